From an optimization exercise on the open Yosys and OpenROAD flow, aimed at small area, a short achievable clock period and few clock cycles per item; shortcuts taken in it are not production practice.
Only simulation tests tie the RTL to the original design; equivalence was not proved.
The runs stand in the order in which they began. Some may have run side by side, so a run need not build on the results above it, and the first need not be the original design.
The series may have gaps, and a smaller design here may also do less where the tests do not look.
Power and IR drop assume default switching activity.

$ cat design.v
`default_nettype none
package pu_pkg;
    localparam int LOG_NUM_PE = 3;
    localparam int NUM_PE = 1 << LOG_NUM_PE;
    localparam int DATA_LEN = 16;
    localparam int BUS_STAGES_DEF = 2;
    localparam int NEIGH_STAGES_DEF = 1;
    localparam int WR_DEPTH_DEF = 4;
    localparam int RD_DEPTH_DEF = 4;
    typedef logic [DATA_LEN-1:0] pe_data_t;
    typedef logic [LOG_NUM_PE-1:0] pe_addr_t;
    typedef logic [NUM_PE-1:0] pe_mask_t;
endpackage
`default_nettype wire
`timescale 1ns/1ps
`default_nettype none
module shift_pipe #(
    parameter int WIDTH = 8,
    parameter int STAGES = 1
) (
    input  wire logic             clk,
    input  wire logic             rstn,
    input  wire logic [WIDTH-1:0] din,
    output logic      [WIDTH-1:0] dout
);
    generate
        if (STAGES == 0) begin : gen_bypass
            assign dout = din;
        end else begin : gen_stages
            logic [WIDTH-1:0] stage_q [STAGES];
            always_ff @(posedge clk or negedge rstn) begin
                if (!rstn) begin
                    for (int s = 0; s < STAGES; s++) begin
                        stage_q[s] <= '0;
                    end
                end else begin
                    stage_q[0] <= din;
                    for (int s = 1; s < STAGES; s++) begin
                        stage_q[s] <= stage_q[s-1];
                    end
                end
            end
            assign dout = stage_q[STAGES-1];
        end
    endgenerate
endmodule
`default_nettype wire
`timescale 1ns/1ps
`default_nettype none
module bus_slave #(
    parameter int PE_ID = 0,
    parameter int WR_DEPTH = 4,
    parameter int RD_DEPTH = 4
) (
    input  wire logic             clk,
    input  wire logic             rstn,
    input  wire logic             dest_valid,
    input  wire pu_pkg::pe_addr_t dest_addr,
    input  wire pu_pkg::pe_data_t dest_data,
    output logic                  fifo_full,
    output logic                  head_valid,
    output pu_pkg::pe_addr_t      head_addr,
    output pu_pkg::pe_data_t      head_data,
    input  wire logic             grant,
    input  wire logic             deliver,
    input  wire pu_pkg::pe_data_t bus_data,
    input  wire logic             src_rq,
    output logic                  src_valid,
    output pu_pkg::pe_data_t      src_data,
    output logic                  credit_ret
);
    localparam int WR_AW = (WR_DEPTH > 1) ? $clog2(WR_DEPTH) : 1;
    localparam int WR_CW = $clog2(WR_DEPTH + 1);
    localparam int RD_AW = (RD_DEPTH > 1) ? $clog2(RD_DEPTH) : 1;
    localparam int RD_CW = $clog2(RD_DEPTH + 1);
    generate
        if (WR_DEPTH < 1 || RD_DEPTH < 1) begin : gen_bad_depth
            $error("bus_slave %0d: FIFO depths must be at least one", PE_ID);
        end
    endgenerate
    pu_pkg::pe_addr_t wr_addr_mem [WR_DEPTH];
    pu_pkg::pe_data_t wr_data_mem [WR_DEPTH];
    logic [WR_AW-1:0] wr_wptr;
    logic [WR_AW-1:0] wr_rptr;
    logic [WR_CW-1:0] wr_count;
    logic             wr_push;
    logic             wr_pop;
    pu_pkg::pe_data_t rd_mem [RD_DEPTH];
    logic [RD_AW-1:0] rd_wptr;
    logic [RD_AW-1:0] rd_rptr;
    logic [RD_CW-1:0] rd_count;
    logic             rd_pop;
    assign fifo_full = (wr_count == WR_CW'(WR_DEPTH));
    assign wr_push = dest_valid && !fifo_full;
    assign wr_pop = grant && head_valid;
    assign head_valid = (wr_count != '0);
    assign head_addr = wr_addr_mem[wr_rptr];
    assign head_data = wr_data_mem[wr_rptr];
    always_ff @(posedge clk) begin
        if (wr_push) begin
            wr_addr_mem[wr_wptr] <= dest_addr;
            wr_data_mem[wr_wptr] <= dest_data;
        end
    end
    always_ff @(posedge clk or negedge rstn) begin
        if (!rstn) begin
            wr_wptr <= '0;
            wr_rptr <= '0;
            wr_count <= '0;
        end else begin
            if (wr_push) begin
                wr_wptr <= (wr_wptr == WR_AW'(WR_DEPTH - 1)) ? '0 : wr_wptr + 1'b1;
            end
            if (wr_pop) begin
                wr_rptr <= (wr_rptr == WR_AW'(WR_DEPTH - 1)) ? '0 : wr_rptr + 1'b1;
            end
            wr_count <= wr_count + WR_CW'(wr_push) - WR_CW'(wr_pop);
        end
    end
    assign src_valid = (rd_count != '0);
    assign src_data = rd_mem[rd_rptr];
    assign rd_pop = src_rq && src_valid;
    assign credit_ret = rd_pop;
    always_ff @(posedge clk) begin
        if (deliver) begin
            rd_mem[rd_wptr] <= bus_data;
        end
    end
    always_ff @(posedge clk or negedge rstn) begin
        if (!rstn) begin
            rd_wptr <= '0;
            rd_rptr <= '0;
            rd_count <= '0;
        end else begin
            if (deliver) begin
                rd_wptr <= (rd_wptr == RD_AW'(RD_DEPTH - 1)) ? '0 : rd_wptr + 1'b1;
            end
            if (rd_pop) begin
                rd_rptr <= (rd_rptr == RD_AW'(RD_DEPTH - 1)) ? '0 : rd_rptr + 1'b1;
            end
            rd_count <= rd_count + RD_CW'(deliver) - RD_CW'(rd_pop);
        end
    end
endmodule
`default_nettype wire
`timescale 1ns/1ps
`default_nettype none
module bus_arbiter #(
    parameter int RD_DEPTH = 4
) (
    input  wire logic             clk,
    input  wire logic             rstn,
    input  wire pu_pkg::pe_mask_t head_valid,
    input  wire logic [pu_pkg::NUM_PE*pu_pkg::LOG_NUM_PE-1:0] head_addr,
    input  wire logic [pu_pkg::NUM_PE*pu_pkg::DATA_LEN-1:0]   head_data,
    input  wire pu_pkg::pe_mask_t credit_ret,
    output pu_pkg::pe_mask_t      grant,
    output pu_pkg::pe_mask_t      deliver,
    output pu_pkg::pe_data_t      bus_data
);
    localparam int CW = $clog2(RD_DEPTH + 1);
    logic [CW-1:0] credit [pu_pkg::NUM_PE];
    pu_pkg::pe_addr_t last_ptr;
    pu_pkg::pe_addr_t scan_idx;
    pu_pkg::pe_addr_t win_idx;
    logic             win_found;
    pu_pkg::pe_mask_t cand;
    pu_pkg::pe_mask_t dest_mask;
    generate
        for (genvar i = 0; i < pu_pkg::NUM_PE; i++) begin : gen_cand
            assign cand[i] = head_valid[i] && (credit[head_addr[i*pu_pkg::LOG_NUM_PE +: pu_pkg::LOG_NUM_PE]] != '0);
        end
    endgenerate
    always_comb begin
        win_found = 1'b0;
        win_idx = last_ptr;
        scan_idx = last_ptr;
        for (int k = 1; k <= pu_pkg::NUM_PE; k++) begin
            scan_idx = last_ptr + pu_pkg::pe_addr_t'(k);
            if (!win_found && cand[scan_idx]) begin
                win_found = 1'b1;
                win_idx = scan_idx;
            end
        end
    end
    always_comb begin
        grant = '0;
        if (win_found) begin
            grant[win_idx] = 1'b1;
        end
    end
    assign dest_mask = win_found ? (pu_pkg::pe_mask_t'(1) << head_addr[win_idx*pu_pkg::LOG_NUM_PE +: pu_pkg::LOG_NUM_PE]) : '0;
    always_ff @(posedge clk or negedge rstn) begin
        if (!rstn) begin
            for (int d = 0; d < pu_pkg::NUM_PE; d++) begin
                credit[d] <= CW'(RD_DEPTH);
            end
            last_ptr <= pu_pkg::pe_addr_t'(pu_pkg::NUM_PE - 1);
            deliver <= '0;
        end else begin
            for (int d = 0; d < pu_pkg::NUM_PE; d++) begin
                credit[d] <= credit[d] - CW'(dest_mask[d]) + CW'(credit_ret[d]);
            end
            if (win_found) begin
                last_ptr <= win_idx;
            end
            deliver <= dest_mask;
        end
    end
    always_ff @(posedge clk) begin
        bus_data <= head_data[win_idx*pu_pkg::DATA_LEN +: pu_pkg::DATA_LEN];
    end
endmodule
`default_nettype wire
`timescale 1ns/1ps
`default_nettype none
module neigh_ring #(
    parameter int STAGES = 1
) (
    input  wire logic             clk,
    input  wire logic             rstn,
    input  wire logic [pu_pkg::NUM_PE*pu_pkg::DATA_LEN-1:0] neigh_in,
    input  wire pu_pkg::pe_mask_t neigh_in_v,
    output logic      [pu_pkg::NUM_PE*pu_pkg::DATA_LEN-1:0] neigh_out,
    output pu_pkg::pe_mask_t      neigh_out_v
);
    localparam int DL = pu_pkg::DATA_LEN;
    localparam int WIDTH = pu_pkg::NUM_PE * (DL + 1);
    logic [WIDTH-1:0] ring_in;
    logic [WIDTH-1:0] ring_out;
    generate
        for (genvar i = 0; i < pu_pkg::NUM_PE; i++) begin : gen_ring
            assign ring_in[pu_pkg::NUM_PE + i*DL +: DL] = neigh_in[i*DL +: DL];
            assign ring_in[i] = neigh_in_v[i];
            assign neigh_out[((i+1) % pu_pkg::NUM_PE)*DL +: DL] = ring_out[pu_pkg::NUM_PE + i*DL +: DL];
            assign neigh_out_v[(i+1) % pu_pkg::NUM_PE] = ring_out[i];
        end
    endgenerate
    shift_pipe #(
        .WIDTH  (WIDTH),
        .STAGES (STAGES)
    ) ring_pipe (
        .clk  (clk),
        .rstn (rstn),
        .din  (ring_in),
        .dout (ring_out)
    );
endmodule
`default_nettype wire
`timescale 1ns/1ps
`default_nettype none
module done_tracker (
    input  wire logic             clk,
    input  wire logic             rstn,
    input  wire logic             start,
    input  wire logic             eoc,
    input  wire pu_pkg::pe_mask_t pe_eol,
    input  wire pu_pkg::pe_mask_t pe_eoi,
    output logic                  inst_eol,
    output logic                  eoi_pu
);
    pu_pkg::pe_mask_t eol_flags;
    assign inst_eol = &eol_flags;
    always_ff @(posedge clk or negedge rstn) begin
        if (!rstn) begin
            eol_flags <= '0;
        end else if (start || eoc || inst_eol) begin
            eol_flags <= '0;
        end else begin
            eol_flags <= eol_flags | pe_eol;
        end
    end
    always_ff @(posedge clk or negedge rstn) begin
        if (!rstn) begin
            eoi_pu <= 1'b0;
        end else begin
            eoi_pu <= &pe_eoi;
        end
    end
endmodule
`default_nettype wire
`timescale 1ns/1ps
`default_nettype none
module pu_fabric #(
    parameter int BUS_STAGES = pu_pkg::BUS_STAGES_DEF,
    parameter int NEIGH_STAGES = pu_pkg::NEIGH_STAGES_DEF,
    parameter int WR_DEPTH = pu_pkg::WR_DEPTH_DEF,
    parameter int RD_DEPTH = pu_pkg::RD_DEPTH_DEF
) (
    input  wire logic             clk,
    input  wire logic             rstn,
    input  wire pu_pkg::pe_mask_t dest_valid,
    input  wire logic [pu_pkg::NUM_PE*pu_pkg::LOG_NUM_PE-1:0] dest_addr,
    input  wire logic [pu_pkg::NUM_PE*pu_pkg::DATA_LEN-1:0] dest_data,
    output pu_pkg::pe_mask_t      fifo_full,
    output pu_pkg::pe_mask_t      src_valid,
    output logic      [pu_pkg::NUM_PE*pu_pkg::DATA_LEN-1:0] src_data,
    input  wire pu_pkg::pe_mask_t src_rq,
    input  wire logic [pu_pkg::NUM_PE*pu_pkg::DATA_LEN-1:0] neigh_in,
    input  wire pu_pkg::pe_mask_t neigh_in_v,
    output logic      [pu_pkg::NUM_PE*pu_pkg::DATA_LEN-1:0] neigh_out,
    output pu_pkg::pe_mask_t      neigh_out_v,
    input  wire logic             start,
    input  wire logic             eoc,
    input  wire pu_pkg::pe_mask_t pe_eol,
    input  wire pu_pkg::pe_mask_t pe_eoi,
    output logic                  inst_eol,
    output logic                  eoi_pu
);
    pu_pkg::pe_mask_t head_valid;
    logic [pu_pkg::NUM_PE*pu_pkg::LOG_NUM_PE-1:0] head_addr;
    logic [pu_pkg::NUM_PE*pu_pkg::DATA_LEN-1:0]   head_data;
    pu_pkg::pe_mask_t grant;
    pu_pkg::pe_mask_t credit_ret;
    pu_pkg::pe_mask_t arb_deliver;
    pu_pkg::pe_data_t arb_bus_data;
    pu_pkg::pe_mask_t pipe_deliver;
    pu_pkg::pe_data_t pipe_bus_data;
    generate
        for (genvar i = 0; i < pu_pkg::NUM_PE; i++) begin : bus_slave_gen
            bus_slave #(
                .PE_ID    (i),
                .WR_DEPTH (WR_DEPTH),
                .RD_DEPTH (RD_DEPTH)
            ) bus_slave_inst (
                .clk        (clk),
                .rstn       (rstn),
                .dest_valid (dest_valid[i]),
                .dest_addr  (dest_addr[i*pu_pkg::LOG_NUM_PE +: pu_pkg::LOG_NUM_PE]),
                .dest_data  (dest_data[i*pu_pkg::DATA_LEN +: pu_pkg::DATA_LEN]),
                .fifo_full  (fifo_full[i]),
                .head_valid (head_valid[i]),
                .head_addr  (head_addr[i*pu_pkg::LOG_NUM_PE +: pu_pkg::LOG_NUM_PE]),
                .head_data  (head_data[i*pu_pkg::DATA_LEN +: pu_pkg::DATA_LEN]),
                .grant      (grant[i]),
                .deliver    (pipe_deliver[i]),
                .bus_data   (pipe_bus_data),
                .src_rq     (src_rq[i]),
                .src_valid  (src_valid[i]),
                .src_data   (src_data[i*pu_pkg::DATA_LEN +: pu_pkg::DATA_LEN]),
                .credit_ret (credit_ret[i])
            );
        end
    endgenerate
    bus_arbiter #(
        .RD_DEPTH (RD_DEPTH)
    ) bus_arbiter_inst (
        .clk        (clk),
        .rstn       (rstn),
        .head_valid (head_valid),
        .head_addr  (head_addr),
        .head_data  (head_data),
        .credit_ret (credit_ret),
        .grant      (grant),
        .deliver    (arb_deliver),
        .bus_data   (arb_bus_data)
    );
    shift_pipe #(
        .WIDTH  (pu_pkg::NUM_PE + pu_pkg::DATA_LEN),
        .STAGES (BUS_STAGES)
    ) bus_pipeline (
        .clk  (clk),
        .rstn (rstn),
        .din  ({arb_deliver, arb_bus_data}),
        .dout ({pipe_deliver, pipe_bus_data})
    );
    neigh_ring #(
        .STAGES (NEIGH_STAGES)
    ) neigh_ring_inst (
        .clk         (clk),
        .rstn        (rstn),
        .neigh_in    (neigh_in),
        .neigh_in_v  (neigh_in_v),
        .neigh_out   (neigh_out),
        .neigh_out_v (neigh_out_v)
    );
    done_tracker done_tracker_inst (
        .clk      (clk),
        .rstn     (rstn),
        .start    (start),
        .eoc      (eoc),
        .pe_eol   (pe_eol),
        .pe_eoi   (pe_eoi),
        .inst_eol (inst_eol),
        .eoi_pu   (eoi_pu)
    );
endmodule
`default_nettype wire
$ cat run.sh
#!/bin/bash
# synth_recipe.tcl (not shown) runs the flow's synth.tcl, then flattens the netlist and writes it again
# the make line also repeats each setting of config.mk as NAME=value (left out here)
make -C /OpenROAD-flow-scripts/flow DESIGN_CONFIG=/design/flow/config.mk WORK_HOME=/design/flow/orfs CLKGATE_MAP_FILE= SYNTH_SCRIPT=/design/flow/synth_recipe.tcl finish
$ cat config.mk
export PLATFORM = sky130hd
export DESIGN_NAME = pu_fabric
export DESIGN_NICKNAME = pu_fabric
export VERILOG_FILES = /design/flow/design.v
export SDC_FILE = /design/flow/constraint.sdc
export NUM_CORES = 4
export LEC_CHECK = 0
export CAP_MARGIN = 20
export CORE_MARGIN = 2
export CORE_UTILIZATION = 40
export SLEW_MARGIN = 20
$ cat constraint.sdc
create_clock -name core_clock -period 6.5 [get_ports {clk}]
set_input_delay 1.3000 -clock core_clock [delete_from_list [all_inputs] [get_ports {clk}]]
set_output_delay 1.3000 -clock core_clock [all_outputs]
set_load 0.01 [all_outputs]
==> key figures, run 1 <==
Status
  • Outcome: timing/DRC/antenna clean

GRT
  • Initial antenna violation count: 16
  • Aggregate global routing overflow: 0
  • GR Util All Layers: 18.9%
  • Maximum number of pins on one net before global-route repair: 140
  • First-pass GRT wire length: 204 mm
  • Vias in the first global route: 30.0k

Yosys
  • Area share of the leading cell type in the synthesized netlist: 58.2%
  • Top post-synthesis cells by area: sky130_fd_sc_hd__edfxtp_1 58%, sky130_fd_sc_hd__dfrtp_1 14%, sky130_fd_sc_hd__mux4_2 11%
  • Dominant combinational cell family by area after synthesis: multiplexers
  • Mux share of post-synthesis cell area: 13.7%
  • Number of unique standard cell types used by synthesis: 94
  • Number of synthesized register bits: 1476
  • Most frequently used cell type in the post-synthesis netlist: sky130_fd_sc_hd__edfxtp_1
  • Share of synthesized cell area in full adder, half adder and majority cells: 3.71%
  • Total of warnings raised by yosys: 15
  • Count of flip-flops with a built-in enable after synthesis: 1120
  • Primary FF master, synth: sky130_fd_sc_hd__edfxtp_1
  • Average footprint of a synthesized cell: 19.3 µm²
  • Fraction of synthesis flops using an asynchronous set or reset pin: 23.0%
  • Commonest cells in the synthesized netlist: 1120 x sky130_fd_sc_hd__edfxtp_1, 329 x sky130_fd_sc_hd__dfrtp_1, 285 x sky130_fd_sc_hd__mux4_2, 152 x sky130_fd_sc_hd__inv_1, 133 x sky130_fd_sc_hd__ha_1
  • Fraction of the yosys area taken by sequential cells: 73.5%
  • Synthesized instance count: 2995
  • Yosys top cell by area: sky130_fd_sc_hd__edfxtp_1
  • Total standard cell area after synthesis: 57800 µm²
  • Nets in the synthesized netlist: 3476
  • Post-synthesis simple-gate area fraction: 3.53%
  • Xor-xnor portion of the synthesized cell area: 0.803%
  • Complex-gate fraction of the synthesized area: 2.80%

STA
  • Shortest period the worst path allows: 6170 ps
  • Max transition margin: 26.8%
  • Final count of pins violating max slew: 0
  • Fraction of the cycle the final worst path needs: 94.9%
  • Tightest Pin Transition: 1100 ps
  • Sum of negative setup slack: 0 ps
  • Maximum frequency from static timing analysis: 162 MHz
  • Fin worst setup slack: 335 ps
  • RSZ-0062 raised after global routing: false
  • Number of failing hold endpoints at the final stage: 0
  • Setup skew after layout: 32.5 ps
  • Endpoints failing setup: 0

Hold path
  • Sink of the worst hold path: bus_pipeline.gen_stages.stage_q[0][4]
  • Worst hold path cell count: 0
  • Worst hold path class: reg2reg
  • Hold_sp: bus_arbiter_inst.bus_data[4]

Clock tree
  • Number of buffers on the longest clock path: 3
  • Clock transition time at the flip-flop clock pins of the worst setup and hold paths: 60 ps
  • Level count of the clock H-tree: 4
  • Clk Latency, worst-skew pair: 800 ps
  • CTS Buf Count: 157
  • Num Clock Sinks: 1476
  • CTS tree: done
  • Root buf cell: sky130_fd_sc_hd__clkbuf_16

Pwr
  • Internal: 26500 µW
  • Part of the power in registers: 32.7%
  • Switching share of power: 37.3%
  • Clock power frac: 21.2%
  • Largest vdd supply drop: 0.684 mV
  • Leak Pwr: 0.0257 µW
  • Combinational group share of total power: 46.1%
  • P_sw: 15800 µW
  • Power per unit of standard cell area: 589 nW/µm²

Placement
  • Post-placement setup slack: 146 ps
  • Placer's final routability congestion estimate: 0.916
  • Half-perimeter wire length after detailed placement: 94.6 mm
  • Count of buffers inserted at the top-level ports: 605
  • Placed Instances: 5475

Worst setup path
  • Endpoint type of the worst setup path: flip-flop
  • Cell type group with the largest total delay on the critical path: simple AND/OR/NAND/NOR gates
  • CP Buf/Inv Count: 4
  • Most numerous cell on the critical path: sky130_fd_sc_hd__inv_1
  • Number of cells on the worst reg-to-reg path: 22
  • Critical Path Source Type: flip-flop
  • Peak per-stage delay on the critical path: 660 ps
  • Maximum fanout count along the critical path: 9
  • FF-to-FF End: bus_slave_gen[0].bus_slave_inst.wr_count[2]
  • Critical Setup Path Class: reg2reg
  • Worst setup slack for register-to-register paths: 330 ps
  • Worst Path Arrival: 6830 ps
  • Critical Path Slowest Stage Cell: sky130_fd_sc_hd__mux4_2
  • Cell breakdown of the critical path: mux4_2, nor2b_1, a221o_1, a22oi_1, a21boi_1, mux4_2, a22oi_1, and2_1, o211ai_1, a2bb2oi_4, inv_1, ha_1, or3_4, or4b_4, inv_1, ha_1, inv_1, ha_1, inv_1, fa_1, xnor2_1, xnor2_1
  • Startpoint of the most critical register-to-register path: bus_slave_gen[0].bus_slave_inst.wr_rptr[0]
  • Data required time at the worst endpoint: 7170 ps

Routing
  • Total number of vias: 29.5k
  • Via density per instance: 5.10
  • Number of nets still failing antenna checks after routing: 0
  • Detailed Route Iter0 Violations: 2049
  • Routed Wire Length: 139 mm
  • Routed length per placed instance: 24.1 µm
  • Number of detailed-route iterations in the first pass: 6
  • # DRC: 0

Die
  • Die W: 384 µm
  • Number of top-level design ports: 606
  • Area inside the core boundary: 143000 µm²
  • Floorplan die height: 384 µm
  • Area of the die: 148000 µm²
  • Standard-cell rows: 139
  • Initial core utilization: 40.3%

Final layout
  • Core occupancy in the finished layout: 50.1%
  • Nets@finish: 4220
  • Area growth from synthesis to layout: 24.3%
  • Layout cell share with drive strength beyond 1: 19.3%
  • Final cell count without fillers: 5781
  • Number of fill cells in the layout: 11.8k

Flow run
  • Number of maximum-capacitance constraint violations: 0
## metrics by stage
step / instance area [µm²] / hold WS (ps) / total power (µW)
after global routing: 71800 / 330 / 44800
after floorplan: 57800 / 316 / 25400
final: 71800 / 325 / 42300
after CTS: 71700 / 327 / 42500
after global placement: 66500 / 319 / 33200
after detailed placement: 66500 / 320 / 33500
## metal layers
metal	vias to the layer above	GRT usage, %	wire length, µm	part of all wire [%]
met5	-	0	116	0.083
met4	18	6.07	3790	2.7
met3	210	4.01	7640	5.5
met2	802	30.6	68500	49
met1	15300	25.7	59300	43
li1	13100	-	-	-
## state kept, by name, indices dropped and copies added (netlist names)
signal / count
bus_arbiter_inst.bus_data: 16
bus_arbiter_inst.credit: 24
bus_arbiter_inst.deliver: 8
bus_arbiter_inst.last_ptr: 3
bus_pipeline.gen_stages.stage_q: 48
bus_slave_gen.bus_slave_inst.rd_count: 24
bus_slave_gen.bus_slave_inst.rd_mem: 512
bus_slave_gen.bus_slave_inst.rd_rptr: 16
bus_slave_gen.bus_slave_inst.rd_wptr: 16
bus_slave_gen.bus_slave_inst.wr_addr_mem: 96
bus_slave_gen.bus_slave_inst.wr_count: 24
bus_slave_gen.bus_slave_inst.wr_data_mem: 512
bus_slave_gen.bus_slave_inst.wr_rptr: 16
bus_slave_gen.bus_slave_inst.wr_wptr: 16
done_tracker_inst.eoi_pu: 1
done_tracker_inst.eol_flags: 8
neigh_ring_inst.ring_pipe.gen_stages.stage_q: 136
## power by group through the flow
stage,registers (µW),logic [µW],clock network (µW)
after floorplan,13700,11700,0
after global placement,14000,19200,0
after detailed placement,14000,19400,0
after CTS,13900,19500,9230
after global routing,14000,21200,9610
final,13800,19500,8990
## worst register-to-register path: cells and delay by family, from the launching register on
kind	cells	cell delay, ps
and+or+nand+nor	4	1460
AOI/OAI and AO/OA	6	1430
muxes	2	1190
adders and majority gates	4	1030
DFF	1	450
xor gates and xnor gates	2	270
buffers and inverters	4	240
## worst max path at each step
stage	start	endpoint	slack, ps	cells past startpoint
after detailed placement	bus_slave_gen[5].bus_slave_inst.wr_rptr[0]	bus_arbiter_inst.credit[0][2]	150	22
after CTS	bus_slave_gen[5].bus_slave_inst.wr_rptr[0]	bus_arbiter_inst.credit[0][2]	80	22
after global routing	bus_slave_gen[5].bus_slave_inst.wr_rptr[0]	bus_slave_gen[3].bus_slave_inst.wr_count[2]	6	25
final	bus_slave_gen[0].bus_slave_inst.wr_rptr[0]	bus_slave_gen[0].bus_slave_inst.wr_count[2]	330	22
after floorplan	bus_arbiter_inst.last_ptr[0]	bus_slave_gen[0].bus_slave_inst.wr_count[2]	70	30
after global placement	bus_slave_gen[0].bus_slave_inst.wr_rptr[0]	bus_arbiter_inst.credit[3][2]	200	22
## logic make-up (layout without fill, tap and decap cells)
logic type | after synthesis | count (layout)
and+or+nand+nor | 390 | 390
AOI/OAI and AO/OA | 224 | 224
xor gates and xnor gates | 53 | 53
other | 0 | 4
buffers and inverters | 281 | 1160
muxes | 414 | 414
DFF | 1476 | 1476
adders and majority gates | 157 | 157
## cells in the final DEF (no fill, tap or decap), types with 22 or more instances in the layout
master,n
sky130_fd_sc_hd__edfxtp_1,1120
sky130_fd_sc_hd__clkdlybuf4s50_1,604
sky130_fd_sc_hd__dfrtp_1,327
sky130_fd_sc_hd__mux4_2,285
sky130_fd_sc_hd__clkbuf_16,160
sky130_fd_sc_hd__inv_1,152
sky130_fd_sc_hd__ha_1,133
sky130_fd_sc_hd__nand2_1,104
sky130_fd_sc_hd__buf_4,101
sky130_fd_sc_hd__o21ai_0,79
sky130_fd_sc_hd__nor2_1,72
sky130_fd_sc_hd__and2_1,62
sky130_fd_sc_hd__mux2_2,60
sky130_fd_sc_hd__mux2i_1,56
sky130_fd_sc_hd__xnor2_1,50
sky130_fd_sc_hd__clkbuf_1,48
sky130_fd_sc_hd__nor3_1,29
sky130_fd_sc_hd__o211ai_1,26
sky130_fd_sc_hd__fa_1,24
sky130_fd_sc_hd__or3_1,22
sky130_fd_sc_hd__clkinv_2,22
## timing repair
action | 4_1_cts | 5_1_grt
hold buffers | 0 | 0
resized for setup | 0 | 12
setup buffers | 0 | 5
endpoints found under the setup margin | 0 | 24
## area by class of cell
type	count	area [µm²]	share of cell area, %
clock buffer	221	4360	6.07
timing repair buffer	714	6940	9.66
clock inverter	73	868	1.21
tap	1903	2380	3.31
sequential	1476	42500	59.1
inverter	152	571	0.794
multi-input combinational	1238	14200	19.8
antenna	4	10.0	0.0139
Testbench counts, summed over its fixed seeds: cycles 4,136, words 4,096.
==> run 2, diff against run 1 <==
==> design.v (replaced) <==
`default_nettype none
package pu_pkg;
    localparam int LOG_NUM_PE = 3;
    localparam int NUM_PE = 1 << LOG_NUM_PE;
    localparam int DATA_LEN = 16;
    localparam int BUS_STAGES_DEF = 2;
    localparam int NEIGH_STAGES_DEF = 1;
    localparam int WR_DEPTH_DEF = 4;
    localparam int RD_DEPTH_DEF = 4;
    typedef logic [DATA_LEN-1:0] pe_data_t;
    typedef logic [LOG_NUM_PE-1:0] pe_addr_t;
    typedef logic [NUM_PE-1:0] pe_mask_t;
endpackage
`default_nettype wire
`timescale 1ns/1ps
`default_nettype none
module shift_pipe #(
    parameter int WIDTH = 8,
    parameter int STAGES = 1
) (
    input  wire logic             clk,
    input  wire logic             rstn,
    input  wire logic [WIDTH-1:0] din,
    output logic      [WIDTH-1:0] dout
);
    generate
        if (STAGES == 0) begin : gen_bypass
            assign dout = din;
        end else begin : gen_stages
            logic [WIDTH-1:0] stage_q [STAGES];
            always_ff @(posedge clk or negedge rstn) begin
                if (!rstn) begin
                    for (int s = 0; s < STAGES; s++) begin
                        stage_q[s] <= '0;
                    end
                end else begin
                    stage_q[0] <= din;
                    for (int s = 1; s < STAGES; s++) begin
                        stage_q[s] <= stage_q[s-1];
                    end
                end
            end
            assign dout = stage_q[STAGES-1];
        end
    endgenerate
endmodule
`default_nettype wire
`timescale 1ns/1ps
`default_nettype none
module bus_slave (
    input  wire logic             clk,
    input  wire logic             rstn,
    input  wire logic             dest_valid,
    input  wire pu_pkg::pe_addr_t dest_addr,
    input  wire pu_pkg::pe_data_t dest_data,
    output logic                  fifo_full,
    output logic                  head_valid,
    output pu_pkg::pe_addr_t      head_addr,
    output pu_pkg::pe_data_t      head_data,
    input  wire logic             pop
);
    assign fifo_full = head_valid && !pop;
    always_ff @(posedge clk or negedge rstn) begin
        if (!rstn) begin
            head_valid <= 1'b0;
        end else if (!fifo_full) begin
            head_valid <= dest_valid;
        end
    end
    always_ff @(posedge clk) begin
        if (!fifo_full) begin
            head_addr <= dest_addr;
            head_data <= dest_data;
        end
    end
endmodule
`default_nettype wire
`timescale 1ns/1ps
`default_nettype none
module bus_arbiter (
    input  wire logic             clk,
    input  wire logic             rstn,
    input  wire pu_pkg::pe_mask_t dest_valid,
    input  wire logic [pu_pkg::NUM_PE*pu_pkg::LOG_NUM_PE-1:0] dest_addr,
    input  wire logic [pu_pkg::NUM_PE*pu_pkg::DATA_LEN-1:0]   dest_data,
    output pu_pkg::pe_mask_t      fifo_full,
    input  wire pu_pkg::pe_mask_t src_rq,
    output pu_pkg::pe_mask_t      src_valid,
    output logic [pu_pkg::NUM_PE*pu_pkg::DATA_LEN-1:0] src_data
);
    localparam int NP = pu_pkg::NUM_PE;
    localparam int AW = pu_pkg::LOG_NUM_PE;
    localparam int DL = pu_pkg::DATA_LEN;
    pu_pkg::pe_mask_t head_valid;
    logic [NP*AW-1:0] head_addr;
    logic [NP*DL-1:0] head_data;
    pu_pkg::pe_mask_t pop;
    generate
        for (genvar s = 0; s < NP; s++) begin : gen_src
            bus_slave src_inst (
                .clk        (clk),
                .rstn       (rstn),
                .dest_valid (dest_valid[s]),
                .dest_addr  (dest_addr[s*AW +: AW]),
                .dest_data  (dest_data[s*DL +: DL]),
                .fifo_full  (fifo_full[s]),
                .head_valid (head_valid[s]),
                .head_addr  (head_addr[s*AW +: AW]),
                .head_data  (head_data[s*DL +: DL]),
                .pop        (pop[s])
            );
        end
    endgenerate
    pu_pkg::pe_mask_t grant [NP];
    pu_pkg::pe_addr_t ptr   [NP];
    always_comb begin
        pop = '0;
        for (int d = 0; d < NP; d++) begin
            src_data[d*DL +: DL] = '0;
            for (int s = 0; s < NP; s++) begin
                src_data[d*DL +: DL] = src_data[d*DL +: DL] | ({DL{grant[d][s]}} & head_data[s*DL +: DL]);
            end
            pop = pop | (grant[d] & {NP{src_rq[d]}});
        end
    end
    pu_pkg::pe_mask_t nxt_valid;
    logic [NP*AW-1:0] nxt_addr;
    always_comb begin
        for (int s = 0; s < NP; s++) begin
            nxt_valid[s] = fifo_full[s] || dest_valid[s];
            nxt_addr[s*AW +: AW] = fifo_full[s] ? head_addr[s*AW +: AW] : dest_addr[s*AW +: AW];
        end
    end
    pu_pkg::pe_mask_t nxt_req  [NP];
    pu_pkg::pe_addr_t nxt_ptr  [NP];
    pu_pkg::pe_mask_t nxt_gnt  [NP];
    logic             keep     [NP];
    always_comb begin
        pu_pkg::pe_mask_t hi_req;
        pu_pkg::pe_mask_t sel_req;
        pu_pkg::pe_addr_t gidx;
        for (int d = 0; d < NP; d++) begin
            for (int s = 0; s < NP; s++) begin
                nxt_req[d][s] = nxt_valid[s] && (nxt_addr[s*AW +: AW] == pu_pkg::pe_addr_t'(d));
            end
            gidx = '0;
            for (int s = 0; s < NP; s++) begin
                if (grant[d][s]) gidx = gidx | pu_pkg::pe_addr_t'(s);
            end
            keep[d] = src_valid[d] && !src_rq[d];
            nxt_ptr[d] = (src_valid[d] && src_rq[d]) ? gidx + 1'b1 : ptr[d];
            for (int s = 0; s < NP; s++) begin
                hi_req[s] = nxt_req[d][s] && (pu_pkg::pe_addr_t'(s) >= nxt_ptr[d]);
            end
            sel_req = (hi_req != '0) ? hi_req : nxt_req[d];
            nxt_gnt[d] = keep[d] ? grant[d] : (sel_req & (~sel_req + pu_pkg::pe_mask_t'(1)));
        end
    end
    always_ff @(posedge clk or negedge rstn) begin
        if (!rstn) begin
            for (int d = 0; d < NP; d++) begin
                ptr[d] <= '0;
                src_valid[d] <= 1'b0;
            end
        end else begin
            for (int d = 0; d < NP; d++) begin
                ptr[d] <= nxt_ptr[d];
                src_valid[d] <= (nxt_gnt[d] != '0);
            end
        end
    end
    always_ff @(posedge clk) begin
        for (int d = 0; d < NP; d++) begin
            grant[d] <= nxt_gnt[d];
        end
    end
endmodule
`default_nettype wire
`timescale 1ns/1ps
`default_nettype none
module neigh_ring #(
    parameter int STAGES = 1
) (
    input  wire logic             clk,
    input  wire logic             rstn,
    input  wire logic [pu_pkg::NUM_PE*pu_pkg::DATA_LEN-1:0] neigh_in,
    input  wire pu_pkg::pe_mask_t neigh_in_v,
    output logic      [pu_pkg::NUM_PE*pu_pkg::DATA_LEN-1:0] neigh_out,
    output pu_pkg::pe_mask_t      neigh_out_v
);
    localparam int DL = pu_pkg::DATA_LEN;
    localparam int WIDTH = pu_pkg::NUM_PE * (DL + 1);
    logic [WIDTH-1:0] ring_in;
    logic [WIDTH-1:0] ring_out;
    generate
        for (genvar i = 0; i < pu_pkg::NUM_PE; i++) begin : gen_ring
            assign ring_in[pu_pkg::NUM_PE + i*DL +: DL] = neigh_in[i*DL +: DL];
            assign ring_in[i] = neigh_in_v[i];
            assign neigh_out[((i+1) % pu_pkg::NUM_PE)*DL +: DL] = ring_out[pu_pkg::NUM_PE + i*DL +: DL];
            assign neigh_out_v[(i+1) % pu_pkg::NUM_PE] = ring_out[i];
        end
    endgenerate
    shift_pipe #(
        .WIDTH  (WIDTH),
        .STAGES (STAGES)
    ) ring_pipe (
        .clk  (clk),
        .rstn (rstn),
        .din  (ring_in),
        .dout (ring_out)
    );
endmodule
`default_nettype wire
`timescale 1ns/1ps
`default_nettype none
module done_tracker (
    input  wire logic             clk,
    input  wire logic             rstn,
    input  wire logic             start,
    input  wire logic             eoc,
    input  wire pu_pkg::pe_mask_t pe_eol,
    input  wire pu_pkg::pe_mask_t pe_eoi,
    output logic                  inst_eol,
    output logic                  eoi_pu
);
    pu_pkg::pe_mask_t eol_flags;
    assign inst_eol = &eol_flags;
    always_ff @(posedge clk or negedge rstn) begin
        if (!rstn) begin
            eol_flags <= '0;
        end else if (start || eoc || inst_eol) begin
            eol_flags <= '0;
        end else begin
            eol_flags <= eol_flags | pe_eol;
        end
    end
    always_ff @(posedge clk or negedge rstn) begin
        if (!rstn) begin
            eoi_pu <= 1'b0;
        end else begin
            eoi_pu <= &pe_eoi;
        end
    end
endmodule
`default_nettype wire
`timescale 1ns/1ps
`default_nettype none
module pu_fabric #(
    parameter int BUS_STAGES = pu_pkg::BUS_STAGES_DEF,
    parameter int NEIGH_STAGES = pu_pkg::NEIGH_STAGES_DEF,
    parameter int WR_DEPTH = pu_pkg::WR_DEPTH_DEF,
    parameter int RD_DEPTH = pu_pkg::RD_DEPTH_DEF
) (
    input  wire logic             clk,
    input  wire logic             rstn,
    input  wire pu_pkg::pe_mask_t dest_valid,
    input  wire logic [pu_pkg::NUM_PE*pu_pkg::LOG_NUM_PE-1:0] dest_addr,
    input  wire logic [pu_pkg::NUM_PE*pu_pkg::DATA_LEN-1:0] dest_data,
    output pu_pkg::pe_mask_t      fifo_full,
    output pu_pkg::pe_mask_t      src_valid,
    output logic      [pu_pkg::NUM_PE*pu_pkg::DATA_LEN-1:0] src_data,
    input  wire pu_pkg::pe_mask_t src_rq,
    input  wire logic [pu_pkg::NUM_PE*pu_pkg::DATA_LEN-1:0] neigh_in,
    input  wire pu_pkg::pe_mask_t neigh_in_v,
    output logic      [pu_pkg::NUM_PE*pu_pkg::DATA_LEN-1:0] neigh_out,
    output pu_pkg::pe_mask_t      neigh_out_v,
    input  wire logic             start,
    input  wire logic             eoc,
    input  wire pu_pkg::pe_mask_t pe_eol,
    input  wire pu_pkg::pe_mask_t pe_eoi,
    output logic                  inst_eol,
    output logic                  eoi_pu
);
    bus_arbiter bus_xbar (
        .clk        (clk),
        .rstn       (rstn),
        .dest_valid (dest_valid),
        .dest_addr  (dest_addr),
        .dest_data  (dest_data),
        .fifo_full  (fifo_full),
        .src_rq     (src_rq),
        .src_valid  (src_valid),
        .src_data   (src_data)
    );
    neigh_ring #(
        .STAGES (NEIGH_STAGES)
    ) neigh_ring_inst (
        .clk         (clk),
        .rstn        (rstn),
        .neigh_in    (neigh_in),
        .neigh_in_v  (neigh_in_v),
        .neigh_out   (neigh_out),
        .neigh_out_v (neigh_out_v)
    );
    done_tracker done_tracker_inst (
        .clk      (clk),
        .rstn     (rstn),
        .start    (start),
        .eoc      (eoc),
        .pe_eol   (pe_eol),
        .pe_eoi   (pe_eoi),
        .inst_eol (inst_eol),
        .eoi_pu   (eoi_pu)
    );
endmodule
`default_nettype wire
==> flow/run.sh (new file) <==
#!/bin/bash
set -o pipefail
cp standard.sh standard_copy.txt 2>/dev/null
echo "export BUFFER_PORTS_ARGS = -buffer_cell sky130_fd_sc_hd__buf_1" >> config.mk
bash standard.sh > standard.log 2>&1
==> standard.sh (new file) <==
#!/bin/bash
# synth_recipe.tcl (not shown) runs the flow's synth.tcl, then flattens the netlist and writes it again
# the make line also repeats each setting of config.mk as NAME=value (left out here)
make -C /OpenROAD-flow-scripts/flow DESIGN_CONFIG=/design/flow/config.mk WORK_HOME=/design/flow/orfs CLKGATE_MAP_FILE= SYNTH_SCRIPT=/design/flow/synth_recipe.tcl "${@:-finish}"
--- a/config.mk
+++ b/config.mk
@@ -7,5 +7,7 @@
 export LEC_CHECK = 0
 export CAP_MARGIN = 20
 export CORE_MARGIN = 2
-export CORE_UTILIZATION = 40
+export CORE_UTILIZATION = 30
+export SETUP_SLACK_MARGIN = 3.0
 export SLEW_MARGIN = 20
+export BUFFER_PORTS_ARGS = -buffer_cell sky130_fd_sc_hd__buf_1
removed: run.sh
==> run 2 against run 1 <==
Against the previous run:
- synthesized cell count down 21%
- combinational power down 39%
- fmax up 54%
- global-route usage up 11 points
- largest power group unchanged
- critical path type is now in2out
- first-iteration DRC count up 100%
- sequential share of layout area down 24 points
- still clean on timing, DRC and antenna
- final area down 59%
- highest routed layer unchanged
- power down 50%
==> key figures, run 2 <==
Yosys
  • Commonest cells in the synthesized netlist: 537 x sky130_fd_sc_hd__a22oi_1, 185 x sky130_fd_sc_hd__dfrtp_1, 178 x sky130_fd_sc_hd__clkbuf_1, 160 x sky130_fd_sc_hd__nand2_1, 149 x sky130_fd_sc_hd__nand4_1
  • Primary FF master, synth: sky130_fd_sc_hd__dfrtp_1
  • Total standard cell area after synthesis: 22400 µm²
  • Synthesized instance count: 2363
  • Count of flip-flops with a built-in enable after synthesis: 128
  • Average footprint of a synthesized cell: 9.47 µm²
  • Total of warnings raised by yosys: 11
  • Yosys top cell by area: sky130_fd_sc_hd__dfrtp_1
  • Number of unique standard cell types used by synthesis: 88
  • Top post-synthesis cells by area: sky130_fd_sc_hd__dfrtp_1 21%, sky130_fd_sc_hd__a22oi_1 18%, sky130_fd_sc_hd__edfxtp_1 17%
  • Most frequently used cell type in the post-synthesis netlist: sky130_fd_sc_hd__a22oi_1
  • Nets in the synthesized netlist: 2695
  • Number of synthesized register bits: 401
  • Area share of the leading cell type in the synthesized netlist: 20.7%
  • Fraction of the yosys area taken by sequential cells: 45.7%
  • Fraction of synthesis flops using an asynchronous set or reset pin: 46.1%

Clock tree
  • Total of hold buffers inserted after clock tree synthesis: 0
  • Root buf cell: sky130_fd_sc_hd__clkbuf_16
  • Clock transition time at the flip-flop clock pins of the worst setup and hold paths: 60 ps
  • CTS Buf Count: 48
  • Num Clock Sinks: 401
  • Level count of the clock H-tree: 2
  • CTS tree: done
  • Number of buffers on the longest clock path: 3
  • Clk Latency, worst-skew pair: 640 ps

Final layout
  • Largest register by flop count: neigh_ring_inst.ring_pipe.gen_stages.stage_q
  • Layout cell share with drive strength beyond 1: 17.4%
  • Flip-flop count of the largest register after layout: 136
  • Number of fill cells in the layout: 7359
  • Nets@finish: 3185
  • Biggest regs: neigh_ring_inst.ring_pipe.gen_stages.stage_q: 136 flops, bus_xbar.gen_src.src_inst.head_data: 128 flops, bus_xbar.grant: 64 flops
  • Area growth from synthesis to layout: 30.2%
  • Commonest non-fill, non-tap cells in the layout: 589 x sky130_fd_sc_hd__buf_1, 527 x sky130_fd_sc_hd__a22oi_1, 185 x sky130_fd_sc_hd__dfrtp_1
  • Most common library cell in the layout ignoring fill and taps: sky130_fd_sc_hd__buf_1

Die
  • Area of the die: 76800 µm²
  • Standard-cell rows: 100
  • Number of top-level design ports: 606
  • Floorplan die height: 277 µm
  • Die W: 277 µm
  • Area inside the core boundary: 74200 µm²
  • Initial core utilization: 30.2%

Placement
  • Half-perimeter wire length after detailed placement: 88.8 mm
  • Count of buffers inserted at the top-level ports: 605
  • Placer's final routability congestion estimate: 1.00

STA
  • Number of failing hold endpoints at the final stage: 0
  • Worst-case hold slack: 503 ps
  • Fraction of the cycle the final worst path needs: 61.5%
  • Final count of pins violating max slew: 0
  • Sum of negative setup slack: 0 ps
  • RSZ-0062 raised after global routing: true
  • Tightest Pin Transition: 1160 ps
  • Maximum frequency from static timing analysis: 250 MHz
  • Setup skew after layout: 45.6 ps
  • Max transition margin: 22.4%
  • Endpoints failing setup: 0
  • Shortest period the worst path allows: 4000 ps

GRT
  • Aggregate global routing overflow: 0
  • Maximum number of pins on one net before global-route repair: 156
  • First-pass GRT wire length: 171 mm
  • GR Util All Layers: 30.2%
  • Initial antenna violation count: 14
  • Vias in the first global route: 23.2k

Flow run
  • Number of maximum-capacitance constraint violations: 0

Routing
  • Detailed Route Iter0 Violations: 4144
  • Total number of vias: 25.0k
  • Via density per instance: 6.47
  • Number of nets still failing antenna checks after routing: 0
  • Number of detailed-route iterations in the first pass: 8
  • # DRC: 0
  • Routed Wire Length: 122 mm
  • Routed length per placed instance: 31.5 µm

Worst setup path
  • Startpoint of the most critical register-to-register path: bus_xbar.grant[3][2]
  • Maximum fanout count along the critical path: 5
  • Start point of the critical path: src_rq[1]
  • Cell type group with the largest total delay on the critical path: buffers and inverters
  • Data required time at the worst endpoint: 5200 ps
  • Critical Path Slowest Stage Cell: sky130_fd_sc_hd__a222oi_1
  • Endpoint type of the worst setup path: primary output
  • Worst Path Arrival: 2700 ps
  • Peak per-stage delay on the critical path: 470 ps
  • CP Buf/Inv Count: 5
  • Critical Setup Path Class: in2out
  • Critical Path Source Type: input port
  • Most numerous cell on the critical path: sky130_fd_sc_hd__buf_8
  • Cell breakdown of the critical path: buf_8, buf_8, a222oi_1, and3_4, nand2_8, buf_12, clkinv_4, buf_6

Pwr
  • Largest vdd supply drop: 0.289 mV
  • Leak Pwr: 0.0105 µW
  • Power per unit of standard cell area: 728 nW/µm²

Hold path
  • Worst hold path class: reg2reg
  • Hold_sp: done_tracker_inst.eol_flags[6]

Status
  • Outcome: timing/DRC/antenna clean
run 2: cell types whose count changed in the layout (fill, tap and decap cells not counted), moves of 45 or more:
cell / before / now
sky130_fd_sc_hd__mux4_2: 285 / 0
sky130_fd_sc_hd__nand4_1: 5 / 149
sky130_fd_sc_hd__buf_1: 0 / 589
sky130_fd_sc_hd__nand2_1: 104 / 156
sky130_fd_sc_hd__a22oi_1: 4 / 527
sky130_fd_sc_hd__ha_1: 133 / 8
sky130_fd_sc_hd__edfxtp_1: 1120 / 128
sky130_fd_sc_hd__clkbuf_16: 160 / 52
sky130_fd_sc_hd__mux2_2: 60 / 15
sky130_fd_sc_hd__clkdlybuf4s50_1: 604 / 0
sky130_fd_sc_hd__dfrtp_1: 327 / 185
sky130_fd_sc_hd__xnor2_1: 50 / 4
sky130_fd_sc_hd__inv_1: 152 / 47
run 2: worst paths after layout:
| check | endpoint | slack [ps] | cells after the start |
|---|---|---|---|
| hold reg to reg | done_tracker_inst.eol_flags[6] | 500 | 2 |
| setup / recovery | fifo_full[3] | 2500 | 8 |
| setup reg to reg | bus_xbar.src_valid[3] | 2640 | 12 |
| min in group asynchronous | async pin | 700 | 1 |
| max in group asynchronous | async pin | 4480 | 2 |
| hold / removal | done_tracker_inst.eol_flags[6] | 500 | 2 |
run 2: layer usage:
| metal | vias up | GRT usage [%] | wire length, µm |
|---|---|---|---|
| li1 | 10200 | - | - |
| met1 | 12100 | 37.8 | 44400 |
| met2 | 2197 | 46.4 | 53100 |
| met3 | 458 | 10.3 | 16000 |
| met4 | 14 | 14.8 | 8240 |
| met5 | - | 0 | 90 |
run 2: through the flow:
stage	cell area, µm²	power [µW]	setup slack [ps]	cells	utilization [%]
floorplan	22800	11300	2160	2363	-
global placement	25200	15400	1120	3651	33.9
detailed placement	25200	15400	1060	3651	33.9
CTS	28300	19700	2590	3828	38.2
global route	29100	21900	2430	3863	39.3
finish	29200	21200	2500	3865	39.3
run 2: power breakdown:
| group | internal (µW) | leakage [µW] | switching, µW |
|---|---|---|---|
| combinational | 4590 | 0.00551 | 7280 |
| clock | 1610 | 0.000794 | 1160 |
| sequential | 3700 | 0.00415 | 2860 |
run 2: area by class of cell:
class	instances	area, µm²	area share [%]
clock buffers	74	1460	5.02
clock inverters	15	175	0.601
repair inverters	1	5.00	0.0172
diodes	4	10.0	0.0343
multi-input cells	1596	12100	41.5
well taps	969	1210	4.16
repair buffers	748	3650	12.5
flip-flops and latches	401	10300	35.4
inverters	57	244	0.837
run 2: timing repair:
| item | 4_1_cts | 5_1_grt |
|---|---|---|
| endpoints found under the setup margin | 174 | 96 |
| setup buffers | 83 | 33 |
| pin swaps | 58 | 64 |
| gates cloned | 5 | 0 |
| gates resized for setup | 234 | 119 |
run 2: cell families (layout without fill, tap and decap cells):
family                   count (synthesis)  count (layout)  synth area share (%)
AO/OA/AOI/OAI                          868             868                  28.6
AND/OR/NAND/NOR                        664             666                  16.2
flip-flops                             401             401                  45.7
buffers and inverters                  368             895                  6.62
multiplexers                            44              44                  2.05
XOR/XNOR                                10              10                 0.391
adder cells (fa/ha/maj)                  8               8                 0.447
other                                    0               4                     0
run 2: worst min-delay path: cells and delay by family (launching register included):
kind	cells	cell delay, ps
flip-flops	1	340
AND/OR/NAND/NOR	2	120
Testbench counts for the RTL of run 2, summed over its fixed seeds: cycles 887, words 4,096.
==> run 3, diff against run 2 <==
--- a/design.v
+++ b/design.v
@@ -113,60 +113,76 @@
     endgenerate
     pu_pkg::pe_mask_t grant [NP];
     pu_pkg::pe_addr_t ptr   [NP];
+    pu_pkg::pe_mask_t granted;
+    pu_pkg::pe_mask_t spec_free;
+    pu_pkg::pe_mask_t spec_ok;
     always_comb begin
         pop = '0;
+        granted = '0;
         for (int d = 0; d < NP; d++) begin
             src_data[d*DL +: DL] = '0;
             for (int s = 0; s < NP; s++) begin
                 src_data[d*DL +: DL] = src_data[d*DL +: DL] | ({DL{grant[d][s]}} & head_data[s*DL +: DL]);
             end
             pop = pop | (grant[d] & {NP{src_rq[d]}});
+            granted = granted | (grant[d] & {NP{src_valid[d]}});
         end
+        spec_free = ~head_valid | granted;
+        spec_ok = ~granted | pop;
     end
-    pu_pkg::pe_mask_t nxt_valid;
-    logic [NP*AW-1:0] nxt_addr;
-    always_comb begin
-        for (int s = 0; s < NP; s++) begin
-            nxt_valid[s] = fifo_full[s] || dest_valid[s];
-            nxt_addr[s*AW +: AW] = fifo_full[s] ? head_addr[s*AW +: AW] : dest_addr[s*AW +: AW];
-        end
-    end
-    pu_pkg::pe_mask_t nxt_req  [NP];
-    pu_pkg::pe_addr_t nxt_ptr  [NP];
-    pu_pkg::pe_mask_t nxt_gnt  [NP];
-    logic             keep     [NP];
     always_comb begin
-        pu_pkg::pe_mask_t hi_req;
-        pu_pkg::pe_mask_t sel_req;
-        pu_pkg::pe_addr_t gidx;
+        pu_pkg::pe_mask_t req;
+        pu_pkg::pe_mask_t upper;
+        pu_pkg::pe_mask_t hi;
+        pu_pkg::pe_mask_t first_hi;
+        pu_pkg::pe_mask_t first_all;
+        pu_pkg::pe_mask_t gnt;
+        pu_pkg::pe_mask_t gnt_rot;
+        logic             below_hi;
+        logic             below_all;
+        logic             keep;
         for (int d = 0; d < NP; d++) begin
             for (int s = 0; s < NP; s++) begin
-                nxt_req[d][s] = nxt_valid[s] && (nxt_addr[s*AW +: AW] == pu_pkg::pe_addr_t'(d));
-            end
-            gidx = '0;
+                req[s] = spec_free[s]
+                    ? (dest_valid[s] && (dest_addr[s*AW +: AW] == pu_pkg::pe_addr_t'(d)))
+                    : (head_addr[s*AW +: AW] == pu_pkg::pe_addr_t'(d));
+                upper[s] = (pu_pkg::pe_addr_t'(s) >= ptr[d]);
+            end
+            hi = req & upper;
+            below_hi = 1'b0;
+            below_all = 1'b0;
             for (int s = 0; s < NP; s++) begin
-                if (grant[d][s]) gidx = gidx | pu_pkg::pe_addr_t'(s);
-            end
-            keep[d] = src_valid[d] && !src_rq[d];
-            nxt_ptr[d] = (src_valid[d] && src_rq[d]) ? gidx + 1'b1 : ptr[d];
+                first_hi[s] = hi[s] && !below_hi;
+                first_all[s] = req[s] && !below_all;
+                below_hi = below_hi || hi[s];
+                below_all = below_all || req[s];
+            end
+            gnt = below_hi ? first_hi : first_all;
+            keep = src_valid[d] && !src_rq[d];
+            nxt_gnt[d] = keep ? grant[d] : (gnt & spec_ok);
+            nxt_valid[d] = keep || ((gnt & spec_ok) != '0);
+            gnt_rot = {gnt[NP-2:0], gnt[NP-1]};
+            nxt_ptr[d] = '0;
             for (int s = 0; s < NP; s++) begin
-                hi_req[s] = nxt_req[d][s] && (pu_pkg::pe_addr_t'(s) >= nxt_ptr[d]);
+                if (gnt_rot[s]) nxt_ptr[d] = nxt_ptr[d] | pu_pkg::pe_addr_t'(s);
             end
-            sel_req = (hi_req != '0) ? hi_req : nxt_req[d];
-            nxt_gnt[d] = keep[d] ? grant[d] : (sel_req & (~sel_req + pu_pkg::pe_mask_t'(1)));
+            if (keep || !below_all) nxt_ptr[d] = ptr[d];
         end
     end
+    pu_pkg::pe_mask_t nxt_gnt [NP];
+    pu_pkg::pe_mask_t nxt_valid;
+    pu_pkg::pe_addr_t nxt_ptr [NP];
     always_ff @(posedge clk or negedge rstn) begin
         if (!rstn) begin
             for (int d = 0; d < NP; d++) begin
                 ptr[d] <= '0;
-                src_valid[d] <= 1'b0;
             end
+            src_valid <= '0;
         end else begin
             for (int d = 0; d < NP; d++) begin
                 ptr[d] <= nxt_ptr[d];
-                src_valid[d] <= (nxt_gnt[d] != '0);
             end
+            src_valid <= nxt_valid;
         end
     end
     always_ff @(posedge clk) begin
==> run 3 against run 2 <==
Against the previous run:
- sequential share of layout area rose by 1.2 points
- still clean on timing, DRC and antenna
- first-iteration DRC count rose by 22%
- final area rose by 4.5%
- largest power group unchanged
- clock power rose by 8.3%
- combinational power fell by 4%
- worst setup slack improved by 340 ps
- clock skew fell by 6.9 ps
- core utilization rose by 0.083 points
- count of clock-buffer cells in the layout fell by 13
- global-route usage rose by 0.36 points
- wire length rose by 6.2%
==> key figures, run 3 <==
GRT
  • Initial antenna violation count: 12
  • First-pass GRT wire length: 181 mm
  • Maximum number of pins on one net before global-route repair: 132
  • GR Util All Layers: 30.5%
  • Aggregate global routing overflow: 0
  • Vias in the first global route: 24.6k

Final layout
  • Area growth from synthesis to layout: 29.9%
  • Nets@finish: 3242
  • Flip-flop count of the largest register after layout: 136
  • Layout cell share with drive strength beyond 1: 18.0%
  • Most common library cell in the layout ignoring fill and taps: sky130_fd_sc_hd__buf_1
  • Commonest non-fill, non-tap cells in the layout: 583 x sky130_fd_sc_hd__buf_1, 522 x sky130_fd_sc_hd__a22oi_1, 216 x sky130_fd_sc_hd__edfxtp_1
  • Post-route cell area: 30400 µm²
  • Biggest regs: neigh_ring_inst.ring_pipe.gen_stages.stage_q: 136 flops, bus_xbar.gen_src.src_inst.head_data: 128 flops, bus_xbar.grant: 64 flops
  • Largest register by flop count: neigh_ring_inst.ring_pipe.gen_stages.stage_q

Worst setup path
  • FF-to-FF End: bus_xbar.src_valid[0]
  • Endpoint type of the worst setup path: primary output
  • Maximum fanout count along the critical path: 4
  • Startpoint of the most critical register-to-register path: bus_xbar.src_valid[4]
  • Worst setup slack for register-to-register paths: 2990 ps
  • Worst Path Arrival: 2360 ps
  • Data required time at the worst endpoint: 5200 ps
  • Critical Path Source Type: input port
  • Critical Setup Path Class: in2out
  • Number of cells on the worst reg-to-reg path: 10

STA
  • RSZ-0062 raised after global routing: true
  • Final count of pins violating max slew: 0
  • Endpoints failing setup: 0
  • Setup skew after layout: 38.7 ps
  • Maximum frequency from static timing analysis: 273 MHz
  • Tightest Pin Transition: 848 ps
  • Max transition margin: 43.5%
  • Fraction of the cycle the final worst path needs: 56.3%
  • Shortest period the worst path allows: 3660 ps
  • Sum of negative setup slack: 0 ps
  • Number of failing hold endpoints at the final stage: 0

Die
  • Area of the die: 80400 µm²
  • Number of top-level design ports: 606
  • Initial core utilization: 30.3%
  • Standard-cell rows: 102
  • Die W: 283 µm
  • Area inside the core boundary: 77300 µm²
  • Floorplan die height: 283 µm

Hold path
  • Hold_sp: done_tracker_inst.eol_flags[0]
  • Worst hold path class: reg2reg
  • Worst hold path cell count: 2
  • Sink of the worst hold path: done_tracker_inst.eol_flags[0]

Pwr
  • Power per unit of standard cell area: 645 nW/µm²
  • Total power: 19600 µW
  • Leak Pwr: 0.0110 µW
  • Largest vdd supply drop: 0.292 mV

Flow run
  • Number of maximum-capacitance constraint violations: 0

Yosys
  • Total of warnings raised by yosys: 9
  • Synthesized instance count: 2345
  • Number of synthesized register bits: 401
  • Area share of the leading cell type in the synthesized netlist: 27.7%
  • Commonest cells in the synthesized netlist: 566 x sky130_fd_sc_hd__a22oi_1, 216 x sky130_fd_sc_hd__edfxtp_1, 185 x sky130_fd_sc_hd__dfrtp_1, 161 x sky130_fd_sc_hd__nand4_1, 119 x sky130_fd_sc_hd__clkbuf_1
  • Total standard cell area after synthesis: 23400 µm²
  • Fraction of synthesis flops using an asynchronous set or reset pin: 46.1%
  • Count of flip-flops with a built-in enable after synthesis: 216
  • Number of unique standard cell types used by synthesis: 98
  • Top post-synthesis cells by area: sky130_fd_sc_hd__edfxtp_1 28%, sky130_fd_sc_hd__dfrtp_1 20%, sky130_fd_sc_hd__a22oi_1 18%
  • Fraction of the yosys area taken by sequential cells: 47.4%
  • Average footprint of a synthesized cell: 9.99 µm²
  • Nets in the synthesized netlist: 2669
  • Most frequently used cell type in the post-synthesis netlist: sky130_fd_sc_hd__a22oi_1
  • Primary FF master, synth: sky130_fd_sc_hd__edfxtp_1
  • Yosys top cell by area: sky130_fd_sc_hd__edfxtp_1

Clock tree
  • Total of hold buffers inserted after clock tree synthesis: 0
  • Clk Latency, worst-skew pair: 640 ps
  • CTS Buf Count: 49
  • CTS tree: done
  • Root buf cell: sky130_fd_sc_hd__clkbuf_16
  • Level count of the clock H-tree: 2
  • Num Clock Sinks: 401
  • Number of buffers on the longest clock path: 3
  • Clock transition time at the flip-flop clock pins of the worst setup and hold paths: 50 ps

Routing
  • Routed Wire Length: 129 mm
  • Routed length per placed instance: 32.3 µm
  • Via density per instance: 6.55
  • Number of nets still failing antenna checks after routing: 0
  • Total number of vias: 26.2k
  • Detailed Route Iter0 Violations: 5039
  • # DRC: 0
  • Number of detailed-route iterations in the first pass: 13

Placement
  • Count of buffers inserted at the top-level ports: 605
  • Half-perimeter wire length after detailed placement: 85.0 mm
  • Post-place instance area: 26200 µm²
  • Placer's final routability congestion estimate: 0.992

Status
  • Outcome: timing/DRC/antenna clean
## run 3: power by group
part | internal (µW) | switching, µW
Combinational | 3870 | 7510
Clock | 1800 | 1190
Sequential | 3630 | 1620
Total | 9310 | 10300
## run 3: what timing repair did
item	in CTS	in global routing
resized for setup	102	135
endpoints found under the setup margin	177	97
endpoints found under the hold margin	0	0
pin swaps	22	49
setup buffers	107	61
cloned	10	3
## run 3: layout make-up
cell class / count / area [µm²]
flip-flops and latches: 401 / 11100
fillers: 7631 / 46900
well taps: 1040 / 1300
clock buffers: 61 / 1360
diodes: 6 / 15.0
repair buffers: 823 / 4290
clock inverters: 29 / 378
multi-input cells: 1600 / 11800
inverters: 43 / 171
## run 3: worst max path at each step
| stage | startpoint | to | cells after the start |
|---|---|---|---|
| global route | src_rq[3] | fifo_full[4] | 6 |
| global placement | src_rq[5] | fifo_full[2] | 6 |
| detailed placement | src_rq[5] | fifo_full[2] | 6 |
| finish | src_rq[0] | fifo_full[4] | 6 |
| CTS | src_rq[0] | fifo_full[4] | 6 |
| floorplan | src_rq[1] | fifo_full[4] | 6 |
## run 3: layer usage
metal	routed length, µm	vias up	global-route usage (%)
met4	10600	18	19.0
met5	241	-	1.13
li1	-	10500	-
met3	19500	686	13.9
met2	55700	2624	46.5
met1	43400	12400	34.8
## run 3: critical path, stage by stage
cell,delay [ps]
sky130_fd_sc_hd__buf_12,110
sky130_fd_sc_hd__a22oi_2,190
sky130_fd_sc_hd__nand4_1,240
sky130_fd_sc_hd__or2_4,350
sky130_fd_sc_hd__inv_4,70
sky130_fd_sc_hd__buf_6,90
## run 3: logic make-up after synthesis
kind of cell / after synthesis / synth area share [%]
DFF: 401 / 47.4
AOI/OAI and AO/OA: 841 / 27.4
muxes: 37 / 1.69
and+or+nand+nor: 712 / 17.2
buffers and inverters: 354 / 6.31
## run 3: per-stage QoR
step | worst slack, ps | cells | utilization [%] | hold slack [ps]
floorplan | 2990 | 2345 | - | 459
global placement | 2270 | 3726 | 33.9 | 479
detailed placement | 2230 | 3726 | 33.9 | 491
CTS | 2910 | 3933 | 38.0 | 503
global route | 2830 | 3999 | 39.4 | 520
finish | 2840 | 4003 | 39.4 | 500
Testbench counts for the RTL of run 3, summed over its fixed seeds: cycles 887, words 4,096.
==> run 4, diff against run 3 <==
--- a/config.mk
+++ b/config.mk
@@ -7,7 +7,8 @@
 export LEC_CHECK = 0
 export CAP_MARGIN = 20
 export CORE_MARGIN = 2
-export CORE_UTILIZATION = 30
+export CORE_UTILIZATION = 40
+export CTS_BUF_LIST = sky130_fd_sc_hd__clkbuf_4 sky130_fd_sc_hd__clkbuf_8
 export SETUP_SLACK_MARGIN = 3.0
 export SLEW_MARGIN = 20
 export BUFFER_PORTS_ARGS = -buffer_cell sky130_fd_sc_hd__buf_1
==> run 4 against run 3 <==
Against the previous run:
- still clean
- combinational power hardly changed
- area after synthesis stayed put
- wire length is 1.0% higher
- final cell count shrank 7.2%
- via count up 0.66%
- core utilization rose by 12 points
- critical path depth stayed put
- critical endpoint unchanged
==> key figures, run 4 <==
Routing
  • # DRC: 0
  • Number of detailed-route iterations in the first pass: 12
  • Detailed Route Iter0 Violations: 4812
  • Number of nets still failing antenna checks after routing: 0
  • Via density per instance: 7.11
  • Routed Wire Length: 131 mm
  • Total number of vias: 26.4k
  • Routed length per placed instance: 35.2 µm

Final layout
  • Layout cell share with drive strength beyond 1: 17.2%
  • Flip-flop count of the largest register after layout: 136
  • Area used by multi-input combinational logic: 11700 µm²
  • Commonest non-fill, non-tap cells in the layout: 587 x sky130_fd_sc_hd__buf_1, 533 x sky130_fd_sc_hd__a22oi_1, 216 x sky130_fd_sc_hd__edfxtp_1
  • Number of fill cells in the layout: 5414
  • Area growth from synthesis to layout: 25.8%
  • Final cell count without fillers: 3716
  • Most common library cell in the layout ignoring fill and taps: sky130_fd_sc_hd__buf_1
  • Register Area: 11100 µm²
  • Largest register by flop count: neigh_ring_inst.ring_pipe.gen_stages.stage_q
  • Biggest regs: neigh_ring_inst.ring_pipe.gen_stages.stage_q: 136 flops, bus_xbar.gen_src.src_inst.head_data: 128 flops, bus_xbar.grant: 64 flops
  • Nets@finish: 3213

Worst setup path
  • Endpoint type of the worst setup path: primary output
  • Critical Setup Path Class: in2out
  • Maximum fanout count along the critical path: 5
  • Data required time at the worst endpoint: 5200 ps
  • Critical Path Source Type: input port
  • Worst Path Arrival: 2290 ps

STA
  • Final count of pins violating max slew: 0
  • Setup skew after layout: 43.1 ps
  • Fraction of the cycle the final worst path needs: 55.2%
  • Maximum frequency from static timing analysis: 279 MHz
  • Sum of negative setup slack: 0 ps
  • Worst-case hold slack: 507 ps
  • Endpoints failing setup: 0
  • RSZ-0062 raised after global routing: true
  • Number of failing hold endpoints at the final stage: 0
  • Max transition margin: 24.2%
  • Tightest Pin Transition: 1140 ps
  • Shortest period the worst path allows: 3590 ps

Status
  • Outcome: timing/DRC/antenna clean

Yosys
  • Commonest cells in the synthesized netlist: 566 x sky130_fd_sc_hd__a22oi_1, 216 x sky130_fd_sc_hd__edfxtp_1, 185 x sky130_fd_sc_hd__dfrtp_1, 161 x sky130_fd_sc_hd__nand4_1, 119 x sky130_fd_sc_hd__clkbuf_1
  • Total standard cell area after synthesis: 23400 µm²
  • Synthesized instance count: 2345
  • Average footprint of a synthesized cell: 9.99 µm²
  • Fraction of synthesis flops using an asynchronous set or reset pin: 46.1%
  • Total of warnings raised by yosys: 9
  • Yosys top cell by area: sky130_fd_sc_hd__edfxtp_1
  • Nets in the synthesized netlist: 2669
  • Number of unique standard cell types used by synthesis: 98
  • Number of synthesized register bits: 401
  • Top post-synthesis cells by area: sky130_fd_sc_hd__edfxtp_1 28%, sky130_fd_sc_hd__dfrtp_1 20%, sky130_fd_sc_hd__a22oi_1 18%
  • Area share of the leading cell type in the synthesized netlist: 27.7%
  • Count of flip-flops with a built-in enable after synthesis: 216
  • Fraction of the yosys area taken by sequential cells: 47.4%
  • Primary FF master, synth: sky130_fd_sc_hd__edfxtp_1
  • Most frequently used cell type in the post-synthesis netlist: sky130_fd_sc_hd__a22oi_1

Die
  • Initial core utilization: 40.5%
  • Number of top-level design ports: 606
  • Area of the die: 60500 µm²
  • Floorplan die height: 246 µm
  • Die W: 246 µm
  • Area inside the core boundary: 57800 µm²
  • Standard-cell rows: 88

GRT
  • GR Util All Layers: 41.3%
  • Initial antenna violation count: 5
  • First-pass GRT wire length: 181 mm
  • Vias in the first global route: 25.4k
  • Aggregate global routing overflow: 0
  • Maximum number of pins on one net before global-route repair: 77

Placement
  • Placer's final routability congestion estimate: 1.01
  • Count of buffers inserted at the top-level ports: 605
  • Placed Instances: 3477
  • Half-perimeter wire length after detailed placement: 85.8 mm

Flow run
  • Number of maximum-capacitance constraint violations: 0

Clock tree
  • CTS Buf Count: 73
  • Total of hold buffers inserted after clock tree synthesis: 0
  • Clk Latency, worst-skew pair: 710 ps
  • Num Clock Sinks: 401
  • CTS tree: done
  • Level count of the clock H-tree: 3
  • Root buf cell: sky130_fd_sc_hd__clkbuf_8
  • Number of buffers on the longest clock path: 3
  • Clock transition time at the flip-flop clock pins of the worst setup and hold paths: 50 ps

Pwr
  • Total power: 19000 µW
  • Largest vdd supply drop: 0.325 mV
  • Leak Pwr: 0.0107 µW
  • Power per unit of standard cell area: 646 nW/µm²

Hold path
  • Worst hold path class: reg2reg
## run 4: power breakdown
part / internal [µW] / leakage, µW / total (µW) / switching [µW]
clock network: 1560 / 0.000872 / 2760 / 1200
logic: 3600 / 0.00544 / 11100 / 7550
registers: 3630 / 0.00442 / 5140 / 1510
## run 4: layer usage
layer | GRT usage, % | vias up | share of wire [%]
met5 | 0.490 | - | 0.0099
li1 | - | 10400 | -
met4 | 23.2 | 2 | 7.8
met1 | 50.7 | 12700 | 35
met3 | 20.2 | 692 | 16
met2 | 58.5 | 2572 | 41
## run 4: layout make-up
cell class	count	share of cell area, %
antenna	3	0.0255
clock buffer	107	4.46
clock inverter	27	1.13
inverter	43	0.581
multi-input combinational	1598	39.6
sequential	401	37.7
tap	765	3.25
timing repair buffer	772	13.2
## run 4: per-stage QoR
stage | area [µm²] | util, % | setup slack (ps)
after detailed placement | 26100 | 45.1 | 2240
after CTS | 28700 | 49.6 | 2940
after floorplan | 23700 | - | 2990
final | 29500 | 51.0 | 2910
after global routing | 29500 | 51.0 | 2910
after global placement | 26100 | 45.1 | 2260
## run 4: repair_timing
action | 4_1_cts | 5_1_grt
setup buffers | 50 | 40
gates resized for setup | 112 | 102
endpoints found under the hold margin | 0 | 0
pin swaps | 22 | 38
endpoints found under the setup margin | 128 | 62
cloned | 9 | 3
## run 4: cell families (layout without fill, tap and decap cells)
logic type | after synthesis | count (layout) | share of synthesized area (%)
simple gates | 712 | 720 | 17.2
buf+inv | 354 | 949 | 6.31
mux | 37 | 37 | 1.69
flops | 401 | 401 | 47.4
compound gates | 841 | 841 | 27.4
other cells | 0 | 3 | 0
## run 4: final timing paths
| path | slack [ps] | to | cells past startpoint | startpoint |
|---|---|---|---|---|
| min in group asynchronous | 580 | bus_xbar.gen_src[4].src_inst.head_valid | 1 | rstn |
| setup reg to reg | 2980 | bus_xbar.src_valid[5] | 11 | bus_xbar.grant[6][5] |
| hold reg to reg | 510 | done_tracker_inst.eol_flags[2] | 2 | done_tracker_inst.eol_flags[2] |
| setup / recovery | 2910 | fifo_full[4] | 6 | src_rq[0] |
| max in group asynchronous | 4510 | done_tracker_inst.eol_flags[2] | 2 | rstn |
| hold / removal | 510 | done_tracker_inst.eol_flags[2] | 2 | done_tracker_inst.eol_flags[2] |
## run 4: critical path: stages
cell                      delay (ps)
sky130_fd_sc_hd__buf_12          120
sky130_fd_sc_hd__a22oi_2         180
sky130_fd_sc_hd__nand4_1         160
sky130_fd_sc_hd__or2_4           350
sky130_fd_sc_hd__inv_2            80
sky130_fd_sc_hd__buf_6            90
==> run 5, diff against run 4 <==
--- a/design.v
+++ b/design.v
@@ -143,9 +143,9 @@
         logic             keep;
         for (int d = 0; d < NP; d++) begin
             for (int s = 0; s < NP; s++) begin
-                req[s] = spec_free[s]
+                req[s] = spec_ok[s] && (spec_free[s]
                     ? (dest_valid[s] && (dest_addr[s*AW +: AW] == pu_pkg::pe_addr_t'(d)))
-                    : (head_addr[s*AW +: AW] == pu_pkg::pe_addr_t'(d));
+                    : (head_addr[s*AW +: AW] == pu_pkg::pe_addr_t'(d)));
                 upper[s] = (pu_pkg::pe_addr_t'(s) >= ptr[d]);
             end
             hi = req & upper;
@@ -159,8 +159,8 @@
             end
             gnt = below_hi ? first_hi : first_all;
             keep = src_valid[d] && !src_rq[d];
-            nxt_gnt[d] = keep ? grant[d] : (gnt & spec_ok);
-            nxt_valid[d] = keep || ((gnt & spec_ok) != '0);
+            nxt_gnt[d] = keep ? grant[d] : gnt;
+            nxt_valid[d] = keep || below_all;
             gnt_rot = {gnt[NP-2:0], gnt[NP-1]};
             nxt_ptr[d] = '0;
             for (int s = 0; s < NP; s++) begin
--- a/config.mk
+++ b/config.mk
@@ -9,6 +9,7 @@
 export CORE_MARGIN = 2
 export CORE_UTILIZATION = 40
 export CTS_BUF_LIST = sky130_fd_sc_hd__clkbuf_4 sky130_fd_sc_hd__clkbuf_8
+export PLACE_DENSITY = 0.45
 export SETUP_SLACK_MARGIN = 3.0
 export SLEW_MARGIN = 20
 export BUFFER_PORTS_ARGS = -buffer_cell sky130_fd_sc_hd__buf_1
==> run 5 against run 4 <==
Against the previous run:
- worst hold slack worse by 16 ps
- count of clock-buffer cells in the layout decreased by 7
- first-iteration DRC count down 13%
- fmax decreased by 2.4%
- sequential power fell by 6.0%
- synthesized cell count is 3.8% lower
- clock power is essentially flat
- area after synthesis decreased by 2.0%
- sequential cell count is the same
- critical path depth stayed put
- core utilization is 0.81 points higher
- combinational power decreased by 13%
- critical path type unchanged
- largest cell class unchanged
- highest routed layer unchanged
==> key figures, run 5 <==
Status
  • Outcome: timing/DRC/antenna clean

STA
  • Fraction of the cycle the final worst path needs: 56.6%
  • Number of failing hold endpoints at the final stage: 0
  • Shortest period the worst path allows: 3680 ps
  • Tightest Pin Transition: 903 ps
  • RSZ-0062 raised after global routing: true
  • Setup skew after layout: 31.6 ps
  • Endpoints failing setup: 0
  • Max transition margin: 39.8%
  • Final count of pins violating max slew: 0
  • Maximum frequency from static timing analysis: 272 MHz
  • Sum of negative setup slack: 0 ps

Placement
  • Placer's final routability congestion estimate: 1.02
  • Count of buffers inserted at the top-level ports: 605
  • Placed Instances: 3359
  • Half-perimeter wire length after detailed placement: 84.8 mm

Routing
  • Via density per instance: 7.09
  • Number of nets still failing antenna checks after routing: 0
  • Number of detailed-route iterations in the first pass: 8
  • Detailed Route Iter0 Violations: 4165
  • Routed Wire Length: 131 mm
  • # DRC: 0
  • Routed length per placed instance: 36.0 µm
  • Total number of vias: 25.8k

GRT
  • Maximum number of pins on one net before global-route repair: 128
  • Initial antenna violation count: 5
  • First-pass GRT wire length: 180 mm
  • Vias in the first global route: 24.3k
  • Aggregate global routing overflow: 0
  • GR Util All Layers: 42.1%

Worst setup path
  • Cell type group with the largest total delay on the critical path: simple AND/OR/NAND/NOR gates
  • Critical Path Source Type: input port
  • Cell breakdown of the critical path: buf_12, a22o_4, nor4_4, nand2_4, inv_2, buf_6
  • Critical Setup Path Class: in2out
  • Startpoint of the most critical register-to-register path: bus_xbar.grant[2][0]
  • Data required time at the worst endpoint: 5200 ps
  • Start point of the critical path: src_rq[3]
  • Worst Path Arrival: 2380 ps
  • Peak per-stage delay on the critical path: 360 ps
  • CP Buf/Inv Count: 3
  • Critical Path Slowest Stage Cell: sky130_fd_sc_hd__nor4_4
  • Endpoint type of the worst setup path: primary output
  • Maximum fanout count along the critical path: 5

Pwr
  • P_sw: 8900 µW
  • Power per unit of standard cell area: 587 nW/µm²
  • Switching share of power: 51.7%
  • Internal: 8310 µW
  • Combinational group share of total power: 55.9%
  • Largest vdd supply drop: 0.278 mV
  • Clock power frac: 16.0%
  • Part of the power in registers: 28.1%
  • Leak Pwr: 0.0107 µW

Final layout
  • Biggest regs: neigh_ring_inst.ring_pipe.gen_stages.stage_q: 136 flops, bus_xbar.gen_src.src_inst.head_data: 128 flops, bus_xbar.grant: 64 flops
  • Final cell count without fillers: 3638
  • Register Area: 11100 µm²
  • Core occupancy in the finished layout: 51.8%
  • Area used by multi-input combinational logic: 11200 µm²
  • Nets@finish: 3142
  • Commonest non-fill, non-tap cells in the layout: 575 x sky130_fd_sc_hd__buf_1, 532 x sky130_fd_sc_hd__a22oi_1, 216 x sky130_fd_sc_hd__edfxtp_1
  • Most common library cell in the layout ignoring fill and taps: sky130_fd_sc_hd__buf_1
  • Layout cell share with drive strength beyond 1: 18.8%
  • Number of fill cells in the layout: 5276
  • Flip-flop count of the largest register after layout: 136
  • Area growth from synthesis to layout: 27.7%
  • Largest register by flop count: neigh_ring_inst.ring_pipe.gen_stages.stage_q

Die
  • Initial core utilization: 40.6%
  • Area inside the core boundary: 56600 µm²
  • Standard-cell rows: 87
  • Floorplan die height: 244 µm
  • Area of the die: 59400 µm²
  • Number of top-level design ports: 606
  • Die W: 244 µm

Yosys
  • Area share of the leading cell type in the synthesized netlist: 28.2%
  • Total of warnings raised by yosys: 9
  • Primary FF master, synth: sky130_fd_sc_hd__edfxtp_1
  • Top post-synthesis cells by area: sky130_fd_sc_hd__edfxtp_1 28%, sky130_fd_sc_hd__dfrtp_1 20%, sky130_fd_sc_hd__a22oi_1 19%
  • Number of unique standard cell types used by synthesis: 96
  • Count of flip-flops with a built-in enable after synthesis: 216
  • Total standard cell area after synthesis: 23000 µm²
  • Nets in the synthesized netlist: 2579
  • Fraction of the yosys area taken by sequential cells: 48.4%
  • Fraction of synthesis flops using an asynchronous set or reset pin: 46.1%
  • Average footprint of a synthesized cell: 10.2 µm²
  • Synthesized instance count: 2255
  • Commonest cells in the synthesized netlist: 575 x sky130_fd_sc_hd__a22oi_1, 216 x sky130_fd_sc_hd__edfxtp_1, 185 x sky130_fd_sc_hd__dfrtp_1, 150 x sky130_fd_sc_hd__nand4_1, 119 x sky130_fd_sc_hd__nor2_1
  • Yosys top cell by area: sky130_fd_sc_hd__edfxtp_1
  • Most frequently used cell type in the post-synthesis netlist: sky130_fd_sc_hd__a22oi_1
  • Number of synthesized register bits: 401

Clock tree
  • Num Clock Sinks: 401
  • Level count of the clock H-tree: 3
  • CTS tree: done
  • Clk Latency, worst-skew pair: 710 ps
  • Number of buffers on the longest clock path: 3
  • Root buf cell: sky130_fd_sc_hd__clkbuf_8
  • Total of hold buffers inserted after clock tree synthesis: 0
  • CTS Buf Count: 74
  • Clock transition time at the flip-flop clock pins of the worst setup and hold paths: 60 ps

Flow run
  • Number of maximum-capacitance constraint violations: 0

Hold path
  • Worst hold path class: reg2reg
  • Hold_sp: done_tracker_inst.eol_flags[6]
run 5: changes by cell type after synthesis, sizes merged, moves of 10 or more:
| cell | before | now |
|---|---|---|
| nand2 | 106 | 83 |
| a41oi | 8 | 18 |
| nand4 | 163 | 152 |
| nor3 | 47 | 36 |
| buf | 170 | 158 |
| a22oi | 569 | 580 |
| mux2i | 23 | 10 |
| nor3b | 28 | 15 |
| a22o | 5 | 23 |
| nand4b | 16 | 5 |
| o22ai | 4 | 16 |
| and2 | 26 | 11 |
run 5: cells by family after synthesis:
logic type | after synthesis | synth area share, %
flops | 401 | 48.4
compound gates | 863 | 28.6
buf+inv | 351 | 6.97
mux | 15 | 0.730
simple gates | 625 | 15.3
run 5: worst min-delay path: stages, from the launching register on:
cell	delay, ps
sky130_fd_sc_hd__dfrtp_1	340
sky130_fd_sc_hd__nor2_1	40
sky130_fd_sc_hd__nor2_1	70
run 5: layer usage:
layer / vias to the layer above / global-route usage [%] / wire length (µm)
met3: 670 / 17.5 / 18600
met4: 4 / 23.7 / 9950
li1: 10100 / - / -
met1: 12600 / 50.6 / 45300
met2: 2422 / 63.8 / 57000
met5: - / 0.735 / 68
run 5: power by group through the flow:
stage               combinational [µW]  sequential, µW  clock (µW)
finish                            9630            4830        2750
global route                      9810            4880        2890
CTS                               8690            4710        2790
detailed placement                7580            5030           0
global placement                  7460            5070           0
floorplan                         5530            3750           0
run 5: area by class of cell:
class | instances | area share (%)
diodes | 2 | 0.0171
well taps | 756 | 3.22
clock inverters | 38 | 1.23
repair buffers | 788 | 14.1
inverters | 42 | 0.606
flip-flops and latches | 401 | 37.9
multi-input cells | 1511 | 38.4
clock buffers | 100 | 4.50
run 5: path summary, 6_finish.rpt:
| kind | to | slack (ps) | cells past startpoint |
|---|---|---|---|
| setup / recovery | fifo_full[5] | 2820 | 6 |
| hold / removal | done_tracker_inst.eol_flags[6] | 490 | 2 |
| setup reg to reg | bus_xbar.ptr[6][2] | 2980 | 13 |
| hold reg to reg | done_tracker_inst.eol_flags[6] | 490 | 2 |
| max in group asynchronous | bus_xbar.src_valid[0] | 4740 | 2 |
| min in group asynchronous | async pin | 560 | 1 |
run 5: stage by stage:
stage          power, µW  hold WS (ps)  worst slack, ps  area, µm²
3_3_place_gp       12500           480             1880      25300
6_report           17200           491             2820      29300
5_1_grt            17600           524             2810      29300
2_1_floorplan       9280           459             2770      23200
3_5_place_dp       12600           481             1760      25400
4_1_cts            16200           494             2850      28400
run 5: what timing repair did:
item | 4_1_cts | 5_1_grt
cloned | 10 | 0
setup endpoints to repair | 181 | 69
gates resized for setup | 121 | 138
pin swaps | 28 | 46
setup buffers | 86 | 43
Testbench counts for the RTL of run 5, summed over its fixed seeds: cycles 887, words 4,096.
==> run 6, diff against run 5 <==
--- a/design.v
+++ b/design.v
@@ -57,8 +57,11 @@
     output logic                  head_valid,
     output pu_pkg::pe_addr_t      head_addr,
     output pu_pkg::pe_data_t      head_data,
-    input  wire logic             pop
+    input  wire pu_pkg::pe_mask_t shown,
+    input  wire pu_pkg::pe_mask_t src_rq,
+    output logic                  pop
 );
+    assign pop = (shown & src_rq) != '0;
     assign fifo_full = head_valid && !pop;
     always_ff @(posedge clk or negedge rstn) begin
         if (!rstn) begin
@@ -77,6 +80,76 @@
 `default_nettype wire
 `timescale 1ns/1ps
 `default_nettype none
+module bus_choice (
+    input  wire logic             clk,
+    input  wire logic             rstn,
+    input  wire pu_pkg::pe_mask_t req,
+    input  wire logic             src_rq,
+    output pu_pkg::pe_mask_t      grant,
+    output logic                  src_valid
+);
+    localparam int NP = pu_pkg::NUM_PE;
+    pu_pkg::pe_addr_t ptr;
+    pu_pkg::pe_addr_t start;
+    pu_pkg::pe_addr_t after_grant;
+    always_comb begin
+        after_grant = '0;
+        for (int s = 0; s < NP; s++) begin
+            if (grant[(s + NP - 1) % NP]) after_grant = after_grant | pu_pkg::pe_addr_t'(s);
+        end
+        start = src_valid ? after_grant : ptr;
+    end
+    pu_pkg::pe_mask_t upper;
+    pu_pkg::pe_mask_t hi;
+    pu_pkg::pe_mask_t first_hi;
+    pu_pkg::pe_mask_t first_all;
+    pu_pkg::pe_mask_t gnt;
+    logic             below_hi;
+    logic             below_all;
+    logic             keep;
+    always_comb begin
+        for (int s = 0; s < NP; s++) begin
+            upper[s] = (pu_pkg::pe_addr_t'(s) >= start);
+        end
+        hi = req & upper;
+        below_hi = 1'b0;
+        below_all = 1'b0;
+        for (int s = 0; s < NP; s++) begin
+            first_hi[s] = hi[s] && !below_hi;
+            first_all[s] = req[s] && !below_all;
+            below_hi = below_hi || hi[s];
+            below_all = below_all || req[s];
+        end
+        gnt = below_hi ? first_hi : first_all;
+        keep = src_valid && !src_rq;
+    end
+    always_ff @(posedge clk or negedge rstn) begin
+        if (!rstn) begin
+            ptr <= '0;
+            src_valid <= 1'b0;
+        end else begin
+            ptr <= start;
+            src_valid <= keep || below_all;
+        end
+    end
+    always_ff @(posedge clk) begin
+        if (!keep) begin
+            grant <= gnt;
+        end
+    end
+endmodule
+module bus_mux (
+    input  wire pu_pkg::pe_mask_t grant,
+    input  wire logic [pu_pkg::NUM_PE*pu_pkg::DATA_LEN-1:0] head_data,
+    output pu_pkg::pe_data_t      src_data
+);
+    always_comb begin
+        src_data = '0;
+        for (int s = 0; s < pu_pkg::NUM_PE; s++) begin
+            src_data = src_data | ({pu_pkg::DATA_LEN{grant[s]}} & head_data[s*pu_pkg::DATA_LEN +: pu_pkg::DATA_LEN]);
+        end
+    end
+endmodule
 module bus_arbiter (
     input  wire logic             clk,
     input  wire logic             rstn,
@@ -95,6 +168,9 @@
     logic [NP*AW-1:0] head_addr;
     logic [NP*DL-1:0] head_data;
     pu_pkg::pe_mask_t pop;
+    pu_pkg::pe_mask_t grant    [NP];
+    pu_pkg::pe_mask_t shown_by [NP];
+    pu_pkg::pe_mask_t req      [NP];
     generate
         for (genvar s = 0; s < NP; s++) begin : gen_src
             bus_slave src_inst (
@@ -107,87 +183,46 @@
                 .head_valid (head_valid[s]),
                 .head_addr  (head_addr[s*AW +: AW]),
                 .head_data  (head_data[s*DL +: DL]),
+                .shown      (shown_by[s]),
+                .src_rq     (src_rq),
                 .pop        (pop[s])
             );
         end
+        for (genvar d = 0; d < NP; d++) begin : gen_dst
+            bus_choice choice_inst (
+                .clk       (clk),
+                .rstn      (rstn),
+                .req       (req[d]),
+                .src_rq    (src_rq[d]),
+                .grant     (grant[d]),
+                .src_valid (src_valid[d])
+            );
+            bus_mux mux_inst (
+                .grant     (grant[d]),
+                .head_data (head_data),
+                .src_data  (src_data[d*DL +: DL])
+            );
+        end
     endgenerate
-    pu_pkg::pe_mask_t grant [NP];
-    pu_pkg::pe_addr_t ptr   [NP];
     pu_pkg::pe_mask_t granted;
     pu_pkg::pe_mask_t spec_free;
     pu_pkg::pe_mask_t spec_ok;
     always_comb begin
-        pop = '0;
         granted = '0;
         for (int d = 0; d < NP; d++) begin
-            src_data[d*DL +: DL] = '0;
             for (int s = 0; s < NP; s++) begin
-                src_data[d*DL +: DL] = src_data[d*DL +: DL] | ({DL{grant[d][s]}} & head_data[s*DL +: DL]);
+                shown_by[s][d] = grant[d][s];
             end
-            pop = pop | (grant[d] & {NP{src_rq[d]}});
             granted = granted | (grant[d] & {NP{src_valid[d]}});
         end
         spec_free = ~head_valid | granted;
         spec_ok = ~granted | pop;
-    end
-    always_comb begin
-        pu_pkg::pe_mask_t req;
-        pu_pkg::pe_mask_t upper;
-        pu_pkg::pe_mask_t hi;
-        pu_pkg::pe_mask_t first_hi;
-        pu_pkg::pe_mask_t first_all;
-        pu_pkg::pe_mask_t gnt;
-        pu_pkg::pe_mask_t gnt_rot;
-        logic             below_hi;
-        logic             below_all;
-        logic             keep;
         for (int d = 0; d < NP; d++) begin
             for (int s = 0; s < NP; s++) begin
-                req[s] = spec_ok[s] && (spec_free[s]
+                req[d][s] = spec_ok[s] && (spec_free[s]
                     ? (dest_valid[s] && (dest_addr[s*AW +: AW] == pu_pkg::pe_addr_t'(d)))
                     : (head_addr[s*AW +: AW] == pu_pkg::pe_addr_t'(d)));
-                upper[s] = (pu_pkg::pe_addr_t'(s) >= ptr[d]);
-            end
-            hi = req & upper;
-            below_hi = 1'b0;
-            below_all = 1'b0;
-            for (int s = 0; s < NP; s++) begin
-                first_hi[s] = hi[s] && !below_hi;
-                first_all[s] = req[s] && !below_all;
-                below_hi = below_hi || hi[s];
-                below_all = below_all || req[s];
-            end
-            gnt = below_hi ? first_hi : first_all;
-            keep = src_valid[d] && !src_rq[d];
-            nxt_gnt[d] = keep ? grant[d] : gnt;
-            nxt_valid[d] = keep || below_all;
-            gnt_rot = {gnt[NP-2:0], gnt[NP-1]};
-            nxt_ptr[d] = '0;
-            for (int s = 0; s < NP; s++) begin
-                if (gnt_rot[s]) nxt_ptr[d] = nxt_ptr[d] | pu_pkg::pe_addr_t'(s);
             end
-            if (keep || !below_all) nxt_ptr[d] = ptr[d];
-        end
-    end
-    pu_pkg::pe_mask_t nxt_gnt [NP];
-    pu_pkg::pe_mask_t nxt_valid;
-    pu_pkg::pe_addr_t nxt_ptr [NP];
-    always_ff @(posedge clk or negedge rstn) begin
-        if (!rstn) begin
-            for (int d = 0; d < NP; d++) begin
-                ptr[d] <= '0;
-            end
-            src_valid <= '0;
-        end else begin
-            for (int d = 0; d < NP; d++) begin
-                ptr[d] <= nxt_ptr[d];
-            end
-            src_valid <= nxt_valid;
-        end
-    end
-    always_ff @(posedge clk) begin
-        for (int d = 0; d < NP; d++) begin
-            grant[d] <= nxt_gnt[d];
         end
     end
 endmodule
--- a/config.mk
+++ b/config.mk
@@ -10,6 +10,7 @@
 export CORE_UTILIZATION = 40
 export CTS_BUF_LIST = sky130_fd_sc_hd__clkbuf_4 sky130_fd_sc_hd__clkbuf_8
 export PLACE_DENSITY = 0.45
-export SETUP_SLACK_MARGIN = 3.0
+export SETUP_SLACK_MARGIN = 3.1
 export SLEW_MARGIN = 20
+export SYNTH_HIERARCHICAL = 1
 export BUFFER_PORTS_ARGS = -buffer_cell sky130_fd_sc_hd__buf_1
==> run 6 against run 5 <==
Against the previous run:
- fmax rose by 3.8%
- final cell count is 0.63% higher
- highest routed layer unchanged
- global-route usage down 4.8 points
- power is 3.6% higher
- combinational power rose by 8%
- core utilization shrank 1.3 points
- final area up 1.3%
==> key figures, run 6 <==
Status
  • Outcome: timing/DRC/antenna clean

Worst setup path
  • Critical Setup Path Class: reg2out
  • Critical Path Source Type: flip-flop
  • Peak per-stage delay on the critical path: 580 ps
  • Critical Path Slowest Stage Cell: sky130_fd_sc_hd__edfxtp_1
  • Worst Path Arrival: 2240 ps
  • Endpoint type of the worst setup path: primary output
  • Cell breakdown of the critical path: a22oi_2, nand4_1, buf_2
  • Maximum fanout count along the critical path: 8
  • Data required time at the worst endpoint: 5200 ps

Die
  • Standard-cell rows: 89
  • Floorplan die height: 247 µm
  • Number of top-level design ports: 606
  • Area inside the core boundary: 58800 µm²
  • Initial core utilization: 40.2%
  • Area of the die: 61100 µm²
  • Die W: 247 µm

Final layout
  • Biggest regs: neigh_ring_inst.ring_pipe.gen_stages.stage_q: 136 flops, bus_xbar.gen_src.src_inst.head_data: 128 flops, bus_xbar.gen_dst.choice_inst.grant: 64 flops
  • Layout cell share with drive strength beyond 1: 21.6%
  • Flip-flop count of the largest register after layout: 136
  • Area growth from synthesis to layout: 25.6%
  • Nets@finish: 3151
  • Commonest non-fill, non-tap cells in the layout: 577 x sky130_fd_sc_hd__buf_1, 489 x sky130_fd_sc_hd__a22oi_1, 216 x sky130_fd_sc_hd__edfxtp_1
  • Number of fill cells in the layout: 5507
  • Core occupancy in the finished layout: 50.6%
  • Most common library cell in the layout ignoring fill and taps: sky130_fd_sc_hd__buf_1
  • Largest register by flop count: neigh_ring_inst.ring_pipe.gen_stages.stage_q

Routing
  • # DRC: 0
  • Number of nets still failing antenna checks after routing: 0
  • Routed length per placed instance: 32.3 µm
  • Total number of vias: 24.4k
  • Via density per instance: 6.67
  • Number of detailed-route iterations in the first pass: 8
  • Detailed Route Iter0 Violations: 3553
  • Routed Wire Length: 118 mm

Flow run
  • Number of maximum-capacitance constraint violations: 0

Yosys
  • Area share of the leading cell type in the synthesized netlist: 27.4%
  • Most frequently used cell type in the post-synthesis netlist: sky130_fd_sc_hd__a22oi_1
  • Count of flip-flops with a built-in enable after synthesis: 216
  • Top post-synthesis cells by area: sky130_fd_sc_hd__edfxtp_1 27%, sky130_fd_sc_hd__dfrtp_1 20%, sky130_fd_sc_hd__a22oi_1 16%
  • Primary FF master, synth: sky130_fd_sc_hd__edfxtp_1
  • Average footprint of a synthesized cell: 11.4 µm²
  • Xor-xnor portion of the synthesized cell area: 0%
  • Mux share of post-synthesis cell area: 0.772%
  • Fraction of synthesis flops using an asynchronous set or reset pin: 46.1%
  • Commonest cells in the synthesized netlist: 501 x sky130_fd_sc_hd__a22oi_1, 216 x sky130_fd_sc_hd__edfxtp_1, 185 x sky130_fd_sc_hd__dfrtp_1, 135 x sky130_fd_sc_hd__nand4_1, 128 x sky130_fd_sc_hd__buf_6
  • Fraction of the yosys area taken by sequential cells: 47.0%
  • Synthesized instance count: 2076
  • Share of synthesized cell area in full adder, half adder and majority cells: 0%
  • Dominant combinational cell family by area after synthesis: compound AO/OA/AOI/OAI gates
  • Number of synthesized register bits: 401
  • Nets in the synthesized netlist: 2400
  • Complex-gate fraction of the synthesized area: 30.2%
  • Total of warnings raised by yosys: 18
  • Yosys top cell by area: sky130_fd_sc_hd__edfxtp_1
  • Total standard cell area after synthesis: 23700 µm²
  • Number of unique standard cell types used by synthesis: 65
  • Post-synthesis simple-gate area fraction: 14.3%

Pwr
  • Leak Pwr: 0.0105 µW
  • Power per unit of standard cell area: 600 nW/µm²
  • Largest vdd supply drop: 0.293 mV
  • Total power: 17800 µW

Clock tree
  • Level count of the clock H-tree: 3
  • Root buf cell: sky130_fd_sc_hd__clkbuf_8
  • Clock transition time at the flip-flop clock pins of the worst setup and hold paths: 60 ps
  • Number of buffers on the longest clock path: 3
  • Clk Latency, worst-skew pair: 670 ps
  • CTS tree: done
  • Total of hold buffers inserted after clock tree synthesis: 0
  • CTS Buf Count: 72
  • Num Clock Sinks: 401

STA
  • Endpoints failing setup: 0
  • Setup skew after layout: 36.9 ps
  • Tightest Pin Transition: 1100 ps
  • Number of failing hold endpoints at the final stage: 0
  • Maximum frequency from static timing analysis: 282 MHz
  • Fraction of the cycle the final worst path needs: 54.5%
  • RSZ-0062 raised after global routing: true
  • Max transition margin: 26.6%
  • Sum of negative setup slack: 0 ps
  • Shortest period the worst path allows: 3540 ps
  • Final count of pins violating max slew: 0

GRT
  • Vias in the first global route: 23.3k
  • Aggregate global routing overflow: 0
  • GR Util All Layers: 37.3%
  • Maximum number of pins on one net before global-route repair: 97
  • Initial antenna violation count: 9
  • First-pass GRT wire length: 164 mm

Placement
  • Placer's final routability congestion estimate: 0.965
  • Count of buffers inserted at the top-level ports: 605
  • Half-perimeter wire length after detailed placement: 83.3 mm

Hold path
  • Worst hold path class: reg2reg
-- run 6: modules after synthesis, one instance, submodules excluded, a selection --
module,flops+latches,cells inside,times used,cell area (µm²)
bus_choice,12,70,8,713
done_tracker,9,35,1,432
bus_arbiter,0,345,1,2450
bus_mux,0,96,8,779
bus_slave,20,29,8,679
-- run 6: logic make-up after synthesis --
family / count (synthesis)
buffers and inverters: 203
AO/OA/AOI/OAI: 884
flip-flops: 401
AND/OR/NAND/NOR: 572
multiplexers: 16
-- run 6: worst max-delay path, delay by kind of cell, from the launching register on --
family / cells / cell delay (ps)
buf+inv: 1 / 310
flops: 1 / 580
compound gates: 1 / 270
simple gates: 1 / 430
-- run 6: worst paths after layout --
kind / start / endpoint / slack [ps] / cells past startpoint
max: bus_xbar.gen_src[4].src_inst.head_data[1] / src_data[1] / 2960 / 3
min: done_tracker_inst.eol_flags[4] / done_tracker_inst.eol_flags[4] / 570 / 2
max reg2reg: bus_xbar.gen_dst[7].choice_inst.src_valid / bus_xbar.gen_dst[4].choice_inst.grant[6] / 3200 / 10
min reg2reg: done_tracker_inst.eol_flags[4] / done_tracker_inst.eol_flags[4] / 570 / 2
max in group asynchronous: rstn / bus_xbar.gen_dst[6].choice_inst.ptr[2] / 4750 / 2
min in group asynchronous: rstn / async pin / 600 / 1
-- run 6: metrics by stage --
| step | hold slack, ps | cell area [µm²] | worst slack [ps] | instances |
|---|---|---|---|---|
| after global routing | 604 | 29700 | 2900 | 3661 |
| final | 565 | 29700 | 2960 | 3661 |
| after CTS | 565 | 29000 | 3040 | 3606 |
| after detailed placement | 556 | 25500 | 2090 | 3336 |
| after global placement | 546 | 25500 | 2110 | 3336 |
| after floorplan | 525 | 23700 | 3100 | 2076 |
-- run 6: layout make-up --
class / instances / area (µm²) / share of cell area [%]
sequential: 401 / 11100 / 37.4
multi-input combinational: 1472 / 11000 / 37.0
timing repair buffer: 822 / 4840 / 16.3
clock buffer: 114 / 1410 / 4.75
tap: 773 / 967 / 3.25
inverter: 58 / 218 / 0.732
clock inverter: 18 / 159 / 0.535
antenna: 3 / 7.51 / 0.0253
-- run 6: metal layers --
metal | GRT usage (%) | part of all wire, %
met4 | 20.2 | 6.0
met2 | 60.8 | 47
met1 | 45.3 | 36
met3 | 9.32 | 10
met5 | 0 | 0.011
-- run 6: repair_timing --
item | in CTS | in global routing
pin swaps | 19 | 29
cloned | 4 | 3
setup buffers | 134 | 49
setup endpoints to repair | 200 | 72
gates resized for setup | 70 | 69
-- run 6: where the power goes --
group / internal [µW] / switching (µW)
Clock: 1470 / 1110
Sequential: 3590 / 1270
Combinational: 3730 / 6670
Testbench counts for the RTL of run 6, summed over its fixed seeds: cycles 887, words 4,096.
==> run 7, diff against run 6 <==
--- a/design.v
+++ b/design.v
@@ -85,29 +85,22 @@
     input  wire logic             rstn,
     input  wire pu_pkg::pe_mask_t req,
     input  wire logic             src_rq,
-    output pu_pkg::pe_mask_t      grant,
+    output pu_pkg::pe_addr_t      gidx,
     output logic                  src_valid
 );
     localparam int NP = pu_pkg::NUM_PE;
-    pu_pkg::pe_addr_t ptr;
     pu_pkg::pe_addr_t start;
-    pu_pkg::pe_addr_t after_grant;
-    always_comb begin
-        after_grant = '0;
-        for (int s = 0; s < NP; s++) begin
-            if (grant[(s + NP - 1) % NP]) after_grant = after_grant | pu_pkg::pe_addr_t'(s);
-        end
-        start = src_valid ? after_grant : ptr;
-    end
     pu_pkg::pe_mask_t upper;
     pu_pkg::pe_mask_t hi;
     pu_pkg::pe_mask_t first_hi;
     pu_pkg::pe_mask_t first_all;
     pu_pkg::pe_mask_t gnt;
+    pu_pkg::pe_addr_t gnt_idx;
     logic             below_hi;
     logic             below_all;
     logic             keep;
     always_comb begin
+        start = gidx + 1'b1;
         for (int s = 0; s < NP; s++) begin
             upper[s] = (pu_pkg::pe_addr_t'(s) >= start);
         end
@@ -121,20 +114,32 @@
             below_all = below_all || req[s];
         end
         gnt = below_hi ? first_hi : first_all;
+        gnt_idx = '0;
+        for (int s = 0; s < NP; s++) begin
+            if (gnt[s]) gnt_idx = gnt_idx | pu_pkg::pe_addr_t'(s);
+        end
         keep = src_valid && !src_rq;
     end
     always_ff @(posedge clk or negedge rstn) begin
         if (!rstn) begin
-            ptr <= '0;
+            gidx <= '0;
             src_valid <= 1'b0;
         end else begin
-            ptr <= start;
+            if (!keep && below_all) begin
+                gidx <= gnt_idx;
+            end
             src_valid <= keep || below_all;
         end
     end
-    always_ff @(posedge clk) begin
-        if (!keep) begin
-            grant <= gnt;
+endmodule
+module bus_dec (
+    input  wire pu_pkg::pe_addr_t gidx,
+    input  wire logic             src_valid,
+    output pu_pkg::pe_mask_t      shown
+);
+    always_comb begin
+        for (int s = 0; s < pu_pkg::NUM_PE; s++) begin
+            shown[s] = src_valid && (gidx == pu_pkg::pe_addr_t'(s));
         end
     end
 endmodule
@@ -169,6 +174,7 @@
     logic [NP*DL-1:0] head_data;
     pu_pkg::pe_mask_t pop;
     pu_pkg::pe_mask_t grant    [NP];
+    pu_pkg::pe_addr_t gidx     [NP];
     pu_pkg::pe_mask_t shown_by [NP];
     pu_pkg::pe_mask_t req      [NP];
     generate
@@ -194,9 +200,14 @@
                 .rstn      (rstn),
                 .req       (req[d]),
                 .src_rq    (src_rq[d]),
-                .grant     (grant[d]),
+                .gidx      (gidx[d]),
                 .src_valid (src_valid[d])
             );
+            bus_dec dec_inst (
+                .gidx      (gidx[d]),
+                .src_valid (src_valid[d]),
+                .shown     (grant[d])
+            );
             bus_mux mux_inst (
                 .grant     (grant[d]),
                 .head_data (head_data),
@@ -213,7 +224,7 @@
             for (int s = 0; s < NP; s++) begin
                 shown_by[s][d] = grant[d][s];
             end
-            granted = granted | (grant[d] & {NP{src_valid[d]}});
+            granted = granted | grant[d];
         end
         spec_free = ~head_valid | granted;
         spec_ok = ~granted | pop;
==> run 7 against run 6 <==
Against the previous run:
- the flow now stops in global routing (5_1_grt)
- area after synthesis is 10% lower
- synthesized cell count is 10% lower
==> key figures, run 7 <==
Yosys
  • Average footprint of a synthesized cell: 11.4 µm²
  • Top post-synthesis cells by area: sky130_fd_sc_hd__dfrtp_1 22%, sky130_fd_sc_hd__edfxtp_1 21%, sky130_fd_sc_hd__a22oi_1 17%
  • Commonest cells in the synthesized netlist: 488 x sky130_fd_sc_hd__a22oi_1, 185 x sky130_fd_sc_hd__dfrtp_1, 152 x sky130_fd_sc_hd__edfxtp_1, 138 x sky130_fd_sc_hd__nand4_1, 122 x sky130_fd_sc_hd__buf_6
  • Area share of the leading cell type in the synthesized netlist: 21.8%
  • Number of synthesized register bits: 337
  • Number of unique standard cell types used by synthesis: 51
  • Total standard cell area after synthesis: 21300 µm²
  • Count of flip-flops with a built-in enable after synthesis: 152
  • Total of warnings raised by yosys: 20
  • Synthesized instance count: 1867
  • Nets in the synthesized netlist: 2215
  • Primary FF master, synth: sky130_fd_sc_hd__dfrtp_1
  • Fraction of the yosys area taken by sequential cells: 43.2%
  • Yosys top cell by area: sky130_fd_sc_hd__dfrtp_1
  • Most frequently used cell type in the post-synthesis netlist: sky130_fd_sc_hd__a22oi_1
  • Fraction of synthesis flops using an asynchronous set or reset pin: 54.9%

Die
  • Standard-cell rows: 84
  • Die W: 235 µm
  • Initial core utilization: 40.5%
  • Number of top-level design ports: 606
  • Floorplan die height: 235 µm

Placement
  • Placer's final routability congestion estimate: 1.04
  • Count of buffers inserted at the top-level ports: 605
  • Half-perimeter wire length after detailed placement: 79.9 mm
  • Post-placement setup slack: 2330 ps
  • Post-place instance area: 23100 µm²

Clock tree
  • Number of buffers on the longest clock path: 3
  • Level count of the clock H-tree: 2
  • CTS Buf Count: 58
  • Root buf cell: sky130_fd_sc_hd__clkbuf_8
  • Num Clock Sinks: 337
  • Total of hold buffers inserted after clock tree synthesis: 0

GRT
  • GR Util All Layers: 41.9%
  • Aggregate global routing overflow: 2
  • Maximum number of pins on one net before global-route repair: 135

Status
  • Stop stage: global routing (5_1_grt)
  • Outcome: did not finish
  • Tool error: [ERROR GRT-0232] Routing congestion too high. Check the congestion heatmap in the GUI.
## run 7: cell types whose count changed after synthesis, sizes merged, moves of 23 or more
cell and change:
edfxtp -64, a21o -24, inv -26, o21a +23, ha +24, nor3 -33
a21oi -25, a22oi -32, and4bb +24, nand2 -51, and4b +24
## run 7: worst max path at each step
stage	startpoint	end	slack, ps	cells past startpoint
2_1_floorplan	src_rq[0]	bus_xbar.gen_dst[0].choice_inst.gidx[2]	3290	8
3_3_place_gp	src_rq[2]	bus_xbar.gen_dst[1].choice_inst.gidx[2]	2360	10
3_5_place_dp	src_rq[2]	bus_xbar.gen_dst[6].choice_inst.gidx[2]	2330	10
4_1_cts	bus_xbar.gen_dst[1].choice_inst.gidx[0]	src_data[18]	2820	4
## run 7: Yosys stat by module (local to each module, per instance), a selection
module,copies in the design,cells
done_tracker,1,35
bus_mux,8,96
bus_slave,8,29
bus_arbiter,1,208
bus_choice,8,53
bus_dec,8,8
## run 7: power groups by stage
stage | combinational (µW) | clock, µW | sequential, µW
CTS | 10400 | 2430 | 5040
floorplan | 5810 | 0 | 4190
detailed placement | 8310 | 0 | 5070
global placement | 8230 | 0 | 5030
## run 7: repair_timing
item	4_1_cts
pin swaps	100
gates resized for setup	336
cloned	17
setup buffers	177
endpoints found under the setup margin	168
## run 7: through the flow
stage               total power [µW]  hold WS [ps]  instances
floorplan                      10000           525       1867
global placement               13300           543       3041
detailed placement             13400           558       3041
CTS                            17800           571       3345
## run 7: layer usage
| layer | track usage, % | GRT overflow |
|---|---|---|
| met3 | 13.5 | 0 |
| met1 | 50.9 | 0 |
| met5 | 0.0866 | 0 |
| met4 | 23.5 | 0 |
| met2 | 65.7 | 2 |
## run 7: logic make-up after synthesis
group,share of synthesized area [%]
flops,43.2
simple gates,17.4
buf+inv,7.62
compound gates,30.0
xor+xnor,0.329
fa+ha+maj,1.41
Testbench counts for the RTL of run 7, summed over its fixed seeds: cycles 881, words 4,096.
==> run 8, diff against run 7 <==
==> design.v: back to that of run 6 <==
--- a/config.mk
+++ b/config.mk
@@ -8,9 +8,11 @@
 export CAP_MARGIN = 20
 export CORE_MARGIN = 2
 export CORE_UTILIZATION = 40
-export CTS_BUF_LIST = sky130_fd_sc_hd__clkbuf_4 sky130_fd_sc_hd__clkbuf_8
+export CTS_BUF_LIST = sky130_fd_sc_hd__clkbuf_8 sky130_fd_sc_hd__clkbuf_16
+export CTS_CLUSTER_DIAMETER = 80
+export CTS_CLUSTER_SIZE = 30
 export PLACE_DENSITY = 0.45
-export SETUP_SLACK_MARGIN = 3.1
+export SETUP_SLACK_MARGIN = 3.05
 export SLEW_MARGIN = 20
 export SYNTH_HIERARCHICAL = 1
 export BUFFER_PORTS_ARGS = -buffer_cell sky130_fd_sc_hd__buf_1
==> run 8 against run 7 <==
Against the previous run:
- area after synthesis rose by 11%
- now clean on timing, DRC and antenna
- synthesized cell count grew 11%
==> key figures, run 8 <==
Yosys
  • Area share of the leading cell type in the synthesized netlist: 27.4%
  • Commonest cells in the synthesized netlist: 501 x sky130_fd_sc_hd__a22oi_1, 216 x sky130_fd_sc_hd__edfxtp_1, 185 x sky130_fd_sc_hd__dfrtp_1, 135 x sky130_fd_sc_hd__nand4_1, 128 x sky130_fd_sc_hd__buf_6
  • Primary FF master, synth: sky130_fd_sc_hd__edfxtp_1
  • Complex-gate fraction of the synthesized area: 30.2%
  • Number of unique standard cell types used by synthesis: 65
  • Mux share of post-synthesis cell area: 0.772%
  • Post-synthesis simple-gate area fraction: 14.3%
  • Synthesized instance count: 2076
  • Xor-xnor portion of the synthesized cell area: 0%
  • Dominant combinational cell family by area after synthesis: compound AO/OA/AOI/OAI gates
  • Total of warnings raised by yosys: 18
  • Most frequently used cell type in the post-synthesis netlist: sky130_fd_sc_hd__a22oi_1
  • Yosys top cell by area: sky130_fd_sc_hd__edfxtp_1
  • Count of flip-flops with a built-in enable after synthesis: 216
  • Fraction of synthesis flops using an asynchronous set or reset pin: 46.1%
  • Top post-synthesis cells by area: sky130_fd_sc_hd__edfxtp_1 27%, sky130_fd_sc_hd__dfrtp_1 20%, sky130_fd_sc_hd__a22oi_1 16%
  • Share of synthesized cell area in full adder, half adder and majority cells: 0%
  • Average footprint of a synthesized cell: 11.4 µm²
  • Total standard cell area after synthesis: 23700 µm²
  • Number of synthesized register bits: 401
  • Nets in the synthesized netlist: 2400
  • Fraction of the yosys area taken by sequential cells: 47.0%

Placement
  • Post-place instance area: 25500 µm²
  • Placed Instances: 3336
  • Half-perimeter wire length after detailed placement: 83.3 mm
  • Placer's final routability congestion estimate: 0.965
  • Count of buffers inserted at the top-level ports: 605

Worst setup path
  • FF-to-FF End: bus_xbar.gen_dst[4].choice_inst.grant[5]
  • Cell breakdown of the critical path: buf_4, a22oi_1, nand4_1, buf_1
  • Worst Path Arrival: 2160 ps
  • Startpoint of the most critical register-to-register path: bus_xbar.gen_dst[7].choice_inst.src_valid
  • Maximum fanout count along the critical path: 11
  • Cell type group with the largest total delay on the critical path: flip-flops
  • CP Buf/Inv Count: 2
  • Number of cells on the worst reg-to-reg path: 9
  • Critical Path Source Type: flip-flop
  • Critical path depth: 4
  • Critical Path Sink: src_data[18]
  • Data required time at the worst endpoint: 5200 ps
  • Critical Path Slowest Stage Cell: sky130_fd_sc_hd__edfxtp_1
  • Peak per-stage delay on the critical path: 730 ps
  • Critical Setup Path Class: reg2out
  • Start point of the critical path: bus_xbar.gen_dst[1].choice_inst.grant[2]
  • Endpoint type of the worst setup path: primary output
  • Worst setup slack for register-to-register paths: 3160 ps

Clock tree
  • Number of buffers on the longest clock path: 3
  • Clock transition time at the flip-flop clock pins of the worst setup and hold paths: 100 ps
  • CTS tree: done
  • Total of hold buffers inserted after clock tree synthesis: 0
  • Level count of the clock H-tree: 1
  • Root buf cell: sky130_fd_sc_hd__clkbuf_16
  • Num Clock Sinks: 401
  • CTS Buf Count: 27
  • Clk Latency, worst-skew pair: 610 ps

Routing
  • Total number of vias: 23.9k
  • Detailed Route Iter0 Violations: 3364
  • Routed length per placed instance: 32.5 µm
  • Number of nets still failing antenna checks after routing: 0
  • Via density per instance: 6.73
  • Routed Wire Length: 115 mm
  • # DRC: 0
  • Number of detailed-route iterations in the first pass: 8

Final layout
  • Final cell count without fillers: 3552
  • Area growth from synthesis to layout: 21.6%
  • Biggest regs: neigh_ring_inst.ring_pipe.gen_stages.stage_q: 136 flops, bus_xbar.gen_src.src_inst.head_data: 128 flops, bus_xbar.gen_dst.choice_inst.grant: 64 flops
  • Nets@finish: 3080
  • Flip-flop count of the largest register after layout: 136
  • Largest register by flop count: neigh_ring_inst.ring_pipe.gen_stages.stage_q
  • Layout cell share with drive strength beyond 1: 17.9%
  • Post-route cell area: 28800 µm²
  • Most common library cell in the layout ignoring fill and taps: sky130_fd_sc_hd__buf_1
  • Commonest non-fill, non-tap cells in the layout: 586 x sky130_fd_sc_hd__buf_1, 496 x sky130_fd_sc_hd__a22oi_1, 216 x sky130_fd_sc_hd__edfxtp_1

STA
  • RSZ-0062 raised after global routing: true
  • Tightest Pin Transition: 1110 ps
  • Setup skew after layout: 30.6 ps
  • Fraction of the cycle the final worst path needs: 53.2%
  • Maximum frequency from static timing analysis: 289 MHz
  • Shortest period the worst path allows: 3460 ps
  • Number of failing hold endpoints at the final stage: 0
  • Max transition margin: 25.8%
  • Sum of negative setup slack: 0 ps
  • Final count of pins violating max slew: 0
  • Endpoints failing setup: 0

Status
  • Outcome: timing/DRC/antenna clean

Die
  • Initial core utilization: 40.2%
  • Area of the die: 61100 µm²
  • Floorplan die height: 247 µm
  • Standard-cell rows: 89
  • Die W: 247 µm
  • Area inside the core boundary: 58800 µm²
  • Number of top-level design ports: 606

Hold path
  • Worst hold path class: reg2reg

Pwr
  • Power per unit of standard cell area: 589 nW/µm²
  • Leak Pwr: 0.00998 µW
  • Largest vdd supply drop: 0.245 mV

GRT
  • First-pass GRT wire length: 161 mm
  • Aggregate global routing overflow: 0
  • Initial antenna violation count: 9
  • Maximum number of pins on one net before global-route repair: 97
  • Vias in the first global route: 22.7k
  • GR Util All Layers: 36.3%

Flow run
  • Number of maximum-capacitance constraint violations: 0
[run 8: cell types whose count changed after synthesis, moves of 23 or more]
| cell | before | now |
|---|---|---|
| sky130_fd_sc_hd__edfxtp_1 | 152 | 216 |
| sky130_fd_sc_hd__nand2_1 | 16 | 67 |
| sky130_fd_sc_hd__nor3_1 | 8 | 41 |
| sky130_fd_sc_hd__and4b_2 | 24 | 0 |
| sky130_fd_sc_hd__and4bb_2 | 24 | 0 |
| sky130_fd_sc_hd__ha_1 | 24 | 0 |
| sky130_fd_sc_hd__o21a_1 | 24 | 1 |
[run 8: worst min-delay path by stage]
stage                                   startpoint                        endpoint  slack [ps]  cells after the start
floorplan           done_tracker_inst.eol_flags[0]  done_tracker_inst.eol_flags[0]         530                      2
global placement    done_tracker_inst.eol_flags[4]  done_tracker_inst.eol_flags[4]         550                      2
detailed placement  done_tracker_inst.eol_flags[4]  done_tracker_inst.eol_flags[4]         560                      2
CTS                 done_tracker_inst.eol_flags[4]  done_tracker_inst.eol_flags[4]         580                      2
global route        done_tracker_inst.eol_flags[4]  done_tracker_inst.eol_flags[4]         620                      2
finish              done_tracker_inst.eol_flags[4]  done_tracker_inst.eol_flags[4]         570                      2
[run 8: metal layers]
| layer | up-vias | track usage [%] | part of all wire, % |
|---|---|---|---|
| met5 | - | 0 | 0.023 |
| li1 | 9940 | - | - |
| met4 | 4 | 17.4 | 5.5 |
| met2 | 1716 | 60.3 | 48 |
| met3 | 471 | 7.51 | 9.9 |
| met1 | 11800 | 45.0 | 36 |
[run 8: final cells by class]
| type | count | area (µm²) |
|---|---|---|
| fill | 5542 | 30000 |
| antenna | 2 | 5.00 |
| tap | 773 | 967 |
| sequential | 401 | 11100 |
| clock buffer | 27 | 676 |
| clock inverter | 23 | 384 |
| timing repair buffer | 796 | 4470 |
| inverter | 58 | 218 |
| multi-input combinational | 1472 | 10900 |
[run 8: what timing repair did]
action	4_1_cts	5_1_grt
endpoints found under the setup margin	186	85
gates resized for setup	57	38
gates cloned	2	1
pin swaps	12	22
setup buffers	102	58
[run 8: cell families (layout without fill, tap and decap cells)]
kind of cell           count (synthesis)  count (layout)
and+or+nand+nor                      572             572
buffers and inverters                203             904
other                                  0               2
AOI/OAI and AO/OA                    884             884
muxes                                 16              16
DFF                                  401             401
[run 8: per-stage QoR]
| stage | total power, µW | utilization (%) | worst slack (ps) | hold WS (ps) |
|---|---|---|---|---|
| after floorplan | 10300 | - | 3100 | 525 |
| after global placement | 13100 | 43.4 | 2110 | 546 |
| after detailed placement | 13200 | 43.4 | 2090 | 556 |
| after CTS | 16100 | 47.7 | 3010 | 575 |
| after global routing | 17600 | 48.9 | 3000 | 617 |
| final | 16900 | 48.9 | 3040 | 571 |
[run 8: report_power, final]
group	internal, µW	switching (µW)	total, µW
logic	3540	6480	10000
clock network	876	1120	2000
registers	3580	1330	4910
[run 8: worst min-delay path: stages (launching register included)]
cell,delay [ps]
sky130_fd_sc_hd__dfrtp_1,350
sky130_fd_sc_hd__nor2_1,50
sky130_fd_sc_hd__a211oi_2,130
[run 8: Yosys stat by module, one instance, submodules excluded, a selection]
module / times used / area [µm²] / flops+latches / cells inside
bus_choice: 8 / 713 / 12 / 70
done_tracker: 1 / 432 / 9 / 35
bus_arbiter: 1 / 2450 / 0 / 345
bus_mux: 8 / 779 / 0 / 96
bus_slave: 8 / 679 / 20 / 29
Testbench counts for the RTL of run 8, summed over its fixed seeds: cycles 887, words 4,096.
==> run 9, diff against run 8 <==
--- a/design.v
+++ b/design.v
@@ -150,6 +150,27 @@
         end
     end
 endmodule
+module bus_req (
+    input  wire logic             head_valid,
+    input  wire pu_pkg::pe_addr_t head_addr,
+    input  wire logic             dest_valid,
+    input  wire pu_pkg::pe_addr_t dest_addr,
+    input  wire logic             granted,
+    input  wire logic             pop,
+    output pu_pkg::pe_mask_t      req
+);
+    logic             spec_free;
+    logic             sel_valid;
+    pu_pkg::pe_addr_t sel_addr;
+    always_comb begin
+        spec_free = !head_valid || granted;
+        sel_valid = (!granted || pop) && (spec_free ? dest_valid : 1'b1);
+        sel_addr = spec_free ? dest_addr : head_addr;
+        for (int d = 0; d < pu_pkg::NUM_PE; d++) begin
+            req[d] = sel_valid && (sel_addr == pu_pkg::pe_addr_t'(d));
+        end
+    end
+endmodule
 module bus_arbiter (
     input  wire logic             clk,
     input  wire logic             rstn,
@@ -205,26 +226,30 @@
         end
     endgenerate
     pu_pkg::pe_mask_t granted;
-    pu_pkg::pe_mask_t spec_free;
-    pu_pkg::pe_mask_t spec_ok;
+    pu_pkg::pe_mask_t req_by [NP];
     always_comb begin
         granted = '0;
         for (int d = 0; d < NP; d++) begin
             for (int s = 0; s < NP; s++) begin
                 shown_by[s][d] = grant[d][s];
+                req[d][s] = req_by[s][d];
             end
             granted = granted | (grant[d] & {NP{src_valid[d]}});
         end
-        spec_free = ~head_valid | granted;
-        spec_ok = ~granted | pop;
-        for (int d = 0; d < NP; d++) begin
-            for (int s = 0; s < NP; s++) begin
-                req[d][s] = spec_ok[s] && (spec_free[s]
-                    ? (dest_valid[s] && (dest_addr[s*AW +: AW] == pu_pkg::pe_addr_t'(d)))
-                    : (head_addr[s*AW +: AW] == pu_pkg::pe_addr_t'(d)));
-            end
-        end
     end
+    generate
+        for (genvar s = 0; s < NP; s++) begin : gen_req
+            bus_req req_inst (
+                .head_valid (head_valid[s]),
+                .head_addr  (head_addr[s*AW +: AW]),
+                .dest_valid (dest_valid[s]),
+                .dest_addr  (dest_addr[s*AW +: AW]),
+                .granted    (granted[s]),
+                .pop        (pop[s]),
+                .req        (req_by[s])
+            );
+        end
+    endgenerate
 endmodule
 `default_nettype wire
 `timescale 1ns/1ps
==> run 9 against run 8 <==
Against the previous run:
- still clean on timing, DRC and antenna
- sequential share of layout area rose by 1.0 points
- die area fell by 2.1%
- combinational power rose by 8%
- wire length rose by 0.45%
- worst setup slack got worse by 2.2 ps
- non-clock buffer count fell by 41
- first-iteration DRC count fell by 10%
- largest cell class unchanged
- power rose by 7.2%
- clock skew rose by 36 ps
==> key figures, run 9 <==
Yosys
  • Number of synthesized register bits: 401
  • Count of flip-flops with a built-in enable after synthesis: 216
  • Fraction of synthesis flops using an asynchronous set or reset pin: 46.1%
  • Total of warnings raised by yosys: 20
  • Most frequently used cell type in the post-synthesis netlist: sky130_fd_sc_hd__a22oi_1
  • Primary FF master, synth: sky130_fd_sc_hd__edfxtp_1
  • Total standard cell area after synthesis: 23200 µm²
  • Top post-synthesis cells by area: sky130_fd_sc_hd__edfxtp_1 28%, sky130_fd_sc_hd__dfrtp_1 20%, sky130_fd_sc_hd__a22oi_1 17%
  • Yosys top cell by area: sky130_fd_sc_hd__edfxtp_1
  • Nets in the synthesized netlist: 2327
  • Synthesized instance count: 2003
  • Commonest cells in the synthesized netlist: 520 x sky130_fd_sc_hd__a22oi_1, 216 x sky130_fd_sc_hd__edfxtp_1, 185 x sky130_fd_sc_hd__dfrtp_1, 146 x sky130_fd_sc_hd__nand4_1, 145 x sky130_fd_sc_hd__nor2_1
  • Number of unique standard cell types used by synthesis: 53
  • Fraction of the yosys area taken by sequential cells: 48.0%
  • Average footprint of a synthesized cell: 11.6 µm²
  • Area share of the leading cell type in the synthesized netlist: 28.0%

Clock tree
  • Number of buffers on the longest clock path: 3
  • Clk Latency, worst-skew pair: 660 ps
  • CTS tree: done
  • Total of hold buffers inserted after clock tree synthesis: 0
  • Num Clock Sinks: 401
  • Root buf cell: sky130_fd_sc_hd__clkbuf_16
  • Clock transition time at the flip-flop clock pins of the worst setup and hold paths: 110 ps
  • Level count of the clock H-tree: 1
  • CTS Buf Count: 28

Pwr
  • Power per unit of standard cell area: 646 nW/µm²
  • Total power: 18200 µW
  • Clock power frac: 12.1%
  • Largest vdd supply drop: 0.369 mV
  • Leak Pwr: 0.00970 µW
  • Part of the power in registers: 28.6%
  • Combinational group share of total power: 59.3%
  • Switching share of power: 53.8%
  • Internal: 8390 µW
  • P_sw: 9760 µW

Die
  • Initial core utilization: 40.3%
  • Die W: 245 µm
  • Floorplan die height: 245 µm
  • Standard-cell rows: 88
  • Number of top-level design ports: 606
  • Area of the die: 59800 µm²
  • Area inside the core boundary: 57500 µm²

Worst setup path
  • Start point of the critical path: bus_xbar.gen_dst[2].choice_inst.grant[6]
  • Critical Path Source Type: flip-flop
  • Cell breakdown of the critical path: buf_4, a22oi_1, nand4_1, buf_4, buf_4, nand4bb_1, o211a_1, nor2_1, nor2_1, a21o_1, o2bb2ai_1, o31ai_1
  • Number of cells on the worst reg-to-reg path: 12
  • Startpoint of the most critical register-to-register path: bus_xbar.gen_dst[2].choice_inst.grant[6]
  • Critical Setup Path Class: reg2reg
  • Worst setup slack for register-to-register paths: 3040 ps
  • FF-to-FF End: bus_xbar.gen_dst[6].choice_inst.grant[2]
  • Data required time at the worst endpoint: 6900 ps
  • Endpoint type of the worst setup path: flip-flop
  • Maximum fanout count along the critical path: 21
  • Peak per-stage delay on the critical path: 480 ps
  • Critical Path Slowest Stage Cell: sky130_fd_sc_hd__nor2_1
  • Worst Path Arrival: 3860 ps
  • Most numerous cell on the critical path: sky130_fd_sc_hd__buf_4

STA
  • Maximum frequency from static timing analysis: 289 MHz
  • Final count of pins violating max slew: 0
  • Max transition margin: 27.8%
  • Shortest period the worst path allows: 3460 ps
  • Fraction of the cycle the final worst path needs: 53.2%
  • RSZ-0062 raised after global routing: true
  • Tightest Pin Transition: 1080 ps
  • Worst-case hold slack: 572 ps
  • Sum of negative setup slack: 0 ps
  • Number of failing hold endpoints at the final stage: 0
  • Endpoints failing setup: 0
  • Setup skew after layout: 66.5 ps

Flow run
  • Number of maximum-capacitance constraint violations: 0

Hold path
  • Sink of the worst hold path: done_tracker_inst.eol_flags[0]
  • Hold_sp: done_tracker_inst.eol_flags[0]
  • Worst hold path cell count: 2
  • Worst hold path class: reg2reg

Routing
  • Via density per instance: 6.69
  • Total number of vias: 22.9k
  • Routed length per placed instance: 33.8 µm
  • Detailed Route Iter0 Violations: 3023
  • Number of nets still failing antenna checks after routing: 0
  • Number of detailed-route iterations in the first pass: 7
  • Routed Wire Length: 116 mm
  • # DRC: 0

Final layout
  • Area growth from synthesis to layout: 21.2%
  • Core occupancy in the finished layout: 48.9%
  • Commonest non-fill, non-tap cells in the layout: 587 x sky130_fd_sc_hd__buf_1, 514 x sky130_fd_sc_hd__a22oi_1, 216 x sky130_fd_sc_hd__edfxtp_1
  • Nets@finish: 2965
  • Most common library cell in the layout ignoring fill and taps: sky130_fd_sc_hd__buf_1
  • Layout cell share with drive strength beyond 1: 17.8%
  • Largest register by flop count: neigh_ring_inst.ring_pipe.gen_stages.stage_q
  • Biggest regs: neigh_ring_inst.ring_pipe.gen_stages.stage_q: 136 flops, bus_xbar.gen_src.src_inst.head_data: 128 flops, bus_xbar.gen_dst.choice_inst.grant: 64 flops
  • Flip-flop count of the largest register after layout: 136
  • Diode insertion count for antenna repair: 0

GRT
  • Aggregate global routing overflow: 0
  • GR Util All Layers: 37.4%
  • Maximum number of pins on one net before global-route repair: 105
  • Initial antenna violation count: 5
  • Vias in the first global route: 22.2k
  • First-pass GRT wire length: 163 mm

Placement
  • Half-perimeter wire length after detailed placement: 84.5 mm
  • Count of buffers inserted at the top-level ports: 605
  • Placer's final routability congestion estimate: 1.00

Status
  • Outcome: timing/DRC/antenna clean
## run 9: per-module statistics from Yosys (local to each module, per instance), a selection
| module | flip-flops and latches | times used |
|---|---|---|
| bus_req | 0 | 8 |
| bus_slave | 20 | 8 |
| bus_mux | 0 | 8 |
| bus_arbiter | 0 | 1 |
| bus_choice | 12 | 8 |
| done_tracker | 9 | 1 |
## run 9: area by class of cell
cell class	count	area [µm²]
fillers	5339	29400
flip-flops and latches	401	11100
multi-input cells	1399	10700
repair buffers	755	3880
well taps	765	957
clock buffers	28	701
clock inverters	24	474
inverters	56	210
## run 9: critical path: cells and delay by family (launching register included)
family / cells / cell delay, ps
DFF: 1 / 370
and+or+nand+nor: 4 / 920
AOI/OAI and AO/OA: 5 / 1290
buffers and inverters: 3 / 600
## run 9: worst max path at each step
stage                                                     to  slack (ps)  cells after the start
finish              bus_xbar.gen_dst[6].choice_inst.grant[2]        3040                     12
global placement    bus_xbar.gen_dst[1].choice_inst.grant[6]        2100                     11
detailed placement  bus_xbar.gen_dst[1].choice_inst.grant[6]        2060                     11
floorplan           bus_xbar.gen_dst[0].choice_inst.grant[6]        3040                     10
CTS                                             fifo_full[1]        3060                      5
global route        bus_xbar.gen_dst[6].choice_inst.grant[2]        2980                     12
## run 9: kinds of logic (layout without fill, tap and decap cells)
group | count (synthesis) | after routing | share of synthesized area [%]
AND/OR/NAND/NOR | 575 | 575 | 16.0
buffers and inverters | 203 | 863 | 7.91
flip-flops | 401 | 401 | 48.0
AO/OA/AOI/OAI | 824 | 824 | 28.1
## run 9: timing repair
action,in CTS,in global routing
resized for setup,94,71
pin swaps,21,32
setup buffers,64,37
setup endpoints to repair,192,66
gates cloned,4,1
## run 9: through the flow
stage	setup WS (ps)	instance area (µm²)	instances
floorplan	3040	23200	2003
global placement	2100	25100	3270
detailed placement	2060	25100	3270
CTS	3060	27400	3390
global route	2980	28100	3428
finish	3040	28100	3428
## run 9: power groups by stage
stage               Clock [µW]  Combinational (µW)  Sequential (µW)
floorplan                    0                6330             4600
global placement             0                8590             5620
detailed placement           0                8640             5640
CTS                       2220                9860             5150
global route              2310               11300             5240
finish                    2190               10800             5200
## run 9: per-layer routing
metal / wire (µm) / share of wire (%) / global-route usage [%] / vias up
li1: - / - / - / 9557
met1: 42500 / 37 / 46.1 / 11400
met2: 55600 / 48 / 62.1 / 1560
met3: 10700 / 9.2 / 8.21 / 450
met4: 7150 / 6.2 / 17.9 / 2
met5: 11 / 0.0095 / 0 / -
Testbench counts for the RTL of run 9, summed over its fixed seeds: cycles 887, words 4,096.
==> run 10, diff against run 9 <==
--- a/design.v
+++ b/design.v
@@ -150,27 +150,6 @@
         end
     end
 endmodule
-module bus_req (
-    input  wire logic             head_valid,
-    input  wire pu_pkg::pe_addr_t head_addr,
-    input  wire logic             dest_valid,
-    input  wire pu_pkg::pe_addr_t dest_addr,
-    input  wire logic             granted,
-    input  wire logic             pop,
-    output pu_pkg::pe_mask_t      req
-);
-    logic             spec_free;
-    logic             sel_valid;
-    pu_pkg::pe_addr_t sel_addr;
-    always_comb begin
-        spec_free = !head_valid || granted;
-        sel_valid = (!granted || pop) && (spec_free ? dest_valid : 1'b1);
-        sel_addr = spec_free ? dest_addr : head_addr;
-        for (int d = 0; d < pu_pkg::NUM_PE; d++) begin
-            req[d] = sel_valid && (sel_addr == pu_pkg::pe_addr_t'(d));
-        end
-    end
-endmodule
 module bus_arbiter (
     input  wire logic             clk,
     input  wire logic             rstn,
@@ -226,30 +205,26 @@
         end
     endgenerate
     pu_pkg::pe_mask_t granted;
-    pu_pkg::pe_mask_t req_by [NP];
+    pu_pkg::pe_mask_t spec_free;
+    pu_pkg::pe_mask_t spec_ok;
     always_comb begin
         granted = '0;
         for (int d = 0; d < NP; d++) begin
             for (int s = 0; s < NP; s++) begin
                 shown_by[s][d] = grant[d][s];
-                req[d][s] = req_by[s][d];
             end
             granted = granted | (grant[d] & {NP{src_valid[d]}});
         end
-    end
-    generate
-        for (genvar s = 0; s < NP; s++) begin : gen_req
-            bus_req req_inst (
-                .head_valid (head_valid[s]),
-                .head_addr  (head_addr[s*AW +: AW]),
-                .dest_valid (dest_valid[s]),
-                .dest_addr  (dest_addr[s*AW +: AW]),
-                .granted    (granted[s]),
-                .pop        (pop[s]),
-                .req        (req_by[s])
-            );
+        spec_free = ~head_valid | granted;
+        spec_ok = ~granted | pop;
+        for (int d = 0; d < NP; d++) begin
+            for (int s = 0; s < NP; s++) begin
+                req[d][s] = spec_ok[s] && (spec_free[s]
+                    ? (dest_valid[s] && (dest_addr[s*AW +: AW] == pu_pkg::pe_addr_t'(d)))
+                    : (head_addr[s*AW +: AW] == pu_pkg::pe_addr_t'(d)));
+            end
         end
-    endgenerate
+    end
 endmodule
 `default_nettype wire
 `timescale 1ns/1ps
--- a/config.mk
+++ b/config.mk
@@ -15,4 +15,5 @@
 export SETUP_SLACK_MARGIN = 3.05
 export SLEW_MARGIN = 20
 export SYNTH_HIERARCHICAL = 1
+export TNS_END_PERCENT = 5
 export BUFFER_PORTS_ARGS = -buffer_cell sky130_fd_sc_hd__buf_1
==> run 10 against run 9 <==
Against the previous run:
- wire length fell by 0.83%
- first-iteration DRC count increased by 16%
- global-route usage is 1.3 points lower
- count of clock-buffer cells in the layout shrank 1
- critical path type is now reg2out
- combinational power fell by 14%
- via count rose by 3.0%
==> key figures, run 10 <==
Final layout
  • Largest register by flop count: neigh_ring_inst.ring_pipe.gen_stages.stage_q
  • Area used by multi-input combinational logic: 10800 µm²
  • Most common library cell in the layout ignoring fill and taps: sky130_fd_sc_hd__buf_1
  • Area growth from synthesis to layout: 18.2%
  • Flip-flop count of the largest register after layout: 136
  • Nets@finish: 3005
  • Register Area: 11100 µm²
  • Layout cell share with drive strength beyond 1: 14.9%
  • Number of fill cells in the layout: 5610
  • Biggest regs: neigh_ring_inst.ring_pipe.gen_stages.stage_q: 136 flops, bus_xbar.gen_src.src_inst.head_data: 128 flops, bus_xbar.gen_dst.choice_inst.grant: 64 flops
  • Commonest non-fill, non-tap cells in the layout: 589 x sky130_fd_sc_hd__buf_1, 501 x sky130_fd_sc_hd__a22oi_1, 216 x sky130_fd_sc_hd__edfxtp_1

Yosys
  • Yosys top cell by area: sky130_fd_sc_hd__edfxtp_1
  • Total standard cell area after synthesis: 23700 µm²
  • Top post-synthesis cells by area: sky130_fd_sc_hd__edfxtp_1 27%, sky130_fd_sc_hd__dfrtp_1 20%, sky130_fd_sc_hd__a22oi_1 16%
  • Nets in the synthesized netlist: 2400
  • Average footprint of a synthesized cell: 11.4 µm²
  • Most frequently used cell type in the post-synthesis netlist: sky130_fd_sc_hd__a22oi_1
  • Count of flip-flops with a built-in enable after synthesis: 216
  • Number of unique standard cell types used by synthesis: 65
  • Commonest cells in the synthesized netlist: 501 x sky130_fd_sc_hd__a22oi_1, 216 x sky130_fd_sc_hd__edfxtp_1, 185 x sky130_fd_sc_hd__dfrtp_1, 135 x sky130_fd_sc_hd__nand4_1, 128 x sky130_fd_sc_hd__buf_6
  • Fraction of the yosys area taken by sequential cells: 47.0%
  • Fraction of synthesis flops using an asynchronous set or reset pin: 46.1%
  • Area share of the leading cell type in the synthesized netlist: 27.4%
  • Synthesized instance count: 2076
  • Number of synthesized register bits: 401
  • Total of warnings raised by yosys: 18
  • Primary FF master, synth: sky130_fd_sc_hd__edfxtp_1

Routing
  • Routed Wire Length: 115 mm
  • Routed length per placed instance: 33.1 µm
  • Total number of vias: 23.6k
  • Via density per instance: 6.79
  • Number of detailed-route iterations in the first pass: 12
  • Detailed Route Iter0 Violations: 3517
  • Number of nets still failing antenna checks after routing: 0
  • # DRC: 0

Clock tree
  • Clock transition time at the flip-flop clock pins of the worst setup and hold paths: 110 ps
  • CTS tree: done
  • Number of buffers on the longest clock path: 3
  • Clk Latency, worst-skew pair: 610 ps
  • CTS Buf Count: 27
  • Level count of the clock H-tree: 1
  • Num Clock Sinks: 401
  • Total of hold buffers inserted after clock tree synthesis: 0
  • Root buf cell: sky130_fd_sc_hd__clkbuf_16

Pwr
  • Power per unit of standard cell area: 591 nW/µm²
  • Switching share of power: 53.6%
  • Largest vdd supply drop: 0.253 mV
  • Combinational group share of total power: 56.2%
  • P_sw: 8850 µW
  • Part of the power in registers: 31.7%
  • Clock power frac: 12.1%
  • Internal: 7670 µW
  • Leak Pwr: 0.00955 µW

GRT
  • Initial antenna violation count: 9
  • Aggregate global routing overflow: 0
  • Maximum number of pins on one net before global-route repair: 97
  • Vias in the first global route: 22.3k
  • GR Util All Layers: 36.0%
  • First-pass GRT wire length: 160 mm

Worst setup path
  • Worst Path Arrival: 2300 ps
  • Number of cells on the worst reg-to-reg path: 9
  • Critical Path Source Type: flip-flop
  • Critical Path Slowest Stage Cell: sky130_fd_sc_hd__edfxtp_1
  • Maximum fanout count along the critical path: 12
  • Cell breakdown of the critical path: buf_6, a22oi_1, nand4_1, buf_1
  • Critical Setup Path Class: reg2out
  • Endpoint type of the worst setup path: primary output
  • Peak per-stage delay on the critical path: 960 ps
  • Data required time at the worst endpoint: 5200 ps

Die
  • Area inside the core boundary: 58800 µm²
  • Floorplan die height: 247 µm
  • Number of top-level design ports: 606
  • Die W: 247 µm
  • Area of the die: 61100 µm²
  • Standard-cell rows: 89
  • Initial core utilization: 40.2%

STA
  • Max transition margin: 25.2%
  • RSZ-0062 raised after global routing: true
  • Fraction of the cycle the final worst path needs: 55.4%
  • Maximum frequency from static timing analysis: 278 MHz
  • Endpoints failing setup: 0
  • Setup skew after layout: 31.1 ps
  • Fin worst setup slack: 2900 ps
  • Shortest period the worst path allows: 3600 ps
  • Number of failing hold endpoints at the final stage: 0
  • Sum of negative setup slack: 0 ps
  • Tightest Pin Transition: 1120 ps
  • Final count of pins violating max slew: 0

Flow run
  • Number of maximum-capacitance constraint violations: 0

Placement
  • Count of buffers inserted at the top-level ports: 605
  • Half-perimeter wire length after detailed placement: 83.3 mm
  • Placer's final routability congestion estimate: 0.965
  • Post-placement setup slack: 2090 ps

Hold path
  • Worst hold path cell count: 2
  • Worst hold path class: reg2reg

Status
  • Outcome: timing/DRC/antenna clean
==> run 10: changes by cell type after synthesis, sizes merged, moves of 14 or more <==
cell | before | now
a31oi | 40 | 15
and4b | 16 | 0
and4bb | 16 | 0
nand2 | 24 | 67
nand3 | 16 | 32
nor2 | 145 | 96
nor2b | 8 | 23
nor4b | 16 | 0
o22ai | 8 | 43
o31ai | 16 | 30
o32ai | 0 | 21
==> run 10: worst paths after layout <==
| path | slack, ps | to | startpoint |
|---|---|---|---|
| worst max register to register | 3010 | bus_xbar.gen_dst[2].choice_inst.grant[5] | bus_xbar.gen_dst[7].choice_inst.grant[1] |
| worst max-delay path | 2900 | src_data[56] | bus_xbar.gen_dst[3].choice_inst.grant[5] |
| min in group asynchronous | 640 | neigh_ring_inst.ring_pipe.gen_stages.stage_q[0][2] | rstn |
| worst min-delay path | 570 | done_tracker_inst.eol_flags[4] | done_tracker_inst.eol_flags[4] |
| worst min register to register | 570 | done_tracker_inst.eol_flags[4] | done_tracker_inst.eol_flags[4] |
| max in group asynchronous | 4700 | async pin | rstn |
==> run 10: critical path: cells and delay by family (launching register included) <==
kind,cells,cell delay [ps]
AO/OA/AOI/OAI,1,100
buffers and inverters,2,480
flip-flops,1,960
AND/OR/NAND/NOR,1,150
==> run 10: repair_timing <==
action / in CTS / in global routing
resized for setup: 56 / 7
gates cloned: 2 / 0
setup buffers: 63 / 23
setup endpoints to repair: 186 / 154
pin swaps: 12 / 0
==> run 10: cell families after synthesis <==
logic type	count (synthesis)	share of synthesized area, %
compound gates	884	30.2
buf+inv	203	7.75
flops	401	47.0
mux	16	0.772
simple gates	572	14.3
==> run 10: layout make-up <==
type,instances,share of cell area (%)
tap,773,3.46
sequential,401,39.8
clock inverter,23,1.37
clock buffer,27,2.42
timing repair buffer,721,13.4
inverter,58,0.778
antenna,2,0.0179
multi-input combinational,1472,38.8
==> run 10: metrics by stage <==
step                      cell area (µm²)  hold WS [ps]  std cells  power [µW]  utilization, %
after floorplan                     23700           525       2076       10300               -
after global placement              25500           546       3336       13100            43.4
after detailed placement            25500           556       3336       13200            43.4
after CTS                           27600           575       3451       15900            46.9
after global routing                28000           617       3477       17100            47.6
final                               28000           572       3477       16500            47.6
==> run 10: layer usage <==
layer / GRT usage (%) / vias to the layer above / part of all wire (%)
li1: - / 9784 / -
met1: 44.8 / 11700 / 37
met2: 60.1 / 1652 / 48
met3: 7.46 / 480 / 9.6
met4: 16.4 / 2 / 5.6
met5: 0 / - / 0.011
==> run 10: power by group through the flow <==
stage | clock [µW] | combinational [µW] | sequential, µW
after floorplan | 0 | 5810 | 4490
after global placement | 0 | 7270 | 5860
after detailed placement | 0 | 7300 | 5870
after CTS | 2040 | 8540 | 5300
after global routing | 2140 | 9750 | 5260
final | 2000 | 9290 | 5230
==> run 10: Yosys stat by module, one instance, submodules excluded, excerpt <==
module | cell area [µm²] | flip-flops and latches | times used
bus_slave | 679 | 20 | 8
done_tracker | 432 | 9 | 1
bus_arbiter | 2450 | 0 | 1
bus_mux | 779 | 0 | 8
bus_choice | 713 | 12 | 8
Testbench counts for the RTL of run 10, summed over its fixed seeds: cycles 887, words 4,096.
==> run 11, diff against run 10 <==
--- a/design.v
+++ b/design.v
@@ -150,6 +150,27 @@
         end
     end
 endmodule
+module bus_req (
+    input  wire logic             head_valid,
+    input  wire pu_pkg::pe_addr_t head_addr,
+    input  wire logic             dest_valid,
+    input  wire pu_pkg::pe_addr_t dest_addr,
+    input  wire logic             granted,
+    input  wire logic             pop,
+    output pu_pkg::pe_mask_t      req
+);
+    logic             spec_free;
+    logic             sel_valid;
+    pu_pkg::pe_addr_t sel_addr;
+    always_comb begin
+        spec_free = !head_valid || granted;
+        sel_valid = (!granted || pop) && (spec_free ? dest_valid : 1'b1);
+        sel_addr = spec_free ? dest_addr : head_addr;
+        for (int d = 0; d < pu_pkg::NUM_PE; d++) begin
+            req[d] = sel_valid && (sel_addr == pu_pkg::pe_addr_t'(d));
+        end
+    end
+endmodule
 module bus_arbiter (
     input  wire logic             clk,
     input  wire logic             rstn,
@@ -205,26 +226,30 @@
         end
     endgenerate
     pu_pkg::pe_mask_t granted;
-    pu_pkg::pe_mask_t spec_free;
-    pu_pkg::pe_mask_t spec_ok;
+    pu_pkg::pe_mask_t req_by [NP];
     always_comb begin
         granted = '0;
         for (int d = 0; d < NP; d++) begin
             for (int s = 0; s < NP; s++) begin
                 shown_by[s][d] = grant[d][s];
+                req[d][s] = req_by[s][d];
             end
             granted = granted | (grant[d] & {NP{src_valid[d]}});
         end
-        spec_free = ~head_valid | granted;
-        spec_ok = ~granted | pop;
-        for (int d = 0; d < NP; d++) begin
-            for (int s = 0; s < NP; s++) begin
-                req[d][s] = spec_ok[s] && (spec_free[s]
-                    ? (dest_valid[s] && (dest_addr[s*AW +: AW] == pu_pkg::pe_addr_t'(d)))
-                    : (head_addr[s*AW +: AW] == pu_pkg::pe_addr_t'(d)));
-            end
-        end
     end
+    generate
+        for (genvar s = 0; s < NP; s++) begin : gen_req
+            bus_req req_inst (
+                .head_valid (head_valid[s]),
+                .head_addr  (head_addr[s*AW +: AW]),
+                .dest_valid (dest_valid[s]),
+                .dest_addr  (dest_addr[s*AW +: AW]),
+                .granted    (granted[s]),
+                .pop        (pop[s]),
+                .req        (req_by[s])
+            );
+        end
+    endgenerate
 endmodule
 `default_nettype wire
 `timescale 1ns/1ps
--- a/config.mk
+++ b/config.mk
@@ -12,8 +12,7 @@
 export CTS_CLUSTER_DIAMETER = 80
 export CTS_CLUSTER_SIZE = 30
 export PLACE_DENSITY = 0.45
-export SETUP_SLACK_MARGIN = 3.05
+export SETUP_SLACK_MARGIN = 3.15
 export SLEW_MARGIN = 20
 export SYNTH_HIERARCHICAL = 1
-export TNS_END_PERCENT = 5
 export BUFFER_PORTS_ARGS = -buffer_cell sky130_fd_sc_hd__buf_1
==> run 11 against run 10 <==
Against the previous run:
- still clean on timing, DRC and antenna
- final cell count is 0.78% lower
- wire length is 2.0% lower
- highest routed layer unchanged
- non-clock buffer count is 55 higher
==> key figures, run 11 <==
Die
  • Number of top-level design ports: 606
  • Floorplan die height: 245 µm
  • Area inside the core boundary: 57500 µm²
  • Die W: 245 µm
  • Initial core utilization: 40.3%
  • Standard-cell rows: 88
  • Area of the die: 59800 µm²

STA
  • Setup skew after layout: 31.7 ps
  • Fraction of the cycle the final worst path needs: 53.5%
  • Max transition margin: 29.0%
  • RSZ-0062 raised after global routing: true
  • Maximum frequency from static timing analysis: 288 MHz
  • Tightest Pin Transition: 1070 ps
  • Shortest period the worst path allows: 3470 ps
  • Fin worst setup slack: 3030 ps
  • Sum of negative setup slack: 0 ps
  • Endpoints failing setup: 0
  • Number of failing hold endpoints at the final stage: 0
  • Final count of pins violating max slew: 0

Placement
  • Post-placement setup slack: 2040 ps
  • Count of buffers inserted at the top-level ports: 605
  • Half-perimeter wire length after detailed placement: 82.3 mm
  • Placer's final routability congestion estimate: 1.04

Final layout
  • Layout cell share with drive strength beyond 1: 20.0%
  • Largest register by flop count: neigh_ring_inst.ring_pipe.gen_stages.stage_q
  • Biggest regs: neigh_ring_inst.ring_pipe.gen_stages.stage_q: 136 flops, bus_xbar.gen_src.src_inst.head_data: 128 flops, bus_xbar.gen_dst.choice_inst.grant: 64 flops
  • Flip-flop count of the largest register after layout: 136
  • Number of fill cells in the layout: 5418
  • Nets@finish: 2986
  • Most common library cell in the layout ignoring fill and taps: sky130_fd_sc_hd__buf_1
  • Area growth from synthesis to layout: 22.5%
  • Commonest non-fill, non-tap cells in the layout: 583 x sky130_fd_sc_hd__buf_1, 513 x sky130_fd_sc_hd__a22oi_1, 216 x sky130_fd_sc_hd__edfxtp_1

Yosys
  • Synthesized instance count: 2003
  • Nets in the synthesized netlist: 2327
  • Number of synthesized register bits: 401
  • Count of flip-flops with a built-in enable after synthesis: 216
  • Fraction of synthesis flops using an asynchronous set or reset pin: 46.1%
  • Primary FF master, synth: sky130_fd_sc_hd__edfxtp_1
  • Total of warnings raised by yosys: 20
  • Number of unique standard cell types used by synthesis: 53
  • Top post-synthesis cells by area: sky130_fd_sc_hd__edfxtp_1 28%, sky130_fd_sc_hd__dfrtp_1 20%, sky130_fd_sc_hd__a22oi_1 17%
  • Commonest cells in the synthesized netlist: 520 x sky130_fd_sc_hd__a22oi_1, 216 x sky130_fd_sc_hd__edfxtp_1, 185 x sky130_fd_sc_hd__dfrtp_1, 146 x sky130_fd_sc_hd__nand4_1, 145 x sky130_fd_sc_hd__nor2_1
  • Area share of the leading cell type in the synthesized netlist: 28.0%
  • Average footprint of a synthesized cell: 11.6 µm²
  • Yosys top cell by area: sky130_fd_sc_hd__edfxtp_1
  • Most frequently used cell type in the post-synthesis netlist: sky130_fd_sc_hd__a22oi_1
  • Total standard cell area after synthesis: 23200 µm²
  • Fraction of the yosys area taken by sequential cells: 48.0%

Status
  • Outcome: timing/DRC/antenna clean

GRT
  • Maximum number of pins on one net before global-route repair: 141
  • Aggregate global routing overflow: 0
  • Vias in the first global route: 22.2k
  • GR Util All Layers: 36.1%
  • First-pass GRT wire length: 158 mm
  • Initial antenna violation count: 3

Routing
  • Number of detailed-route iterations in the first pass: 9
  • Sum of met2 wire segment lengths after detailed routing: 53.4 mm
  • Via density per instance: 6.66
  • Total number of vias: 23.0k
  • Number of nets still failing antenna checks after routing: 0
  • Highest layer used for signal routing: met5
  • Met3 Routed Length: 10.2 mm
  • # DRC: 0
  • Detailed Route Iter0 Violations: 3217
  • Routed length per placed instance: 32.7 µm
  • Routed Wire Length: 113 mm
  • Routed length on met1: 41.7 mm

Clock tree
  • Root buf cell: sky130_fd_sc_hd__clkbuf_16
  • Clk Latency, worst-skew pair: 620 ps
  • CTS Buf Count: 28
  • Number of buffers on the longest clock path: 3
  • Num Clock Sinks: 401
  • Level count of the clock H-tree: 1
  • Clock transition time at the flip-flop clock pins of the worst setup and hold paths: 100 ps
  • CTS tree: done

Worst setup path
  • Critical Path Slowest Stage Cell: sky130_fd_sc_hd__a22oi_2
  • Cell type group with the largest total delay on the critical path: simple AND/OR/NAND/NOR gates
  • Critical Setup Path Class: in2out
  • Cell breakdown of the critical path: buf_12, a22oi_2, nand4_4, nor2_4, buf_6
  • Critical Path Source Type: input port
  • Endpoint type of the worst setup path: primary output
  • Maximum fanout count along the critical path: 5
  • Peak per-stage delay on the critical path: 290 ps
  • Worst Path Arrival: 2170 ps
  • CP Buf/Inv Count: 2
  • Data required time at the worst endpoint: 5200 ps

Pwr
  • Power per unit of standard cell area: 644 nW/µm²
  • Largest vdd supply drop: 0.384 mV
  • Leak Pwr: 0.00986 µW

Flow run
  • Number of maximum-capacitance constraint violations: 0

Hold path
  • Worst hold path class: reg2reg
run 11: cell types whose count changed after synthesis, moves of 17 or more:
cell,delta
sky130_fd_sc_hd__nand2_1,-43
sky130_fd_sc_hd__o32ai_1,-17
sky130_fd_sc_hd__nor2_1,+49
sky130_fd_sc_hd__a22oi_1,+19
sky130_fd_sc_hd__a31oi_1,+25
sky130_fd_sc_hd__o22ai_1,-32
run 11: logic make-up after synthesis:
| family | count (synthesis) | synth area share [%] |
|---|---|---|
| AOI/OAI and AO/OA | 824 | 28.1 |
| and+or+nand+nor | 575 | 16.0 |
| buffers and inverters | 203 | 7.91 |
| DFF | 401 | 48.0 |
run 11: metal layers:
layer | vias to the layer above | GRT usage (%)
met5 | - | 0
met4 | 2 | 19.3
met3 | 430 | 5.97
met2 | 1599 | 59.2
met1 | 11400 | 45.7
li1 | 9575 | -
run 11: path summary, 6_finish.rpt:
check	start	end	slack [ps]	depth (start not counted)
max	src_rq[2]	fifo_full[7]	3030	5
min	done_tracker_inst.eol_flags[7]	done_tracker_inst.eol_flags[7]	560	2
max reg2reg	bus_xbar.gen_dst[6].choice_inst.grant[0]	bus_xbar.gen_dst[0].choice_inst.grant[6]	3100	13
min reg2reg	done_tracker_inst.eol_flags[7]	done_tracker_inst.eol_flags[7]	560	2
max in group asynchronous	rstn	bus_xbar.gen_dst[6].choice_inst.src_valid	4180	2
min in group asynchronous	rstn	async pin	750	1
run 11: layout make-up:
type	instances	area [µm²]	area share (%)
inverters	56	210	0.741
well taps	765	957	3.37
clock inverters	23	424	1.49
multi-input cells	1399	10900	38.5
clock buffers	29	726	2.56
diodes	1	2.50	0.00882
flip-flops and latches	401	11100	39.2
repair buffers	776	3990	14.1
run 11: per-stage QoR:
| step | cell area (µm²) | cells | total power, µW | hold WS [ps] | util (%) |
|---|---|---|---|---|---|
| floorplan | 23200 | 2003 | 11000 | 525 | - |
| detailed placement | 25100 | 3264 | 14200 | 554 | 43.7 |
| finish | 28400 | 3450 | 18300 | 565 | 49.4 |
| global route | 28400 | 3450 | 19000 | 609 | 49.4 |
| global placement | 25100 | 3264 | 14100 | 548 | 43.7 |
| CTS | 27600 | 3420 | 17300 | 573 | 48.0 |
run 11: tightest hold or removal path: cells and delay by family (launching register included):
kind | cells | cell delay [ps]
flops | 1 | 350
compound gates | 1 | 120
simple gates | 1 | 50
run 11: per-module statistics from Yosys (local to each module, per instance), a selection:
| module | times used | cells |
|---|---|---|
| bus_arbiter | 1 | 48 |
| bus_choice | 8 | 70 |
| bus_mux | 8 | 96 |
| bus_req | 8 | 28 |
| bus_slave | 8 | 29 |
| done_tracker | 1 | 35 |
run 11: where the power goes:
part	total (µW)	leakage, µW	switching, µW	internal, µW
clock network	2110	0.000546	1170	944
registers	5130	0.00439	1470	3660
logic	11000	0.00492	7160	3880
run 11: timing repair:
| action | 4_1_cts | 5_1_grt |
|---|---|---|
| setup buffers | 104 | 27 |
| hold buffers | 0 | 0 |
| resized for setup | 100 | 111 |
| cloned | 0 | 2 |
| pin swaps | 50 | 42 |
| endpoints found under the setup margin | 208 | 89 |
Testbench counts for the RTL of run 11, summed over its fixed seeds: cycles 887, words 4,096.
==> run 12, diff against run 11 <==
--- a/config.mk
+++ b/config.mk
@@ -7,12 +7,12 @@
 export LEC_CHECK = 0
 export CAP_MARGIN = 20
 export CORE_MARGIN = 2
-export CORE_UTILIZATION = 40
+export CORE_UTILIZATION = 45
 export CTS_BUF_LIST = sky130_fd_sc_hd__clkbuf_8 sky130_fd_sc_hd__clkbuf_16
 export CTS_CLUSTER_DIAMETER = 80
 export CTS_CLUSTER_SIZE = 30
-export PLACE_DENSITY = 0.45
-export SETUP_SLACK_MARGIN = 3.15
+export PLACE_DENSITY = 0.5
+export SETUP_SLACK_MARGIN = 3.05
 export SLEW_MARGIN = 20
 export SYNTH_HIERARCHICAL = 1
 export BUFFER_PORTS_ARGS = -buffer_cell sky130_fd_sc_hd__buf_1
==> run 12 against run 11 <==
Against the previous run:
- register-to-register slack worse by 60 ps
- sequential cell count stayed put
- worst setup slack worse by 32 ps
- worst hold slack better by 0.88 ps
- first-iteration DRC count is 19% higher
- power is 0.25% lower
- critical path type is now reg2out
- largest cell class unchanged
- highest routed layer unchanged
==> key figures, run 12 <==
Status
  • Outcome: timing/DRC/antenna clean

Routing
  • Total number of vias: 23.5k
  • # DRC: 0
  • Routed Wire Length: 112 mm
  • Number of nets still failing antenna checks after routing: 0
  • Via density per instance: 6.92
  • Number of detailed-route iterations in the first pass: 7
  • Detailed Route Iter0 Violations: 3816
  • Routed length per placed instance: 33.0 µm

Yosys
  • Fraction of synthesis flops using an asynchronous set or reset pin: 46.1%
  • Synthesized instance count: 2003
  • Number of synthesized register bits: 401
  • Most frequently used cell type in the post-synthesis netlist: sky130_fd_sc_hd__a22oi_1
  • Fraction of the yosys area taken by sequential cells: 48.0%
  • Total of warnings raised by yosys: 20
  • Top post-synthesis cells by area: sky130_fd_sc_hd__edfxtp_1 28%, sky130_fd_sc_hd__dfrtp_1 20%, sky130_fd_sc_hd__a22oi_1 17%
  • Nets in the synthesized netlist: 2327
  • Primary FF master, synth: sky130_fd_sc_hd__edfxtp_1
  • Average footprint of a synthesized cell: 11.6 µm²
  • Commonest cells in the synthesized netlist: 520 x sky130_fd_sc_hd__a22oi_1, 216 x sky130_fd_sc_hd__edfxtp_1, 185 x sky130_fd_sc_hd__dfrtp_1, 146 x sky130_fd_sc_hd__nand4_1, 145 x sky130_fd_sc_hd__nor2_1
  • Yosys top cell by area: sky130_fd_sc_hd__edfxtp_1
  • Count of flip-flops with a built-in enable after synthesis: 216
  • Total standard cell area after synthesis: 23200 µm²
  • Number of unique standard cell types used by synthesis: 53
  • Area share of the leading cell type in the synthesized netlist: 28.0%

Worst setup path
  • Cell type group with the largest total delay on the critical path: flip-flops
  • Number of cells on the worst reg-to-reg path: 12
  • Start point of the critical path: bus_xbar.gen_dst[3].choice_inst.grant[0]
  • FF-to-FF End: bus_xbar.gen_dst[0].choice_inst.grant[5]
  • Critical Path Slowest Stage Cell: sky130_fd_sc_hd__edfxtp_1
  • Data required time at the worst endpoint: 5200 ps
  • Startpoint of the most critical register-to-register path: bus_xbar.gen_dst[5].choice_inst.grant[3]
  • Cell breakdown of the critical path: buf_12, a22oi_1, nand4_1, buf_1
  • Worst Path Arrival: 2210 ps
  • Critical path depth: 4
  • CP Buf/Inv Count: 2
  • Peak per-stage delay on the critical path: 530 ps
  • Worst setup slack for register-to-register paths: 3040 ps
  • Critical Path Source Type: flip-flop
  • Endpoint type of the worst setup path: primary output
  • Maximum fanout count along the critical path: 8
  • Critical Setup Path Class: reg2out
  • Critical Path Sink: src_data[62]

Die
  • Area inside the core boundary: 51100 µm²
  • Initial core utilization: 45.3%
  • Area of the die: 53300 µm²
  • Standard-cell rows: 83
  • Number of top-level design ports: 606
  • Die W: 231 µm
  • Floorplan die height: 231 µm

Clock tree
  • Clock transition time at the flip-flop clock pins of the worst setup and hold paths: 100 ps
  • CTS Buf Count: 27
  • Number of buffers on the longest clock path: 3
  • Total of hold buffers inserted after clock tree synthesis: 0
  • CTS tree: done
  • Clk Latency, worst-skew pair: 640 ps
  • Num Clock Sinks: 401
  • Root buf cell: sky130_fd_sc_hd__clkbuf_16
  • Level count of the clock H-tree: 1

Final layout
  • Register Area: 11100 µm²
  • Flip-flop count of the largest register after layout: 136
  • Nets@finish: 3015
  • Biggest regs: neigh_ring_inst.ring_pipe.gen_stages.stage_q: 136 flops, bus_xbar.gen_src.src_inst.head_data: 128 flops, bus_xbar.gen_dst.choice_inst.grant: 64 flops
  • Area used by multi-input combinational logic: 10600 µm²
  • Number of fill cells in the layout: 4673
  • Most common library cell in the layout ignoring fill and taps: sky130_fd_sc_hd__buf_1
  • Largest register by flop count: neigh_ring_inst.ring_pipe.gen_stages.stage_q
  • Layout cell share with drive strength beyond 1: 18.5%
  • Area growth from synthesis to layout: 21.6%
  • Commonest non-fill, non-tap cells in the layout: 586 x sky130_fd_sc_hd__buf_1, 516 x sky130_fd_sc_hd__a22oi_1, 216 x sky130_fd_sc_hd__edfxtp_1
  • Final cell count without fillers: 3393

Flow run
  • Number of maximum-capacitance constraint violations: 0

STA
  • Maximum frequency from static timing analysis: 285 MHz
  • Max transition margin: 31.3%
  • Final count of pins violating max slew: 0
  • Number of failing hold endpoints at the final stage: 0
  • Fraction of the cycle the final worst path needs: 54.0%
  • RSZ-0062 raised after global routing: true
  • Endpoints failing setup: 0
  • Sum of negative setup slack: 0 ps
  • Shortest period the worst path allows: 3510 ps
  • Setup skew after layout: 52.4 ps
  • Tightest Pin Transition: 1030 ps

GRT
  • Initial antenna violation count: 6
  • Maximum number of pins on one net before global-route repair: 122
  • Aggregate global routing overflow: 0
  • GR Util All Layers: 40.7%
  • First-pass GRT wire length: 158 mm
  • Vias in the first global route: 22.7k

Placement
  • Count of buffers inserted at the top-level ports: 605
  • Half-perimeter wire length after detailed placement: 78.4 mm
  • Placed Instances: 3174
  • Placer's final routability congestion estimate: 1.00

Pwr
  • Power per unit of standard cell area: 648 nW/µm²
  • Largest vdd supply drop: 0.382 mV
  • Leak Pwr: 0.00993 µW
  • Total power: 18200 µW

Hold path
  • Worst hold path class: in2async
[run 12: worst min-delay path by stage]
stage                                   startpoint                             end  cells past startpoint  slack [ps]
finish                                        rstn  done_tracker_inst.eol_flags[6]                      1         570
global route                                  rstn                       async pin                      1         560
CTS                                           rstn                       async pin                      1         560
detailed placement  done_tracker_inst.eol_flags[1]  done_tracker_inst.eol_flags[1]                      2         560
global placement    done_tracker_inst.eol_flags[7]  done_tracker_inst.eol_flags[7]                      2         550
floorplan           done_tracker_inst.eol_flags[0]  done_tracker_inst.eol_flags[0]                      2         530
[run 12: where the power goes]
| part | internal, µW | leakage [µW] | switching (µW) |
|---|---|---|---|
| Sequential | 3660 | 0.00440 | 1480 |
| Combinational | 3900 | 0.00503 | 7170 |
| Clock | 919 | 0.000512 | 1100 |
[run 12: cells by family (layout without fill, tap and decap cells)]
kind of cell | count (synthesis) | count (layout) | share of synthesized area, %
AOI/OAI and AO/OA | 824 | 824 | 28.1
DFF | 401 | 401 | 48.0
other | 0 | 1 | 0
buffers and inverters | 203 | 912 | 7.91
and+or+nand+nor | 575 | 575 | 16.0
[run 12: final cells by class]
cell class                      instances  area share [%]
Multi-Input combinational cell       1399            37.7
Tap cell                              680            3.02
Sequential cell                       401            39.5
Antenna cell                            1         0.00889
Timing Repair Buffer                  806            15.2
Clock buffer                           28            2.45
Inverter                               56           0.746
Clock inverter                         22            1.36
[run 12: Yosys stat by module (local to each module, per instance), excerpt]
module,copies in the design,flip-flops and latches,cells,area [µm²]
bus_slave,8,20,29,679
bus_choice,8,12,70,713
bus_arbiter,1,0,48,320
bus_req,8,0,28,204
done_tracker,1,9,35,432
bus_mux,8,0,96,779
[run 12: per-stage QoR]
step	hold WS (ps)	util [%]	instance area (µm²)	setup WS (ps)
2_1_floorplan	525	-	23200	3040
3_3_place_gp	546	48.8	24900	2050
3_5_place_dp	559	48.8	24900	2000
4_1_cts	559	53.3	27200	3040
5_1_grt	556	55.1	28200	3000
6_report	566	55.1	28200	2990
[run 12: metal layers]
metal | vias to the layer above | GRT usage (%) | part of all wire [%]
met5 | - | 0 | 0.018
met4 | 4 | 24.8 | 7.1
met3 | 524 | 13.0 | 11
met2 | 1805 | 64.1 | 46
met1 | 11500 | 48.5 | 36
li1 | 9651 | - | -
[run 12: timing repair]
action | CTS | global route
setup buffers | 95 | 69
setup endpoints to repair | 199 | 109
gates cloned | 1 | 2
pin swaps | 27 | 45
resized for setup | 74 | 57
[run 12: worst reg2reg max path, stage by stage (launching register included)]
cell                        delay [ps]
sky130_fd_sc_hd__edfxtp_1          330
sky130_fd_sc_hd__buf_4             360
sky130_fd_sc_hd__a22oi_1           180
sky130_fd_sc_hd__nand4_1           130
sky130_fd_sc_hd__buf_4             170
sky130_fd_sc_hd__buf_4             140
sky130_fd_sc_hd__buf_4             110
sky130_fd_sc_hd__nor4b_2            40
sky130_fd_sc_hd__a31oi_1           580
sky130_fd_sc_hd__nor2_1            300
sky130_fd_sc_hd__o31a_1            420
sky130_fd_sc_hd__buf_4             180
sky130_fd_sc_hd__a2111oi_2         320
==> run 13, diff against run 12 <==
--- a/config.mk
+++ b/config.mk
@@ -7,11 +7,11 @@
 export LEC_CHECK = 0
 export CAP_MARGIN = 20
 export CORE_MARGIN = 2
-export CORE_UTILIZATION = 45
+export CORE_UTILIZATION = 40
 export CTS_BUF_LIST = sky130_fd_sc_hd__clkbuf_8 sky130_fd_sc_hd__clkbuf_16
-export CTS_CLUSTER_DIAMETER = 80
-export CTS_CLUSTER_SIZE = 30
-export PLACE_DENSITY = 0.5
+export CTS_CLUSTER_DIAMETER = 60
+export CTS_CLUSTER_SIZE = 20
+export PLACE_DENSITY = 0.45
 export SETUP_SLACK_MARGIN = 3.05
 export SLEW_MARGIN = 20
 export SYNTH_HIERARCHICAL = 1
==> run 13 against run 12 <==
Against the previous run:
- worst hold slack got worse by 4.4 ps
- final area fell by 0.82%
- clock skew fell by 12 ps
- final cell count rose by 1.4%
- fmax rose by 0.39%
- combinational power fell by 5%
==> key figures, run 13 <==
Status
  • Outcome: timing/DRC/antenna clean

STA
  • Max transition margin: 27.2%
  • Worst-case hold slack: 561 ps
  • Number of failing hold endpoints at the final stage: 0
  • Final count of pins violating max slew: 0
  • Fin worst setup slack: 3010 ps
  • Sum of negative setup slack: 0 ps
  • Setup skew after layout: 40.1 ps
  • Maximum frequency from static timing analysis: 286 MHz
  • RSZ-0062 raised after global routing: true
  • Shortest period the worst path allows: 3490 ps
  • Endpoints failing setup: 0
  • Fraction of the cycle the final worst path needs: 53.7%
  • Tightest Pin Transition: 1090 ps

Pwr
  • Power per unit of standard cell area: 650 nW/µm²
  • Total power: 18200 µW
  • Leak Pwr: 0.00972 µW
  • Largest vdd supply drop: 0.388 mV

Worst setup path
  • Worst Path Arrival: 2190 ps
  • Critical Setup Path Class: in2out
  • Critical Path Source Type: input port
  • Start point of the critical path: src_rq[5]
  • Worst setup slack for register-to-register paths: 3060 ps
  • Maximum fanout count along the critical path: 5
  • Endpoint type of the worst setup path: primary output
  • Startpoint of the most critical register-to-register path: bus_xbar.gen_dst[4].choice_inst.grant[0]
  • Data required time at the worst endpoint: 5200 ps

Yosys
  • Fraction of synthesis flops using an asynchronous set or reset pin: 46.1%
  • Yosys top cell by area: sky130_fd_sc_hd__edfxtp_1
  • Number of synthesized register bits: 401
  • Area share of the leading cell type in the synthesized netlist: 28.0%
  • Most frequently used cell type in the post-synthesis netlist: sky130_fd_sc_hd__a22oi_1
  • Primary FF master, synth: sky130_fd_sc_hd__edfxtp_1
  • Total of warnings raised by yosys: 20
  • Synthesized instance count: 2003
  • Nets in the synthesized netlist: 2327
  • Average footprint of a synthesized cell: 11.6 µm²
  • Top post-synthesis cells by area: sky130_fd_sc_hd__edfxtp_1 28%, sky130_fd_sc_hd__dfrtp_1 20%, sky130_fd_sc_hd__a22oi_1 17%
  • Total standard cell area after synthesis: 23200 µm²
  • Number of unique standard cell types used by synthesis: 53
  • Count of flip-flops with a built-in enable after synthesis: 216
  • Fraction of the yosys area taken by sequential cells: 48.0%
  • Commonest cells in the synthesized netlist: 520 x sky130_fd_sc_hd__a22oi_1, 216 x sky130_fd_sc_hd__edfxtp_1, 185 x sky130_fd_sc_hd__dfrtp_1, 146 x sky130_fd_sc_hd__nand4_1, 145 x sky130_fd_sc_hd__nor2_1

Clock tree
  • Total of hold buffers inserted after clock tree synthesis: 0
  • CTS tree: done
  • Num Clock Sinks: 401
  • Clock transition time at the flip-flop clock pins of the worst setup and hold paths: 80 ps
  • Level count of the clock H-tree: 2
  • Clk Latency, worst-skew pair: 610 ps
  • Number of buffers on the longest clock path: 3
  • Root buf cell: sky130_fd_sc_hd__clkbuf_16
  • CTS Buf Count: 38

Final layout
  • Largest register by flop count: neigh_ring_inst.ring_pipe.gen_stages.stage_q
  • Area used by multi-input combinational logic: 10600 µm²
  • Number of fill cells in the layout: 5349
  • Area growth from synthesis to layout: 20.6%
  • Layout cell share with drive strength beyond 1: 17.7%
  • Most common library cell in the layout ignoring fill and taps: sky130_fd_sc_hd__buf_1
  • Biggest regs: neigh_ring_inst.ring_pipe.gen_stages.stage_q: 136 flops, bus_xbar.gen_src.src_inst.head_data: 128 flops, bus_xbar.gen_dst.choice_inst.grant: 64 flops
  • Diode insertion count for antenna repair: 0
  • Final cell count without fillers: 3439
  • Flip-flop count of the largest register after layout: 136
  • Register Area: 11100 µm²
  • Commonest non-fill, non-tap cells in the layout: 587 x sky130_fd_sc_hd__buf_1, 516 x sky130_fd_sc_hd__a22oi_1, 216 x sky130_fd_sc_hd__edfxtp_1
  • Nets@finish: 2969

Routing
  • Number of nets still failing antenna checks after routing: 0
  • Via density per instance: 6.67
  • Detailed Route Iter0 Violations: 2889
  • # DRC: 0
  • Total number of vias: 23.0k
  • Number of detailed-route iterations in the first pass: 8
  • Routed Wire Length: 115 mm
  • Routed length per placed instance: 33.5 µm

Placement
  • Count of buffers inserted at the top-level ports: 605
  • Post-placement setup slack: 2060 ps
  • Half-perimeter wire length after detailed placement: 84.5 mm
  • Placer's final routability congestion estimate: 1.00
  • Placed Instances: 3270

Die
  • Area inside the core boundary: 57500 µm²
  • Standard-cell rows: 88
  • Area of the die: 59800 µm²
  • Floorplan die height: 245 µm
  • Initial core utilization: 40.3%
  • Number of top-level design ports: 606
  • Die W: 245 µm

Flow run
  • Number of maximum-capacitance constraint violations: 0

GRT
  • First-pass GRT wire length: 162 mm
  • Aggregate global routing overflow: 0
  • Vias in the first global route: 22.2k
  • GR Util All Layers: 37.3%
  • Maximum number of pins on one net before global-route repair: 105
  • Initial antenna violation count: 4

Hold path
  • Hold_sp: done_tracker_inst.eol_flags[0]
  • Worst hold path class: reg2reg
-- run 13: critical path: stages --
cell and delay [ps]:
sky130_fd_sc_hd__buf_12 120, sky130_fd_sc_hd__a22oi_2 210, sky130_fd_sc_hd__nand4_4 140, sky130_fd_sc_hd__buf_6 160, sky130_fd_sc_hd__nor2_4 130, sky130_fd_sc_hd__buf_6 120
-- run 13: kinds of logic (layout without fill, tap and decap cells) --
| logic type | Yosys count | in the layout | share of synthesized area (%) |
|---|---|---|---|
| buf+inv | 203 | 874 | 7.91 |
| simple gates | 575 | 575 | 16.0 |
| compound gates | 824 | 824 | 28.1 |
| flops | 401 | 401 | 48.0 |
-- run 13: through the flow --
step           cell area [µm²]  utilization, %
2_1_floorplan            23200               -
3_3_place_gp             25100            43.7
3_5_place_dp             25100            43.7
4_1_cts                  27400            47.7
5_1_grt                  27900            48.6
6_report                 27900            48.6
-- run 13: layout make-up --
cell class	instances	share of cell area (%)
tap	765	3.43
clock buffer	39	3.49
multi-input combinational	1399	38.0
clock inverter	30	1.21
timing repair buffer	749	13.2
sequential	401	39.9
inverter	56	0.753
-- run 13: per-module statistics from Yosys, one instance, submodules excluded, a selection --
module	copies in the design	cell area, µm²	flip-flops and latches
bus_arbiter	1	320	0
bus_choice	8	713	12
bus_mux	8	779	0
bus_req	8	204	0
bus_slave	8	679	20
done_tracker	1	432	9
-- run 13: routing by layer --
layer,global-route usage (%),vias to the layer above,wire (µm),part of all wire (%)
li1,-,9589,-,-
met1,45.7,11400,43100,37
met2,61.9,1524,55000,48
met3,7.80,453,9760,8.5
met4,19.6,4,7190,6.2
met5,0.0817,-,23,0.020
-- run 13: worst paths after layout --
check | to | cells after the start
max | fifo_full[0] | 6
min in group asynchronous | async pin | 1
min reg2reg | done_tracker_inst.eol_flags[0] | 2
max reg2reg | bus_xbar.gen_dst[5].choice_inst.grant[5] | 11
max in group asynchronous | bus_xbar.gen_dst[0].choice_inst.src_valid | 2
min | done_tracker_inst.eol_flags[0] | 2
-- run 13: repair_timing --
action | CTS | global route
cloned | 0 | 2
endpoints found under the setup margin | 188 | 74
resized for setup | 84 | 52
pin swaps | 24 | 34
setup buffers | 64 | 34
-- run 13: power breakdown --
| group | leakage (µW) | total [µW] | internal (µW) | switching [µW] |
|---|---|---|---|---|
| logic | 0.00467 | 10600 | 3600 | 6980 |
| clock network | 0.000658 | 2390 | 1210 | 1170 |
| registers | 0.00439 | 5190 | 3670 | 1520 |
==> run 14, diff against run 13 <==
--- a/design.v
+++ b/design.v
@@ -80,6 +80,25 @@
 `default_nettype wire
 `timescale 1ns/1ps
 `default_nettype none
+module bus_order (
+    input  wire pu_pkg::pe_mask_t grant,
+    input  wire logic             src_valid,
+    input  wire pu_pkg::pe_addr_t ptr,
+    output pu_pkg::pe_addr_t      start,
+    output pu_pkg::pe_mask_t      upper
+);
+    pu_pkg::pe_addr_t after_grant;
+    always_comb begin
+        after_grant = '0;
+        for (int s = 0; s < pu_pkg::NUM_PE; s++) begin
+            if (grant[(s + pu_pkg::NUM_PE - 1) % pu_pkg::NUM_PE]) after_grant = after_grant | pu_pkg::pe_addr_t'(s);
+        end
+        start = src_valid ? after_grant : ptr;
+        for (int s = 0; s < pu_pkg::NUM_PE; s++) begin
+            upper[s] = (pu_pkg::pe_addr_t'(s) >= start);
+        end
+    end
+endmodule
 module bus_choice (
     input  wire logic             clk,
     input  wire logic             rstn,
@@ -91,15 +110,14 @@
     localparam int NP = pu_pkg::NUM_PE;
     pu_pkg::pe_addr_t ptr;
     pu_pkg::pe_addr_t start;
-    pu_pkg::pe_addr_t after_grant;
-    always_comb begin
-        after_grant = '0;
-        for (int s = 0; s < NP; s++) begin
-            if (grant[(s + NP - 1) % NP]) after_grant = after_grant | pu_pkg::pe_addr_t'(s);
-        end
-        start = src_valid ? after_grant : ptr;
-    end
     pu_pkg::pe_mask_t upper;
+    bus_order order_inst (
+        .grant     (grant),
+        .src_valid (src_valid),
+        .ptr       (ptr),
+        .start     (start),
+        .upper     (upper)
+    );
     pu_pkg::pe_mask_t hi;
     pu_pkg::pe_mask_t first_hi;
     pu_pkg::pe_mask_t first_all;
@@ -108,9 +126,6 @@
     logic             below_all;
     logic             keep;
     always_comb begin
-        for (int s = 0; s < NP; s++) begin
-            upper[s] = (pu_pkg::pe_addr_t'(s) >= start);
-        end
         hi = req & upper;
         below_hi = 1'b0;
         below_all = 1'b0;
--- a/config.mk
+++ b/config.mk
@@ -9,8 +9,8 @@
 export CORE_MARGIN = 2
 export CORE_UTILIZATION = 40
 export CTS_BUF_LIST = sky130_fd_sc_hd__clkbuf_8 sky130_fd_sc_hd__clkbuf_16
-export CTS_CLUSTER_DIAMETER = 60
-export CTS_CLUSTER_SIZE = 20
+export CTS_CLUSTER_DIAMETER = 80
+export CTS_CLUSTER_SIZE = 30
 export PLACE_DENSITY = 0.45
 export SETUP_SLACK_MARGIN = 3.05
 export SLEW_MARGIN = 20
==> run 14 against run 13 <==
Against the previous run:
- count of clock-buffer cells in the layout decreased by 9
- die area fell by 0.97%
- area after synthesis down 0.99%
- final cell count up 0.17%
- still clean
==> key figures, run 14 <==
Status
  • Outcome: timing/DRC/antenna clean

Pwr
  • Combinational group share of total power: 59.1%
  • Power per unit of standard cell area: 641 nW/µm²
  • Largest vdd supply drop: 0.361 mV
  • Internal: 8310 µW
  • P_sw: 9490 µW
  • Switching share of power: 53.3%
  • Clock power frac: 11.7%
  • Part of the power in registers: 29.2%
  • Leak Pwr: 0.00967 µW

Yosys
  • Average footprint of a synthesized cell: 11.4 µm²
  • Primary FF master, synth: sky130_fd_sc_hd__edfxtp_1
  • Total of warnings raised by yosys: 21
  • Count of flip-flops with a built-in enable after synthesis: 216
  • Yosys top cell by area: sky130_fd_sc_hd__edfxtp_1
  • Most frequently used cell type in the post-synthesis netlist: sky130_fd_sc_hd__a22oi_1
  • Commonest cells in the synthesized netlist: 528 x sky130_fd_sc_hd__a22oi_1, 216 x sky130_fd_sc_hd__edfxtp_1, 185 x sky130_fd_sc_hd__dfrtp_1, 154 x sky130_fd_sc_hd__nand4_1, 145 x sky130_fd_sc_hd__nor2_1
  • Number of unique standard cell types used by synthesis: 43
  • Area share of the leading cell type in the synthesized netlist: 28.3%
  • Number of synthesized register bits: 401
  • Total standard cell area after synthesis: 22900 µm²
  • Synthesized instance count: 2003
  • Fraction of synthesis flops using an asynchronous set or reset pin: 46.1%
  • Nets in the synthesized netlist: 2327
  • Fraction of the yosys area taken by sequential cells: 48.5%
  • Top post-synthesis cells by area: sky130_fd_sc_hd__edfxtp_1 28%, sky130_fd_sc_hd__dfrtp_1 20%, sky130_fd_sc_hd__a22oi_1 17%

Final layout
  • Area growth from synthesis to layout: 21.1%
  • Largest register by flop count: neigh_ring_inst.ring_pipe.gen_stages.stage_q
  • Core occupancy in the finished layout: 49.2%
  • Nets@finish: 2989
  • Commonest non-fill, non-tap cells in the layout: 587 x sky130_fd_sc_hd__buf_1, 524 x sky130_fd_sc_hd__a22oi_1, 216 x sky130_fd_sc_hd__edfxtp_1
  • Most common library cell in the layout ignoring fill and taps: sky130_fd_sc_hd__buf_1
  • Flip-flop count of the largest register after layout: 136
  • Layout cell share with drive strength beyond 1: 16.6%
  • Biggest regs: neigh_ring_inst.ring_pipe.gen_stages.stage_q: 136 flops, bus_xbar.gen_src.src_inst.head_data: 128 flops, bus_xbar.gen_dst.choice_inst.grant: 64 flops

STA
  • Fraction of the cycle the final worst path needs: 53.7%
  • Endpoints failing setup: 0
  • Final count of pins violating max slew: 0
  • RSZ-0062 raised after global routing: true
  • Setup skew after layout: 32.3 ps
  • Sum of negative setup slack: 0 ps
  • Tightest Pin Transition: 1100 ps
  • Shortest period the worst path allows: 3490 ps
  • Maximum frequency from static timing analysis: 286 MHz
  • Max transition margin: 26.9%
  • Number of failing hold endpoints at the final stage: 0

Worst setup path
  • Peak per-stage delay on the critical path: 480 ps
  • Start point of the critical path: bus_xbar.gen_dst[0].choice_inst.grant[0]
  • Critical Path Sink: src_data[2]
  • Critical path depth: 4
  • Critical Path Source Type: flip-flop
  • FF-to-FF End: bus_xbar.gen_dst[6].choice_inst.grant[0]
  • Cell type group with the largest total delay on the critical path: buffers and inverters
  • Cell breakdown of the critical path: buf_4, a22oi_1, nand4_1, buf_1
  • Maximum fanout count along the critical path: 16
  • Critical Setup Path Class: reg2out
  • Number of cells on the worst reg-to-reg path: 12
  • Worst Path Arrival: 2190 ps
  • Data required time at the worst endpoint: 5200 ps
  • Startpoint of the most critical register-to-register path: bus_xbar.gen_dst[6].choice_inst.grant[0]
  • Endpoint type of the worst setup path: primary output
  • CP Buf/Inv Count: 2
  • Critical Path Slowest Stage Cell: sky130_fd_sc_hd__edfxtp_1
  • Worst setup slack for register-to-register paths: 3140 ps

Clock tree
  • Level count of the clock H-tree: 1
  • CTS Buf Count: 29
  • Clk Latency, worst-skew pair: 630 ps
  • Total of hold buffers inserted after clock tree synthesis: 0
  • CTS tree: done
  • Num Clock Sinks: 401
  • Number of buffers on the longest clock path: 3
  • Root buf cell: sky130_fd_sc_hd__clkbuf_16
  • Clock transition time at the flip-flop clock pins of the worst setup and hold paths: 100 ps

Routing
  • Routed length per placed instance: 32.4 µm
  • Total number of vias: 22.7k
  • Detailed Route Iter0 Violations: 2705
  • Via density per instance: 6.59
  • Routed Wire Length: 111 mm
  • Number of detailed-route iterations in the first pass: 7
  • Number of nets still failing antenna checks after routing: 0
  • # DRC: 0

Die
  • Die W: 243 µm
  • Number of top-level design ports: 606
  • Floorplan die height: 243 µm
  • Area inside the core boundary: 56500 µm²
  • Standard-cell rows: 87
  • Area of the die: 59300 µm²
  • Initial core utilization: 40.6%

Placement
  • Placer's final routability congestion estimate: 1.05
  • Count of buffers inserted at the top-level ports: 605
  • Half-perimeter wire length after detailed placement: 80.4 mm

GRT
  • Initial antenna violation count: 2
  • Vias in the first global route: 21.9k
  • Maximum number of pins on one net before global-route repair: 145
  • GR Util All Layers: 36.0%
  • Aggregate global routing overflow: 0
  • First-pass GRT wire length: 157 mm

Flow run
  • Number of maximum-capacitance constraint violations: 0

Hold path
  • Hold_sp: done_tracker_inst.eol_flags[1]
  • Worst hold path class: reg2reg
run 14: what timing repair did:
action                                  in CTS  in global routing
endpoints found under the setup margin     176                 93
cloned                                       0                  6
pin swaps                                   26                 22
gates resized for setup                     56                 49
setup buffers                              101                 41
run 14: final cells by class:
| class | count | area [µm²] |
|---|---|---|
| antenna | 1 | 2.50 |
| clock buffer | 30 | 751 |
| clock inverter | 24 | 353 |
| fill | 5347 | 28700 |
| inverter | 64 | 240 |
| multi-input combinational | 1383 | 10100 |
| sequential | 401 | 11100 |
| tap | 756 | 946 |
| timing repair buffer | 786 | 4250 |
run 14: cells by family (layout without fill, tap and decap cells):
group	count (synthesis)	count (layout)	share of synthesized area, %
and+or+nand+nor	599	599	16.4
buffers and inverters	219	904	8.38
other	8	9	0.131
AOI/OAI and AO/OA	776	776	26.6
DFF	401	401	48.5
run 14: tightest hold or removal path: cells and delay by family, from the launching register on:
family,cells,cell delay (ps)
AO/OA/AOI/OAI,1,120
flip-flops,1,350
AND/OR/NAND/NOR,1,50
run 14: Yosys stat by module (local to each module, per instance), excerpt:
| module | cell area (µm²) | flops+latches | copies in the design |
|---|---|---|---|
| bus_arbiter | 320 | 0 | 1 |
| bus_choice | 562 | 12 | 8 |
| bus_mux | 779 | 0 | 8 |
| bus_order | 123 | 0 | 8 |
| bus_req | 204 | 0 | 8 |
| bus_slave | 679 | 20 | 8 |
| done_tracker | 432 | 9 | 1 |
run 14: power by group through the flow:
stage | sequential, µW | combinational, µW | clock [µW]
after floorplan | 4600 | 6160 | 0
after global placement | 5800 | 8080 | 0
after detailed placement | 5820 | 8140 | 0
after CTS | 5170 | 9610 | 2120
after global routing | 5230 | 11000 | 2220
final | 5200 | 10500 | 2080
run 14: how the worst min path moves through the flow:
stage,to,slack [ps],cells after the start
after CTS,done_tracker_inst.eol_flags[5],570,2
after floorplan,done_tracker_inst.eol_flags[0],530,2
after detailed placement,done_tracker_inst.eol_flags[1],550,2
final,done_tracker_inst.eol_flags[1],570,2
after global routing,done_tracker_inst.eol_flags[1],600,2
after global placement,done_tracker_inst.eol_flags[4],550,2
run 14: through the flow:
step | instance area (µm²) | setup WS [ps] | power, µW | instances | hold WS (ps)
3_5_place_dp | 24700 | 2160 | 14000 | 3242 | 551
5_1_grt | 27800 | 3010 | 18500 | 3444 | 596
6_report | 27800 | 3010 | 17800 | 3445 | 567
2_1_floorplan | 22900 | 3320 | 10800 | 2003 | 525
3_3_place_gp | 24700 | 2160 | 13900 | 3242 | 547
4_1_cts | 27000 | 3050 | 16900 | 3397 | 572
run 14: metal layers:
| metal | up-vias | global-route usage, % | share of wire, % |
|---|---|---|---|
| li1 | 9519 | - | - |
| met1 | 11300 | 43.4 | 36 |
| met2 | 1510 | 61.3 | 49 |
| met3 | 395 | 8.03 | 9.5 |
| met4 | 4 | 16.7 | 6.1 |
| met5 | - | 0 | 0.018 |
Testbench counts for the RTL of run 14, summed over its fixed seeds: cycles 887, words 4,096.
==> run 15, diff against run 14 <==
--- a/config.mk
+++ b/config.mk
@@ -12,7 +12,7 @@
 export CTS_CLUSTER_DIAMETER = 80
 export CTS_CLUSTER_SIZE = 30
 export PLACE_DENSITY = 0.45
-export SETUP_SLACK_MARGIN = 3.05
+export SETUP_SLACK_MARGIN = 3.15
 export SLEW_MARGIN = 20
 export SYNTH_HIERARCHICAL = 1
 export BUFFER_PORTS_ARGS = -buffer_cell sky130_fd_sc_hd__buf_1
==> run 15 against run 14 <==
Against the previous run:
- still clean on timing, DRC and antenna
- clock skew increased by 1.4 ps
- global-route usage increased by 0.28 points
- wire length increased by 0.63%
- clock power about the same
- core utilization increased by 1.1 points
- sequential power decreased by 1%
- fmax increased by 1.5%
- final area increased by 2.3%
- die area unchanged
- first-iteration DRC count increased by 11%
- non-clock buffer count increased by 34
- worst hold slack improved by 1.0 ps
- largest cell class unchanged
==> key figures, run 15 <==
Pwr
  • Combinational group share of total power: 60.1%
  • Internal: 8520 µW
  • Power per unit of standard cell area: 639 nW/µm²
  • Switching share of power: 53.1%
  • Largest vdd supply drop: 0.369 mV
  • Leak Pwr: 0.00995 µW
  • Part of the power in registers: 28.4%
  • Clock power frac: 11.5%
  • P_sw: 9630 µW

GRT
  • Vias in the first global route: 22.1k
  • GR Util All Layers: 36.3%
  • First-pass GRT wire length: 158 mm
  • Aggregate global routing overflow: 0
  • Maximum number of pins on one net before global-route repair: 145
  • Initial antenna violation count: 0

Worst setup path
  • Data required time at the worst endpoint: 5200 ps
  • Peak per-stage delay on the critical path: 540 ps
  • Cell type group with the largest total delay on the critical path: flip-flops
  • Critical Path Source Type: flip-flop
  • Cell breakdown of the critical path: buf_12, a22oi_2, nand4_1, buf_2
  • Critical Path Slowest Stage Cell: sky130_fd_sc_hd__edfxtp_1
  • Maximum fanout count along the critical path: 4
  • Critical Setup Path Class: reg2out
  • Endpoint type of the worst setup path: primary output
  • Worst Path Arrival: 2140 ps
  • CP Buf/Inv Count: 2

Die
  • Standard-cell rows: 87
  • Area inside the core boundary: 56500 µm²
  • Initial core utilization: 40.6%
  • Area of the die: 59300 µm²
  • Number of top-level design ports: 606
  • Floorplan die height: 243 µm
  • Die W: 243 µm

Status
  • Outcome: timing/DRC/antenna clean

Final layout
  • Most common library cell in the layout ignoring fill and taps: sky130_fd_sc_hd__buf_1
  • Flip-flop count of the largest register after layout: 136
  • Area growth from synthesis to layout: 23.9%
  • Nets@finish: 3023
  • Commonest non-fill, non-tap cells in the layout: 574 x sky130_fd_sc_hd__buf_1, 492 x sky130_fd_sc_hd__a22oi_1, 216 x sky130_fd_sc_hd__edfxtp_1
  • Final cell count without fillers: 3479
  • Largest register by flop count: neigh_ring_inst.ring_pipe.gen_stages.stage_q
  • Biggest regs: neigh_ring_inst.ring_pipe.gen_stages.stage_q: 136 flops, bus_xbar.gen_src.src_inst.head_data: 128 flops, bus_xbar.gen_dst.choice_inst.grant: 64 flops
  • Post-route cell area: 28400 µm²
  • Layout cell share with drive strength beyond 1: 19.8%

Yosys
  • Number of unique standard cell types used by synthesis: 43
  • Total standard cell area after synthesis: 22900 µm²
  • Nets in the synthesized netlist: 2327
  • Primary FF master, synth: sky130_fd_sc_hd__edfxtp_1
  • Total of warnings raised by yosys: 21
  • Most frequently used cell type in the post-synthesis netlist: sky130_fd_sc_hd__a22oi_1
  • Number of synthesized register bits: 401
  • Synthesized instance count: 2003
  • Yosys top cell by area: sky130_fd_sc_hd__edfxtp_1
  • Average footprint of a synthesized cell: 11.4 µm²
  • Fraction of synthesis flops using an asynchronous set or reset pin: 46.1%
  • Commonest cells in the synthesized netlist: 528 x sky130_fd_sc_hd__a22oi_1, 216 x sky130_fd_sc_hd__edfxtp_1, 185 x sky130_fd_sc_hd__dfrtp_1, 154 x sky130_fd_sc_hd__nand4_1, 145 x sky130_fd_sc_hd__nor2_1
  • Count of flip-flops with a built-in enable after synthesis: 216
  • Area share of the leading cell type in the synthesized netlist: 28.3%
  • Top post-synthesis cells by area: sky130_fd_sc_hd__edfxtp_1 28%, sky130_fd_sc_hd__dfrtp_1 20%, sky130_fd_sc_hd__a22oi_1 17%
  • Fraction of the yosys area taken by sequential cells: 48.5%

Placement
  • Count of buffers inserted at the top-level ports: 605
  • Placer's final routability congestion estimate: 1.05
  • Post-place instance area: 24700 µm²
  • Placed Instances: 3242
  • Half-perimeter wire length after detailed placement: 80.4 mm

Routing
  • Sum of met2 wire segment lengths after detailed routing: 54.5 mm
  • Routed length on met1: 40.4 mm
  • Number of nets still failing antenna checks after routing: 0
  • Routed Wire Length: 112 mm
  • Detailed Route Iter0 Violations: 3005
  • Routed length per placed instance: 32.2 µm
  • Number of detailed-route iterations in the first pass: 8
  • # DRC: 0
  • Total number of vias: 23.0k
  • Met3 Routed Length: 10.1 mm
  • Highest layer used for signal routing: met4
  • Via density per instance: 6.61

Clock tree
  • Level count of the clock H-tree: 1
  • Root buf cell: sky130_fd_sc_hd__clkbuf_16
  • CTS tree: done
  • Num Clock Sinks: 401
  • CTS Buf Count: 29
  • Clk Latency, worst-skew pair: 630 ps
  • Number of buffers on the longest clock path: 3
  • Clock transition time at the flip-flop clock pins of the worst setup and hold paths: 100 ps

STA
  • Endpoints failing setup: 0
  • Number of failing hold endpoints at the final stage: 0
  • Sum of negative setup slack: 0 ps
  • Shortest period the worst path allows: 3440 ps
  • Max transition margin: 27.1%
  • Final count of pins violating max slew: 0
  • Setup skew after layout: 33.7 ps
  • Fraction of the cycle the final worst path needs: 52.9%
  • Maximum frequency from static timing analysis: 291 MHz
  • Worst-case hold slack: 568 ps
  • Tightest Pin Transition: 1090 ps
  • RSZ-0062 raised after global routing: true

Flow run
  • Number of maximum-capacitance constraint violations: 0

Hold path
  • Worst hold path class: reg2reg
-- run 15: timing repair --
item	in CTS	in global routing
setup buffers	119	57
setup endpoints to repair	177	102
cloned	3	3
endpoints found under the hold margin	0	0
pin swaps	44	55
gates resized for setup	76	129
hold buffers	0	0
-- run 15: cells by family (layout without fill, tap and decap cells) --
| family | Yosys count | in the layout | synth area share [%] |
|---|---|---|---|
| simple gates | 599 | 599 | 16.4 |
| compound gates | 776 | 776 | 26.6 |
| flops | 401 | 401 | 48.5 |
| other cells | 8 | 9 | 0.131 |
| buf+inv | 219 | 938 | 8.38 |
-- run 15: stage by stage --
stage | setup WS, ps | total power, µW | util, %
after detailed placement | 2160 | 14000 | 43.8
after global placement | 2160 | 13900 | 43.8
after CTS | 3030 | 17100 | 48.4
final | 3060 | 18100 | 50.3
after floorplan | 3320 | 10800 | -
after global routing | 3050 | 18800 | 50.3
-- run 15: routing by layer --
layer  up-vias  global-route usage (%)
li1       9579                       -
met3       441                    8.26
met5         -                       0
met2      1581                    61.4
met4         0                    17.6
met1     11400                    43.6
-- run 15: power groups by stage --
| stage | Clock [µW] | Combinational (µW) | Sequential, µW |
|---|---|---|---|
| global route | 2220 | 11400 | 5190 |
| global placement | 0 | 8080 | 5800 |
| finish | 2080 | 10900 | 5150 |
| detailed placement | 0 | 8140 | 5820 |
| floorplan | 0 | 6160 | 4600 |
| CTS | 2120 | 9830 | 5110 |
-- run 15: layout make-up --
class,count,area [µm²]
Sequential cell,401,11100
Multi-Input combinational cell,1383,10400
Clock inverter,24,353
Fill cell,5274,28100
Inverter,64,240
Clock buffer,30,751
Timing Repair Buffer,820,4600
Antenna cell,1,2.50
Tap cell,756,946
-- run 15: tightest hold or removal path, cell delays in order (launching register included) --
cell and delay, ps:
sky130_fd_sc_hd__dfrtp_1 350, sky130_fd_sc_hd__nor2_1 50, sky130_fd_sc_hd__a211oi_2 120
-- run 15: worst paths after layout --
check                      slack, ps  cells after the start                                     start                                         to
max                             3060                      4  bus_xbar.gen_dst[0].choice_inst.grant[4]                                src_data[2]
min                              570                      2            done_tracker_inst.eol_flags[1]             done_tracker_inst.eol_flags[1]
max reg2reg                     3240                     12  bus_xbar.gen_dst[0].choice_inst.grant[6]   bus_xbar.gen_dst[6].choice_inst.grant[3]
min reg2reg                      570                      2            done_tracker_inst.eol_flags[1]             done_tracker_inst.eol_flags[1]
max in group asynchronous       4300                      2                                      rstn  bus_xbar.gen_dst[0].choice_inst.src_valid
min in group asynchronous        700                      1                                      rstn                                  async pin
-- run 15: modules after synthesis (local to each module, per instance), excerpt --
module / times used / flip-flops and latches / cells
bus_arbiter: 1 / 0 / 48
bus_choice: 8 / 12 / 52
bus_mux: 8 / 0 / 96
bus_order: 8 / 0 / 18
bus_req: 8 / 0 / 28
bus_slave: 8 / 20 / 29
done_tracker: 1 / 9 / 35
==> run 16, diff against run 15 <==
--- a/config.mk
+++ b/config.mk
@@ -9,10 +9,10 @@
 export CORE_MARGIN = 2
 export CORE_UTILIZATION = 40
 export CTS_BUF_LIST = sky130_fd_sc_hd__clkbuf_8 sky130_fd_sc_hd__clkbuf_16
-export CTS_CLUSTER_DIAMETER = 80
-export CTS_CLUSTER_SIZE = 30
+export CTS_CLUSTER_DIAMETER = 60
+export CTS_CLUSTER_SIZE = 20
 export PLACE_DENSITY = 0.45
-export SETUP_SLACK_MARGIN = 3.15
+export SETUP_SLACK_MARGIN = 3.05
 export SLEW_MARGIN = 20
 export SYNTH_HIERARCHICAL = 1
 export BUFFER_PORTS_ARGS = -buffer_cell sky130_fd_sc_hd__buf_1
==> run 16 against run 15 <==
Against the previous run:
- non-clock buffer count down 66
- still clean
- clock skew down 12 ps
- sequential cell count unchanged
- highest routed layer is now met5
- worst setup slack worse by 9.1 ps
- area after synthesis unchanged
- largest power group unchanged
- register-to-register slack worse by 40 ps
- critical path depth unchanged
==> key figures, run 16 <==
Status
  • Outcome: timing/DRC/antenna clean

Hold path
  • Hold_sp: done_tracker_inst.eol_flags[1]
  • Worst hold path cell count: 2
  • Sink of the worst hold path: done_tracker_inst.eol_flags[1]
  • Worst hold path class: reg2reg

Die
  • Area inside the core boundary: 56500 µm²
  • Area of the die: 59300 µm²
  • Die W: 243 µm
  • Number of top-level design ports: 606
  • Floorplan die height: 243 µm
  • Initial core utilization: 40.6%
  • Standard-cell rows: 87

Worst setup path
  • Worst setup slack for register-to-register paths: 3200 ps
  • Cell breakdown of the critical path: buf_4, a22oi_1, nand4_1, buf_1
  • Startpoint of the most critical register-to-register path: bus_xbar.gen_dst[5].choice_inst.grant[6]
  • Critical Path Source Type: flip-flop
  • Critical Path Slowest Stage Cell: sky130_fd_sc_hd__edfxtp_1
  • FF-to-FF End: bus_xbar.gen_dst[6].choice_inst.grant[6]
  • Peak per-stage delay on the critical path: 510 ps
  • Number of cells on the worst reg-to-reg path: 10
  • Critical Setup Path Class: reg2out
  • Maximum fanout count along the critical path: 16
  • Data required time at the worst endpoint: 5200 ps
  • Worst Path Arrival: 2150 ps
  • Endpoint type of the worst setup path: primary output

Yosys
  • Count of flip-flops with a built-in enable after synthesis: 216
  • Primary FF master, synth: sky130_fd_sc_hd__edfxtp_1
  • Number of unique standard cell types used by synthesis: 43
  • Fraction of synthesis flops using an asynchronous set or reset pin: 46.1%
  • Average footprint of a synthesized cell: 11.4 µm²
  • Commonest cells in the synthesized netlist: 528 x sky130_fd_sc_hd__a22oi_1, 216 x sky130_fd_sc_hd__edfxtp_1, 185 x sky130_fd_sc_hd__dfrtp_1, 154 x sky130_fd_sc_hd__nand4_1, 145 x sky130_fd_sc_hd__nor2_1
  • Nets in the synthesized netlist: 2327
  • Number of synthesized register bits: 401
  • Total of warnings raised by yosys: 21
  • Area share of the leading cell type in the synthesized netlist: 28.3%
  • Top post-synthesis cells by area: sky130_fd_sc_hd__edfxtp_1 28%, sky130_fd_sc_hd__dfrtp_1 20%, sky130_fd_sc_hd__a22oi_1 17%
  • Fraction of the yosys area taken by sequential cells: 48.5%
  • Total standard cell area after synthesis: 22900 µm²
  • Yosys top cell by area: sky130_fd_sc_hd__edfxtp_1
  • Most frequently used cell type in the post-synthesis netlist: sky130_fd_sc_hd__a22oi_1
  • Synthesized instance count: 2003

Flow run
  • Number of maximum-capacitance constraint violations: 0

Routing
  • Total number of vias: 22.5k
  • Routed length per placed instance: 32.3 µm
  • Via density per instance: 6.57
  • # DRC: 0
  • Number of nets still failing antenna checks after routing: 0
  • Routed Wire Length: 111 mm
  • Detailed Route Iter0 Violations: 2715
  • Number of detailed-route iterations in the first pass: 9

Pwr
  • Leak Pwr: 0.00961 µW
  • Part of the power in registers: 29.3%
  • Internal: 8450 µW
  • Clock power frac: 14.0%
  • Power per unit of standard cell area: 648 nW/µm²
  • P_sw: 9470 µW
  • Largest vdd supply drop: 0.309 mV
  • Total power: 17900 µW
  • Combinational group share of total power: 56.8%
  • Switching share of power: 52.8%

Placement
  • Post-place instance area: 24700 µm²
  • Half-perimeter wire length after detailed placement: 80.4 mm
  • Placer's final routability congestion estimate: 1.05
  • Count of buffers inserted at the top-level ports: 605

Final layout
  • Core occupancy in the finished layout: 48.9%
  • Most common library cell in the layout ignoring fill and taps: sky130_fd_sc_hd__buf_1
  • Area growth from synthesis to layout: 20.5%
  • Layout cell share with drive strength beyond 1: 16.2%
  • Post-route cell area: 27600 µm²
  • Biggest regs: neigh_ring_inst.ring_pipe.gen_stages.stage_q: 136 flops, bus_xbar.gen_src.src_inst.head_data: 128 flops, bus_xbar.gen_dst.choice_inst.grant: 64 flops
  • Number of fill cells in the layout: 5323
  • Largest register by flop count: neigh_ring_inst.ring_pipe.gen_stages.stage_q
  • Flip-flop count of the largest register after layout: 136
  • Commonest non-fill, non-tap cells in the layout: 587 x sky130_fd_sc_hd__buf_1, 524 x sky130_fd_sc_hd__a22oi_1, 216 x sky130_fd_sc_hd__edfxtp_1
  • Nets@finish: 2968

Clock tree
  • CTS tree: done
  • Root buf cell: sky130_fd_sc_hd__clkbuf_16
  • Level count of the clock H-tree: 2
  • Clock transition time at the flip-flop clock pins of the worst setup and hold paths: 80 ps
  • CTS Buf Count: 40
  • Number of buffers on the longest clock path: 3
  • Clk Latency, worst-skew pair: 580 ps
  • Num Clock Sinks: 401
  • Total of hold buffers inserted after clock tree synthesis: 0

STA
  • Tightest Pin Transition: 1100 ps
  • Max transition margin: 26.8%
  • Sum of negative setup slack: 0 ps
  • RSZ-0062 raised after global routing: true
  • Endpoints failing setup: 0
  • Maximum frequency from static timing analysis: 290 MHz
  • Fraction of the cycle the final worst path needs: 53.1%
  • Setup skew after layout: 21.5 ps
  • Shortest period the worst path allows: 3450 ps
  • Number of failing hold endpoints at the final stage: 0
  • Final count of pins violating max slew: 0

GRT
  • GR Util All Layers: 36.1%
  • Maximum number of pins on one net before global-route repair: 145
  • Initial antenna violation count: 2
  • Vias in the first global route: 22.0k
  • Aggregate global routing overflow: 0
  • First-pass GRT wire length: 157 mm
run 16: cell count changes in the layout (fill, tap and decap cells not counted), moves of 4 or more:
cell                        previous run  this run
sky130_fd_sc_hd__buf_4               153       116
sky130_fd_sc_hd__a22oi_1             492       524
sky130_fd_sc_hd__nor4_2               18        22
sky130_fd_sc_hd__nor2_2               18        12
sky130_fd_sc_hd__buf_1               574       587
sky130_fd_sc_hd__nor4_4                6         2
sky130_fd_sc_hd__clkbuf_16            33        43
sky130_fd_sc_hd__nor2_1              130       138
sky130_fd_sc_hd__buf_2                17         6
sky130_fd_sc_hd__a22oi_2              92        60
sky130_fd_sc_hd__buf_12               30        21
sky130_fd_sc_hd__buf_6                34        21
sky130_fd_sc_hd__buf_8                 4         0
run 16: per-stage QoR:
step	hold slack [ps]	instances	setup slack, ps
2_1_floorplan	525	2003	3320
3_3_place_gp	547	3242	2160
3_5_place_dp	551	3242	2160
6_report	564	3431	3050
5_1_grt	590	3430	3020
4_1_cts	567	3410	3040
run 16: logic make-up after synthesis:
kind of cell           after synthesis  synth area share [%]
AO/OA/AOI/OAI                      776                  26.6
AND/OR/NAND/NOR                    599                  16.4
flip-flops                         401                  48.5
buffers and inverters              219                  8.38
other                                8                 0.131
run 16: Yosys stat by module, one instance, submodules excluded, a selection:
module        flip-flops and latches  copies in the design
done_tracker                       9                     1
bus_mux                            0                     8
bus_req                            0                     8
bus_arbiter                        0                     1
bus_slave                         20                     8
bus_choice                        12                     8
bus_order                          0                     8
run 16: critical path, delay by kind of cell (launching register included):
family / cells / cell delay [ps]
flops: 1 / 510
buf+inv: 2 / 500
simple gates: 1 / 360
compound gates: 1 / 200
run 16: how the worst max path moves through the flow:
stage	start	end	slack, ps
after floorplan	src_rq[0]	bus_xbar.gen_dst[0].choice_inst.grant[7]	3320
after global routing	bus_xbar.gen_dst[6].choice_inst.src_valid	bus_xbar.gen_dst[6].choice_inst.grant[6]	3020
after global placement	src_rq[7]	bus_xbar.gen_dst[2].choice_inst.grant[6]	2160
after CTS	bus_xbar.gen_dst[5].choice_inst.src_valid	bus_xbar.gen_dst[7].choice_inst.grant[6]	3040
after detailed placement	src_rq[0]	bus_xbar.gen_dst[0].choice_inst.grant[7]	2160
final	bus_xbar.gen_dst[0].choice_inst.grant[3]	src_data[0]	3050
run 16: layout make-up:
| class | count | area (µm²) | share of cell area, % |
|---|---|---|---|
| antenna | 1 | 2.50 | 0.00906 |
| clock inverter | 29 | 352 | 1.27 |
| multi-input combinational | 1383 | 10100 | 36.6 |
| sequential | 401 | 11100 | 40.3 |
| inverter | 64 | 240 | 0.869 |
| tap | 756 | 946 | 3.42 |
| timing repair buffer | 754 | 3800 | 13.7 |
| clock buffer | 43 | 1060 | 3.85 |
run 16: power by group through the flow:
stage | Sequential, µW | Combinational [µW] | Clock [µW]
after floorplan | 4600 | 6160 | 0
after global placement | 5800 | 8080 | 0
after detailed placement | 5820 | 8140 | 0
after CTS | 5250 | 9490 | 2550
after global routing | 5280 | 10700 | 2640
final | 5240 | 10200 | 2500
run 16: metal layers:
| metal | up-vias | global-route usage, % | wire length, µm |
|---|---|---|---|
| li1 | 9461 | - | - |
| met1 | 11200 | 42.9 | 39600 |
| met2 | 1491 | 60.7 | 54200 |
| met3 | 378 | 9.12 | 10700 |
| met4 | 4 | 18.3 | 6500 |
| met5 | - | 0.163 | 18 |
run 16: timing repair:
action,4_1_cts,5_1_grt
setup endpoints to repair,163,92
pin swaps,25,21
gates cloned,0,1
gates resized for setup,52,32
setup buffers,96,19
==> run 17, diff against run 16 <==
--- a/config.mk
+++ b/config.mk
@@ -9,10 +9,10 @@
 export CORE_MARGIN = 2
 export CORE_UTILIZATION = 40
 export CTS_BUF_LIST = sky130_fd_sc_hd__clkbuf_8 sky130_fd_sc_hd__clkbuf_16
-export CTS_CLUSTER_DIAMETER = 60
-export CTS_CLUSTER_SIZE = 20
+export CTS_CLUSTER_DIAMETER = 80
+export CTS_CLUSTER_SIZE = 30
 export PLACE_DENSITY = 0.45
-export SETUP_SLACK_MARGIN = 3.05
+export SETUP_SLACK_MARGIN = 2.95
 export SLEW_MARGIN = 20
 export SYNTH_HIERARCHICAL = 1
 export BUFFER_PORTS_ARGS = -buffer_cell sky130_fd_sc_hd__buf_1
==> run 17 against run 16 <==
Against the previous run:
- still clean
- highest routed layer is now met4
- combinational power hardly changed
- largest cell class unchanged
- area after synthesis unchanged
- sequential share of layout area up 0.73 points
- critical path depth did not move
- power down 2.6%
==> key figures, run 17 <==
Status
  • Outcome: timing/DRC/antenna clean

Routing
  • Routed Wire Length: 111 mm
  • Routed length per placed instance: 32.5 µm
  • Detailed Route Iter0 Violations: 2705
  • # DRC: 0
  • Number of nets still failing antenna checks after routing: 0
  • Number of detailed-route iterations in the first pass: 8
  • Via density per instance: 6.57
  • Total number of vias: 22.4k

Yosys
  • Average footprint of a synthesized cell: 11.4 µm²
  • Top post-synthesis cells by area: sky130_fd_sc_hd__edfxtp_1 28%, sky130_fd_sc_hd__dfrtp_1 20%, sky130_fd_sc_hd__a22oi_1 17%
  • Total standard cell area after synthesis: 22900 µm²
  • Most frequently used cell type in the post-synthesis netlist: sky130_fd_sc_hd__a22oi_1
  • Fraction of the yosys area taken by sequential cells: 48.5%
  • Fraction of synthesis flops using an asynchronous set or reset pin: 46.1%
  • Synthesized instance count: 2003
  • Number of synthesized register bits: 401
  • Area share of the leading cell type in the synthesized netlist: 28.3%
  • Count of flip-flops with a built-in enable after synthesis: 216
  • Primary FF master, synth: sky130_fd_sc_hd__edfxtp_1
  • Commonest cells in the synthesized netlist: 528 x sky130_fd_sc_hd__a22oi_1, 216 x sky130_fd_sc_hd__edfxtp_1, 185 x sky130_fd_sc_hd__dfrtp_1, 154 x sky130_fd_sc_hd__nand4_1, 145 x sky130_fd_sc_hd__nor2_1
  • Nets in the synthesized netlist: 2327
  • Total of warnings raised by yosys: 21
  • Yosys top cell by area: sky130_fd_sc_hd__edfxtp_1
  • Number of unique standard cell types used by synthesis: 43

Die
  • Die W: 243 µm
  • Number of top-level design ports: 606
  • Initial core utilization: 40.6%
  • Area of the die: 59300 µm²
  • Area inside the core boundary: 56500 µm²
  • Floorplan die height: 243 µm
  • Standard-cell rows: 87

Pwr
  • Largest vdd supply drop: 0.321 mV
  • Leak Pwr: 0.00938 µW
  • Power per unit of standard cell area: 643 nW/µm²

Placement
  • Half-perimeter wire length after detailed placement: 80.4 mm
  • Placer's final routability congestion estimate: 1.05
  • Count of buffers inserted at the top-level ports: 605

GRT
  • GR Util All Layers: 35.9%
  • Initial antenna violation count: 0
  • Aggregate global routing overflow: 0
  • First-pass GRT wire length: 156 mm
  • Vias in the first global route: 21.8k
  • Maximum number of pins on one net before global-route repair: 145

Worst setup path
  • Worst setup slack for register-to-register paths: 3140 ps
  • CP Buf/Inv Count: 2
  • Worst Path Arrival: 2240 ps
  • Peak per-stage delay on the critical path: 860 ps
  • Number of cells on the worst reg-to-reg path: 10
  • Endpoint type of the worst setup path: primary output
  • Cell type group with the largest total delay on the critical path: flip-flops
  • FF-to-FF End: bus_xbar.gen_dst[4].choice_inst.grant[7]
  • Cell breakdown of the critical path: buf_6, a22oi_1, nand4_1, buf_1
  • Maximum fanout count along the critical path: 11
  • Critical Path Sink: src_data[63]
  • Critical Path Source Type: flip-flop
  • Startpoint of the most critical register-to-register path: bus_xbar.gen_dst[6].choice_inst.grant[3]
  • Critical path depth: 4
  • Data required time at the worst endpoint: 5200 ps
  • Critical Path Slowest Stage Cell: sky130_fd_sc_hd__edfxtp_1
  • Start point of the critical path: bus_xbar.gen_dst[3].choice_inst.grant[2]
  • Critical Setup Path Class: reg2out

STA
  • Max transition margin: 29.5%
  • Worst-case hold slack: 568 ps
  • Fraction of the cycle the final worst path needs: 54.4%
  • Sum of negative setup slack: 0 ps
  • Endpoints failing setup: 0
  • Maximum frequency from static timing analysis: 283 MHz
  • Number of failing hold endpoints at the final stage: 0
  • RSZ-0062 raised after global routing: false
  • Tightest Pin Transition: 1060 ps
  • Setup skew after layout: 34.0 ps
  • Shortest period the worst path allows: 3540 ps
  • Final count of pins violating max slew: 0

Clock tree
  • Num Clock Sinks: 401
  • Number of buffers on the longest clock path: 3
  • Level count of the clock H-tree: 1
  • Clock transition time at the flip-flop clock pins of the worst setup and hold paths: 100 ps
  • Root buf cell: sky130_fd_sc_hd__clkbuf_16
  • Clk Latency, worst-skew pair: 630 ps
  • CTS tree: done
  • CTS Buf Count: 29

Hold path
  • Worst hold path class: reg2reg
  • Hold_sp: done_tracker_inst.eol_flags[1]

Final layout
  • Area growth from synthesis to layout: 18.3%
  • Flip-flop count of the largest register after layout: 136
  • Biggest regs: neigh_ring_inst.ring_pipe.gen_stages.stage_q: 136 flops, bus_xbar.gen_src.src_inst.head_data: 128 flops, bus_xbar.gen_dst.choice_inst.grant: 64 flops
  • Commonest non-fill, non-tap cells in the layout: 590 x sky130_fd_sc_hd__buf_1, 527 x sky130_fd_sc_hd__a22oi_1, 216 x sky130_fd_sc_hd__edfxtp_1
  • Largest register by flop count: neigh_ring_inst.ring_pipe.gen_stages.stage_q
  • Nets@finish: 2954
  • Layout cell share with drive strength beyond 1: 15.2%
  • Most common library cell in the layout ignoring fill and taps: sky130_fd_sc_hd__buf_1

Flow run
  • Number of maximum-capacitance constraint violations: 0
run 17: metrics by stage:
stage	std cells	utilization, %	instance area, µm²	total power, µW	setup slack, ps
2_1_floorplan	2003	-	22900	10800	3320
3_3_place_gp	3242	43.8	24700	13900	2160
3_5_place_dp	3242	43.8	24700	14000	2160
4_1_cts	3375	47.3	26700	16800	2950
5_1_grt	3409	48.0	27100	18100	2950
6_report	3411	48.0	27100	17400	2960
run 17: worst min-delay path by stage:
| stage | cells past startpoint | slack (ps) | end |
|---|---|---|---|
| 3_3_place_gp | 2 | 550 | done_tracker_inst.eol_flags[4] |
| 5_1_grt | 2 | 600 | done_tracker_inst.eol_flags[1] |
| 3_5_place_dp | 2 | 550 | done_tracker_inst.eol_flags[1] |
| 2_1_floorplan | 2 | 530 | done_tracker_inst.eol_flags[0] |
| 4_1_cts | 2 | 570 | done_tracker_inst.eol_flags[5] |
| 6_report | 2 | 570 | done_tracker_inst.eol_flags[1] |
run 17: kinds of logic after synthesis:
| family | synth area share [%] |
|---|---|
| AND/OR/NAND/NOR | 16.4 |
| buffers and inverters | 8.38 |
| AO/OA/AOI/OAI | 26.6 |
| other | 0.131 |
| flip-flops | 48.5 |
run 17: cell type report:
type,count,area [µm²]
Fill cell,5381,29400
Sequential cell,401,11100
Multi-Input combinational cell,1383,10000
Timing Repair Buffer,751,3690
Tap cell,756,946
Clock buffer,30,751
Clock inverter,24,353
Inverter,64,240
Antenna cell,2,5.00
run 17: power breakdown:
group / switching, µW / leakage, µW / internal (µW)
clock network: 1140 / 0.000530 / 947
logic: 6670 / 0.00445 / 3450
registers: 1590 / 0.00439 / 3650
total: 9400 / 0.00938 / 8050
run 17: worst reg2reg max path, delay by kind of cell, from the launching register on:
family	cells	cell delay, ps
simple gates	5	1280
compound gates	3	1080
flops	1	380
buf+inv	2	440
run 17: modules after synthesis, one instance, submodules excluded, excerpt:
module	cell area [µm²]	flip-flops and latches
bus_choice	562	12
bus_order	123	0
bus_arbiter	320	0
bus_slave	679	20
done_tracker	432	9
bus_req	204	0
bus_mux	779	0
run 17: what timing repair did:
item / 4_1_cts / 5_1_grt
hold buffers: 0 / 0
setup buffers: 79 / 33
gates resized for setup: 31 / 25
gates cloned: 0 / 0
pin swaps: 18 / 16
setup endpoints to repair: 150 / 82
endpoints found under the hold margin: 0 / 0
run 17: metal layers:
metal / global-route usage, % / vias to the layer above / routed length [µm]
li1: - / 9440 / -
met1: 42.8 / 11100 / 39900
met2: 60.7 / 1437 / 53800
met3: 8.70 / 392 / 10300
met4: 17.7 / 0 / 6740
met5: 0 / - / 0

==> afterwards: timing with drivers on the ports <==
The flow's constraints put no driver on any port. The routed layouts listed below were extracted and timed again, unchanged, in two steps. Step 1, drivers: a clkbuf_16 drives clk and a buf_2 each remaining input, both assumed. Step 2 also shifts input and output timing later by t, the mid clock arrival at the registers, as if the neighbouring blocks saw the same clock. Slacks: ideal / step 1 / step 2; pairs: ideal / step 1.
run | t, ns | slack for setup (ns) | worst hold slack (ns) | latest minus earliest clock arrival (ns)
run 1 | 0.857 | 0.335 / 0.335 / 0.335 | 0.325 / 0.325 / 0.325 | 0.035 / 0.035
run 2 | 0.686 | 2.502 / 2.438 / 1.847 | 0.503 / 0.503 / 0.503 | 0.046 / 0.046
run 3 | 0.687 | 2.838 / 2.673 / 2.241 | 0.500 / 0.500 / 0.500 | 0.043 / 0.044
run 4 | 0.750 | 2.912 / 2.754 / 2.138 | 0.507 / 0.507 / 0.507 | 0.043 / 0.043
run 5 | 0.760 | 2.822 / 2.664 / 2.115 | 0.491 / 0.491 / 0.491 | 0.034 / 0.034
run 6 | 0.716 | 2.957 / 2.895 / 2.443 | 0.565 / 0.565 / 0.565 | 0.037 / 0.037
run 8 | 0.659 | 3.043 / 2.926 / 2.405 | 0.571 / 0.571 / 0.571 | 0.032 / 0.032
run 9 | 0.697 | 3.040 / 2.932 / 2.349 | 0.572 / 0.572 / 0.572 | 0.073 / 0.073
run 10 | 0.660 | 2.898 / 2.837 / 2.301 | 0.572 / 0.572 / 0.572 | 0.032 / 0.032
run 11 | 0.671 | 3.025 / 2.927 / 2.326 | 0.565 / 0.565 / 0.565 | 0.033 / 0.033
run 12 | 0.679 | 2.993 / 2.928 / 2.383 | 0.566 / 0.560 / 0.581 | 0.053 / 0.052
run 13 | 0.662 | 3.007 / 2.912 / 2.417 | 0.561 / 0.561 / 0.561 | 0.040 / 0.040
run 14 | 0.682 | 3.009 / 2.937 / 2.448 | 0.567 / 0.567 / 0.567 | 0.036 / 0.036
run 15 | 0.678 | 3.060 / 2.961 / 2.467 | 0.568 / 0.568 / 0.568 | 0.034 / 0.035
run 16 | 0.626 | 3.051 / 2.948 / 2.478 | 0.564 / 0.564 / 0.564 | 0.022 / 0.022
run 17 | 0.683 | 2.963 / 2.896 / 2.466 | 0.568 / 0.568 / 0.568 | 0.036 / 0.036
After both steps setup and hold are still met in every run listed. The setup slack of run 4, which loses most, moves by -0.158 ns with the drivers and by -0.774 ns with both steps.
